Source: an optimization exercise on an open RTL-to-GDS flow (aim: a short achievable clock period and few clock cycles per item). Production flows keep margins and buffers that such runs may drop.
Function was checked by simulation only, so behaviour that the tests miss may differ from the original.
Order is by start time. A run may have started before the one above it ended, and the first run may already hold edits.
The series may have gaps, and a smaller design here may also do less where the tests do not look.
Power and IR drop assume default switching activity.

==> flow/design.v <==
`default_nettype none
package rv_m_pkg;
    localparam int unsigned xlen = 32;
    typedef enum logic [2:0] {
        op_mul    = 3'd0,   
        op_mulh   = 3'd1,   
        op_mulhsu = 3'd2,   
        op_mulhu  = 3'd3,   
        op_div    = 3'd4,
        op_divu   = 3'd5,
        op_rem    = 3'd6,
        op_remu   = 3'd7
    } muldiv_op_e;
    localparam int unsigned op_div_bit = 2;
endpackage
`default_nettype wire
`default_nettype none
package muldiv_pkg;
    typedef struct packed {
        logic [2:0]                   op;   
        logic [31:0]                  a;
        logic [31:0]                  b;
    } muldiv_req_t;
    typedef struct packed {
        logic [31:0]                  quotient;
        logic [31:0]                  remainder;
    } div_result_t;
    localparam int unsigned div_iterations = 32;
    localparam int unsigned mul_iterations = 32;
    typedef enum logic [1:0] {
        div_idle, div_init, div_divide, div_finish
    } div_state_e;
    typedef enum logic [1:0] {
        mul_idle, mul_run, mul_finish
    } mul_state_e;
    typedef enum logic [1:0] {
        seq_idle, seq_mul, seq_div
    } seq_state_e;
endpackage
`default_nettype wire
`timescale 1ns/1ps
`default_nettype none
module serial_divider (
    input  logic                           clk,
    input  logic                           reset,
    input  logic                           start,
    input  logic                           is_unsigned,
    input  logic [rv_m_pkg::xlen-1:0]      dividend,
    input  logic [rv_m_pkg::xlen-1:0]      divisor,
    output logic                           done,
    output muldiv_pkg::div_result_t        result
);
    muldiv_pkg::div_state_e state;
    logic [$clog2(muldiv_pkg::div_iterations)-1:0] count;
    logic [rv_m_pkg::xlen-1:0]     abs_dividend;
    logic [rv_m_pkg::xlen-1:0]     abs_divisor;
    logic                          quo_neg;
    logic                          rem_neg;
    logic                          div_zero;
    logic [2*rv_m_pkg::xlen-1:0]   rem;
    logic [2*rv_m_pkg::xlen-1:0]   dvs;   
    logic [rv_m_pkg::xlen-1:0]     quo;
    logic                          dividend_neg;
    logic                          divisor_neg;
    logic                          fits;
    assign dividend_neg = !is_unsigned && dividend[rv_m_pkg::xlen-1];
    assign divisor_neg  = !is_unsigned && divisor[rv_m_pkg::xlen-1];
    assign fits         = (dvs <= rem);
    always_ff @(posedge clk) begin
        if (reset) begin
            state <= muldiv_pkg::div_idle;
            count <= '0;
            done  <= 1'b0;
        end else begin
            done <= 1'b0;
            case (state)
                muldiv_pkg::div_idle: begin
                    if (start)
                        state <= muldiv_pkg::div_init;
                end
                muldiv_pkg::div_init: begin
                    count <= '0;
                    state <= muldiv_pkg::div_divide;
                end
                muldiv_pkg::div_divide: begin
                    count <= count + 1'b1;
                    if (32'(count) == muldiv_pkg::div_iterations - 1)
                        state <= muldiv_pkg::div_finish;
                end
                muldiv_pkg::div_finish: begin
                    done  <= 1'b1;
                    state <= muldiv_pkg::div_idle;
                end
                default: state <= muldiv_pkg::div_idle;
            endcase
        end
    end
    always_ff @(posedge clk) begin
        case (state)
            muldiv_pkg::div_idle: begin
                if (start) begin
                    abs_dividend <= dividend_neg ? -dividend : dividend;
                    abs_divisor  <= divisor_neg ? -divisor : divisor;
                    quo_neg      <= dividend_neg ^ divisor_neg;
                    rem_neg      <= dividend_neg;
                    div_zero     <= (divisor == '0);
                end
            end
            muldiv_pkg::div_init: begin
                rem <= {{rv_m_pkg::xlen{1'b0}}, abs_dividend};
                dvs <= {1'b0, abs_divisor, {(rv_m_pkg::xlen-1){1'b0}}};
                quo <= '0;
            end
            muldiv_pkg::div_divide: begin
                if (fits)
                    rem <= rem - dvs;
                quo <= {quo[rv_m_pkg::xlen-2:0], fits};
                dvs <= dvs >> 1;
            end
            muldiv_pkg::div_finish: begin
                if (div_zero)
                    result.quotient <= '1;
                else
                    result.quotient <= quo_neg ? -quo : quo;
                result.remainder <= rem_neg ? -rem[rv_m_pkg::xlen-1:0]
                                            : rem[rv_m_pkg::xlen-1:0];
            end
            default: ;
        endcase
    end
endmodule
`default_nettype wire
`timescale 1ns/1ps
`default_nettype none
module serial_multiplier (
    input  logic                            clk,
    input  logic                            reset,
    input  logic                            start,
    input  logic                            a_signed,
    input  logic                            b_signed,
    input  logic [rv_m_pkg::xlen-1:0]       a,
    input  logic [rv_m_pkg::xlen-1:0]       b,
    output logic                            done,
    output logic [2*rv_m_pkg::xlen-1:0]     product
);
    muldiv_pkg::mul_state_e state;
    logic [$clog2(muldiv_pkg::mul_iterations)-1:0] count;
    logic [2*rv_m_pkg::xlen-1:0]   mcand;    
    logic [rv_m_pkg::xlen-1:0]     mplier;   
    logic [2*rv_m_pkg::xlen-1:0]   acc;
    logic                          neg;
    logic                          a_neg;
    logic                          b_neg;
    assign a_neg = a_signed && a[rv_m_pkg::xlen-1];
    assign b_neg = b_signed && b[rv_m_pkg::xlen-1];
    always_ff @(posedge clk) begin
        if (reset) begin
            state <= muldiv_pkg::mul_idle;
            count <= '0;
            done  <= 1'b0;
        end else begin
            done <= 1'b0;
            case (state)
                muldiv_pkg::mul_idle: begin
                    count <= '0;
                    if (start)
                        state <= muldiv_pkg::mul_run;
                end
                muldiv_pkg::mul_run: begin
                    count <= count + 1'b1;
                    if (32'(count) == muldiv_pkg::mul_iterations - 1)
                        state <= muldiv_pkg::mul_finish;
                end
                muldiv_pkg::mul_finish: begin
                    done  <= 1'b1;
                    state <= muldiv_pkg::mul_idle;
                end
                default: state <= muldiv_pkg::mul_idle;
            endcase
        end
    end
    always_ff @(posedge clk) begin
        case (state)
            muldiv_pkg::mul_idle: begin
                if (start) begin
                    mcand  <= {{rv_m_pkg::xlen{1'b0}}, (a_neg ? -a : a)};
                    mplier <= b_neg ? -b : b;
                    neg    <= a_neg ^ b_neg;
                    acc    <= '0;
                end
            end
            muldiv_pkg::mul_run: begin
                if (mplier[0])
                    acc <= acc + mcand;
                mcand  <= mcand << 1;
                mplier <= mplier >> 1;
            end
            muldiv_pkg::mul_finish: product <= neg ? -acc : acc;   
            default: ;
        endcase
    end
endmodule
`default_nettype wire
`timescale 1ns/1ps
`default_nettype none
module muldiv_sequencer (
    input  logic                           clk,
    input  logic                           reset,
    input  logic                           req,
    input  muldiv_pkg::muldiv_req_t        req_data,
    output logic                           busy,
    output logic                           result_valid,
    output logic [rv_m_pkg::xlen-1:0]      result,
    output logic                           mul_start,
    output logic                           a_signed,
    output logic                           b_signed,
    output logic                           div_start,
    output logic                           div_unsigned,
    output logic [rv_m_pkg::xlen-1:0]      op_a,
    output logic [rv_m_pkg::xlen-1:0]      op_b,
    input  logic                           mul_done,
    input  logic [2*rv_m_pkg::xlen-1:0]    product,
    input  logic                           div_done,
    input  muldiv_pkg::div_result_t        div_result
);
    muldiv_pkg::seq_state_e state;
    muldiv_pkg::muldiv_req_t req_q;   
    assign busy = (state != muldiv_pkg::seq_idle);
    assign op_a         = req_q.a;
    assign op_b         = req_q.b;
    assign a_signed     = (req_q.op == rv_m_pkg::op_mulh) || (req_q.op == rv_m_pkg::op_mulhsu);
    assign b_signed     = (req_q.op == rv_m_pkg::op_mulh);
    assign div_unsigned = (req_q.op == rv_m_pkg::op_divu) || (req_q.op == rv_m_pkg::op_remu);
    always_ff @(posedge clk) begin
        if (req && !busy)
            req_q <= req_data;
    end
    always_ff @(posedge clk) begin
        if (reset) begin
            state        <= muldiv_pkg::seq_idle;
            mul_start    <= 1'b0;
            div_start    <= 1'b0;
            result_valid <= 1'b0;
            result       <= '0;
        end else begin
            mul_start    <= 1'b0;
            div_start    <= 1'b0;
            result_valid <= 1'b0;
            case (state)
                muldiv_pkg::seq_idle: begin
                    if (req) begin
                        if (req_data.op[rv_m_pkg::op_div_bit]) begin
                            div_start <= 1'b1;
                            state     <= muldiv_pkg::seq_div;
                        end else begin
                            mul_start <= 1'b1;
                            state     <= muldiv_pkg::seq_mul;
                        end
                    end
                end
                muldiv_pkg::seq_mul: begin
                    if (mul_done) begin
                        result       <= (req_q.op == rv_m_pkg::op_mul)
                                        ? product[rv_m_pkg::xlen-1:0]
                                        : product[2*rv_m_pkg::xlen-1:rv_m_pkg::xlen];
                        result_valid <= 1'b1;
                        state        <= muldiv_pkg::seq_idle;
                    end
                end
                muldiv_pkg::seq_div: begin
                    if (div_done) begin
                        result       <= req_q.op[1] ? div_result.remainder
                                                    : div_result.quotient;
                        result_valid <= 1'b1;
                        state        <= muldiv_pkg::seq_idle;
                    end
                end
                default: state <= muldiv_pkg::seq_idle;
            endcase
        end
    end
endmodule
`default_nettype wire
`timescale 1ns/1ps
`default_nettype none
module muldiv_unit (
    input  logic                           clk,
    input  logic                           reset,
    input  logic                           req,
    input  muldiv_pkg::muldiv_req_t        req_data,
    output logic                           busy,
    output logic                           result_valid,
    output logic [rv_m_pkg::xlen-1:0]      result
);
    logic                           mul_start;
    logic                           a_signed;
    logic                           b_signed;
    logic                           div_start;
    logic                           div_unsigned;
    logic [rv_m_pkg::xlen-1:0]      op_a;
    logic [rv_m_pkg::xlen-1:0]      op_b;
    logic                           mul_done;
    logic [2*rv_m_pkg::xlen-1:0]    product;
    logic                           div_done;
    muldiv_pkg::div_result_t        div_result;
    muldiv_sequencer u_sequencer (
        .clk          (clk),
        .reset        (reset),
        .req          (req),
        .req_data     (req_data),
        .busy         (busy),
        .result_valid (result_valid),
        .result       (result),
        .mul_start    (mul_start),
        .a_signed     (a_signed),
        .b_signed     (b_signed),
        .div_start    (div_start),
        .div_unsigned (div_unsigned),
        .op_a         (op_a),
        .op_b         (op_b),
        .mul_done     (mul_done),
        .product      (product),
        .div_done     (div_done),
        .div_result   (div_result)
    );
    serial_multiplier u_multiplier (
        .clk      (clk),
        .reset    (reset),
        .start    (mul_start),
        .a_signed (a_signed),
        .b_signed (b_signed),
        .a        (op_a),
        .b        (op_b),
        .done     (mul_done),
        .product  (product)
    );
    serial_divider u_divider (
        .clk         (clk),
        .reset       (reset),
        .start       (div_start),
        .is_unsigned (div_unsigned),
        .dividend    (op_a),
        .divisor     (op_b),
        .done        (div_done),
        .result      (div_result)
    );
endmodule
`default_nettype wire
==> flow/run.sh <==
#!/bin/bash
# synth_recipe.tcl (not shown) runs the flow's synth.tcl, then flattens the netlist and writes it again
# the make line also repeats each setting of config.mk as NAME=value (left out here)
make -C /OpenROAD-flow-scripts/flow DESIGN_CONFIG=/design/flow/config.mk WORK_HOME=/design/flow/orfs CLKGATE_MAP_FILE= SYNTH_SCRIPT=/design/flow/synth_recipe.tcl finish
==> flow/config.mk <==
export PLATFORM = sky130hd
export DESIGN_NAME = muldiv_unit
export DESIGN_NICKNAME = muldiv_unit
export VERILOG_FILES = /design/flow/design.v
export SDC_FILE = /design/flow/constraint.sdc
export NUM_CORES = 4
export LEC_CHECK = 0
export CAP_MARGIN = 20
export CORE_MARGIN = 2
export CORE_UTILIZATION = 40
export SLEW_MARGIN = 20
==> flow/constraint.sdc <==
create_clock -name core_clock -period 10.0 [get_ports {clk}]
set_input_delay 2.0000 -clock core_clock [delete_from_list [all_inputs] [get_ports {clk}]]
set_output_delay 2.0000 -clock core_clock [all_outputs]
set_load 0.01 [all_outputs]
==> metrics.csv, run 1 <==
metric,value,unit
synth_cells,3445,
die_area,92570,um2
arrival,4.52,ns
skew,0.03337,ns
post-dp-hpwl,72410,um
postCtsSetupBuffers,0,
avgRoutedWirePerCell,20.90,um
drv_cap,0,
crit_path_start_kind,flip-flop,
tns,0,ns
worst-slew-pin-transition,1.078,ns
finalWorstSetupSlack,5.826,ns
grt_use_total,20.99,%
start_util,40.18,%
grt_pass1_vias,25200,
ys_seq_elements,635,
drt_iter0_markers,2185,
timing.final.crit_share,41.74,%
cpMaxStageDelayCell,nand3_4,
cts_buffers,75,
die_x,304.3,um
cts_root_buf,clkbuf_16,
vias,26200,
drc,0,
met3RoutedLength,4374,um
cellPowerDensity,226.4,nW/um2
grt_max_degree,175,
final_cell_mix,"582 x edfxtp_1, 326 x nand2_1, 317 x nor2_1, 230 x a21oi_1, 212 x xnor2_1",
cp_max_fo,35,
clock_path_buffers,3,
portBuffers,103,
leakagePower,14.37,nW
firstDrtPassIters,5,
nets,3691,
slew_headroom,27.95,%
ctsResizeCount,0,
cts_tree,done,
drt-met1-wl,46220,um
vias_per_cell,5.561,
cp_top_family,compound AO/OA/AOI/OAI gates,
reg2reg_slack,5.83,ns
end_kind,flip-flop,
setup_viol,0,
area_growth,12.82,%
path_clk_slew,0.06,ns
vdd_ir_drop_max,0.1231,mV
critPathMaxStageDelay,0.50,ns
finalCriticalPeriod,4.174,ns
final_common_cell,edfxtp_1,
rows,110,
async_reset_ff_share,0,%
timing.fmax,239.6,MHz
ys_top_cells_by_area,"edfxtp_1 48%, xnor2_1 5.1%, ha_1 4.9%",
grt_pass1_wl,151300,um
postCtsHoldBufs,0,
clock-sinks,635,
drive_gt1_share,7.072,%
final-hold-violation-count,0,
hold_class,flip-flop to flip-flop,
grt.overflow.total,0,
dp_slack,5.556,ns
io-pin-count,104,
yosysTopAreaCellShare,48.47,%
ys.flop_type,edfxtp_1,
syn-cell-area,36060,um2
cp_common_cell,o21ai_0,
ys_types,77,
critPathBufInv,2,
rsz0062_at_grt,no,
core_area,89740,um2
required,10.35,ns
synth-edff-count,582,
htreeDepth,3,
met2_length,44730,um
slew_viol_final,0,
antenna_found_initial,1,
synth_top_area_cell,edfxtp_1,
postRouteAntennaNets,0,
syn-num-nets,3659,
clkLatencyLatePin,0.64,ns
gp_congestion,0.9033,
status,"complete, no violations",
yosysWarnings,3,
critPathKind,flip-flop to flip-flop,
detail_route.wirelength,98500,um
die_height,304.3,um
finalPower,9.209,mW
cp_cell_sequence,inv_1 > ha_1 > fa_1 > nor2b_1 > o31a_1 > o311a_1 > o21a_1 > o21ai_0 > and2_1 > a2111oi_0 > o21ai_0 > nand3_4 > buf_12,
seq_area_frac_synth,51.41,%
routed.top_layer,met4,
synth_area_per_cell,10.47,um2
cells by family after synthesis:
| logic type | share of synthesized area (%) |
|---|---|
| buffers and inverters | 3.053 |
| adder cells (fa/ha/maj) | 5.038 |
| AO/OA/AOI/OAI | 14.11 |
| XOR/XNOR | 7.991 |
| flip-flops | 51.41 |
| multiplexers | 3.123 |
| AND/OR/NAND/NOR | 15.28 |
sequential cells by signal, indices dropped and copies added (netlist names), 2 cells and up:
signal / cells
u_multiplier.count: 5
u_multiplier.mplier: 32
u_divider.rem: 64
u_multiplier.state: 2
u_divider.count: 5
u_divider.result: 64
u_divider.state: 2
u_multiplier.acc: 64
u_multiplier.product: 64
u_divider.abs_divisor: 32
u_sequencer.state: 2
u_divider.abs_dividend: 32
u_divider.dvs: 63
u_divider.quo: 32
u_multiplier.mcand: 64
u_sequencer.result: 32
u_sequencer.req_q: 67
layer usage:
metal / up-vias / track usage [%]
met2: 685 / 32.94
met3: 138 / 2.368
met5: - / 0
li1: 12670 / -
met4: 0 / 7.311
met1: 12710 / 30.12
final timing paths:
check	cells after the start	from	to
worst max register to register	13	u_divider.rem[0]$_DFFE_PP_	u_divider.rem[57]$_SDFFCE_PN0P_
worst min register to register	0	u_divider.rem[0]$_DFFE_PP_	u_divider.result[0]$_DFFE_PP_
worst min-delay path	0	u_divider.rem[0]$_DFFE_PP_	u_divider.result[0]$_DFFE_PP_
worst max-delay path	13	u_divider.rem[0]$_DFFE_PP_	u_divider.rem[57]$_SDFFCE_PN0P_
cell type report:
cell class	instances	area [um2]
antenna	1	2.502
clock buffer	102	2058
clock inverter	33	386.6
fill	8468	49050
inverter	122	459.2
multi-input combinational	2517	16520
sequential	635	18540
tap	1176	1471
timing repair buffer	126	1246
report_power, final:
group / internal, mW / leakage [nW] / switching (mW)
clock: 1.63 / 1.20 / 1.13
sequential: 3.39 / 5.85 / 0.260
combinational: 1.03 / 7.32 / 1.77
through the flow:
| stage | hold slack, ns | instance area, um2 | util [%] | cells |
|---|---|---|---|---|
| floorplan | 0.4264 | 36060 | - | 3445 |
| global placement | 0.4339 | 38160 | 42.53 | 4572 |
| detailed placement | 0.4469 | 38180 | 42.55 | 4573 |
| CTS | 0.4610 | 40630 | 45.27 | 4708 |
| global route | 0.4748 | 40680 | 45.33 | 4711 |
| finish | 0.4567 | 40680 | 45.34 | 4712 |
cells in the mapped netlist (all sizes together), types with 4 or more instances:
master   count
edfxtp     582
nand2      328
nor2       317
a21oi      230
xnor2      212
o21ai      204
clkbuf     163
ha         142
inv        122
xor2       117
nor3        81
a211oi      80
and2        73
a21o        67
mux2        60
nand4       57
dfxtp       53
nor2b       52
mux2i       45
o31ai       45
or3         38
nand3       36
o21bai      33
or4         33
nand2b      32
o21a        25
and3        21
o41ai       20
a31oi       19
nor4        17
or2         14
o211ai      13
nor3b       12
a21boi      10
buf          8
a2111oi      7
a22oi        7
nand3b       7
a221o        6
o41a         6
a221oi       4
a41oi        4
and4         4
Testbench counts, summed over its fixed seeds: cycles 87,622, ops 2,400.
==> run 2, diff against run 1 <==
==> flow/design.v (replaced) <==
`default_nettype none
package rv_m_pkg;
    localparam int unsigned xlen = 32;
    typedef enum logic [2:0] {
        op_mul    = 3'd0,   
        op_mulh   = 3'd1,   
        op_mulhsu = 3'd2,   
        op_mulhu  = 3'd3,   
        op_div    = 3'd4,
        op_divu   = 3'd5,
        op_rem    = 3'd6,
        op_remu   = 3'd7
    } muldiv_op_e;
    localparam int unsigned op_div_bit = 2;
endpackage
`default_nettype wire
`default_nettype none
package muldiv_pkg;
    typedef struct packed {
        logic [2:0]                   op;   
        logic [31:0]                  a;
        logic [31:0]                  b;
    } muldiv_req_t;
    localparam int unsigned div_radix_bits = 2;                    
    localparam int unsigned div_stages     = 32 / div_radix_bits;  
    localparam int unsigned pipe_depth     = div_stages + 2;
endpackage
`default_nettype wire
`timescale 1ns/1ps
`default_nettype none
module div_pipe (
    input  logic                           clk,
    input  logic [2:0]                     op,         
    input  logic [rv_m_pkg::xlen-1:0]      dividend,
    input  logic [rv_m_pkg::xlen-1:0]      divisor,
    output logic [rv_m_pkg::xlen-1:0]      result      
);
    localparam int unsigned N = muldiv_pkg::div_stages;
    logic [31:0] m_a1, m_b1;
    logic        qneg1, rneg1, dz1, rem1;
    logic sgn;
    assign sgn = !op[0];   
    always_ff @(posedge clk) begin
        m_a1  <= (sgn && dividend[31]) ? -dividend : dividend;
        m_b1  <= (sgn && divisor[31])  ? -divisor  : divisor;
        qneg1 <= sgn && (dividend[31] ^ divisor[31]);
        rneg1 <= sgn && dividend[31];
        dz1   <= (divisor == '0);
        rem1  <= op[1];
    end
    logic [31:0] x2, d2;
    logic [33:0] d3_2;
    logic        qneg2, rneg2, dz2, rem2;
    always_ff @(posedge clk) begin
        x2    <= m_a1;
        d2    <= m_b1;
        d3_2  <= {2'b00, m_b1} + {1'b0, m_b1, 1'b0};
        qneg2 <= qneg1;
        rneg2 <= rneg1;
        dz2   <= dz1;
        rem2  <= rem1;
    end
    logic [31:0] r_s    [N+1];
    logic [31:0] x_s    [N+1];
    logic [31:0] d_s    [N+1];
    logic [33:0] d3_s   [N+1];
    logic        qneg_s [N+1];
    logic        rneg_s [N+1];
    logic        dz_s   [N+1];
    logic        rem_s  [N+1];
    assign r_s[0]    = '0;
    assign x_s[0]    = x2;
    assign d_s[0]    = d2;
    assign d3_s[0]   = d3_2;
    assign qneg_s[0] = qneg2;
    assign rneg_s[0] = rneg2;
    assign dz_s[0]   = dz2;
    assign rem_s[0]  = rem2;
    for (genvar k = 0; k < N; k++) begin : g_iter
        localparam int unsigned RW = (2 * (k + 1) < 32) ? 2 * (k + 1) : 32;
        localparam logic [31:0] RMASK = (RW == 32) ? 32'hFFFF_FFFF : ((32'h1 << RW) - 1);
        logic [33:0] t;
        logic [34:0] s1, s2, s3;
        logic [31:0] r_n;
        logic [1:0]  q;
        assign t  = {r_s[k], x_s[k][31:30]};
        assign s1 = {1'b0, t} - {3'b000, d_s[k]};
        assign s2 = {1'b0, t} - {2'b00, d_s[k], 1'b0};
        assign s3 = {1'b0, t} - {1'b0, d3_s[k]};
        always_comb begin
            if (!s3[34]) begin
                q   = 2'd3;
                r_n = s3[31:0];
            end else if (!s2[34]) begin
                q   = 2'd2;
                r_n = s2[31:0];
            end else if (!s1[34]) begin
                q   = 2'd1;
                r_n = s1[31:0];
            end else begin
                q   = 2'd0;
                r_n = t[31:0];
            end
        end
        always_ff @(posedge clk) begin
            r_s[k+1]    <= r_n & RMASK;
            x_s[k+1]    <= {x_s[k][29:0], q};
            d_s[k+1]    <= d_s[k];
            d3_s[k+1]   <= d3_s[k];
            qneg_s[k+1] <= qneg_s[k];
            rneg_s[k+1] <= rneg_s[k];
            dz_s[k+1]   <= dz_s[k];
            rem_s[k+1]  <= rem_s[k];
        end
    end
    always_comb begin
        if (rem_s[N])
            result = rneg_s[N] ? -r_s[N] : r_s[N];
        else if (dz_s[N])
            result = '1;
        else
            result = qneg_s[N] ? -x_s[N] : x_s[N];
    end
endmodule
`default_nettype wire
`timescale 1ns/1ps
`default_nettype none
module csa_level #(
    parameter int unsigned N_IN  = 3,
    parameter int unsigned N_OUT = 2 * (N_IN / 3) + N_IN % 3
) (
    input  logic [N_IN-1:0][63:0]  rows_in,
    output logic [N_OUT-1:0][63:0] rows_out
);
    localparam int unsigned G = N_IN / 3;
    for (genvar g = 0; g < G; g++) begin : g_fa
        logic [63:0] x, y, z, maj;
        assign x = rows_in[3*g];
        assign y = rows_in[3*g+1];
        assign z = rows_in[3*g+2];
        assign rows_out[2*g]   = x ^ y ^ z;
        assign maj             = (x & y) | (x & z) | (y & z);
        assign rows_out[2*g+1] = {maj[62:0], 1'b0};
    end
    for (genvar p = 0; p < N_IN % 3; p++) begin : g_pass
        assign rows_out[2*G+p] = rows_in[3*G+p];
    end
endmodule
module mul_pipe (
    input  logic                           clk,
    input  logic [2:0]                     op,       
    input  logic [rv_m_pkg::xlen-1:0]      a,
    input  logic [rv_m_pkg::xlen-1:0]      b,
    output logic [rv_m_pkg::xlen-1:0]      result    
);
    localparam int unsigned R0 = 34;
    localparam int unsigned R1 = 23;
    localparam int unsigned R2 = 16;
    localparam int unsigned R3 = 11;
    localparam int unsigned R4 = 8;
    localparam int unsigned R5 = 6;
    localparam int unsigned R6 = 4;
    localparam int unsigned R7 = 3;
    localparam int unsigned R8 = 2;
    logic        a_signed, b_neg;
    logic [63:0] ax;
    assign a_signed = (op == rv_m_pkg::op_mulh) || (op == rv_m_pkg::op_mulhsu);
    assign b_neg    = (op == rv_m_pkg::op_mulh) && b[31];
    assign ax       = {{32{a_signed & a[31]}}, a};
    logic [R0-1:0][63:0] pp;
    for (genvar i = 0; i < 32; i++) begin : g_pp
        assign pp[i] = b[i] ? (ax << i) : 64'd0;
    end
    assign pp[32] = b_neg ? {~a, 32'd0} : 64'd0;
    assign pp[33] = {31'd0, b_neg, 32'd0};
    logic [R1-1:0][63:0] l1;
    logic [R2-1:0][63:0] l2, l2_q;
    logic [R3-1:0][63:0] l3;
    logic [R4-1:0][63:0] l4;
    logic [R5-1:0][63:0] l5, l5_q;
    logic [R6-1:0][63:0] l6;
    logic [R7-1:0][63:0] l7;
    logic [R8-1:0][63:0] l8, l8_q;
    logic                hi1, hi2, hi3;
    csa_level #(.N_IN(R0)) u_l1 (.rows_in(pp),   .rows_out(l1));
    csa_level #(.N_IN(R1)) u_l2 (.rows_in(l1),   .rows_out(l2));
    csa_level #(.N_IN(R2)) u_l3 (.rows_in(l2_q), .rows_out(l3));
    csa_level #(.N_IN(R3)) u_l4 (.rows_in(l3),   .rows_out(l4));
    csa_level #(.N_IN(R4)) u_l5 (.rows_in(l4),   .rows_out(l5));
    csa_level #(.N_IN(R5)) u_l6 (.rows_in(l5_q), .rows_out(l6));
    csa_level #(.N_IN(R6)) u_l7 (.rows_in(l6),   .rows_out(l7));
    csa_level #(.N_IN(R7)) u_l8 (.rows_in(l7),   .rows_out(l8));
    logic [63:0] prod;
    assign prod = l8_q[0] + l8_q[1];
    always_ff @(posedge clk) begin
        l2_q   <= l2;
        hi1    <= (op != rv_m_pkg::op_mul);
        l5_q   <= l5;
        hi2    <= hi1;
        l8_q   <= l8;
        hi3    <= hi2;
        result <= hi3 ? prod[63:32] : prod[31:0];
    end
endmodule
`default_nettype wire
`timescale 1ns/1ps
`default_nettype none
module muldiv_ctrl (
    input  logic                           clk,
    input  logic                           reset,
    input  logic                           req,
    input  muldiv_pkg::muldiv_req_t        req_data,
    output logic                           busy,
    output logic                           result_valid,
    output logic [rv_m_pkg::xlen-1:0]      result,
    output muldiv_pkg::muldiv_req_t        req_q,
    input  logic [rv_m_pkg::xlen-1:0]      mul_result,
    input  logic [rv_m_pkg::xlen-1:0]      div_result
);
    localparam int unsigned D = muldiv_pkg::pipe_depth;
    logic [D:0] valid;   
    logic [D:0] is_div;
    assign busy = 1'b0;
    always_ff @(posedge clk) begin
        req_q <= req_data;
    end
    always_ff @(posedge clk) begin
        if (reset) begin
            valid        <= '0;
            result_valid <= 1'b0;
        end else begin
            valid        <= {valid[D-1:0], req};
            result_valid <= valid[D];
        end
    end
    always_ff @(posedge clk) begin
        is_div <= {is_div[D-1:0], req_data.op[rv_m_pkg::op_div_bit]};
        result <= is_div[D] ? div_result : mul_result;
    end
endmodule
`default_nettype wire
`timescale 1ns/1ps
`default_nettype none
module muldiv_unit (
    input  logic                           clk,
    input  logic                           reset,
    input  logic                           req,
    input  muldiv_pkg::muldiv_req_t        req_data,
    output logic                           busy,
    output logic                           result_valid,
    output logic [rv_m_pkg::xlen-1:0]      result
);
    localparam int unsigned D = muldiv_pkg::pipe_depth;
    localparam int unsigned MUL_LAT = 4;   
    muldiv_pkg::muldiv_req_t        req_q;
    logic [rv_m_pkg::xlen-1:0]      mul_out;
    logic [rv_m_pkg::xlen-1:0]      div_out;
    logic [rv_m_pkg::xlen-1:0]      mul_dly [D-MUL_LAT+1];
    muldiv_ctrl u_ctrl (
        .clk          (clk),
        .reset        (reset),
        .req          (req),
        .req_data     (req_data),
        .busy         (busy),
        .result_valid (result_valid),
        .result       (result),
        .req_q        (req_q),
        .mul_result   (mul_dly[D-MUL_LAT]),
        .div_result   (div_out)
    );
    mul_pipe u_mul (
        .clk    (clk),
        .op     (req_q.op),
        .a      (req_q.a),
        .b      (req_q.b),
        .result (mul_out)
    );
    div_pipe u_div (
        .clk      (clk),
        .op       (req_q.op),
        .dividend (req_q.a),
        .divisor  (req_q.b),
        .result   (div_out)
    );
    assign mul_dly[0] = mul_out;
    for (genvar k = 0; k < D - MUL_LAT; k++) begin : g_dly
        always_ff @(posedge clk) mul_dly[k+1] <= mul_dly[k];
    end
endmodule
`default_nettype wire
==> metrics.csv, run 2 <==
metric,value,unit,change
vias,102600,,+290%
drt_iter0_markers,6095,,+180%
setup_viol,0,,unchanged
io-pin-count,104,,unchanged
final_cell_mix,"3498 x dfxtp_1, 1732 x inv_1, 1151 x fa_1, 1005 x ha_1, 947 x nand2_1",,
cp_max_fo,17,,-51%
cts_root_buf,clkbuf_16,,
cts_buffers,371,,+390%
slew_viol_final,0,,unchanged
clockPowerShare,26.5,%,-3.5 points
drc,0,,unchanged
largest_reg_flops,545,,+710%
finalWorstSetupSlack,5.112,ns,-0.7135 ns
yosysMostFrequentCell,dfxtp_1,,
synth-edff-count,0,,-100%
crit_path_start_kind,flip-flop,,
largest_register,u_mul.l2_q,,
antenna_found_initial,22,,+21
timing.fmax,204.6,MHz,-15%
drv_cap,0,,unchanged
power_switching,19.29,mW,+510%
final-hold-violation-count,0,,unchanged
skew,0.06921,ns,+0.03584 ns
grt_pass1_vias,103900,,+310%
cp-startpoint,u_div.d_s[12][0]$_DFF_P_,,
yosysWarnings,14,,+11
arrival,5.77,ns,+1.25 ns
whs,0.2895,ns,-0.1672 ns
post-route-util,45.18,%,-0.15 points
cts_tree,done,,
vdd_ir_drop_max,0.1872,mV,+52%
dpl-instance-area,164700,um2,+330%
stdcell_area,177500,um2,+340%
drive_gt1_share,5.934,%,-1.1 points
path_clk_slew,0.06,ns,about the same
synthTopCellsByCount,"3510 x dfxtp_1, 1732 x inv_1, 1151 x fa_1",,
power.internal,34.41,mW,+470%
seq_area_frac_synth,44.51,%,-6.9 points
hold_class,flip-flop to flip-flop,,
final_common_cell,dfxtp_1,,
dp_slack,5.230,ns,-0.3258 ns
syn-cell-area,157900,um2,+340%
grt_use_total,20.38,%,-0.61 points
post-dp-hpwl,311800,um,+330%
end_kind,flip-flop,,
postCtsHoldBufs,0,,unchanged
firstDrtPassIters,6,,+1
finalCriticalPeriod,4.888,ns,+0.7135 ns
gp_congestion,0.8964,,-0.76%
grt.overflow.total,0,,unchanged
vias_per_cell,4.967,,-11%
critPathKind,flip-flop to flip-flop,,
finalPower,53.70,mW,+480%
required,10.88,ns,+0.53 ns
clock_path_buffers,4,,+1
postCtsSetupBuffers,0,,unchanged
slew_headroom,28.05,%,+0.099 points
syn-num-nets,17190,,+370%
fill_cells,36720,,+330%
rr_startpoint,u_div.d_s[12][0]$_DFF_P_,,
synth_cells,14970,,+330%
comb_power_share,35.8,%,+5.4 points
area_growth,12.43,%,
rows,230,,+110%
worst-slew-pin-transition,1.079,ns,+0.001533 ns
detail_route.wirelength,410900,um,+320%
grt_max_degree,63,,-64%
ys_top_cells_by_area,"dfxtp_1 45%, fa_1 15%, ha_1 8.0%",,
synth_top_area_cell,dfxtp_1,,
portBuffers,102,,-0.97%
die_area,399700,um2,+330%
tns,0,ns,unchanged
largest_registers,"u_mul.l2_q x545, u_div.x_s x512, u_div.d3_s x495",,
cellPowerDensity,302.6,nW/um2,+34%
ys.flop_type,dfxtp_1,,
die_height,632.2,um,+110%
yosysTopAreaCellShare,44.51,%,-4.0 points
worstHoldStart,u_div.m_a1[27]$_DFF_P_,,
clkLatencyLatePin,0.96,ns,+0.32 ns
status,"complete, no violations",,
ys_types,112,,+45%
rsz0062_at_grt,no,,
stdcell_count,20650,,+340%
timing.final.crit_share,48.88,%,+7.1 points
clock-sinks,3510,,+450%
synth_area_per_cell,10.55,um2,+0.78%
die_x,632.2,um,+110%
ys_seq_elements,3510,,+450%
ctsResizeCount,0,,unchanged
leakagePower,80.70,nW,+460%
grt_pass1_wl,626100,um,+310%
start_util,40.19,%,about the same
switching_share,35.92,%,+1.7 points
p_seq_share,37.8,%,-1.8 points
async_reset_ff_share,0,%,unchanged
core_area,392800,um2,+340%
nets,17330,,+370%
htreeDepth,5,,+2
numPlacedInstances,19960,,+340%
avgRoutedWirePerCell,19.90,um,-4.8%
postRouteAntennaNets,0,,unchanged
-- run 2: metal layers --
| layer | vias up | routed length (um) | share of wire, % | GRT usage, % |
|---|---|---|---|---|
| met5 | - | 7 | 0.0017 | 0 |
| li1 | 49710 | - | - | - |
| met3 | 659 | 19060 | 4.6 | 2.498 |
| met2 | 2410 | 196000 | 48 | 34.81 |
| met4 | 2 | 15520 | 3.8 | 7.558 |
| met1 | 49780 | 180300 | 44 | 26.39 |
-- run 2: worst max-delay path, stage by stage, from the launching register on --
cell and delay (ns):
dfxtp_1 0.39, ha_1 0.26, inv_1 0.08, fa_1 0.40
a21oi_1 0.16, nor2b_1 0.09, a311oi_1 0.50, o211ai_1 0.25
a32oi_1 0.37, o31ai_1 0.19, a21o_1 0.38, nor2_1 0.86
inv_2 0.37, nor3_1 0.27, a31oi_1 0.06, o211ai_1 0.15
-- run 2: power groups by stage --
stage	combinational [mW]	sequential (mW)	clock [mW]
finish	19.2	20.3	14.2
global route	21.8	20.6	15.2
CTS	19.2	20.3	14.6
detailed placement	19.1	20.6	0
global placement	18.9	20.6	0
floorplan	13.8	19.3	0
-- run 2: layout make-up --
| class | instances | area (um2) | share of cell area (%) |
|---|---|---|---|
| tap | 5220 | 6531 | 3.680 |
| antenna | 24 | 60.06 | 0.03384 |
| multi-input combinational | 9267 | 79410 | 44.74 |
| clock inverter | 155 | 2141 | 1.206 |
| sequential | 3510 | 70280 | 39.60 |
| clock buffer | 513 | 10620 | 5.984 |
| inverter | 1735 | 6513 | 3.669 |
| timing repair buffer | 223 | 1929 | 1.087 |
-- run 2: kinds of logic (layout without fill, tap and decap cells) --
group	count (synthesis)	after routing	share of synthesized area [%]
flip-flops	3510	3510	44.51
AND/OR/NAND/NOR	3381	3381	10.81
AO/OA/AOI/OAI	2763	2763	11.29
buffers and inverters	2188	2626	5.264
adder cells (fa/ha/maj)	2156	2156	22.56
XOR/XNOR	787	787	4.366
multiplexers	179	179	1.190
other	1	25	0.002375
-- run 2: final timing paths --
path | to | slack (ns) | cells after the start
max | u_div.r_s[13][5]$_DFF_P_ | 5.11 | 15
min | u_div.x2[27]$_DFF_P_ | 0.29 | 0
max reg2reg | u_div.r_s[13][5]$_DFF_P_ | 5.11 | 15
min reg2reg | u_div.x2[27]$_DFF_P_ | 0.29 | 0
Testbench counts for the RTL of run 2, summed over its fixed seeds: cycles 2,560, ops 2,400.
==> run 3, diff against run 2 <==
--- a/flow/design.v
+++ b/flow/design.v
@@ -23,7 +23,7 @@
     } muldiv_req_t;
     localparam int unsigned div_radix_bits = 2;                    
     localparam int unsigned div_stages     = 32 / div_radix_bits;  
-    localparam int unsigned pipe_depth     = div_stages + 2;
+    localparam int unsigned pipe_depth     = div_stages + 1;
 endpackage
 `default_nettype wire
 `timescale 1ns/1ps
@@ -33,33 +33,18 @@
     input  logic [2:0]                     op,         
     input  logic [rv_m_pkg::xlen-1:0]      dividend,
     input  logic [rv_m_pkg::xlen-1:0]      divisor,
+    input  logic [rv_m_pkg::xlen-1:0]      mul_word,   
     output logic [rv_m_pkg::xlen-1:0]      result      
 );
     localparam int unsigned N = muldiv_pkg::div_stages;
-    logic [31:0] m_a1, m_b1;
-    logic        qneg1, rneg1, dz1, rem1;
-    logic sgn;
-    assign sgn = !op[0];   
-    always_ff @(posedge clk) begin
-        m_a1  <= (sgn && dividend[31]) ? -dividend : dividend;
-        m_b1  <= (sgn && divisor[31])  ? -divisor  : divisor;
-        qneg1 <= sgn && (dividend[31] ^ divisor[31]);
-        rneg1 <= sgn && dividend[31];
-        dz1   <= (divisor == '0);
-        rem1  <= op[1];
-    end
-    logic [31:0] x2, d2;
-    logic [33:0] d3_2;
-    logic        qneg2, rneg2, dz2, rem2;
-    always_ff @(posedge clk) begin
-        x2    <= m_a1;
-        d2    <= m_b1;
-        d3_2  <= {2'b00, m_b1} + {1'b0, m_b1, 1'b0};
-        qneg2 <= qneg1;
-        rneg2 <= rneg1;
-        dz2   <= dz1;
-        rem2  <= rem1;
-    end
+    localparam int unsigned MUL_IN = 1;   
+    logic        sgn, a_neg, b_neg;
+    logic [33:0] d3_pos, d3_neg;
+    assign sgn    = !op[0];   
+    assign a_neg  = sgn && dividend[31];
+    assign b_neg  = sgn && divisor[31];
+    assign d3_pos = {2'b00, divisor} + {1'b0, divisor, 1'b0};
+    assign d3_neg = {2'b00, ~divisor} + {1'b0, ~divisor, 1'b1} + 34'd2;
     logic [31:0] r_s    [N+1];
     logic [31:0] x_s    [N+1];
     logic [31:0] d_s    [N+1];
@@ -68,20 +53,25 @@
     logic        rneg_s [N+1];
     logic        dz_s   [N+1];
     logic        rem_s  [N+1];
-    assign r_s[0]    = '0;
-    assign x_s[0]    = x2;
-    assign d_s[0]    = d2;
-    assign d3_s[0]   = d3_2;
-    assign qneg_s[0] = qneg2;
-    assign rneg_s[0] = rneg2;
-    assign dz_s[0]   = dz2;
-    assign rem_s[0]  = rem2;
+    logic        mul_s  [N+1];
+    assign r_s[0] = '0;
+    always_ff @(posedge clk) begin
+        x_s[0]    <= a_neg ? -dividend : dividend;
+        d_s[0]    <= b_neg ? -divisor  : divisor;
+        d3_s[0]   <= b_neg ? d3_neg : d3_pos;
+        qneg_s[0] <= a_neg ^ b_neg;
+        rneg_s[0] <= a_neg;
+        dz_s[0]   <= (divisor == '0);
+        rem_s[0]  <= op[1];
+        mul_s[0]  <= !op[rv_m_pkg::op_div_bit];
+    end
     for (genvar k = 0; k < N; k++) begin : g_iter
         localparam int unsigned RW = (2 * (k + 1) < 32) ? 2 * (k + 1) : 32;
         localparam logic [31:0] RMASK = (RW == 32) ? 32'hFFFF_FFFF : ((32'h1 << RW) - 1);
         logic [33:0] t;
         logic [34:0] s1, s2, s3;
         logic [31:0] r_n;
+        logic [31:0] x_n;
         logic [1:0]  q;
         assign t  = {r_s[k], x_s[k][31:30]};
         assign s1 = {1'b0, t} - {3'b000, d_s[k]};
@@ -102,19 +92,29 @@
                 r_n = t[31:0];
             end
         end
+        if (k == MUL_IN) begin : g_mul_in
+            assign x_n = mul_s[k] ? mul_word : {x_s[k][29:0], q};
+        end else if (k > MUL_IN) begin : g_mul_hold
+            assign x_n = mul_s[k] ? x_s[k] : {x_s[k][29:0], q};
+        end else begin : g_div_only
+            assign x_n = {x_s[k][29:0], q};
+        end
         always_ff @(posedge clk) begin
             r_s[k+1]    <= r_n & RMASK;
-            x_s[k+1]    <= {x_s[k][29:0], q};
+            x_s[k+1]    <= x_n;
             d_s[k+1]    <= d_s[k];
             d3_s[k+1]   <= d3_s[k];
             qneg_s[k+1] <= qneg_s[k];
             rneg_s[k+1] <= rneg_s[k];
             dz_s[k+1]   <= dz_s[k];
             rem_s[k+1]  <= rem_s[k];
+            mul_s[k+1]  <= mul_s[k];
         end
     end
     always_comb begin
-        if (rem_s[N])
+        if (mul_s[N])
+            result = x_s[N];
+        else if (rem_s[N])
             result = rneg_s[N] ? -r_s[N] : r_s[N];
         else if (dz_s[N])
             result = '1;
@@ -138,8 +138,8 @@
         assign x = rows_in[3*g];
         assign y = rows_in[3*g+1];
         assign z = rows_in[3*g+2];
+        assign maj             = (x & y) | (x & z) | (y & z);
         assign rows_out[2*g]   = x ^ y ^ z;
-        assign maj             = (x & y) | (x & z) | (y & z);
         assign rows_out[2*g+1] = {maj[62:0], 1'b0};
     end
     for (genvar p = 0; p < N_IN % 3; p++) begin : g_pass
@@ -174,33 +174,31 @@
     assign pp[32] = b_neg ? {~a, 32'd0} : 64'd0;
     assign pp[33] = {31'd0, b_neg, 32'd0};
     logic [R1-1:0][63:0] l1;
-    logic [R2-1:0][63:0] l2, l2_q;
-    logic [R3-1:0][63:0] l3;
+    logic [R2-1:0][63:0] l2;
+    logic [R3-1:0][63:0] l3, l3_q;
     logic [R4-1:0][63:0] l4;
-    logic [R5-1:0][63:0] l5, l5_q;
+    logic [R5-1:0][63:0] l5;
     logic [R6-1:0][63:0] l6;
     logic [R7-1:0][63:0] l7;
     logic [R8-1:0][63:0] l8, l8_q;
-    logic                hi1, hi2, hi3;
+    logic                hi1, hi2;
     csa_level #(.N_IN(R0)) u_l1 (.rows_in(pp),   .rows_out(l1));
     csa_level #(.N_IN(R1)) u_l2 (.rows_in(l1),   .rows_out(l2));
-    csa_level #(.N_IN(R2)) u_l3 (.rows_in(l2_q), .rows_out(l3));
-    csa_level #(.N_IN(R3)) u_l4 (.rows_in(l3),   .rows_out(l4));
+    csa_level #(.N_IN(R2)) u_l3 (.rows_in(l2),   .rows_out(l3));
+    csa_level #(.N_IN(R3)) u_l4 (.rows_in(l3_q), .rows_out(l4));
     csa_level #(.N_IN(R4)) u_l5 (.rows_in(l4),   .rows_out(l5));
-    csa_level #(.N_IN(R5)) u_l6 (.rows_in(l5_q), .rows_out(l6));
+    csa_level #(.N_IN(R5)) u_l6 (.rows_in(l5),   .rows_out(l6));
     csa_level #(.N_IN(R6)) u_l7 (.rows_in(l6),   .rows_out(l7));
     csa_level #(.N_IN(R7)) u_l8 (.rows_in(l7),   .rows_out(l8));
+    always_ff @(posedge clk) begin
+        l3_q <= l3;
+        hi1  <= (op != rv_m_pkg::op_mul);
+        l8_q <= l8;
+        hi2  <= hi1;
+    end
     logic [63:0] prod;
-    assign prod = l8_q[0] + l8_q[1];
-    always_ff @(posedge clk) begin
-        l2_q   <= l2;
-        hi1    <= (op != rv_m_pkg::op_mul);
-        l5_q   <= l5;
-        hi2    <= hi1;
-        l8_q   <= l8;
-        hi3    <= hi2;
-        result <= hi3 ? prod[63:32] : prod[31:0];
-    end
+    assign prod   = l8_q[0] + l8_q[1];
+    assign result = hi2 ? prod[63:32] : prod[31:0];
 endmodule
 `default_nettype wire
 `timescale 1ns/1ps
@@ -214,15 +212,14 @@
     output logic                           result_valid,
     output logic [rv_m_pkg::xlen-1:0]      result,
     output muldiv_pkg::muldiv_req_t        req_q,
-    input  logic [rv_m_pkg::xlen-1:0]      mul_result,
-    input  logic [rv_m_pkg::xlen-1:0]      div_result
+    input  logic [rv_m_pkg::xlen-1:0]      pipe_result
 );
     localparam int unsigned D = muldiv_pkg::pipe_depth;
     logic [D:0] valid;   
-    logic [D:0] is_div;
     assign busy = 1'b0;
     always_ff @(posedge clk) begin
-        req_q <= req_data;
+        req_q  <= req_data;
+        result <= pipe_result;
     end
     always_ff @(posedge clk) begin
         if (reset) begin
@@ -233,10 +230,6 @@
             result_valid <= valid[D];
         end
     end
-    always_ff @(posedge clk) begin
-        is_div <= {is_div[D-1:0], req_data.op[rv_m_pkg::op_div_bit]};
-        result <= is_div[D] ? div_result : mul_result;
-    end
 endmodule
 `default_nettype wire
 `timescale 1ns/1ps
@@ -250,12 +243,9 @@
     output logic                           result_valid,
     output logic [rv_m_pkg::xlen-1:0]      result
 );
-    localparam int unsigned D = muldiv_pkg::pipe_depth;
-    localparam int unsigned MUL_LAT = 4;   
     muldiv_pkg::muldiv_req_t        req_q;
-    logic [rv_m_pkg::xlen-1:0]      mul_out;
-    logic [rv_m_pkg::xlen-1:0]      div_out;
-    logic [rv_m_pkg::xlen-1:0]      mul_dly [D-MUL_LAT+1];
+    logic [rv_m_pkg::xlen-1:0]      mul_word;
+    logic [rv_m_pkg::xlen-1:0]      pipe_result;
     muldiv_ctrl u_ctrl (
         .clk          (clk),
         .reset        (reset),
@@ -265,26 +255,22 @@
         .result_valid (result_valid),
         .result       (result),
         .req_q        (req_q),
-        .mul_result   (mul_dly[D-MUL_LAT]),
-        .div_result   (div_out)
+        .pipe_result  (pipe_result)
     );
     mul_pipe u_mul (
         .clk    (clk),
         .op     (req_q.op),
         .a      (req_q.a),
         .b      (req_q.b),
-        .result (mul_out)
+        .result (mul_word)
     );
     div_pipe u_div (
         .clk      (clk),
         .op       (req_q.op),
         .dividend (req_q.a),
         .divisor  (req_q.b),
-        .result   (div_out)
+        .mul_word (mul_word),
+        .result   (pipe_result)
     );
-    assign mul_dly[0] = mul_out;
-    for (genvar k = 0; k < D - MUL_LAT; k++) begin : g_dly
-        always_ff @(posedge clk) mul_dly[k+1] <= mul_dly[k];
-    end
-endmodule
-`default_nettype wire
+endmodule
+`default_nettype wire
==> flow/flow/run.sh (new file) <==
#!/bin/bash
# The standard layout (standard.sh: ORFS synthesis to final layout, unchanged scripts and
# constraints), with ORFS's timing repair asked to leave setup slack beyond what the 10 ns
# clock needs, so that the achieved period comes out as short as repair can make it.
# ORFS writes each step's full log under orfs/logs; make's own output goes to standard_flow.log.
set -euo pipefail
bash standard.sh SETUP_SLACK_MARGIN=7 finish > standard_flow.log 2>&1
==> flow/standard.sh (new file) <==
#!/bin/bash
# synth_recipe.tcl (not shown) runs the flow's synth.tcl, then flattens the netlist and writes it again
# the make line also repeats each setting of config.mk as NAME=value (left out here)
make -C /OpenROAD-flow-scripts/flow DESIGN_CONFIG=/design/flow/config.mk WORK_HOME=/design/flow/orfs CLKGATE_MAP_FILE= SYNTH_SCRIPT=/design/flow/synth_recipe.tcl "${@:-finish}"
--- a/flow/config.mk
+++ b/flow/config.mk
@@ -5,7 +5,11 @@
 export SDC_FILE = /design/flow/constraint.sdc
 export NUM_CORES = 4
 export LEC_CHECK = 0
+export ABC_CLOCK_PERIOD_IN_PS = 2500
 export CAP_MARGIN = 20
 export CORE_MARGIN = 2
-export CORE_UTILIZATION = 40
+export CORE_UTILIZATION = 50
+export CTS_CLUSTER_DIAMETER = 100
+export CTS_CLUSTER_SIZE = 30
 export SLEW_MARGIN = 20
+export TNS_END_PERCENT = 50
removed: flow/run.sh
==> metrics.csv, run 3 <==
metric,value,unit,change
dp_slack,5.426,ns,+0.1962 ns
synth-edff-count,0,,unchanged
htreeDepth,4,,-1
synth_area_per_cell,9.748,um2,-7.6%
cpMaxStageDelayCell,dfxtp_2,,
postRouteAntennaNets,0,,unchanged
yosysMostFrequentCell,dfxtp_1,,
postCtsHoldBufs,0,,unchanged
syn-num-nets,17390,,+1.2%
comb_power_share,59.8,%,+24 points
async_reset_ff_share,0,%,unchanged
drc,0,,unchanged
clockPowerShare,11.5,%,-15 points
vias_per_cell,5.563,,+12%
switching_share,45.21,%,+9.3 points
ys.flop_type,dfxtp_1,,
ys_types,108,,-3.6%
clock-sinks,2572,,-27%
crit_path_start_kind,flip-flop,,
whs,0.2954,ns,+0.005892 ns
worstHoldPathCells,0,,unchanged
setup_viol,0,,unchanged
slew_headroom,24.98,%,-3.1 points
fill_cells,25120,,-32%
power_switching,26.30,mW,+36%
required,10.77,ns,-0.11 ns
grt_use_total,32.14,%,+12 points
synth_cells,15130,,+1.1%
nets,18100,,+4.4%
grt_max_degree,57,,-9.5%
cp_cell_sequence,inv_2 > ha_4 > fa_2 > and2b_2 > o31ai_4 > a21oi_2 > a221o_1 > a31oi_4 > o31ai_4 > o221ai_2 > a211oi_4 > buf_6 > buf_12 > mux2_4 > a211o_1 > a21boi_1,,
critPathMaxStageDelay,0.36,ns,-0.50 ns
synth_top_area_cell,dfxtp_1,,
largest_register,u_div.x_s,,
clkLatencyLatePin,0.89,ns,-0.07 ns
vdd_ir_drop_max,0.3940,mV,+110%
finalWorstSetupSlack,6.256,ns,+1.143 ns
post-route-util,59.57,%,+14 points
drt_iter0_markers,8090,,+33%
grt_pass1_vias,110800,,+6.7%
die_area,299300,um2,-25%
final_cell_mix,"2387 x dfxtp_1, 1933 x inv_1, 1055 x fa_1, 949 x ha_1, 870 x and2_1",,
cts_tree,done,,
syn-cell-area,147500,um2,-6.6%
rows,199,,-13%
largest_registers,"u_div.x_s x544, u_div.d3_s x530, u_div.d_s x510",,
leakagePower,78.80,nW,-2.4%
vias,110500,,+7.7%
final-hold-violation-count,0,,unchanged
post-dp-hpwl,354100,um,+14%
finalPower,58.17,mW,+8.3%
clock_path_buffers,4,,unchanged
seq_area_frac_synth,34.92,%,-9.6 points
largest_reg_flops,544,,-0.18%
die_x,547.1,um,-13%
p_seq_share,28.8,%,-9.0 points
io-pin-count,104,,unchanged
core_area,293600,um2,-25%
cellPowerDensity,332.7,nW/um2,+10%
gp_congestion,0.9796,,+9.3%
drive_gt1_share,18.93,%,+13 points
grt.overflow.total,0,,unchanged
ys_seq_elements,2572,,-27%
area_growth,18.58,%,
finalCriticalPeriod,3.744,ns,-1.143 ns
cp_common_cell,o31ai_4,,
worst-slew-pin-transition,1.124,ns,+0.04452 ns
antenna_found_initial,48,,+120%
synthTopCellsByCount,"2572 x dfxtp_1, 2012 x inv_1, 1125 x fa_1",,
detail_route.wirelength,493800,um,+20%
timing.final.crit_share,37.44,%,-11 points
die_height,547.1,um,-13%
path_clk_slew,0.11,ns,+0.05 ns
yosysWarnings,12,,-2
skew,0.07104,ns,+0.001836 ns
tns,0,ns,unchanged
power.internal,31.87,mW,-7.4%
cp_max_fo,7,,-10
cts_buffers,136,,-63%
arrival,4.51,ns,-1.26 ns
cts_root_buf,clkbuf_16,,
start_util,50.23,%,+10 points
rr_worst_depth,16,,+1
slew_viol_final,0,,unchanged
final_common_cell,dfxtp_1,,
critPathKind,flip-flop to flip-flop,,
hold_class,flip-flop to flip-flop,,
grt_pass1_wl,718100,um,+15%
yosysTopAreaCellShare,34.92,%,-9.6 points
avgRoutedWirePerCell,24.87,um,+25%
portBuffers,102,,unchanged
timing.fmax,267.1,MHz,+31%
status,"complete, no violations",,
ys_top_cells_by_area,"dfxtp_1 35%, fa_1 15%, ha_1 9.1%",,
firstDrtPassIters,6,,unchanged
drv_cap,0,,unchanged
end_kind,flip-flop,,
rsz0062_at_grt,yes,,
==> run 3: kinds of logic (layout without fill, tap and decap cells) <==
kind of cell,count (synthesis),count (layout),synth area share (%)
AND/OR/NAND/NOR,3497,3505,12.15
adder cells (fa/ha/maj),2208,2208,24.44
buffers and inverters,2506,3273,6.421
flip-flops,2572,2572,34.92
other,1,35,0.002543
XOR/XNOR,833,833,4.948
multiplexers,592,592,4.426
AO/OA/AOI/OAI,2918,2920,12.70
==> run 3: layout make-up <==
cell class,instances,area (um2),share of cell area [%]
multi-input combinational,10060,94080,53.80
sequential,2572,51870,29.67
timing repair buffer,1048,11710,6.696
inverter,2015,7742,4.428
tap,3919,4903,2.804
clock buffer,149,3525,2.016
clock inverter,61,948.4,0.5424
antenna,34,85.08,0.04866
==> run 3: routing by layer <==
layer / wire length (um) / global-route usage [%] / up-vias
met1: 195400 / 39.37 / 54360
li1: - / - / 51620
met3: 28170 / 4.188 / 1054
met4: 38450 / 20.48 / 10
met5: 59 / 0 / -
met2: 231700 / 53.46 / 3420
==> run 3: worst max-delay path, delay by kind of cell (launching register included) <==
family | cells | cell delay (ns)
flip-flops | 1 | 0.36
adder cells (fa/ha/maj) | 2 | 0.49
AND/OR/NAND/NOR | 1 | 0.26
multiplexers | 1 | 0.30
buffers and inverters | 3 | 0.37
AO/OA/AOI/OAI | 9 | 1.82
==> run 3: timing repair <==
action                     4_1_cts  5_1_grt
gates cloned                    88       15
setup endpoints to repair      655      646
resized for setup             1554      611
pin swaps                      469      395
setup buffers                  496      197
==> run 3: final timing paths <==
| check | from | end | slack, ns |
|---|---|---|---|
| worst min-delay path | u_div.rneg_s[8]$_DFF_P_ | u_div.rneg_s[9]$_DFF_P_ | 0.30 |
| worst max-delay path | u_div.x_s[12][30]$_DFF_P_ | u_div.r_s[13][16]$_DFF_P_ | 6.26 |
| worst min register to register | u_div.rneg_s[8]$_DFF_P_ | u_div.rneg_s[9]$_DFF_P_ | 0.30 |
| worst max register to register | u_div.x_s[12][30]$_DFF_P_ | u_div.r_s[13][16]$_DFF_P_ | 6.26 |
==> run 3: power by group through the flow <==
stage                     Combinational, mW  Clock (mW)  Sequential, mW
after floorplan                        22.0           0            15.0
after global placement                 30.0           0            16.8
after detailed placement               30.1           0            16.8
after CTS                              33.0        6.80            16.6
after global routing                   38.5        7.13            16.9
final                                  34.8        6.67            16.7
==> run 3: through the flow <==
stage	area, um2	std cells
global placement	153700	18820
floorplan	148600	15130
finish	174900	19860
CTS	170200	19610
global route	174800	19840
detailed placement	153700	18820
Testbench counts for the RTL of run 3, summed over its fixed seeds: cycles 2,552, ops 2,400.
==> run 4, diff against run 3 <==
--- a/flow/design.v
+++ b/flow/design.v
@@ -23,7 +23,7 @@
     } muldiv_req_t;
     localparam int unsigned div_radix_bits = 2;                    
     localparam int unsigned div_stages     = 32 / div_radix_bits;  
-    localparam int unsigned pipe_depth     = div_stages + 1;
+    localparam int unsigned pipe_depth     = div_stages;
 endpackage
 `default_nettype wire
 `timescale 1ns/1ps
@@ -36,65 +36,114 @@
     input  logic [rv_m_pkg::xlen-1:0]      mul_word,   
     output logic [rv_m_pkg::xlen-1:0]      result      
 );
-    localparam int unsigned N = muldiv_pkg::div_stages;
-    localparam int unsigned MUL_IN = 1;   
+    localparam int unsigned N  = muldiv_pkg::div_stages;
+    localparam int unsigned KW = 2;
     logic        sgn, a_neg, b_neg;
-    logic [33:0] d3_pos, d3_neg;
-    assign sgn    = !op[0];   
-    assign a_neg  = sgn && dividend[31];
-    assign b_neg  = sgn && divisor[31];
-    assign d3_pos = {2'b00, divisor} + {1'b0, divisor, 1'b0};
-    assign d3_neg = {2'b00, ~divisor} + {1'b0, ~divisor, 1'b1} + 34'd2;
-    logic [31:0] r_s    [N+1];
-    logic [31:0] x_s    [N+1];
-    logic [31:0] d_s    [N+1];
-    logic [33:0] d3_s   [N+1];
-    logic        qneg_s [N+1];
-    logic        rneg_s [N+1];
-    logic        dz_s   [N+1];
-    logic        rem_s  [N+1];
-    logic        mul_s  [N+1];
-    assign r_s[0] = '0;
+    logic [31:0] ma, mb;
+    logic [1:0]  t0, q0, r0;
+    logic        b_small;   
+    logic [1:0]  bl;        
+    assign sgn     = !op[0];   
+    assign a_neg   = sgn && dividend[31];
+    assign b_neg   = sgn && divisor[31];
+    assign ma      = a_neg ? -dividend : dividend;
+    assign mb      = b_neg ? -divisor  : divisor;
+    assign b_small = b_neg ? (&divisor[31:2] && |divisor[1:0]) : !(|divisor[31:2]);
+    assign bl      = b_neg ? -divisor[1:0] : divisor[1:0];
+    assign t0      = ma[31:30];
+    always_comb begin
+        if (!b_small) begin
+            q0 = 2'd0;
+            r0 = t0;
+        end else if (bl == 2'd0) begin
+            q0 = 2'd3;
+            r0 = t0;
+        end else begin
+            q0 = t0 / bl;
+            r0 = t0 % bl;
+        end
+    end
+    logic [31:0] r_s    [1:N];
+    logic [31:0] x_s    [1:N];
+    logic [31:0] d_s    [1:N];
+    logic [33:0] d3_s   [KW:N];
+    logic        selr_s [1:N];   
+    logic        neg_s  [1:N];   
+    logic        mul_s  [1:N];   
     always_ff @(posedge clk) begin
-        x_s[0]    <= a_neg ? -dividend : dividend;
-        d_s[0]    <= b_neg ? -divisor  : divisor;
-        d3_s[0]   <= b_neg ? d3_neg : d3_pos;
-        qneg_s[0] <= a_neg ^ b_neg;
-        rneg_s[0] <= a_neg;
-        dz_s[0]   <= (divisor == '0);
-        rem_s[0]  <= op[1];
-        mul_s[0]  <= !op[rv_m_pkg::op_div_bit];
-    end
-    for (genvar k = 0; k < N; k++) begin : g_iter
+        r_s[1]    <= {30'd0, r0};
+        x_s[1]    <= {ma[29:0], q0};
+        d_s[1]    <= mb;
+        selr_s[1] <= op[rv_m_pkg::op_div_bit] && op[1];
+        neg_s[1]  <= op[rv_m_pkg::op_div_bit]
+                     && (op[1] ? a_neg : ((a_neg ^ b_neg) && divisor != '0));
+        mul_s[1]  <= !op[rv_m_pkg::op_div_bit];
+    end
+    for (genvar k = 1; k < N; k++) begin : g_iter
         localparam int unsigned RW = (2 * (k + 1) < 32) ? 2 * (k + 1) : 32;
         localparam logic [31:0] RMASK = (RW == 32) ? 32'hFFFF_FFFF : ((32'h1 << RW) - 1);
-        logic [33:0] t;
-        logic [34:0] s1, s2, s3;
         logic [31:0] r_n;
         logic [31:0] x_n;
         logic [1:0]  q;
-        assign t  = {r_s[k], x_s[k][31:30]};
-        assign s1 = {1'b0, t} - {3'b000, d_s[k]};
-        assign s2 = {1'b0, t} - {2'b00, d_s[k], 1'b0};
-        assign s3 = {1'b0, t} - {1'b0, d3_s[k]};
-        always_comb begin
-            if (!s3[34]) begin
-                q   = 2'd3;
-                r_n = s3[31:0];
-            end else if (!s2[34]) begin
-                q   = 2'd2;
-                r_n = s2[31:0];
-            end else if (!s1[34]) begin
-                q   = 2'd1;
-                r_n = s1[31:0];
-            end else begin
-                q   = 2'd0;
-                r_n = t[31:0];
+        if (k < KW) begin : g_narrow
+            localparam int unsigned W = 2 * (k + 1);
+            logic [W-1:0] t, dl;
+            logic         d_fits;
+            logic [W+2:0] s1, s2, s3;
+            assign t      = {r_s[k][W-3:0], x_s[k][31:30]};
+            assign dl     = d_s[k][W-1:0];
+            assign d_fits = !(|d_s[k][31:W]);
+            assign s1     = {3'b000, t} - {3'b000, dl};
+            assign s2     = {3'b000, t} - {2'b00, dl, 1'b0};
+            assign s3     = {3'b000, t} - ({3'b000, dl} + {2'b00, dl, 1'b0});
+            always_comb begin
+                r_n = '0;
+                if (d_fits && !s3[W+2]) begin
+                    q          = 2'd3;
+                    r_n[W-1:0] = s3[W-1:0];
+                end else if (d_fits && !s2[W+2]) begin
+                    q          = 2'd2;
+                    r_n[W-1:0] = s2[W-1:0];
+                end else if (d_fits && !s1[W+2]) begin
+                    q          = 2'd1;
+                    r_n[W-1:0] = s1[W-1:0];
+                end else begin
+                    q          = 2'd0;
+                    r_n[W-1:0] = t;
+                end
             end
-        end
-        if (k == MUL_IN) begin : g_mul_in
+            if (k == KW - 1) begin : g_d3
+                always_ff @(posedge clk)
+                    d3_s[k+1] <= {2'b00, d_s[k]} + {1'b0, d_s[k], 1'b0};
+            end
+        end else begin : g_full
+            logic [33:0] t;
+            logic [34:0] s1, s2, s3;
+            assign t  = {r_s[k], x_s[k][31:30]};
+            assign s1 = {1'b0, t} - {3'b000, d_s[k]};
+            assign s2 = {1'b0, t} - {2'b00, d_s[k], 1'b0};
+            assign s3 = {1'b0, t} - {1'b0, d3_s[k]};
+            always_comb begin
+                if (!s3[34]) begin
+                    q   = 2'd3;
+                    r_n = s3[31:0];
+                end else if (!s2[34]) begin
+                    q   = 2'd2;
+                    r_n = s2[31:0];
+                end else if (!s1[34]) begin
+                    q   = 2'd1;
+                    r_n = s1[31:0];
+                end else begin
+                    q   = 2'd0;
+                    r_n = t[31:0];
+                end
+            end
+            always_ff @(posedge clk)
+                d3_s[k+1] <= d3_s[k];
+        end
+        if (k == 2) begin : g_mul_in
             assign x_n = mul_s[k] ? mul_word : {x_s[k][29:0], q};
-        end else if (k > MUL_IN) begin : g_mul_hold
+        end else if (k > 2) begin : g_mul_hold
             assign x_n = mul_s[k] ? x_s[k] : {x_s[k][29:0], q};
         end else begin : g_div_only
             assign x_n = {x_s[k][29:0], q};
@@ -103,24 +152,14 @@
             r_s[k+1]    <= r_n & RMASK;
             x_s[k+1]    <= x_n;
             d_s[k+1]    <= d_s[k];
-            d3_s[k+1]   <= d3_s[k];
-            qneg_s[k+1] <= qneg_s[k];
-            rneg_s[k+1] <= rneg_s[k];
-            dz_s[k+1]   <= dz_s[k];
-            rem_s[k+1]  <= rem_s[k];
+            selr_s[k+1] <= selr_s[k];
+            neg_s[k+1]  <= neg_s[k];
             mul_s[k+1]  <= mul_s[k];
         end
     end
-    always_comb begin
-        if (mul_s[N])
-            result = x_s[N];
-        else if (rem_s[N])
-            result = rneg_s[N] ? -r_s[N] : r_s[N];
-        else if (dz_s[N])
-            result = '1;
-        else
-            result = qneg_s[N] ? -x_s[N] : x_s[N];
-    end
+    logic [31:0] mag;
+    assign mag    = selr_s[N] ? r_s[N] : x_s[N];
+    assign result = (mag ^ {32{neg_s[N]}}) + {31'd0, neg_s[N]};
 endmodule
 `default_nettype wire
 `timescale 1ns/1ps
--- a/flow/config.mk
+++ b/flow/config.mk
@@ -8,8 +8,5 @@
 export ABC_CLOCK_PERIOD_IN_PS = 2500
 export CAP_MARGIN = 20
 export CORE_MARGIN = 2
-export CORE_UTILIZATION = 50
-export CTS_CLUSTER_DIAMETER = 100
-export CTS_CLUSTER_SIZE = 30
+export CORE_UTILIZATION = 40
 export SLEW_MARGIN = 20
-export TNS_END_PERCENT = 50
==> metrics.csv, run 4 <==
metric,value,unit,change
post-dp-hpwl,307700,um,-13%
grt_pass1_vias,107300,,-3.2%
finalCriticalPeriod,3.747,ns,+0.003140 ns
core_area,352700,um2,+20%
cellPowerDensity,363.2,nW/um2,+9.2%
antenna_found_initial,25,,-48%
cp_max_fo,2,,-5
end_kind,flip-flop,,
synth_top_area_cell,dfxtp_1,,
largest_register,u_div.x_s,,
fill_cells,31810,,+27%
rows,218,,+9.5%
start_util,40.21,%,-10 points
final_cell_mix,"2201 x dfxtp_1, 1898 x inv_1, 1054 x fa_1, 962 x and2_1, 932 x ha_1",,
crit_path_start_kind,flip-flop,,
htreeDepth,5,,+1
worst-slew-pin-transition,1.238,ns,+0.1143 ns
drt_iter0_markers,6796,,-16%
leakagePower,78.91,nW,+0.14%
largest_reg_flops,512,,-5.9%
die_x,599.4,um,+9.6%
drive_gt1_share,21.09,%,+2.2 points
seqCellArea,48500,um2,-6.5%
io-pin-count,104,,unchanged
rr_startpoint,u_div.x_s[15][30]$_DFF_P_,,
slew_viol_final,0,,unchanged
gp_congestion,0.9145,,-6.6%
drc,0,,unchanged
postRouteAntennaNets,0,,unchanged
worstHoldStart,u_div.neg_s[15]$_DFF_P_,,
cts_tree,done,,
timing.fmax,266.8,MHz,about the same
clkLatencyLatePin,0.95,ns,+0.06 ns
avgRoutedWirePerCell,21.44,um,-14%
vdd_ir_drop_max,0.3116,mV,-21%
status,"complete, no violations",,
async_reset_ff_share,0,%,unchanged
skew,0.1047,ns,+0.03361 ns
critPathMaxStageDelay,0.33,ns,-0.03 ns
cp_common_cell,buf_6,,
syn-cell-area,141800,um2,-3.8%
cts_root_buf,clkbuf_16,,
seq_area_frac_synth,33.92,%,-1.0 points
largest_registers,"u_div.x_s x512, u_div.d_s x478, u_div.d3_s x464",,
synth_cells,14480,,-4.3%
critPathKind,flip-flop to flip-flop,,
ys_seq_elements,2403,,-6.6%
yosysMostFrequentCell,dfxtp_1,,
die_area,359300,um2,+20%
met2_length,210800,um,-9.0%
synth-edff-count,0,,unchanged
hold_class,flip-flop to flip-flop,,
multi_input_area,91990,um2,-2.2%
grt.overflow.total,0,,unchanged
ys.flop_type,dfxtp_1,,
clock_path_buffers,4,,unchanged
drt-met1-wl,177500,um,-9.2%
vias_per_cell,5.221,,-6.1%
firstDrtPassIters,8,,+2
die_height,599.4,um,+9.6%
nets,17490,,-3.3%
setup_viol,0,,unchanged
final_common_cell,dfxtp_1,,
syn-num-nets,16720,,-3.9%
tns,0,ns,unchanged
final-hold-violation-count,0,,unchanged
slew_headroom,16.97,%,-8.0 points
arrival,4.60,ns,+0.09 ns
cts_buffers,276,,+100%
portBuffers,102,,unchanged
met3RoutedLength,22480,um,-20%
vias,105500,,-4.5%
yosysTopAreaCellShare,33.92,%,-1.0 points
grt_max_degree,44,,-23%
cp-startpoint,u_div.x_s[15][30]$_DFF_P_,,
drv_cap,0,,unchanged
cpMaxStageDelayCell,dfxtp_2,,
synth_area_per_cell,9.794,um2,+0.47%
rsz0062_at_grt,yes,,
grt_use_total,23.37,%,-8.8 points
synthTopCellsByCount,"2403 x dfxtp_1, 1992 x inv_1, 1150 x fa_1",,
ys_types,106,,-1.9%
clock-sinks,2403,,-6.6%
post-route-util,49.31,%,-10 points
area_growth,22.63,%,
required,10.86,ns,+0.09 ns
detail_route.wirelength,433200,um,-12%
path_clk_slew,0.06,ns,-0.05 ns
yosysWarnings,10,,-2
routed.top_layer,met5,,
timing.final.crit_share,37.47,%,about the same
reg2reg_slack,6.25,ns,about the same
ys_top_cells_by_area,"dfxtp_1 34%, fa_1 16%, ha_1 9.0%",,
grt_pass1_wl,645000,um,-10%
==> run 4: changes by cell type in the layout (fill, tap and decap cells not counted), sizes merged, moves of 38 or more <==
cell and change:
dfxtp -169, buf -94, nand2 -53, clkinv +58, o21ai -80, nor2 -134, clkbuf +222, xor2 -38
mux2i +82, ha -49, and2 +98, a21oi -159
==> run 4: worst paths after layout <==
path / end / depth (start not counted)
min reg2reg: u_div.neg_s[16]$_DFF_P_ / 0
max reg2reg: u_div.r_s[16][0]$_DFF_P_ / 30
max: u_div.r_s[16][0]$_DFF_P_ / 30
min: u_div.neg_s[16]$_DFF_P_ / 0
==> run 4: power by group <==
group / total [mW] / internal, mW / leakage, nW / switching [mW]
clock network: 10.8 / 6.37 / 4.73 / 4.39
logic: 36.4 / 16.5 / 54.0 / 19.9
registers: 16.0 / 13.2 / 20.2 / 2.80
total: 63.2 / 36.1 / 78.9 / 27.1
==> run 4: per-layer routing <==
metal  vias up  GRT usage, %
li1      49560             -
met5         -             0
met1     52020         28.82
met3       962         3.052
met4         6         10.36
met2      2965         40.66
==> run 4: per-stage QoR <==
stage / total power, mW / setup slack, ns / area [um2] / instances / hold WS, ns
floorplan: 37.09 / 6.723 / 142800 / 14480 / 0.3096
global placement: 46.79 / 5.332 / 148600 / 18960 / 0.3103
finish: 63.17 / 6.253 / 173900 / 20210 / 0.2729
CTS: 61.11 / 6.405 / 168300 / 19950 / 0.2724
global route: 67.91 / 6.223 / 173900 / 20200 / 0.2869
detailed placement: 46.93 / 5.235 / 148600 / 18960 / 0.3120
==> run 4: cell families (layout without fill, tap and decap cells) <==
logic type | Yosys count | count (layout) | share of synthesized area [%]
flip-flops | 2403 | 2403 | 33.92
adder cells (fa/ha/maj) | 2171 | 2171 | 25.24
XOR/XNOR | 765 | 765 | 4.725
AO/OA/AOI/OAI | 2579 | 2595 | 11.87
AND/OR/NAND/NOR | 3436 | 3443 | 12.59
buffers and inverters | 2474 | 3439 | 6.637
multiplexers | 651 | 651 | 5.009
other | 1 | 14 | 0.002644
==> run 4: worst max-delay path: cells and delay by family (launching register included) <==
kind     cells  cell delay [ns]
buf+inv     29             3.15
flops        1             0.33
mux          1             0.16
==> run 4: layout make-up <==
class	instances	area share (%)
clock buffer	361	4.414
sequential	2403	27.89
multi-input combinational	9626	52.89
clock inverter	134	1.165
antenna	13	0.01871
timing repair inverter	1	0.009353
inverter	1996	4.360
timing repair buffer	947	5.851
tap	4730	3.403
==> run 4: timing repair <==
action | in CTS | in global routing
pin swaps | 572 | 554
resized for setup | 1541 | 832
cloned | 68 | 25
endpoints found under the setup margin | 625 | 492
hold buffers | 0 | 0
setup buffers | 428 | 219
Testbench counts for the RTL of run 4, summed over its fixed seeds: cycles 2,544, ops 2,400.
==> run 5, diff against run 4 <==
--- a/flow/design.v
+++ b/flow/design.v
@@ -23,11 +23,41 @@
     } muldiv_req_t;
     localparam int unsigned div_radix_bits = 2;                    
     localparam int unsigned div_stages     = 32 / div_radix_bits;  
-    localparam int unsigned pipe_depth     = div_stages;
+    localparam int unsigned pipe_depth     = div_stages - 1;
 endpackage
 `default_nettype wire
 `timescale 1ns/1ps
 `default_nettype none
+module div_step_narrow #(
+    parameter int unsigned W = 4
+) (
+    input  logic [W-1:0]  t,         
+    input  logic [5:0]    d_low,     
+    input  logic [7:0]    d3_low,    
+    input  logic          d_fits,    
+    output logic [1:0]    q,
+    output logic [W-1:0]  r
+);
+    logic [8:0] s1, s2, s3;
+    assign s1     = 9'(t) - {3'b000, d_low};
+    assign s2     = 9'(t) - {2'b00, d_low, 1'b0};
+    assign s3     = 9'(t) - {1'b0, d3_low};
+    always_comb begin
+        if (d_fits && !s3[8]) begin
+            q = 2'd3;
+            r = s3[W-1:0];
+        end else if (d_fits && !s2[8]) begin
+            q = 2'd2;
+            r = s2[W-1:0];
+        end else if (d_fits && !s1[8]) begin
+            q = 2'd1;
+            r = s1[W-1:0];
+        end else begin
+            q = 2'd0;
+            r = t;
+        end
+    end
+endmodule
 module div_pipe (
     input  logic                           clk,
     input  logic [2:0]                     op,         
@@ -37,9 +67,9 @@
     output logic [rv_m_pkg::xlen-1:0]      result      
 );
     localparam int unsigned N  = muldiv_pkg::div_stages;
-    localparam int unsigned KW = 2;
+    localparam int unsigned KW = 3;
     logic        sgn, a_neg, b_neg;
-    logic [31:0] ma, mb;
+    logic [31:0] ma;
     logic [1:0]  t0, q0, r0;
     logic        b_small;   
     logic [1:0]  bl;        
@@ -47,10 +77,14 @@
     assign a_neg   = sgn && dividend[31];
     assign b_neg   = sgn && divisor[31];
     assign ma      = a_neg ? -dividend : dividend;
-    assign mb      = b_neg ? -divisor  : divisor;
     assign b_small = b_neg ? (&divisor[31:2] && |divisor[1:0]) : !(|divisor[31:2]);
     assign bl      = b_neg ? -divisor[1:0] : divisor[1:0];
     assign t0      = ma[31:30];
+    logic       b_lt16, b_lt64;
+    logic [5:0] b6;
+    assign b_lt16 = b_neg ? (&divisor[31:4] && |divisor[3:0]) : !(|divisor[31:4]);
+    assign b_lt64 = b_neg ? (&divisor[31:6] && |divisor[5:0]) : !(|divisor[31:6]);
+    assign b6     = b_neg ? -divisor[5:0] : divisor[5:0];
     always_comb begin
         if (!b_small) begin
             q0 = 2'd0;
@@ -65,93 +99,92 @@
     end
     logic [31:0] r_s    [1:N];
     logic [31:0] x_s    [1:N];
-    logic [31:0] d_s    [1:N];
-    logic [33:0] d3_s   [KW:N];
+    logic [34:0] nd_s   [1:N];   
+    logic [34:0] n3d_s  [KW:N];  
     logic        selr_s [1:N];   
     logic        neg_s  [1:N];   
     logic        mul_s  [1:N];   
+    logic [5:0]  dl_1;           
+    logic [7:0]  d3l_1;          
+    logic        lt16_1, lt64_1;
     always_ff @(posedge clk) begin
         r_s[1]    <= {30'd0, r0};
         x_s[1]    <= {ma[29:0], q0};
-        d_s[1]    <= mb;
+        nd_s[1]   <= b_neg ? {3'b111, divisor} : -{3'b000, divisor};
+        dl_1      <= b6;
         selr_s[1] <= op[rv_m_pkg::op_div_bit] && op[1];
         neg_s[1]  <= op[rv_m_pkg::op_div_bit]
                      && (op[1] ? a_neg : ((a_neg ^ b_neg) && divisor != '0));
         mul_s[1]  <= !op[rv_m_pkg::op_div_bit];
+        d3l_1     <= {2'b00, b6} + {1'b0, b6, 1'b0};
+        lt16_1    <= b_lt16;
+        lt64_1    <= b_lt64;
     end
-    for (genvar k = 1; k < N; k++) begin : g_iter
+    logic [1:0] q1, q2;
+    logic [3:0] r1;
+    logic [5:0] r2;
+    div_step_narrow #(.W(4)) u_it1 (
+        .t       ({r_s[1][1:0], x_s[1][31:30]}),
+        .d_low   (dl_1),
+        .d3_low  (d3l_1),
+        .d_fits  (lt16_1),
+        .q       (q1),
+        .r       (r1)
+    );
+    div_step_narrow #(.W(6)) u_it2 (
+        .t       ({r1, x_s[1][29:28]}),
+        .d_low   (dl_1),
+        .d3_low  (d3l_1),
+        .d_fits  (lt64_1),
+        .q       (q2),
+        .r       (r2)
+    );
+    always_ff @(posedge clk) begin
+        r_s[KW]    <= {26'd0, r2};
+        x_s[KW]    <= {x_s[1][27:0], q1, q2};
+        nd_s[KW]   <= nd_s[1];
+        n3d_s[KW]  <= nd_s[1] + {nd_s[1][33:0], 1'b0};
+        selr_s[KW] <= selr_s[1];
+        neg_s[KW]  <= neg_s[1];
+        mul_s[KW]  <= mul_s[1];
+    end
+    for (genvar k = KW; k < N; k++) begin : g_iter
         localparam int unsigned RW = (2 * (k + 1) < 32) ? 2 * (k + 1) : 32;
         localparam logic [31:0] RMASK = (RW == 32) ? 32'hFFFF_FFFF : ((32'h1 << RW) - 1);
+        logic [33:0] t;
+        logic [34:0] s1, s2, s3;
         logic [31:0] r_n;
         logic [31:0] x_n;
         logic [1:0]  q;
-        if (k < KW) begin : g_narrow
-            localparam int unsigned W = 2 * (k + 1);
-            logic [W-1:0] t, dl;
-            logic         d_fits;
-            logic [W+2:0] s1, s2, s3;
-            assign t      = {r_s[k][W-3:0], x_s[k][31:30]};
-            assign dl     = d_s[k][W-1:0];
-            assign d_fits = !(|d_s[k][31:W]);
-            assign s1     = {3'b000, t} - {3'b000, dl};
-            assign s2     = {3'b000, t} - {2'b00, dl, 1'b0};
-            assign s3     = {3'b000, t} - ({3'b000, dl} + {2'b00, dl, 1'b0});
-            always_comb begin
-                r_n = '0;
-                if (d_fits && !s3[W+2]) begin
-                    q          = 2'd3;
-                    r_n[W-1:0] = s3[W-1:0];
-                end else if (d_fits && !s2[W+2]) begin
-                    q          = 2'd2;
-                    r_n[W-1:0] = s2[W-1:0];
-                end else if (d_fits && !s1[W+2]) begin
-                    q          = 2'd1;
-                    r_n[W-1:0] = s1[W-1:0];
-                end else begin
-                    q          = 2'd0;
-                    r_n[W-1:0] = t;
-                end
-            end
-            if (k == KW - 1) begin : g_d3
-                always_ff @(posedge clk)
-                    d3_s[k+1] <= {2'b00, d_s[k]} + {1'b0, d_s[k], 1'b0};
-            end
-        end else begin : g_full
-            logic [33:0] t;
-            logic [34:0] s1, s2, s3;
-            assign t  = {r_s[k], x_s[k][31:30]};
-            assign s1 = {1'b0, t} - {3'b000, d_s[k]};
-            assign s2 = {1'b0, t} - {2'b00, d_s[k], 1'b0};
-            assign s3 = {1'b0, t} - {1'b0, d3_s[k]};
-            always_comb begin
-                if (!s3[34]) begin
-                    q   = 2'd3;
-                    r_n = s3[31:0];
-                end else if (!s2[34]) begin
-                    q   = 2'd2;
-                    r_n = s2[31:0];
-                end else if (!s1[34]) begin
-                    q   = 2'd1;
-                    r_n = s1[31:0];
-                end else begin
-                    q   = 2'd0;
-                    r_n = t[31:0];
-                end
+        assign t  = {r_s[k], x_s[k][31:30]};
+        assign s1 = {1'b0, t} + nd_s[k];
+        assign s2 = {1'b0, t} + {nd_s[k][33:0], 1'b0};
+        assign s3 = {1'b0, t} + n3d_s[k];
+        always_comb begin
+            if (!s3[34]) begin
+                q   = 2'd3;
+                r_n = s3[31:0];
+            end else if (!s2[34]) begin
+                q   = 2'd2;
+                r_n = s2[31:0];
+            end else if (!s1[34]) begin
+                q   = 2'd1;
+                r_n = s1[31:0];
+            end else begin
+                q   = 2'd0;
+                r_n = t[31:0];
             end
-            always_ff @(posedge clk)
-                d3_s[k+1] <= d3_s[k];
         end
-        if (k == 2) begin : g_mul_in
+        if (k == KW) begin : g_mul_in
             assign x_n = mul_s[k] ? mul_word : {x_s[k][29:0], q};
-        end else if (k > 2) begin : g_mul_hold
+        end else begin : g_mul_hold
             assign x_n = mul_s[k] ? x_s[k] : {x_s[k][29:0], q};
-        end else begin : g_div_only
-            assign x_n = {x_s[k][29:0], q};
         end
         always_ff @(posedge clk) begin
             r_s[k+1]    <= r_n & RMASK;
             x_s[k+1]    <= x_n;
-            d_s[k+1]    <= d_s[k];
+            nd_s[k+1]   <= nd_s[k];
+            n3d_s[k+1]  <= n3d_s[k];
             selr_s[k+1] <= selr_s[k];
             neg_s[k+1]  <= neg_s[k];
             mul_s[k+1]  <= mul_s[k];
--- a/flow/config.mk
+++ b/flow/config.mk
@@ -8,5 +8,6 @@
 export ABC_CLOCK_PERIOD_IN_PS = 2500
 export CAP_MARGIN = 20
 export CORE_MARGIN = 2
-export CORE_UTILIZATION = 40
+export CORE_UTILIZATION = 55
+export PLACE_DENSITY = 0.72
 export SLEW_MARGIN = 20
==> metrics.csv, run 5 <==
metric,value,unit,change
critPathMaxStageDelay,0.35,ns,+0.02 ns
syn-cell-area,139400,um2,-1.7%
hold_class,flip-flop to flip-flop,,
final_common_cell,dfxtp_1,,
cts_tree,done,,
slew_viol_final,0,,unchanged
seq_area_frac_synth,34.00,%,+0.078 points
arrival,4.55,ns,-0.05 ns
die_height,507.4,um,-15%
rows,184,,-16%
post-dp-hpwl,273900,um,-11%
reg2reg_slack,6.27,ns,+0.02 ns
cts_root_buf,clkbuf_16,,
tns,0,ns,unchanged
ys_top_cells_by_area,"dfxtp_1 34%, fa_1 17%, ha_1 9.1%",,
muxShareOfSynthArea,4.845,%,-0.16 points
leakagePower,75.72,nW,-4.0%
slew_headroom,20.89,%,+3.9 points
rsz0062_at_grt,yes,,
syn-num-nets,16200,,-3.1%
avgRoutedWirePerCell,22.86,um,+6.6%
drc,0,,unchanged
largest_register,u_div.nd_s,,
power.internal,34.87,mW,-3.4%
postRouteAntennaNets,0,,unchanged
detail_route.wirelength,417900,um,-3.5%
timing.fmax,268.5,MHz,+0.60%
cts_buffers,277,,+0.36%
cp_max_fo,6,,+4
yosys.area_share.adder,25.64,%,+0.39 points
synth_simple_gate_area_share,12.28,%,-0.31 points
die_area,257400,um2,-28%
largest_registers,"u_div.nd_s x488, u_div.x_s x480, u_div.n3d_s x443",,
synth-edff-count,0,,unchanged
synthTopCellsByCount,"2367 x dfxtp_1, 1558 x inv_1, 1151 x fa_1",,
grt_pass1_vias,110000,,+2.5%
yosysMostFrequentCell,dfxtp_1,,
nets,16940,,-3.2%
comb_power_share,57.8,%,+0.2 points
end_kind,flip-flop,,
largest_reg_flops,488,,-4.7%
finalCriticalPeriod,3.725,ns,-0.02244 ns
gp_congestion,0.9248,,+1.1%
area_growth,21.73,%,
cellPowerDensity,356.3,nW/um2,-1.9%
p_seq_share,25.4,%,about the same
die_x,507.4,um,-15%
drive_gt1_share,20.69,%,-0.39 points
required,10.83,ns,-0.03 ns
grt_pass1_wl,628100,um,-2.6%
antenna_found_initial,17,,-32%
timing.final.crit_share,37.25,%,-0.22 points
portBuffers,102,,unchanged
grt.overflow.total,0,,unchanged
synth_xor_area_share,5.309,%,+0.58 points
synth_comb_area_leader,adder cells,,
drt_iter0_markers,6575,,-3.3%
final-hold-violation-count,0,,unchanged
clockPowerShare,16.8,%,-0.2 points
synth_top_area_cell,dfxtp_1,,
cp_top_family,compound AO/OA/AOI/OAI gates,,
post-route-util,67.42,%,+18 points
dp_slack,5.303,ns,+0.06796 ns
vias_per_cell,5.755,,+10%
ys.flop_type,dfxtp_1,,
clock-sinks,2367,,-1.5%
power_switching,25.58,mW,-5.5%
synth_compound_area_share,12.37,%,+0.50 points
start_util,55.39,%,+15 points
critPathKind,flip-flop to flip-flop,,
grt_max_degree,72,,+64%
status,"complete, no violations",,
cp_cell_sequence,ha_4 > inv_4 > fa_2 > nor2b_2 > o21ai_2 > a21boi_2 > o211ai_1 > a21oi_2 > o211ai_1 > a211oi_2 > buf_4 > o21ai_4 > a211oi_2 > buf_4 > buf_6 > buf_12 > o22ai_4 > mux2_4,,
firstDrtPassIters,6,,-2
cpMaxStageDelayCell,fa_2,,
yosysWarnings,12,,+2
skew,0.08798,ns,-0.01668 ns
clkLatencyLatePin,0.97,ns,+0.02 ns
crit_path_start_kind,flip-flop,,
vias,105200,,-0.29%
grt_use_total,31.49,%,+8.1 points
yosysTopAreaCellShare,34.00,%,+0.078 points
switching_share,42.32,%,-0.52 points
ys_seq_elements,2367,,-1.5%
clock_path_buffers,4,,unchanged
ys_types,102,,-3.8%
core_area,251600,um2,-29%
final_cell_mix,"2203 x dfxtp_1, 1476 x inv_1, 1050 x fa_1, 951 x ha_1, 945 x and2_1",,
path_clk_slew,0.06,ns,about the same
drv_cap,0,,unchanged
critPathBufInv,5,,-83%
worst-slew-pin-transition,1.154,ns,-0.08440 ns
setup_viol,0,,unchanged
htreeDepth,5,,unchanged
finalWorstSetupSlack,6.275,ns,+0.02244 ns
vdd_ir_drop_max,0.4119,mV,+32%
async_reset_ff_share,0,%,unchanged
io-pin-count,104,,unchanged
synth_area_per_cell,9.980,um2,+1.9%
synth_cells,13970,,-3.6%
[run 5: layout make-up]
type | instances | area, um2
antenna | 40 | 100.1
clock buffer | 382 | 7953
timing repair buffer | 910 | 10690
inverter | 1561 | 5961
multi-input combinational | 9586 | 91930
tap | 3348 | 4189
sequential | 2367 | 47720
clock inverter | 87 | 1109
fill | 18210 | 81980
[run 5: final timing paths]
check,start,endpoint,cells after the start
setup / recovery,u_div.x_s[12][30]$_DFF_P_,u_div.r_s[13][0]$_DFF_P_,18
hold / removal,u_div.neg_s[15]$_DFF_P_,u_div.neg_s[16]$_DFF_P_,0
setup reg to reg,u_div.x_s[12][30]$_DFF_P_,u_div.r_s[13][0]$_DFF_P_,18
hold reg to reg,u_div.neg_s[15]$_DFF_P_,u_div.neg_s[16]$_DFF_P_,0
[run 5: kinds of logic after synthesis]
kind of cell / after synthesis
buffers and inverters: 2030
XOR/XNOR: 835
AND/OR/NAND/NOR: 3289
multiplexers: 619
other: 1
flip-flops: 2367
adder cells (fa/ha/maj): 2165
AO/OA/AOI/OAI: 2659
[run 5: worst register-to-register path, stage by stage (launching register included)]
cell and delay (ns):
dfxtp_2 0.34, ha_4 0.15, inv_4 0.04, fa_2 0.35, nor2b_2 0.15, o21ai_2 0.08
a21boi_2 0.20, o211ai_1 0.21, a21oi_2 0.31, o211ai_1 0.21, a211oi_2 0.27, buf_4 0.17
o21ai_4 0.07, a211oi_2 0.19, buf_4 0.15, buf_6 0.13, buf_12 0.16, o22ai_4 0.10
mux2_4 0.32
[run 5: power groups by stage]
stage	logic [mW]	registers (mW)	clock network [mW]
detailed placement	29.9	15.3	0
global placement	29.4	15.2	0
global route	38.4	15.6	10.6
floorplan	21.8	14.3	0
CTS	32.5	15.2	10.2
finish	34.9	15.4	10.1
[run 5: repair_timing]
| item | in CTS | in global routing |
|---|---|---|
| hold buffers | 0 | 0 |
| setup endpoints to repair | 660 | 548 |
| gates cloned | 94 | 11 |
| resized for setup | 1426 | 762 |
| hold endpoints to repair | 0 | 0 |
| setup buffers | 391 | 197 |
| pin swaps | 525 | 512 |
[run 5: layer usage]
metal / track usage (%) / share of wire [%]
met1: 34.45 / 37
met2: 54.52 / 49
met3: 5.488 / 5.6
met4: 23.85 / 9.2
met5: 0 / 0.0031
[run 5: per-stage QoR]
stage	area [um2]	hold WS, ns	instances	power (mW)
floorplan	140800	0.3096	13970	36.08
global placement	145000	0.3098	17080	44.62
detailed placement	145000	0.3121	17080	45.19
CTS	164400	0.3214	18030	57.88
global route	169600	0.3144	18280	64.60
finish	169600	0.2898	18280	60.45
Testbench counts for the RTL of run 5, summed over its fixed seeds: cycles 2,536, ops 2,400.
==> run 6, diff against run 5 <==
--- a/flow/design.v
+++ b/flow/design.v
@@ -21,42 +21,24 @@
         logic [31:0]                  a;
         logic [31:0]                  b;
     } muldiv_req_t;
-    localparam int unsigned div_radix_bits = 2;                    
-    localparam int unsigned div_stages     = 32 / div_radix_bits;  
-    localparam int unsigned pipe_depth     = div_stages - 1;
+    localparam int unsigned pipe_depth = 30;
 endpackage
 `default_nettype wire
 `timescale 1ns/1ps
 `default_nettype none
 module div_step_narrow #(
-    parameter int unsigned W = 4
+    parameter int unsigned W = 2
 ) (
     input  logic [W-1:0]  t,         
-    input  logic [5:0]    d_low,     
-    input  logic [7:0]    d3_low,    
+    input  logic [3:0]    d_low,     
     input  logic          d_fits,    
-    output logic [1:0]    q,
+    output logic          q,
     output logic [W-1:0]  r
 );
-    logic [8:0] s1, s2, s3;
-    assign s1     = 9'(t) - {3'b000, d_low};
-    assign s2     = 9'(t) - {2'b00, d_low, 1'b0};
-    assign s3     = 9'(t) - {1'b0, d3_low};
-    always_comb begin
-        if (d_fits && !s3[8]) begin
-            q = 2'd3;
-            r = s3[W-1:0];
-        end else if (d_fits && !s2[8]) begin
-            q = 2'd2;
-            r = s2[W-1:0];
-        end else if (d_fits && !s1[8]) begin
-            q = 2'd1;
-            r = s1[W-1:0];
-        end else begin
-            q = 2'd0;
-            r = t;
-        end
-    end
+    logic [4:0] s;
+    assign s = 5'(t) - {1'b0, d_low};
+    assign q = d_fits && !s[4];
+    assign r = q ? s[W-1:0] : t;
 endmodule
 module div_pipe (
     input  logic                           clk,
@@ -66,125 +48,85 @@
     input  logic [rv_m_pkg::xlen-1:0]      mul_word,   
     output logic [rv_m_pkg::xlen-1:0]      result      
 );
-    localparam int unsigned N  = muldiv_pkg::div_stages;
-    localparam int unsigned KW = 3;
-    logic        sgn, a_neg, b_neg;
+    localparam int unsigned N  = 32;   
+    localparam int unsigned KW = 4;
+    logic       sgn, a_neg, b_neg;
     logic [31:0] ma;
-    logic [1:0]  t0, q0, r0;
-    logic        b_small;   
-    logic [1:0]  bl;        
-    assign sgn     = !op[0];   
-    assign a_neg   = sgn && dividend[31];
-    assign b_neg   = sgn && divisor[31];
-    assign ma      = a_neg ? -dividend : dividend;
-    assign b_small = b_neg ? (&divisor[31:2] && |divisor[1:0]) : !(|divisor[31:2]);
-    assign bl      = b_neg ? -divisor[1:0] : divisor[1:0];
-    assign t0      = ma[31:30];
-    logic       b_lt16, b_lt64;
-    logic [5:0] b6;
+    logic       q0, r0;
+    logic       b_lt2, b_lt4, b_lt8, b_lt16;   
+    logic [3:0] b4;                            
+    assign sgn    = !op[0];   
+    assign a_neg  = sgn && dividend[31];
+    assign b_neg  = sgn && divisor[31];
+    assign ma     = a_neg ? -dividend : dividend;
+    assign b_lt2  = b_neg ? (&divisor[31:1] && divisor[0])   : !(|divisor[31:1]);
+    assign b_lt4  = b_neg ? (&divisor[31:2] && |divisor[1:0]) : !(|divisor[31:2]);
+    assign b_lt8  = b_neg ? (&divisor[31:3] && |divisor[2:0]) : !(|divisor[31:3]);
     assign b_lt16 = b_neg ? (&divisor[31:4] && |divisor[3:0]) : !(|divisor[31:4]);
-    assign b_lt64 = b_neg ? (&divisor[31:6] && |divisor[5:0]) : !(|divisor[31:6]);
-    assign b6     = b_neg ? -divisor[5:0] : divisor[5:0];
-    always_comb begin
-        if (!b_small) begin
-            q0 = 2'd0;
-            r0 = t0;
-        end else if (bl == 2'd0) begin
-            q0 = 2'd3;
-            r0 = t0;
-        end else begin
-            q0 = t0 / bl;
-            r0 = t0 % bl;
-        end
-    end
+    assign b4     = b_neg ? -divisor[3:0] : divisor[3:0];
+    assign q0 = b_lt2 && (ma[31] || !b4[0]);
+    assign r0 = ma[31] && !(b_lt2 && b4[0]);
     logic [31:0] r_s    [1:N];
     logic [31:0] x_s    [1:N];
-    logic [34:0] nd_s   [1:N];   
-    logic [34:0] n3d_s  [KW:N];  
+    logic [32:0] nd_s   [1:N];   
     logic        selr_s [1:N];   
     logic        neg_s  [1:N];   
     logic        mul_s  [1:N];   
-    logic [5:0]  dl_1;           
-    logic [7:0]  d3l_1;          
-    logic        lt16_1, lt64_1;
+    logic [3:0]  dl_1;           
+    logic [2:0]  lt_1;           
     always_ff @(posedge clk) begin
-        r_s[1]    <= {30'd0, r0};
-        x_s[1]    <= {ma[29:0], q0};
-        nd_s[1]   <= b_neg ? {3'b111, divisor} : -{3'b000, divisor};
-        dl_1      <= b6;
+        r_s[1]    <= {31'd0, r0};
+        x_s[1]    <= {ma[30:0], q0};
+        nd_s[1]   <= b_neg ? {1'b1, divisor} : -{1'b0, divisor};
         selr_s[1] <= op[rv_m_pkg::op_div_bit] && op[1];
         neg_s[1]  <= op[rv_m_pkg::op_div_bit]
                      && (op[1] ? a_neg : ((a_neg ^ b_neg) && divisor != '0));
         mul_s[1]  <= !op[rv_m_pkg::op_div_bit];
-        d3l_1     <= {2'b00, b6} + {1'b0, b6, 1'b0};
-        lt16_1    <= b_lt16;
-        lt64_1    <= b_lt64;
+        dl_1      <= b4;
+        lt_1      <= {b_lt16, b_lt8, b_lt4};
     end
-    logic [1:0] q1, q2;
-    logic [3:0] r1;
-    logic [5:0] r2;
-    div_step_narrow #(.W(4)) u_it1 (
-        .t       ({r_s[1][1:0], x_s[1][31:30]}),
-        .d_low   (dl_1),
-        .d3_low  (d3l_1),
-        .d_fits  (lt16_1),
-        .q       (q1),
-        .r       (r1)
+    logic       q1, q2, q3;
+    logic [1:0] r1;
+    logic [2:0] r2;
+    logic [3:0] r3;
+    div_step_narrow #(.W(2)) u_it1 (
+        .t (({r_s[1][0], x_s[1][31]})), .d_low (dl_1), .d_fits (lt_1[0]), .q (q1), .r (r1)
+    );
+    div_step_narrow #(.W(3)) u_it2 (
+        .t ({r1, x_s[1][30]}), .d_low (dl_1), .d_fits (lt_1[1]), .q (q2), .r (r2)
     );
-    div_step_narrow #(.W(6)) u_it2 (
-        .t       ({r1, x_s[1][29:28]}),
-        .d_low   (dl_1),
-        .d3_low  (d3l_1),
-        .d_fits  (lt64_1),
-        .q       (q2),
-        .r       (r2)
+    div_step_narrow #(.W(4)) u_it3 (
+        .t ({r2, x_s[1][29]}), .d_low (dl_1), .d_fits (lt_1[2]), .q (q3), .r (r3)
     );
     always_ff @(posedge clk) begin
-        r_s[KW]    <= {26'd0, r2};
-        x_s[KW]    <= {x_s[1][27:0], q1, q2};
+        r_s[KW]    <= {28'd0, r3};
+        x_s[KW]    <= {x_s[1][28:0], q1, q2, q3};
         nd_s[KW]   <= nd_s[1];
-        n3d_s[KW]  <= nd_s[1] + {nd_s[1][33:0], 1'b0};
         selr_s[KW] <= selr_s[1];
         neg_s[KW]  <= neg_s[1];
         mul_s[KW]  <= mul_s[1];
     end
     for (genvar k = KW; k < N; k++) begin : g_iter
-        localparam int unsigned RW = (2 * (k + 1) < 32) ? 2 * (k + 1) : 32;
+        localparam int unsigned RW = (k + 1 < 32) ? k + 1 : 32;
         localparam logic [31:0] RMASK = (RW == 32) ? 32'hFFFF_FFFF : ((32'h1 << RW) - 1);
-        logic [33:0] t;
-        logic [34:0] s1, s2, s3;
+        logic [32:0] t;
+        logic [33:0] s;
+        logic        q;
         logic [31:0] r_n;
         logic [31:0] x_n;
-        logic [1:0]  q;
-        assign t  = {r_s[k], x_s[k][31:30]};
-        assign s1 = {1'b0, t} + nd_s[k];
-        assign s2 = {1'b0, t} + {nd_s[k][33:0], 1'b0};
-        assign s3 = {1'b0, t} + n3d_s[k];
-        always_comb begin
-            if (!s3[34]) begin
-                q   = 2'd3;
-                r_n = s3[31:0];
-            end else if (!s2[34]) begin
-                q   = 2'd2;
-                r_n = s2[31:0];
-            end else if (!s1[34]) begin
-                q   = 2'd1;
-                r_n = s1[31:0];
-            end else begin
-                q   = 2'd0;
-                r_n = t[31:0];
-            end
-        end
+        assign t   = {r_s[k], x_s[k][31]};
+        assign s   = {1'b0, t} + {nd_s[k][32], nd_s[k]};   
+        assign q   = !s[33];
+        assign r_n = q ? s[31:0] : t[31:0];
         if (k == KW) begin : g_mul_in
-            assign x_n = mul_s[k] ? mul_word : {x_s[k][29:0], q};
+            assign x_n = mul_s[k] ? mul_word : {x_s[k][30:0], q};
         end else begin : g_mul_hold
-            assign x_n = mul_s[k] ? x_s[k] : {x_s[k][29:0], q};
+            assign x_n = mul_s[k] ? x_s[k] : {x_s[k][30:0], q};
         end
         always_ff @(posedge clk) begin
             r_s[k+1]    <= r_n & RMASK;
             x_s[k+1]    <= x_n;
             nd_s[k+1]   <= nd_s[k];
-            n3d_s[k+1]  <= n3d_s[k];
             selr_s[k+1] <= selr_s[k];
             neg_s[k+1]  <= neg_s[k];
             mul_s[k+1]  <= mul_s[k];
==> metrics.csv, run 6 <==
metric,value,unit,change
status,"complete, no violations",,
tns,0,ns,unchanged
synth_top_area_cell,dfxtp_1,,
avgRoutedWirePerCell,20.00,um,-13%
htreeDepth,5,,unchanged
worst_hold_path.endpoint,u_div.nd_s[4][20]$_DFF_P_,,
met2_length,182600,um,-10%
slew_headroom,31.56,%,+11 points
rows,188,,+2.2%
clkLatencyLatePin,0.93,ns,-0.04 ns
final_common_cell,dfxtp_1,,
cpMaxStageDelayCell,or4_4,,
power.internal,38.53,mW,+11%
clock_path_buffers,4,,unchanged
vias_per_cell,5.420,,-5.8%
drc,0,,unchanged
cellPowerDensity,356.2,nW/um2,about the same
leakagePower,76.38,nW,+0.87%
post-dp-hpwl,221800,um,-19%
numPlacedInstances,16330,,-4.4%
syn-cell-area,145300,um2,+4.2%
rr_startpoint,u_mul.l8_q[73]$_DFF_P_,,
grt.overflow.total,0,,unchanged
postCtsHoldBufs,0,,unchanged
rsz0062_at_grt,yes,,
grt_pass1_vias,102700,,-6.6%
final-hold-violation-count,0,,unchanged
critPathMaxStageDelay,0.48,ns,+0.13 ns
worst-slew-pin-transition,1.027,ns,-0.1270 ns
antenna_found_initial,12,,-5
largest_reg_flops,960,,+97%
ys_seq_elements,3179,,+34%
power_switching,23.28,mW,-9.0%
drive_gt1_share,24.46,%,+3.8 points
grt_use_total,24.99,%,-6.5 points
gp_congestion,0.9063,,-2.0%
seq_area_frac_synth,43.81,%,+9.8 points
cp_common_cell,nand2b_4,,
crit_path_start_kind,flip-flop,,
synthTopCellsByCount,"3179 x dfxtp_1, 1458 x inv_1, 1134 x fa_1",,
largest_registers,"u_div.x_s x960, u_div.nd_s x956, u_div.r_s x523",,
skew,0.05308,ns,-0.03490 ns
finalCriticalPeriod,3.515,ns,-0.2101 ns
cts_tree,done,,
path_clk_slew,0.06,ns,about the same
syn-num-nets,15030,,-7.2%
area_growth,19.45,%,
core_area,262500,um2,+4.3%
end_kind,flip-flop,,
synth-edff-count,0,,unchanged
cts_root_buf,clkbuf_16,,
comb_power_share,48.2,%,-9.6 points
die_height,517.9,um,+2.1%
switching_share,37.66,%,-4.7 points
die_area,268300,um2,+4.2%
met3RoutedLength,19580,um,-16%
async_reset_ff_share,0,%,unchanged
vdd_ir_drop_max,0.4277,mV,+3.8%
critPathKind,flip-flop to flip-flop,,
synth_area_per_cell,11.08,um2,+11%
fill_cells,18680,,+2.6%
final_cell_mix,"2972 x dfxtp_1, 1393 x inv_1, 1059 x fa_1, 979 x mux2_2, 926 x and2_1",,
clockPowerShare,20.5,%,+3.7 points
vias,94350,,-10%
whs,0.3137,ns,+0.02388 ns
yosysMostFrequentCell,dfxtp_1,,
hold_class,flip-flop to flip-flop,,
timing.fmax,284.5,MHz,+6.0%
cts_buffers,330,,+19%
portBuffers,102,,unchanged
cp_max_fo,3,,-3
grt_max_degree,57,,-21%
ys.flop_type,dfxtp_1,,
nets,15550,,-8.2%
clock-sinks,3179,,+34%
p_seq_share,31.3,%,+5.9 points
die_x,517.9,um,+2.1%
ys_top_cells_by_area,"dfxtp_1 44%, fa_1 16%, mux2_2 7.9%",,
r2r_end,u_div.x_s[5][31]$_DFF_P_,,
routed.top_layer,met5,,
drt_iter0_markers,5164,,-21%
required,10.84,ns,about the same
grt_pass1_wl,539500,um,-14%
postRouteAntennaNets,0,,unchanged
arrival,4.36,ns,-0.19 ns
timing.final.crit_share,35.15,%,-2.1 points
drv_cap,0,,unchanged
ys_types,87,,-15%
drt-met1-wl,125200,um,-18%
worstHoldStart,u_div.nd_s[1][20]$_DFF_P_,,
detail_route.wirelength,348200,um,-17%
slew_viol_final,0,,unchanged
rr_worst_depth,15,,-3
stdcell_count,17410,,-4.8%
synth_cells,13110,,-6.1%
start_util,55.34,%,about the same
reg2reg_slack,6.49,ns,+0.21 ns
setup_viol,0,,unchanged
yosysWarnings,9,,-3
largest_register,u_div.x_s,,
worstHoldPathCells,0,,unchanged
cp_cell_sequence,ha_4 > inv_2 > fa_2 > nand2b_4 > a211oi_4 > o311a_1 > o311ai_4 > a2111oi_4 > o211ai_1 > buf_4 > o31ai_4 > a21bo_2 > nand2b_4 > or4_4 > nand3_2,,
firstDrtPassIters,6,,unchanged
yosysTopAreaCellShare,43.81,%,+9.8 points
io-pin-count,104,,unchanged
-- run 6: changes by cell type after synthesis, moves of 117 or more --
cell / delta
ha_1: -298
a21o_1: -160
nor2_1: -140
a21oi_1: -161
mux2_2: +592
xnor2_1: -151
dfxtp_1: +812
a211oi_1: -117
mux2i_1: -122
-- run 6: final cells by class --
type | instances | area (um2) | area share (%)
multi-input cells | 7989 | 80370 | 46.31
flip-flops and latches | 3179 | 64020 | 36.89
clock buffers | 465 | 9557 | 5.507
repair buffers | 668 | 7845 | 4.521
inverters | 1461 | 5525 | 3.184
well taps | 3515 | 4398 | 2.534
clock inverters | 126 | 1809 | 1.043
diodes | 4 | 10.01 | 0.005768
repair inverters | 1 | 5.005 | 0.002884
-- run 6: how the worst max path moves through the flow --
stage,from,endpoint,slack [ns],cells past startpoint
after CTS,u_mul.l8_q[73]$_DFF_P_,u_div.x_s[5][31]$_DFF_P_,6.41,15
after global routing,u_mul.l8_q[73]$_DFF_P_,u_div.x_s[5][19]$_DFF_P_,6.30,16
after global placement,u_div.neg_s[32]$_DFF_P_,u_ctrl.result[23]$_DFF_P_,5.76,12
after detailed placement,u_div.neg_s[32]$_DFF_P_,u_ctrl.result[23]$_DFF_P_,5.84,12
final,u_mul.l8_q[73]$_DFF_P_,u_div.x_s[5][31]$_DFF_P_,6.49,15
after floorplan,u_div.x_s[1][31]$_DFF_P_,u_div.r_s[4][1]$_DFF_P_,6.61,18
-- run 6: through the flow --
stage	setup WS, ns	power [mW]	area, um2	utilization, %
floorplan	6.611	36.12	145700	-
global placement	5.761	43.61	149900	57.11
detailed placement	5.839	44.52	149900	57.11
CTS	6.411	59.95	169200	64.47
global route	6.298	66.03	173500	66.10
finish	6.485	61.81	173500	66.11
-- run 6: layer usage --
metal	vias to the layer above	global-route usage, %
met5	-	0
met4	4	12.69
met3	1104	4.290
met2	2754	46.57
met1	46590	26.98
li1	43900	-
-- run 6: power groups by stage --
stage | logic, mW | clock network [mW] | registers [mW]
3_3_place_gp | 24.4 | 0 | 19.2
6_report | 29.8 | 12.6 | 19.4
2_1_floorplan | 17.7 | 0 | 18.4
5_1_grt | 32.9 | 13.4 | 19.7
4_1_cts | 27.9 | 12.8 | 19.2
3_5_place_dp | 25.2 | 0 | 19.3
-- run 6: what timing repair did --
item / 4_1_cts / 5_1_grt
gates cloned: 70 / 18
pin swaps: 465 / 431
setup buffers: 265 / 127
endpoints found under the setup margin: 900 / 724
gates resized for setup: 1280 / 778
-- run 6: cell families after synthesis --
| group | after synthesis | share of synthesized area [%] |
|---|---|---|
| DFF | 3179 | 43.81 |
| and+or+nand+nor | 2670 | 9.642 |
| xor gates and xnor gates | 592 | 3.569 |
| AOI/OAI and AO/OA | 1753 | 7.454 |
| muxes | 1114 | 8.652 |
| buffers and inverters | 1954 | 5.081 |
| other | 1 | 0.002581 |
| adders and majority gates | 1850 | 21.79 |
-- run 6: worst max-delay path: cells and delay by family (launching register included) --
kind / cells / cell delay [ns]
compound gates: 7 / 1.62
simple gates: 4 / 0.80
buf+inv: 2 / 0.22
fa+ha+maj: 2 / 0.49
flops: 1 / 0.34
Testbench counts for the RTL of run 6, summed over its fixed seeds: cycles 2,656, ops 2,400.
==> run 7, diff against run 6 <==
--- a/flow/design.v
+++ b/flow/design.v
@@ -21,24 +21,40 @@
         logic [31:0]                  a;
         logic [31:0]                  b;
     } muldiv_req_t;
-    localparam int unsigned pipe_depth = 30;
+    localparam int unsigned pipe_depth = 21;
 endpackage
 `default_nettype wire
 `timescale 1ns/1ps
 `default_nettype none
 module div_step_narrow #(
-    parameter int unsigned W = 2
+    parameter int unsigned W = 4
 ) (
     input  logic [W-1:0]  t,         
-    input  logic [3:0]    d_low,     
+    input  logic [5:0]    d_low,     
+    input  logic [7:0]    d3_low,    
     input  logic          d_fits,    
-    output logic          q,
+    output logic [1:0]    q,
     output logic [W-1:0]  r
 );
-    logic [4:0] s;
-    assign s = 5'(t) - {1'b0, d_low};
-    assign q = d_fits && !s[4];
-    assign r = q ? s[W-1:0] : t;
+    logic [W+2:0] s1, s2, s3;
+    assign s1     = {3'b000, t} - {3'b000, d_low[W-1:0]};
+    assign s2     = {3'b000, t} - {2'b00, d_low[W-1:0], 1'b0};
+    assign s3     = {3'b000, t} - {1'b0, d3_low[W+1:0]};
+    always_comb begin
+        if (d_fits && !s3[W+2]) begin
+            q = 2'd3;
+            r = s3[W-1:0];
+        end else if (d_fits && !s2[W+2]) begin
+            q = 2'd2;
+            r = s2[W-1:0];
+        end else if (d_fits && !s1[W+2]) begin
+            q = 2'd1;
+            r = s1[W-1:0];
+        end else begin
+            q = 2'd0;
+            r = t;
+        end
+    end
 endmodule
 module div_pipe (
     input  logic                           clk,
@@ -48,81 +64,146 @@
     input  logic [rv_m_pkg::xlen-1:0]      mul_word,   
     output logic [rv_m_pkg::xlen-1:0]      result      
 );
-    localparam int unsigned N  = 32;   
-    localparam int unsigned KW = 4;
-    logic       sgn, a_neg, b_neg;
+    localparam int unsigned N  = 32;
+    localparam int unsigned KW = 6;    
+    localparam int unsigned K2 = 20;   
+    localparam int unsigned MUL_IN = KW + 4;   
+    logic        sgn, a_neg, b_neg;
     logic [31:0] ma;
-    logic       q0, r0;
-    logic       b_lt2, b_lt4, b_lt8, b_lt16;   
-    logic [3:0] b4;                            
-    assign sgn    = !op[0];   
-    assign a_neg  = sgn && dividend[31];
-    assign b_neg  = sgn && divisor[31];
-    assign ma     = a_neg ? -dividend : dividend;
-    assign b_lt2  = b_neg ? (&divisor[31:1] && divisor[0])   : !(|divisor[31:1]);
-    assign b_lt4  = b_neg ? (&divisor[31:2] && |divisor[1:0]) : !(|divisor[31:2]);
-    assign b_lt8  = b_neg ? (&divisor[31:3] && |divisor[2:0]) : !(|divisor[31:3]);
+    logic [1:0]  t0, q0, r0;
+    logic        b_small;   
+    logic [1:0]  bl;        
+    assign sgn     = !op[0];   
+    assign a_neg   = sgn && dividend[31];
+    assign b_neg   = sgn && divisor[31];
+    assign ma      = a_neg ? -dividend : dividend;
+    assign b_small = b_neg ? (&divisor[31:2] && |divisor[1:0]) : !(|divisor[31:2]);
+    assign bl      = b_neg ? -divisor[1:0] : divisor[1:0];
+    assign t0      = ma[31:30];
+    logic       b_lt16, b_lt64;
+    logic [5:0] b6;
     assign b_lt16 = b_neg ? (&divisor[31:4] && |divisor[3:0]) : !(|divisor[31:4]);
-    assign b4     = b_neg ? -divisor[3:0] : divisor[3:0];
-    assign q0 = b_lt2 && (ma[31] || !b4[0]);
-    assign r0 = ma[31] && !(b_lt2 && b4[0]);
-    logic [31:0] r_s    [1:N];
-    logic [31:0] x_s    [1:N];
-    logic [32:0] nd_s   [1:N];   
-    logic        selr_s [1:N];   
-    logic        neg_s  [1:N];   
-    logic        mul_s  [1:N];   
-    logic [3:0]  dl_1;           
-    logic [2:0]  lt_1;           
+    assign b_lt64 = b_neg ? (&divisor[31:6] && |divisor[5:0]) : !(|divisor[31:6]);
+    assign b6     = b_neg ? -divisor[5:0] : divisor[5:0];
+    always_comb begin
+        if (!b_small) begin
+            q0 = 2'd0;
+            r0 = t0;
+        end else if (bl == 2'd0) begin
+            q0 = 2'd3;
+            r0 = t0;
+        end else begin
+            q0 = t0 / bl;
+            r0 = t0 % bl;
+        end
+    end
+    logic [31:0] r_s    [2:N];
+    logic [31:0] x_s    [2:N];
+    logic [34:0] nd_s   [2:N];   
+    logic [34:0] n3d_s  [KW:K2];  
+    logic        selr_s [2:N];   
+    logic        neg_s  [2:N];   
+    logic        mul_s  [2:N];   
+    logic [5:0]  dl_1;           
+    logic [7:0]  d3l_1;          
+    logic        lt16_1, lt64_1;
     always_ff @(posedge clk) begin
-        r_s[1]    <= {31'd0, r0};
-        x_s[1]    <= {ma[30:0], q0};
-        nd_s[1]   <= b_neg ? {1'b1, divisor} : -{1'b0, divisor};
-        selr_s[1] <= op[rv_m_pkg::op_div_bit] && op[1];
-        neg_s[1]  <= op[rv_m_pkg::op_div_bit]
+        r_s[2]    <= {30'd0, r0};
+        x_s[2]    <= {ma[29:0], q0};
+        nd_s[2]   <= b_neg ? {3'b111, divisor} : -{3'b000, divisor};
+        dl_1      <= b6;
+        selr_s[2] <= op[rv_m_pkg::op_div_bit] && op[1];
+        neg_s[2]  <= op[rv_m_pkg::op_div_bit]
                      && (op[1] ? a_neg : ((a_neg ^ b_neg) && divisor != '0));
-        mul_s[1]  <= !op[rv_m_pkg::op_div_bit];
-        dl_1      <= b4;
-        lt_1      <= {b_lt16, b_lt8, b_lt4};
-    end
-    logic       q1, q2, q3;
-    logic [1:0] r1;
-    logic [2:0] r2;
-    logic [3:0] r3;
-    div_step_narrow #(.W(2)) u_it1 (
-        .t (({r_s[1][0], x_s[1][31]})), .d_low (dl_1), .d_fits (lt_1[0]), .q (q1), .r (r1)
-    );
-    div_step_narrow #(.W(3)) u_it2 (
-        .t ({r1, x_s[1][30]}), .d_low (dl_1), .d_fits (lt_1[1]), .q (q2), .r (r2)
+        mul_s[2]  <= !op[rv_m_pkg::op_div_bit];
+        d3l_1     <= {2'b00, b6} + {1'b0, b6, 1'b0};
+        lt16_1    <= b_lt16;
+        lt64_1    <= b_lt64;
+    end
+    logic [1:0] q1, q2;
+    logic [3:0] r1;
+    logic [5:0] r2;
+    div_step_narrow #(.W(4)) u_it1 (
+        .t       ({r_s[2][1:0], x_s[2][31:30]}),
+        .d_low   (dl_1),
+        .d3_low  (d3l_1),
+        .d_fits  (lt16_1),
+        .q       (q1),
+        .r       (r1)
     );
-    div_step_narrow #(.W(4)) u_it3 (
-        .t ({r2, x_s[1][29]}), .d_low (dl_1), .d_fits (lt_1[2]), .q (q3), .r (r3)
+    div_step_narrow #(.W(6)) u_it2 (
+        .t       ({r1, x_s[2][29:28]}),
+        .d_low   (dl_1),
+        .d3_low  (d3l_1),
+        .d_fits  (lt64_1),
+        .q       (q2),
+        .r       (r2)
     );
     always_ff @(posedge clk) begin
-        r_s[KW]    <= {28'd0, r3};
-        x_s[KW]    <= {x_s[1][28:0], q1, q2, q3};
-        nd_s[KW]   <= nd_s[1];
-        selr_s[KW] <= selr_s[1];
-        neg_s[KW]  <= neg_s[1];
-        mul_s[KW]  <= mul_s[1];
-    end
-    for (genvar k = KW; k < N; k++) begin : g_iter
-        localparam int unsigned RW = (k + 1 < 32) ? k + 1 : 32;
-        localparam logic [31:0] RMASK = (RW == 32) ? 32'hFFFF_FFFF : ((32'h1 << RW) - 1);
+        r_s[KW]    <= {26'd0, r2};
+        x_s[KW]    <= {x_s[2][27:0], q1, q2};
+        nd_s[KW]   <= nd_s[2];
+        n3d_s[KW]  <= nd_s[2] + {nd_s[2][33:0], 1'b0};
+        selr_s[KW] <= selr_s[2];
+        neg_s[KW]  <= neg_s[2];
+        mul_s[KW]  <= mul_s[2];
+    end
+    for (genvar k = KW; k < K2; k += 2) begin : g_r4
+        localparam logic [31:0] RMASK = (32'h1 << (k + 2)) - 1;
+        logic [33:0] t;
+        logic [34:0] s1, s2, s3;
+        logic [31:0] r_n;
+        logic [31:0] x_n;
+        logic [1:0]  q;
+        assign t  = {r_s[k], x_s[k][31:30]};
+        assign s1 = {1'b0, t} + nd_s[k];
+        assign s2 = {1'b0, t} + {nd_s[k][33:0], 1'b0};
+        assign s3 = {1'b0, t} + n3d_s[k];
+        always_comb begin
+            if (!s3[34]) begin
+                q   = 2'd3;
+                r_n = s3[31:0];
+            end else if (!s2[34]) begin
+                q   = 2'd2;
+                r_n = s2[31:0];
+            end else if (!s1[34]) begin
+                q   = 2'd1;
+                r_n = s1[31:0];
+            end else begin
+                q   = 2'd0;
+                r_n = t[31:0];
+            end
+        end
+        if (k + 2 == MUL_IN) begin : g_mul_in
+            assign x_n = mul_s[k] ? mul_word : {x_s[k][29:0], q};
+        end else if (k + 2 > MUL_IN) begin : g_mul_hold
+            assign x_n = mul_s[k] ? x_s[k] : {x_s[k][29:0], q};
+        end else begin : g_div_only
+            assign x_n = {x_s[k][29:0], q};
+        end
+        always_ff @(posedge clk) begin
+            r_s[k+2]    <= r_n & RMASK;
+            x_s[k+2]    <= x_n;
+            nd_s[k+2]   <= nd_s[k];
+            if (k + 2 < K2)
+                n3d_s[k+2] <= n3d_s[k];
+            selr_s[k+2] <= selr_s[k];
+            neg_s[k+2]  <= neg_s[k];
+            mul_s[k+2]  <= mul_s[k];
+        end
+    end
+    for (genvar k = K2; k < N; k++) begin : g_r2
+        localparam logic [31:0] RMASK = (k + 1 >= 32) ? 32'hFFFF_FFFF : ((32'h1 << (k + 1)) - 1);
         logic [32:0] t;
-        logic [33:0] s;
+        logic [34:0] s;
         logic        q;
         logic [31:0] r_n;
         logic [31:0] x_n;
         assign t   = {r_s[k], x_s[k][31]};
-        assign s   = {1'b0, t} + {nd_s[k][32], nd_s[k]};   
-        assign q   = !s[33];
+        assign s   = {2'b00, t} + nd_s[k];   
+        assign q   = !s[34];
         assign r_n = q ? s[31:0] : t[31:0];
-        if (k == KW) begin : g_mul_in
-            assign x_n = mul_s[k] ? mul_word : {x_s[k][30:0], q};
-        end else begin : g_mul_hold
-            assign x_n = mul_s[k] ? x_s[k] : {x_s[k][30:0], q};
-        end
+        assign x_n = mul_s[k] ? x_s[k] : {x_s[k][30:0], q};
         always_ff @(posedge clk) begin
             r_s[k+1]    <= r_n & RMASK;
             x_s[k+1]    <= x_n;
@@ -211,8 +292,9 @@
         hi2  <= hi1;
     end
     logic [63:0] prod;
-    assign prod   = l8_q[0] + l8_q[1];
-    assign result = hi2 ? prod[63:32] : prod[31:0];
+    assign prod = l8_q[0] + l8_q[1];
+    always_ff @(posedge clk)
+        result <= hi2 ? prod[63:32] : prod[31:0];
 endmodule
 `default_nettype wire
 `timescale 1ns/1ps
==> metrics.csv, run 7 <==
metric,value,unit,change
status,"complete, no violations",,
vias,98970,,+4.9%
area_growth,20.48,%,
grt_max_degree,55,,-3.5%
worst-slew-pin-transition,1.098,ns,+0.07113 ns
synth-edff-count,0,,unchanged
met2_length,188300,um,+3.1%
core_area,257200,um2,-2.0%
gp_congestion,0.9511,,+4.9%
met3RoutedLength,25840,um,+32%
cp_max_fo,8,,+5
crit_path_start_kind,flip-flop,,
yosysTopAreaCellShare,39.04,%,-4.8 points
grt_use_total,28.70,%,+3.7 points
muxShareOfSynthArea,7.826,%,-0.83 points
die_height,512.8,um,-0.99%
io-pin-count,104,,unchanged
drt_iter0_markers,6319,,+22%
cts_tree,done,,
ys_top_cells_by_area,"dfxtp_1 39%, fa_1 16%, ha_1 7.5%",,
finalCriticalPeriod,3.633,ns,+0.1181 ns
synth_xor_area_share,4.322,%,+0.75 points
synth_top_area_cell,dfxtp_1,,
synthTopCellsByCount,"2777 x dfxtp_1, 1513 x inv_1, 1145 x fa_1",,
arrival,4.43,ns,+0.07 ns
ys_types,119,,+37%
timing.final.crit_share,36.33,%,+1.2 points
routed.top_layer,met5,,
syn-num-nets,15440,,+2.7%
cp-startpoint,u_div.x_s[2][30]$_DFF_P_,,
yosysWarnings,12,,+3
antenna_found_initial,22,,+10
worstHoldPathCells,0,,unchanged
synth_cells,13370,,+1.9%
setup_viol,0,,unchanged
drc,0,,unchanged
largest_reg_flops,697,,-27%
tns,0,ns,unchanged
die_area,263000,um2,-2.0%
start_util,55.37,%,about the same
rr_worst_depth,19,,+4
cts_root_buf,clkbuf_16,,
drive_gt1_share,22.89,%,-1.6 points
final_cell_mix,"2609 x dfxtp_1, 1400 x inv_1, 1041 x fa_1, 923 x and2_1, 777 x ha_1",,
worstHoldStart,u_div.selr_s[24]$_DFF_P_,,
synth_simple_gate_area_share,10.74,%,+1.1 points
grt_pass1_wl,590600,um,+9.5%
slew_viol_final,0,,unchanged
avgRoutedWirePerCell,21.84,um,+9.2%
required,10.80,ns,-0.04 ns
final_common_cell,dfxtp_1,,
hold_class,flip-flop to flip-flop,,
rsz0062_at_grt,yes,,
stdcell_count,17660,,+1.4%
clock-sinks,2777,,-13%
vias_per_cell,5.604,,+3.4%
grt_pass1_vias,105700,,+2.9%
portBuffers,102,,unchanged
cts_buffers,309,,-6.4%
yosys.area_share.adder,23.62,%,+1.8 points
die_x,512.8,um,-0.99%
rr_startpoint,u_div.x_s[2][30]$_DFF_P_,,
vdd_ir_drop_max,0.4525,mV,+5.8%
dpl-instance-area,147500,um2,-1.6%
rows,186,,-1.1%
r2r_end,u_div.r_s[6][5]$_DFF_P_,,
end_kind,flip-flop,,
worst_hold_path.endpoint,u_div.selr_s[25]$_DFF_P_,,
detail_route.wirelength,385700,um,+11%
drt-met1-wl,144900,um,+16%
largest_registers,"u_div.nd_s x697, u_div.x_s x672, u_div.r_s x424",,
slew_headroom,26.29,%,-5.3 points
seq_area_frac_synth,39.04,%,-4.8 points
async_reset_ff_share,0,%,unchanged
skew,0.07032,ns,+0.01724 ns
synth_area_per_cell,10.65,um2,-3.9%
yosysMostFrequentCell,dfxtp_1,,
post-dp-hpwl,259100,um,+17%
firstDrtPassIters,7,,+1
ys_seq_elements,2777,,-13%
clock_path_buffers,4,,unchanged
clkLatencyLatePin,0.96,ns,+0.03 ns
cellPowerDensity,333.8,nW/um2,-6.3%
syn-cell-area,142400,um2,-2.0%
path_clk_slew,0.06,ns,about the same
finalPower,57.26,mW,-7.4%
timing.fmax,275.3,MHz,-3.3%
critPathKind,flip-flop to flip-flop,,
final-hold-violation-count,0,,unchanged
synth_comb_area_leader,adder cells,,
reg2reg_slack,6.37,ns,-0.12 ns
ys.flop_type,dfxtp_1,,
stdcell_area,171600,um2,-1.1%
grt.overflow.total,0,,unchanged
htreeDepth,5,,unchanged
drv_cap,0,,unchanged
largest_register,u_div.nd_s,,
nets,16100,,+3.6%
postRouteAntennaNets,0,,unchanged
numPlacedInstances,16520,,+1.2%
synth_compound_area_share,9.120,%,+1.7 points
leakagePower,76.50,nW,+0.16%
run 7: cell types whose count changed after synthesis, sizes merged, moves of 65 or more:
cell | previous run | this run
dfxtp | 3179 | 2777
nand2 | 555 | 623
mux2i | 64 | 148
xnor2 | 359 | 458
mux2 | 1050 | 839
nor2 | 489 | 554
clkbuf | 419 | 348
ha | 716 | 856
run 7: worst max-delay path by stage:
stage / end / slack, ns / cells after the start
3_5_place_dp: u_div.d3l_1[6]$_DFF_P_ / 5.75 / 12
3_3_place_gp: u_div.d3l_1[6]$_DFF_P_ / 5.71 / 12
2_1_floorplan: u_div.r_s[6][5]$_DFF_P_ / 6.56 / 19
4_1_cts: u_div.r_s[6][5]$_DFF_P_ / 6.45 / 19
6_report: u_div.r_s[6][5]$_DFF_P_ / 6.37 / 19
5_1_grt: u_div.r_s[6][5]$_DFF_P_ / 6.17 / 19
run 7: area by class of cell:
class / instances / area [um2]
clock inverter: 128 / 1889
antenna: 17 / 42.54
tap: 3384 / 4234
inverter: 1520 / 5796
fill: 18470 / 85610
timing repair buffer: 799 / 9378
multi-input combinational: 8625 / 85520
clock buffer: 409 / 8768
sequential: 2777 / 55920
run 7: kinds of logic after synthesis:
logic type                 Yosys count
adders and majority gates         2001
xor gates and xnor gates           693
other                                1
buffers and inverters             1971
muxes                              989
and+or+nand+nor                   2939
AOI/OAI and AO/OA                 1997
DFF                               2777
run 7: worst max-delay path, cell delays in order, from the launching register on:
cell and delay [ns]:
dfxtp_2 0.33, inv_2 0.04, ha_4 0.17, fa_2 0.40, inv_2 0.06, a21o_1 0.12
a21oi_2 0.07, nor4b_4 0.37, a21oi_2 0.12, o21ai_4 0.33, ha_4 0.26, nor2b_4 0.12
o21ai_2 0.11, nand2b_1 0.08, a21o_1 0.17, a21oi_2 0.17, nor2b_4 0.09, mux2_4 0.31
o21ai_2 0.13, o21ai_1 0.08
run 7: stage by stage:
step / setup slack [ns] / util (%) / hold slack [ns]
6_report: 6.367 / 66.71 / 0.2765
5_1_grt: 6.170 / 66.70 / 0.2852
4_1_cts: 6.450 / 65.06 / 0.2719
3_5_place_dp: 5.751 / 57.37 / 0.3121
3_3_place_gp: 5.711 / 57.36 / 0.3099
2_1_floorplan: 6.556 / - / 0.3096
run 7: repair_timing:
item,4_1_cts,5_1_grt
setup endpoints to repair,814,690
pin swaps,447,476
gates cloned,78,8
hold buffers,0,0
gates resized for setup,1368,744
setup buffers,348,150
run 7: where the power goes:
group	total, mW	switching (mW)	internal (mW)
sequential	16.8	2.17	14.7
combinational	28.5	15.3	13.3
clock	11.9	4.61	7.29
run 7: metal layers:
metal	up-vias	global-route usage, %
li1	45550	-
met1	48780	32.69
met2	3440	49.74
met3	1188	5.830
met4	8	16.88
met5	-	0.03653
Testbench counts for the RTL of run 7, summed over its fixed seeds: cycles 2,584, ops 2,400.
==> run 8, diff against run 7 <==
--- a/flow/design.v
+++ b/flow/design.v
@@ -21,7 +21,7 @@
         logic [31:0]                  a;
         logic [31:0]                  b;
     } muldiv_req_t;
-    localparam int unsigned pipe_depth = 21;
+    localparam int unsigned pipe_depth = 22;
 endpackage
 `default_nettype wire
 `timescale 1ns/1ps
@@ -65,7 +65,7 @@
     output logic [rv_m_pkg::xlen-1:0]      result      
 );
     localparam int unsigned N  = 32;
-    localparam int unsigned KW = 6;    
+    localparam int unsigned KW = 4;    
     localparam int unsigned K2 = 20;   
     localparam int unsigned MUL_IN = KW + 4;   
     logic        sgn, a_neg, b_neg;
@@ -80,11 +80,10 @@
     assign b_small = b_neg ? (&divisor[31:2] && |divisor[1:0]) : !(|divisor[31:2]);
     assign bl      = b_neg ? -divisor[1:0] : divisor[1:0];
     assign t0      = ma[31:30];
-    logic       b_lt16, b_lt64;
+    logic       b_lt16;
     logic [5:0] b6;
     assign b_lt16 = b_neg ? (&divisor[31:4] && |divisor[3:0]) : !(|divisor[31:4]);
-    assign b_lt64 = b_neg ? (&divisor[31:6] && |divisor[5:0]) : !(|divisor[31:6]);
-    assign b6     = b_neg ? -divisor[5:0] : divisor[5:0];
+    assign b6     = {2'b00, b_neg ? -divisor[3:0] : divisor[3:0]};
     always_comb begin
         if (!b_small) begin
             q0 = 2'd0;
@@ -106,7 +105,7 @@
     logic        mul_s  [2:N];   
     logic [5:0]  dl_1;           
     logic [7:0]  d3l_1;          
-    logic        lt16_1, lt64_1;
+    logic        lt16_1;
     always_ff @(posedge clk) begin
         r_s[2]    <= {30'd0, r0};
         x_s[2]    <= {ma[29:0], q0};
@@ -118,11 +117,9 @@
         mul_s[2]  <= !op[rv_m_pkg::op_div_bit];
         d3l_1     <= {2'b00, b6} + {1'b0, b6, 1'b0};
         lt16_1    <= b_lt16;
-        lt64_1    <= b_lt64;
     end
-    logic [1:0] q1, q2;
+    logic [1:0] q1;
     logic [3:0] r1;
-    logic [5:0] r2;
     div_step_narrow #(.W(4)) u_it1 (
         .t       ({r_s[2][1:0], x_s[2][31:30]}),
         .d_low   (dl_1),
@@ -131,17 +128,9 @@
         .q       (q1),
         .r       (r1)
     );
-    div_step_narrow #(.W(6)) u_it2 (
-        .t       ({r1, x_s[2][29:28]}),
-        .d_low   (dl_1),
-        .d3_low  (d3l_1),
-        .d_fits  (lt64_1),
-        .q       (q2),
-        .r       (r2)
-    );
     always_ff @(posedge clk) begin
-        r_s[KW]    <= {26'd0, r2};
-        x_s[KW]    <= {x_s[2][27:0], q1, q2};
+        r_s[KW]    <= {28'd0, r1};
+        x_s[KW]    <= {x_s[2][29:0], q1};
         nd_s[KW]   <= nd_s[2];
         n3d_s[KW]  <= nd_s[2] + {nd_s[2][33:0], 1'b0};
         selr_s[KW] <= selr_s[2];
==> metrics.csv, run 8 <==
metric,value,unit,change
cts_tree,done,,
final_cell_mix,"2706 x dfxtp_1, 1434 x inv_1, 1058 x fa_1, 930 x and2_1, 773 x ha_1",,
detail_route.wirelength,380700,um,-1.3%
seq_area_frac_synth,39.82,%,+0.77 points
top_usage_layer,met2,,
ys_seq_elements,2881,,+3.7%
synthTopCellsByCount,"2881 x dfxtp_1, 1525 x inv_1, 1145 x fa_1",,
grt_max_degree,60,,+9.1%
skew,0.07276,ns,+0.002436 ns
avgRoutedWirePerCell,21.34,um,-2.3%
critPathKind,flip-flop to flip-flop,,
io-pin-count,104,,unchanged
clock_path_buffers,4,,unchanged
start_util,55.28,%,-0.091 points
core_area,262000,um2,+1.9%
htreeDepth,5,,unchanged
largest_registers,"u_div.nd_s x732, u_div.x_s x704, u_div.r_s x428",,
drt_iter0_markers,5787,,-8.4%
worstHoldPathCells,0,,unchanged
drive_gt1_share,21.94,%,-0.95 points
drv_cap,0,,unchanged
rr_worst_depth,19,,unchanged
required,10.72,ns,-0.08 ns
synth_cells,13440,,+0.51%
ys_top_cells_by_area,"dfxtp_1 40%, fa_1 16%, ha_1 7.4%",,
path_clk_slew,0.06,ns,about the same
vdd_ir_drop_max,0.5218,mV,+15%
status,"complete, no violations",,
drc,0,,unchanged
grt.overflow.total,0,,unchanged
worst-slew-pin-transition,1.085,ns,-0.01285 ns
stdcell_count,17840,,+1.0%
use_met1,31.74,%,-0.95 points
arrival,4.35,ns,-0.08 ns
die_area,267500,um2,+1.7%
portBuffers,102,,unchanged
firstDrtPassIters,6,,-1
post-dp-hpwl,257900,um,-0.48%
yosysMostFrequentCell,dfxtp_1,,
cellPowerDensity,332.2,nW/um2,-0.46%
yosysTopAreaCellShare,39.82,%,+0.77 points
tns,0,ns,unchanged
fill_cells,19260,,+4.3%
antenna_found_initial,22,,unchanged
timing.final.crit_share,36.26,%,-0.067 points
reg2reg_slack,6.37,ns,about the same
worstHoldStart,u_div.x_s[4][15]$_DFF_P_,,
cts_root_buf,clkbuf_16,,
r2r_end,u_div.r_s[32][30]$_DFF_P_,,
vias_per_cell,5.531,,-1.3%
clock-sinks,2881,,+3.7%
area_growth,19.25,%,
grt_use_total,27.99,%,-0.71 points
synth-edff-count,0,,unchanged
rsz0062_at_grt,yes,,
hold_class,flip-flop to flip-flop,,
final_common_cell,dfxtp_1,,
grt_pass1_vias,106000,,+0.32%
async_reset_ff_share,0,%,unchanged
slew_viol_final,0,,unchanged
final-hold-violation-count,0,,unchanged
grt.met3_usage,5.537,%,-0.29 points
ys_types,108,,-9.2%
timing.fmax,275.8,MHz,+0.19%
syn-cell-area,144900,um2,+1.7%
grt_pass1_wl,585700,um,-0.84%
grt_use_met2,48.88,%,-0.86 points
postCtsHoldBufs,0,,unchanged
clkLatencyLatePin,0.88,ns,-0.08 ns
worst_hold_path.endpoint,u_div.x_s[6][17]$_DFF_P_,,
ys.flop_type,dfxtp_1,,
leakagePower,77.24,nW,+0.97%
end_kind,flip-flop,,
largest_register,u_div.nd_s,,
cp_max_fo,3,,-5
syn-num-nets,15510,,+0.43%
setup_viol,0,,unchanged
rr_startpoint,u_div.x_s[31][31]$_DFF_P_,,
die_x,517.2,um,+0.86%
crit_path_start_kind,flip-flop,,
gp_congestion,0.9503,,about the same
finalCriticalPeriod,3.626,ns,-0.006750 ns
synth_area_per_cell,10.78,um2,+1.2%
slew_headroom,27.67,%,+1.4 points
postRouteAntennaNets,0,,unchanged
yosysWarnings,11,,-1
nets,16150,,+0.29%
vias,98660,,-0.31%
rows,188,,+1.1%
numPlacedInstances,16720,,+1.2%
largest_reg_flops,732,,+5.0%
cts_buffers,303,,-1.9%
synth_top_area_cell,dfxtp_1,,
die_height,517.2,um,+0.86%
run 8: cell count changes in the layout (fill, tap and decap cells not counted), moves of 35 or more:
| cell | previous run | this run |
|---|---|---|
| o21ai_2 | 84 | 49 |
| mux2_2 | 577 | 619 |
| a21o_1 | 222 | 282 |
| buf_4 | 391 | 426 |
| mux2_4 | 262 | 315 |
| nand2_1 | 529 | 468 |
| nand2_4 | 60 | 13 |
| dfxtp_1 | 2609 | 2706 |
run 8: metal layers:
layer  wire (um)  share of wire [%]  vias up
li1            -                  -    45730
met2      187500                 49     3168
met1      144200                 38    48620
met4       25010                6.6       18
met5         198              0.052        -
met3       23790                6.2     1129
run 8: worst max-delay path by stage:
stage | startpoint | to | cells after the start
2_1_floorplan | u_div.x_s[31][31]$_DFF_P_ | u_div.r_s[32][10]$_DFF_P_ | 14
3_3_place_gp | u_div.nd_s[18][0]$_DFF_P_ | u_div.r_s[20][13]$_DFF_P_ | 13
3_5_place_dp | u_div.nd_s[18][0]$_DFF_P_ | u_div.r_s[20][13]$_DFF_P_ | 13
4_1_cts | u_div.x_s[31][31]$_DFF_P_ | u_div.r_s[32][21]$_DFF_P_ | 15
5_1_grt | u_div.x_s[31][31]$_DFF_P_ | u_div.r_s[32][30]$_DFF_P_ | 19
6_report | u_div.x_s[31][31]$_DFF_P_ | u_div.r_s[32][30]$_DFF_P_ | 19
run 8: worst max-delay path, stage by stage (launching register included):
cell and delay, ns:
dfxtp_2 0.35, ha_4 0.14, inv_2 0.03, fa_2 0.34, nor2b_2 0.15, o31a_1 0.23, a41oi_4 0.18, a211oi_4 0.43
o31ai_4 0.11, o31ai_4 0.27, nand2_1 0.11, buf_4 0.15, buf_6 0.11, buf_6 0.10, buf_6 0.10, buf_6 0.10
buf_6 0.11, o21bai_2 0.13, xor2_1 0.08, mux2_4 0.26
run 8: power by group:
group / leakage (nW) / internal (mW) / total [mW] / switching, mW
Combinational: 48.1 / 13.4 / 28.4 / 15.0
Clock: 5.00 / 6.80 / 11.5 / 4.68
Sequential: 24.2 / 15.3 / 17.5 / 2.25
run 8: through the flow:
stage / hold slack [ns] / power [mW] / utilization [%] / setup slack (ns) / area, um2
global placement: 0.3109 / 41.77 / 57.47 / 5.700 / 150600
global route: 0.3014 / 61.46 / 65.91 / 6.221 / 172700
floorplan: 0.3095 / 34.41 / - / 6.702 / 146200
CTS: 0.2946 / 56.19 / 64.49 / 6.399 / 169000
finish: 0.3029 / 57.39 / 65.92 / 6.374 / 172700
detailed placement: 0.3121 / 42.68 / 57.47 / 5.699 / 150600
run 8: layout make-up:
class | instances | area [um2] | share of cell area (%)
multi-input cells | 8579 | 85570 | 49.54
flip-flops and latches | 2881 | 57980 | 33.57
clock buffers | 427 | 8776 | 5.081
repair buffers | 785 | 8688 | 5.030
inverters | 1529 | 5827 | 3.373
well taps | 3515 | 4398 | 2.546
clock inverters | 101 | 1439 | 0.8330
diodes | 19 | 47.55 | 0.02753
repair inverters | 1 | 5.005 | 0.002897
run 8: timing repair:
action                     in CTS  in global routing
gates cloned                   55                 14
setup buffers                 361                137
pin swaps                     390                378
gates resized for setup      1121                608
setup endpoints to repair     818                681
run 8: cells by family after synthesis:
kind of cell / after synthesis / synth area share, %
other: 1 / 0.002589
flip-flops: 2881 / 39.82
adder cells (fa/ha/maj): 1999 / 23.20
XOR/XNOR: 692 / 4.226
multiplexers: 1069 / 8.259
AO/OA/AOI/OAI: 1962 / 8.798
buffers and inverters: 1979 / 5.212
AND/OR/NAND/NOR: 2853 / 10.48
Testbench counts for the RTL of run 8, summed over its fixed seeds: cycles 2,592, ops 2,400.
==> run 9, diff against run 8 <==
--- a/flow/design.v
+++ b/flow/design.v
@@ -21,7 +21,7 @@
         logic [31:0]                  a;
         logic [31:0]                  b;
     } muldiv_req_t;
-    localparam int unsigned pipe_depth = 22;
+    localparam int unsigned pipe_depth = 23;
 endpackage
 `default_nettype wire
 `timescale 1ns/1ps
@@ -66,37 +66,50 @@
 );
     localparam int unsigned N  = 32;
     localparam int unsigned KW = 4;    
-    localparam int unsigned K2 = 20;   
-    localparam int unsigned MUL_IN = KW + 4;   
+    localparam int unsigned K2 = 18;   
+    localparam int unsigned MUL_IN = KW + 6;   
     logic        sgn, a_neg, b_neg;
     logic [31:0] ma;
-    logic [1:0]  t0, q0, r0;
     logic        b_small;   
     logic [1:0]  bl;        
+    logic        a_low0;    
+    logic [1:0]  ta_pos, ta_neg, ta_negc;
+    logic [3:0]  f_pos, f_neg, f_negc;
+    logic [1:0]  q0, r0;
     assign sgn     = !op[0];   
     assign a_neg   = sgn && dividend[31];
     assign b_neg   = sgn && divisor[31];
     assign ma      = a_neg ? -dividend : dividend;
     assign b_small = b_neg ? (&divisor[31:2] && |divisor[1:0]) : !(|divisor[31:2]);
     assign bl      = b_neg ? -divisor[1:0] : divisor[1:0];
-    assign t0      = ma[31:30];
+    assign a_low0  = (dividend[29:0] == '0);
+    assign ta_pos  = dividend[31:30];
+    assign ta_neg  = ~dividend[31:30];
+    assign ta_negc = ~dividend[31:30] + 2'd1;
+    function automatic logic [3:0] div_top(input logic [1:0] t, input logic fits,
+                                           input logic [1:0] d);
+        logic [3:0] f;
+        if (!fits)
+            f = {2'd0, t};
+        else begin
+            case (d)
+                2'd0:    f = {2'd3, t};
+                2'd1:    f = {t, 2'd0};
+                2'd2:    f = {1'b0, t[1], 1'b0, t[0]};
+                default: f = (t == 2'd3) ? 4'b0100 : {2'd0, t};
+            endcase
+        end
+        div_top = f;
+    endfunction
+    assign f_pos   = div_top(ta_pos,  b_small, bl);
+    assign f_neg   = div_top(ta_neg,  b_small, bl);
+    assign f_negc  = div_top(ta_negc, b_small, bl);
+    assign {q0, r0} = !a_neg ? f_pos : (a_low0 ? f_negc : f_neg);
     logic       b_lt16;
     logic [5:0] b6;
     assign b_lt16 = b_neg ? (&divisor[31:4] && |divisor[3:0]) : !(|divisor[31:4]);
     assign b6     = {2'b00, b_neg ? -divisor[3:0] : divisor[3:0]};
-    always_comb begin
-        if (!b_small) begin
-            q0 = 2'd0;
-            r0 = t0;
-        end else if (bl == 2'd0) begin
-            q0 = 2'd3;
-            r0 = t0;
-        end else begin
-            q0 = t0 / bl;
-            r0 = t0 % bl;
-        end
-    end
-    logic [31:0] r_s    [2:N];
+    logic [31:0] r_s    [2:K2];
     logic [31:0] x_s    [2:N];
     logic [34:0] nd_s   [2:N];   
     logic [34:0] n3d_s  [KW:K2];  
@@ -181,20 +194,28 @@
             mul_s[k+2]  <= mul_s[k];
         end
     end
+    logic [31:0] ra_s [K2:N];   
+    logic [31:0] rb_s [K2:N];   
+    logic        qp_s [K2:N];   
+    assign ra_s[K2] = r_s[K2];
+    assign rb_s[K2] = r_s[K2];
+    assign qp_s[K2] = 1'b0;
     for (genvar k = K2; k < N; k++) begin : g_r2
         localparam logic [31:0] RMASK = (k + 1 >= 32) ? 32'hFFFF_FFFF : ((32'h1 << (k + 1)) - 1);
-        logic [32:0] t;
-        logic [34:0] s;
+        logic [32:0] ta, tb;
+        logic [34:0] sa, sb;   
         logic        q;
-        logic [31:0] r_n;
         logic [31:0] x_n;
-        assign t   = {r_s[k], x_s[k][31]};
-        assign s   = {2'b00, t} + nd_s[k];   
-        assign q   = !s[34];
-        assign r_n = q ? s[31:0] : t[31:0];
+        assign ta  = {ra_s[k], x_s[k][31]};
+        assign tb  = {rb_s[k], x_s[k][31]};
+        assign sa  = {2'b00, ta} + nd_s[k];
+        assign sb  = {2'b00, tb} + nd_s[k];
+        assign q   = qp_s[k] ? !sa[34] : !sb[34];
         assign x_n = mul_s[k] ? x_s[k] : {x_s[k][30:0], q};
         always_ff @(posedge clk) begin
-            r_s[k+1]    <= r_n & RMASK;
+            ra_s[k+1]   <= (qp_s[k] ? sa[31:0] : sb[31:0]) & RMASK;
+            rb_s[k+1]   <= (qp_s[k] ? ta[31:0] : tb[31:0]) & RMASK;
+            qp_s[k+1]   <= q;
             x_s[k+1]    <= x_n;
             nd_s[k+1]   <= nd_s[k];
             selr_s[k+1] <= selr_s[k];
@@ -203,7 +224,7 @@
         end
     end
     logic [31:0] mag;
-    assign mag    = selr_s[N] ? r_s[N] : x_s[N];
+    assign mag    = selr_s[N] ? (qp_s[N] ? ra_s[N] : rb_s[N]) : x_s[N];
     assign result = (mag ^ {32{neg_s[N]}}) + {31'd0, neg_s[N]};
 endmodule
 `default_nettype wire
@@ -262,28 +283,30 @@
     logic [R3-1:0][63:0] l3, l3_q;
     logic [R4-1:0][63:0] l4;
     logic [R5-1:0][63:0] l5;
-    logic [R6-1:0][63:0] l6;
+    logic [R6-1:0][63:0] l6, l6_q;
     logic [R7-1:0][63:0] l7;
     logic [R8-1:0][63:0] l8, l8_q;
-    logic                hi1, hi2;
+    logic                hi1, hi2, hi3;
     csa_level #(.N_IN(R0)) u_l1 (.rows_in(pp),   .rows_out(l1));
     csa_level #(.N_IN(R1)) u_l2 (.rows_in(l1),   .rows_out(l2));
     csa_level #(.N_IN(R2)) u_l3 (.rows_in(l2),   .rows_out(l3));
     csa_level #(.N_IN(R3)) u_l4 (.rows_in(l3_q), .rows_out(l4));
     csa_level #(.N_IN(R4)) u_l5 (.rows_in(l4),   .rows_out(l5));
     csa_level #(.N_IN(R5)) u_l6 (.rows_in(l5),   .rows_out(l6));
-    csa_level #(.N_IN(R6)) u_l7 (.rows_in(l6),   .rows_out(l7));
+    csa_level #(.N_IN(R6)) u_l7 (.rows_in(l6_q), .rows_out(l7));
     csa_level #(.N_IN(R7)) u_l8 (.rows_in(l7),   .rows_out(l8));
     always_ff @(posedge clk) begin
         l3_q <= l3;
         hi1  <= (op != rv_m_pkg::op_mul);
-        l8_q <= l8;
+        l6_q <= l6;
         hi2  <= hi1;
+        l8_q <= l8;
+        hi3  <= hi2;
     end
     logic [63:0] prod;
     assign prod = l8_q[0] + l8_q[1];
     always_ff @(posedge clk)
-        result <= hi2 ? prod[63:32] : prod[31:0];
+        result <= hi3 ? prod[63:32] : prod[31:0];
 endmodule
 `default_nettype wire
 `timescale 1ns/1ps
==> metrics.csv, run 9 <==
metric,value,unit,change
status,"complete, no violations",,
clockPowerShare,22.0,%,+2.0 points
cp_cell_sequence,ha_4 > inv_4 > fa_2 > nor2b_4 > o31a_1 > o41a_1 > a311o_1 > o221ai_2 > o211ai_1 > xor2_1 > buf_6 > clkinvlp_4 > a21oi_4 > mux2_2,,
skew,0.07749,ns,+0.004728 ns
numPlacedInstances,20340,,+22%
cts_buffers,355,,+17%
path_clk_slew,0.06,ns,about the same
timing.fmax,291.9,MHz,+5.9%
clock-sinks,3504,,+22%
critPathKind,flip-flop to flip-flop,,
portBuffers,102,,unchanged
seq_area_frac_synth,40.44,%,+0.63 points
finalCriticalPeriod,3.426,ns,-0.2006 ns
leakagePower,88.65,nW,+15%
cp_max_fo,4,,+1
cellPowerDensity,312.6,nW/um2,-5.9%
final-hold-violation-count,0,,unchanged
vias_per_cell,5.562,,+0.56%
drv_cap,0,,unchanged
async_reset_ff_share,0,%,unchanged
detail_route.wirelength,444900,um,+17%
avgRoutedWirePerCell,20.74,um,-2.8%
synthTopCellsByCount,"3504 x dfxtp_1, 1504 x inv_1, 1165 x ha_1",,
dpl-instance-area,178800,um2,+19%
ys_types,98,,-9.3%
required,10.79,ns,+0.07 ns
yosysWarnings,14,,+3
core_area,314500,um2,+20%
io-pin-count,104,,unchanged
cpMaxStageDelayCell,dfxtp_4,,
rsz0062_at_grt,yes,,
post-dp-hpwl,318900,um,+24%
stdcell_count,21450,,+20%
largest_reg_flops,764,,+4.4%
end_kind,flip-flop,,
synth_top_area_cell,dfxtp_1,,
cts_tree,done,,
postCtsHoldBufs,0,,unchanged
setup_viol,0,,unchanged
start_util,55.16,%,-0.12 points
clkLatencyLatePin,0.95,ns,+0.07 ns
ys.flop_type,dfxtp_1,,
stdcell_area,200700,um2,+16%
worst-slew-pin-transition,1.160,ns,+0.07474 ns
yosysMostFrequentCell,dfxtp_1,,
grt.overflow.total,0,,unchanged
area_growth,15.69,%,
cts_root_buf,clkbuf_16,,
grt_use_total,27.15,%,-0.84 points
largest_registers,"u_div.nd_s x764, u_div.x_s x736, u_mul.l3_q x392",,
syn-cell-area,173500,um2,+20%
largest_register,u_div.nd_s,,
synth_cells,16510,,+23%
hold_class,flip-flop to flip-flop,,
antenna_found_initial,18,,-18%
multi_input_area,100700,um2,+18%
rows,206,,+9.6%
gp_congestion,0.9056,,-4.7%
postRouteAntennaNets,0,,unchanged
nets,19340,,+20%
critPathBufInv,3,,-4
firstDrtPassIters,6,,unchanged
critPathMaxStageDelay,0.35,ns,-0.08 ns
cp_top_family,compound AO/OA/AOI/OAI gates,,
clock_path_buffers,4,,unchanged
switching_share,37.57,%,-0.70 points
die_area,319900,um2,+20%
syn-num-nets,18870,,+22%
timing.final.crit_share,34.26,%,-2.0 points
fill_cells,24310,,+26%
grt_max_degree,93,,+55%
synth_area_per_cell,10.51,um2,-2.5%
crit_path_start_kind,flip-flop,,
slew_viol_final,0,,unchanged
ys_top_cells_by_area,"dfxtp_1 40%, fa_1 13%, ha_1 8.4%",,
final_common_cell,dfxtp_1,,
synth-edff-count,0,,unchanged
vias,119300,,+21%
final_cell_mix,"3334 x dfxtp_1, 1468 x inv_1, 1090 x fa_1, 1069 x ha_1, 948 x and2_1",,
drc,0,,unchanged
htreeDepth,5,,unchanged
die_x,565.6,um,+9.4%
yosysTopAreaCellShare,40.44,%,+0.63 points
tns,0,ns,unchanged
ys_seq_elements,3504,,+22%
finalPower,62.72,mW,+9.3%
arrival,4.21,ns,-0.14 ns
die_height,565.6,um,+9.4%
vdd_ir_drop_max,0.1828,mV,-65%
power.internal,39.16,mW,+11%
grt_pass1_vias,123300,,+16%
seqCellArea,70510,um2,+22%
p_seq_share,34.4,%,+3.9 points
comb_power_share,43.6,%,-5.9 points
drt_iter0_markers,7306,,+26%
grt_pass1_wl,681400,um,+16%
power_switching,23.56,mW,+7.3%
drive_gt1_share,18.20,%,-3.7 points
slew_headroom,22.69,%,-5.0 points
## run 9: changes by cell type after synthesis, sizes merged, moves of 208 or more
cell,delta
nand2,+327
nor2,+208
ha,+311
dfxtp,+623
a21oi,+293
o21ai,+264
## run 9: stage by stage
step / hold slack (ns) / utilization (%) / worst slack [ns]
2_1_floorplan: 0.3096 / - / 6.915
3_3_place_gp: 0.3099 / 56.86 / 6.021
3_5_place_dp: 0.3121 / 56.86 / 5.956
4_1_cts: 0.3112 / 62.44 / 6.551
5_1_grt: 0.3110 / 63.81 / 6.478
6_report: 0.3073 / 63.82 / 6.574
## run 9: cell families (layout without fill, tap and decap cells)
kind of cell,Yosys count,after routing,share of synthesized area (%)
xor gates and xnor gates,1000,1000,5.069
and+or+nand+nor,3587,3587,10.60
buffers and inverters,2056,2818,4.475
adders and majority gates,2308,2308,21.52
muxes,1096,1096,7.015
other,1,19,0.002162
DFF,3504,3504,40.44
AOI/OAI and AO/OA,2955,2956,10.87
## run 9: power groups by stage
| stage | Combinational, mW | Sequential (mW) | Clock, mW |
|---|---|---|---|
| 2_1_floorplan | 18.3 | 20.4 | 0 |
| 3_3_place_gp | 23.9 | 21.7 | 0 |
| 3_5_place_dp | 24.3 | 21.8 | 0 |
| 4_1_cts | 25.8 | 21.6 | 14.0 |
| 5_1_grt | 30.4 | 22.0 | 14.6 |
| 6_report | 27.3 | 21.6 | 13.8 |
## run 9: final timing paths
path | start | endpoint | slack, ns | depth (start not counted)
worst max-delay path | u_div.x_s[14][30]$_DFF_P_ | u_div.r_s[16][0]$_DFF_P_ | 6.57 | 14
worst min-delay path | u_div.x_s[2][20]$_DFF_P_ | u_div.x_s[4][22]$_DFF_P_ | 0.31 | 0
worst max register to register | u_div.x_s[14][30]$_DFF_P_ | u_div.r_s[16][0]$_DFF_P_ | 6.57 | 14
worst min register to register | u_div.x_s[2][20]$_DFF_P_ | u_div.x_s[4][22]$_DFF_P_ | 0.31 | 0
## run 9: layout make-up
class                      instances  share of cell area [%]
multi-input combinational      10950                   50.19
sequential                      3504                   35.14
clock buffer                     466                   4.961
timing repair buffer             663                   3.068
inverter                        1506                   2.848
tap                             4160                   2.594
clock inverter                   183                   1.179
antenna                           18                 0.02245
## run 9: timing repair
| action | in CTS | in global routing |
|---|---|---|
| endpoints found under the setup margin | 496 | 357 |
| pin swaps | 298 | 414 |
| resized for setup | 903 | 658 |
| setup buffers | 231 | 189 |
| gates cloned | 18 | 5 |
## run 9: metal layers
metal	global-route usage, %	vias up	part of all wire [%]	routed length, um
met5	0	-	0.017	76
met4	14.46	12	5.9	26420
met3	3.411	1262	4.9	21620
met2	48.59	3388	50	221700
met1	31.63	58010	39	175100
li1	-	56620	-	-
Testbench counts for the RTL of run 9, summed over its fixed seeds: cycles 2,600, ops 2,400.
==> run 10, diff against run 9 <==
--- a/flow/config.mk
+++ b/flow/config.mk
@@ -8,6 +8,6 @@
 export ABC_CLOCK_PERIOD_IN_PS = 2500
 export CAP_MARGIN = 20
 export CORE_MARGIN = 2
-export CORE_UTILIZATION = 55
-export PLACE_DENSITY = 0.72
+export CORE_UTILIZATION = 65
+export PLACE_DENSITY = 0.8
 export SLEW_MARGIN = 20
==> metrics.csv, run 10 <==
metric,value,unit,change
status,"complete, no violations",,
timing.final.crit_share,35.12,%,+0.86 points
largest_reg_flops,764,,unchanged
post-dp-hpwl,316600,um,-0.72%
firstDrtPassIters,6,,unchanged
detail_route.wirelength,461900,um,+3.8%
drt_iter0_markers,7427,,+1.7%
synth-edff-count,0,,unchanged
power.internal,39.97,mW,+2.1%
synth_xor_area_share,5.069,%,unchanged
postCtsHoldBufs,0,,unchanged
area_growth,16.13,%,
cts_buffers,351,,-1.1%
seq_area_frac_synth,40.44,%,unchanged
cts_tree,done,,
synth_top_area_cell,dfxtp_1,,
arrival,4.33,ns,+0.12 ns
end_kind,flip-flop,,
slew_headroom,27.14,%,+4.5 points
worstHoldStart,u_div.x_s[4][14]$_DFF_P_,,
switching_share,37.62,%,+0.049 points
comb_power_share,44.5,%,+0.9 points
ys.flop_type,dfxtp_1,,
die_x,520.6,um,-8.0%
grt_use_total,32.89,%,+5.7 points
synth_compound_area_share,10.87,%,unchanged
timing.fmax,284.8,MHz,-2.4%
drv_cap,0,,unchanged
gp_congestion,0.9536,,+5.3%
drc,0,,unchanged
postRouteAntennaNets,0,,unchanged
rows,189,,-8.3%
skew,0.06900,ns,-0.008483 ns
dp_slack,5.928,ns,-0.02790 ns
synth_simple_gate_area_share,10.60,%,unchanged
syn-num-nets,18870,,unchanged
grt_pass1_vias,129100,,+4.8%
syn-cell-area,173500,um2,unchanged
largest_register,u_div.nd_s,,
tns,0,ns,unchanged
final-hold-violation-count,0,,unchanged
finalCriticalPeriod,3.512,ns,+0.08599 ns
core_area,265300,um2,-16%
final_common_cell,dfxtp_1,,
hold_class,flip-flop to flip-flop,,
vias_per_cell,5.855,,+5.3%
final_cell_mix,"3326 x dfxtp_1, 1461 x inv_1, 1084 x fa_1, 1056 x ha_1, 941 x and2_1",,
cellPowerDensity,318.1,nW/um2,+1.8%
slew_viol_final,0,,unchanged
vias,122000,,+2.2%
vdd_ir_drop_max,0.1800,mV,-1.6%
htreeDepth,5,,unchanged
nets,19370,,+0.14%
die_area,271000,um2,-15%
rr_startpoint,u_div.x_s[14][30]$_DFF_P_,,
reg2reg_slack,6.49,ns,-0.09 ns
post-route-util,75.92,%,+12 points
critPathKind,flip-flop to flip-flop,,
ys_top_cells_by_area,"dfxtp_1 40%, fa_1 13%, ha_1 8.4%",,
cp_max_fo,5,,+1
required,10.82,ns,+0.03 ns
synth_cells,16510,,unchanged
ys_types,98,,unchanged
grt_max_degree,80,,-14%
setup_viol,0,,unchanged
synth_comb_area_leader,adder cells,,
path_clk_slew,0.06,ns,about the same
crit_path_start_kind,flip-flop,,
cp-startpoint,u_div.x_s[14][30]$_DFF_P_,,
drive_gt1_share,19.19,%,+0.99 points
clkLatencyLatePin,0.95,ns,about the same
worst-slew-pin-transition,1.092,ns,-0.06797 ns
p_seq_share,33.5,%,-0.9 points
avgRoutedWirePerCell,22.17,um,+6.9%
yosysWarnings,14,,unchanged
finalWorstSetupSlack,6.488,ns,-0.08599 ns
muxShareOfSynthArea,7.015,%,unchanged
antenna_found_initial,16,,-2
clock_path_buffers,4,,unchanged
yosys.area_share.adder,21.52,%,unchanged
synthTopCellsByCount,"3504 x dfxtp_1, 1504 x inv_1, 1165 x ha_1",,
leakagePower,89.23,nW,+0.65%
clock-sinks,3504,,unchanged
rsz0062_at_grt,yes,,
grt_pass1_wl,703100,um,+3.2%
portBuffers,102,,unchanged
ys_seq_elements,3504,,unchanged
finalPower,64.07,mW,+2.1%
synth_area_per_cell,10.51,um2,unchanged
cts_root_buf,clkbuf_16,,
power_switching,24.10,mW,+2.3%
start_util,65.37,%,+10 points
largest_registers,"u_div.nd_s x764, u_div.x_s x736, u_mul.l3_q x392",,
grt.overflow.total,0,,unchanged
async_reset_ff_share,0,%,unchanged
clockPowerShare,22.1,%,about the same
yosysTopAreaCellShare,40.44,%,unchanged
die_height,520.6,um,-8.0%
io-pin-count,104,,unchanged
yosysMostFrequentCell,dfxtp_1,,
==> run 10: cell types whose count changed in the layout (fill, tap and decap cells not counted), sizes merged, moves of 6 or more <==
cell      delta
clkbuf       +6
bufinv      +14
clkinvlp     -6
clkinv      -11
buf         +28
inv          -8
diode       -12
==> run 10: metal layers <==
layer  track usage, %  up-vias  share of wire (%)
li1                 -    56620                  -
met1            35.46    59370                 36
met2            58.70     4305                 50
met3            5.358     1669                5.8
met4            23.15       10                8.3
met5                0        -              0.014
==> run 10: cell families (layout without fill, tap and decap cells) <==
kind of cell / count (synthesis) / after routing
and+or+nand+nor: 3587 / 3587
AOI/OAI and AO/OA: 2955 / 2955
adders and majority gates: 2308 / 2308
buffers and inverters: 2056 / 2844
xor gates and xnor gates: 1000 / 1000
DFF: 3504 / 3504
muxes: 1096 / 1096
other: 1 / 7
==> run 10: power by group through the flow <==
stage                     Clock (mW)  Sequential, mW  Combinational (mW)
after floorplan                    0            20.4                18.3
after global placement             0            21.3                23.8
after detailed placement           0            21.4                24.4
after CTS                       14.2            21.3                26.7
after global routing            14.8            21.8                31.3
final                           14.1            21.5                28.5
==> run 10: what timing repair did <==
item,4_1_cts,5_1_grt
gates cloned,19,7
endpoints found under the setup margin,537,363
pin swaps,376,411
setup buffers,286,153
resized for setup,1108,684
==> run 10: path summary, 6_finish.rpt <==
check,endpoint,cells after the start
worst max register to register,u_div.r_s[16][0]$_DFF_P_,16
worst min-delay path,u_div.x_s[6][16]$_DFF_P_,0
worst max-delay path,u_div.r_s[16][0]$_DFF_P_,16
worst min register to register,u_div.x_s[6][16]$_DFF_P_,0
==> run 10: final cells by class <==
cell class                      instances  area [um2]
Timing Repair Buffer                  696        6524
Fill cell                           16520       63900
Multi-Input combinational cell      10950      101700
Antenna cell                            6       15.01
Sequential cell                      3504       70510
Tap cell                             3533        4420
Inverter                             1506        5731
Clock inverter                        172        2555
Clock buffer                          470        9997
==> run 10: critical path, stage by stage, from the launching register on <==
cell and delay, ns:
dfxtp_2 0.34, ha_4 0.17, inv_4 0.06, buf_6 0.09
fa_2 0.20, nor2b_2 0.05, o31a_1 0.27, or4_4 0.46
a211oi_4 0.30, nor3_2 0.09, o31a_1 0.29, o21ai_2 0.16
xor2_2 0.09, buf_4 0.15, buf_12 0.14, a21oi_4 0.21
mux2_4 0.33
==> run 10: metrics by stage <==
| stage | instance area, um2 | hold WS [ns] | std cells |
|---|---|---|---|
| floorplan | 173800 | 0.3096 | 16510 |
| global placement | 178100 | 0.3096 | 19720 |
| detailed placement | 178100 | 0.3121 | 19720 |
| CTS | 197300 | 0.3000 | 20670 |
| global route | 201400 | 0.3142 | 20830 |
| finish | 201400 | 0.3070 | 20830 |
==> run 11, diff against run 10 <==
--- a/flow/design.v
+++ b/flow/design.v
@@ -21,7 +21,7 @@
         logic [31:0]                  a;
         logic [31:0]                  b;
     } muldiv_req_t;
-    localparam int unsigned pipe_depth = 23;
+    localparam int unsigned pipe_depth = 25;
 endpackage
 `default_nettype wire
 `timescale 1ns/1ps
@@ -66,8 +66,8 @@
 );
     localparam int unsigned N  = 32;
     localparam int unsigned KW = 4;    
-    localparam int unsigned K2 = 18;   
-    localparam int unsigned MUL_IN = KW + 6;   
+    localparam int unsigned K2 = 14;   
+    localparam int unsigned MUL_IN = KW + 8;   
     logic        sgn, a_neg, b_neg;
     logic [31:0] ma;
     logic        b_small;   
@@ -286,7 +286,7 @@
     logic [R6-1:0][63:0] l6, l6_q;
     logic [R7-1:0][63:0] l7;
     logic [R8-1:0][63:0] l8, l8_q;
-    logic                hi1, hi2, hi3;
+    logic                hi1, hi2, hi3, hi4;
     csa_level #(.N_IN(R0)) u_l1 (.rows_in(pp),   .rows_out(l1));
     csa_level #(.N_IN(R1)) u_l2 (.rows_in(l1),   .rows_out(l2));
     csa_level #(.N_IN(R2)) u_l3 (.rows_in(l2),   .rows_out(l3));
@@ -303,10 +303,16 @@
         l8_q <= l8;
         hi3  <= hi2;
     end
-    logic [63:0] prod;
-    assign prod = l8_q[0] + l8_q[1];
-    always_ff @(posedge clk)
-        result <= hi3 ? prod[63:32] : prod[31:0];
+    logic [32:0] lo_q;      
+    logic [31:0] hi0_q;     
+    logic [31:0] hi1_q;     
+    always_ff @(posedge clk) begin
+        lo_q   <= {1'b0, l8_q[0][31:0]} + {1'b0, l8_q[1][31:0]};
+        hi0_q  <= l8_q[0][63:32] + l8_q[1][63:32];
+        hi1_q  <= l8_q[0][63:32] + l8_q[1][63:32] + 32'd1;
+        hi4    <= hi3;
+        result <= !hi4 ? lo_q[31:0] : (lo_q[32] ? hi1_q : hi0_q);
+    end
 endmodule
 `default_nettype wire
 `timescale 1ns/1ps
--- a/flow/config.mk
+++ b/flow/config.mk
@@ -8,6 +8,6 @@
 export ABC_CLOCK_PERIOD_IN_PS = 2500
 export CAP_MARGIN = 20
 export CORE_MARGIN = 2
-export CORE_UTILIZATION = 65
-export PLACE_DENSITY = 0.8
+export CORE_UTILIZATION = 55
+export PLACE_DENSITY = 0.72
 export SLEW_MARGIN = 20
==> metrics.csv, run 11 <==
metric,value,unit,change
grt_max_degree,95,,+19%
yosysMostFrequentCell,dfxtp_1,,
detail_route.wirelength,450900,um,-2.4%
slew_viol_final,0,,unchanged
path_clk_slew,0.06,ns,about the same
die_area,332700,um2,+23%
cpMaxStageDelayCell,a2111oi_4,,
die_x,576.8,um,+11%
cts_tree,done,,
worstHoldStart,u_div.x_s[4][16]$_DFF_P_,,
critPathMaxStageDelay,0.41,ns,-0.05 ns
required,10.82,ns,about the same
numPlacedInstances,20980,,+6.4%
yosysTopAreaCellShare,41.91,%,+1.5 points
drv_cap,0,,unchanged
cellPowerDensity,313.9,nW/um2,-1.3%
gp_congestion,0.9176,,-3.8%
cts_buffers,377,,+7.4%
drc,0,,unchanged
synthTopCellsByCount,"3778 x dfxtp_1, 1556 x inv_1, 1197 x ha_1",,
io-pin-count,104,,unchanged
rsz0062_at_grt,yes,,
cp_common_cell,a2111oi_4,,
largest_reg_flops,834,,+9.2%
synth_area_per_cell,10.66,um2,+1.4%
cts_root_buf,clkbuf_16,,
grt_use_total,26.23,%,-6.7 points
start_util,55.21,%,-10 points
clkLatencyLatePin,0.97,ns,+0.02 ns
hold_class,flip-flop to flip-flop,,
core_area,326900,um2,+23%
largest_register,u_div.nd_s,,
routed.top_layer,met5,,
finalPower,65.96,mW,+3.0%
ys_types,103,,+5.1%
reg2reg_slack,6.55,ns,+0.06 ns
stdcell_count,22310,,+7.1%
cp_max_fo,2,,-3
rr_worst_depth,15,,-1
end_kind,flip-flop,,
final_cell_mix,"3616 x dfxtp_1, 1504 x inv_1, 1116 x ha_1, 1105 x fa_1, 1016 x mux2_2",,
postRouteAntennaNets,0,,unchanged
syn-cell-area,180500,um2,+4.0%
arrival,4.27,ns,-0.06 ns
crit_path_start_kind,flip-flop,,
ys_seq_elements,3778,,+7.8%
synth_cells,16940,,+2.6%
status,"complete, no violations",,
syn-num-nets,19360,,+2.6%
worst_hold_path.endpoint,u_div.x_s[6][18]$_DFF_P_,,
finalCriticalPeriod,3.452,ns,-0.05945 ns
cp_top_family,compound AO/OA/AOI/OAI gates,,
area_growth,16.43,%,
met3RoutedLength,23270,um,-13%
postCtsHoldBufs,0,,unchanged
die_height,576.8,um,+11%
skew,0.04461,ns,-0.02440 ns
final-hold-violation-count,0,,unchanged
leakagePower,92.41,nW,+3.6%
timing.fmax,289.7,MHz,+1.7%
firstDrtPassIters,6,,unchanged
largest_registers,"u_div.nd_s x834, u_div.x_s x800",,
vias_per_cell,5.443,,-7.0%
rr_startpoint,u_div.x_s[31][31]$_DFF_P_,,
portBuffers,102,,unchanged
setup_viol,0,,unchanged
drt-met1-wl,173400,um,+4.9%
r2r_end,u_div.x_s[32][0]$_DFF_P_,,
post-dp-hpwl,326600,um,+3.2%
async_reset_ff_share,0,%,unchanged
clock-sinks,3778,,+7.8%
rows,210,,+11%
vias,121500,,-0.43%
worst-slew-pin-transition,1.060,ns,-0.03154 ns
final_common_cell,dfxtp_1,,
timing.final.crit_share,34.52,%,-0.59 points
grt_pass1_vias,124800,,-3.3%
antenna_found_initial,29,,+13
slew_headroom,28.57,%,+1.4 points
synth-edff-count,0,,unchanged
ys.flop_type,dfxtp_1,,
yosysWarnings,14,,unchanged
grt.overflow.total,0,,unchanged
met2_length,224200,um,-3.2%
synth_top_area_cell,dfxtp_1,,
cp_cell_sequence,ha_4 > inv_2 > fa_2 > nand2b_4 > a21oi_2 > o21ai_2 > a2111oi_4 > o311ai_4 > a2111oi_4 > buf_4 > o41ai_2 > nand3b_1 > a211o_1 > xor2_2 > mux2_2,,
htreeDepth,5,,unchanged
worstHoldPathCells,0,,unchanged
seq_area_frac_synth,41.91,%,+1.5 points
tns,0,ns,unchanged
vdd_ir_drop_max,0.2097,mV,+17%
avgRoutedWirePerCell,20.21,um,-8.9%
critPathBufInv,2,,-2
ys_top_cells_by_area,"dfxtp_1 42%, fa_1 13%, ha_1 8.3%",,
drt_iter0_markers,6614,,-11%
critPathKind,flip-flop to flip-flop,,
nets,19980,,+3.1%
drive_gt1_share,19.41,%,+0.22 points
grt_pass1_wl,687600,um,-2.2%
clock_path_buffers,4,,unchanged
run 11: changes by cell type after synthesis, moves of 33 or more:
cell / previous run / this run
mux2_2: 957 / 1041
clkbuf_1: 475 / 412
buf_1: 55 / 88
a21o_1: 412 / 373
inv_1: 1504 / 1556
nand2_1: 831 / 756
nor2_1: 690 / 807
dfxtp_1: 3504 / 3778
a31oi_1: 96 / 59
run 11: per-stage QoR:
| step | hold slack (ns) | area (um2) | worst slack (ns) | utilization, % |
|---|---|---|---|---|
| 2_1_floorplan | 0.3096 | 180800 | 6.695 | - |
| 3_3_place_gp | 0.3097 | 186100 | 5.918 | 56.94 |
| 3_5_place_dp | 0.3121 | 186100 | 5.863 | 56.94 |
| 4_1_cts | 0.3210 | 205200 | 6.529 | 62.79 |
| 5_1_grt | 0.3184 | 210100 | 6.404 | 64.28 |
| 6_report | 0.3196 | 210100 | 6.548 | 64.28 |
run 11: worst max path at each step:
stage | from | to | cells after the start | slack (ns)
2_1_floorplan | u_div.x_s[31][31]$_DFF_P_ | u_div.x_s[32][0]$_DFF_P_ | 14 | 6.69
3_3_place_gp | u_div.x_s[29][31]$_DFF_P_ | u_div.x_s[30][0]$_DFF_P_ | 14 | 5.92
3_5_place_dp | u_div.x_s[29][31]$_DFF_P_ | u_div.x_s[30][0]$_DFF_P_ | 14 | 5.86
4_1_cts | u_ctrl.result[23]$_DFF_P_ | result[23] | 1 | 6.53
5_1_grt | u_div.x_s[31][31]$_DFF_P_ | u_div.x_s[32][0]$_DFF_P_ | 15 | 6.40
6_report | u_div.x_s[31][31]$_DFF_P_ | u_div.x_s[32][0]$_DFF_P_ | 15 | 6.55
run 11: kinds of logic (layout without fill, tap and decap cells):
family                     after synthesis  count (layout)  share of synthesized area, %
DFF                                   3778            3778                         41.91
and+or+nand+nor                       3665            3665                         10.42
AOI/OAI and AO/OA                     2846            2846                         9.901
adders and majority gates             2356            2356                         21.15
buffers and inverters                 2089            3011                         4.379
muxes                                 1200            1200                         7.378
xor gates and xnor gates              1001            1003                         4.862
other                                    1             109                      0.002078
run 11: final cells by class:
type / instances / area, um2
fillers: 25140 / 116700
multi-input cells: 11070 / 102500
flip-flops and latches: 3778 / 75960
clock buffers: 507 / 10640
repair buffers: 756 / 6724
inverters: 1567 / 5969
well taps: 4346 / 5438
clock inverters: 181 / 2592
diodes: 108 / 270.3
run 11: report_power, final:
part           switching, mW  internal, mW  total (mW)  leakage (nW)
logic                   15.1          12.9        28.0          54.2
registers               3.03          20.1        23.1          31.7
clock network           6.10          8.80        14.9          6.45
total                   24.2          41.7        66.0          92.4
run 11: timing repair:
item                        CTS  global route
resized for setup          1052           678
pin swaps                   414           523
setup buffers               307           213
cloned                        8             8
setup endpoints to repair   557           393
run 11: worst reg2reg max path, cell delays in order, from the launching register on:
cell	delay, ns
dfxtp_4	0.36
ha_4	0.13
inv_2	0.04
fa_2	0.34
nand2b_4	0.15
a21oi_2	0.12
o21ai_2	0.08
a2111oi_4	0.41
o311ai_4	0.17
a2111oi_4	0.33
buf_4	0.19
o41ai_2	0.10
nand3b_1	0.17
a211o_1	0.33
xor2_2	0.16
mux2_2	0.25
run 11: per-layer routing:
| layer | vias to the layer above | track usage, % |
|---|---|---|
| met5 | - | 0 |
| met4 | 4 | 15.18 |
| met3 | 1212 | 3.803 |
| met2 | 3215 | 46.83 |
| met1 | 58880 | 29.85 |
| li1 | 58140 | - |
Testbench counts for the RTL of run 11, summed over its fixed seeds: cycles 2,616, ops 2,400.
==> run 12, diff against run 11 <==
--- a/flow/design.v
+++ b/flow/design.v
@@ -196,26 +196,36 @@
     end
     logic [31:0] ra_s [K2:N];   
     logic [31:0] rb_s [K2:N];   
-    logic        qp_s [K2:N];   
+    logic        qa_s [K2:N];   
+    logic        qb_s [K2:N];   
+    logic        qs_s [K2:N];   
     assign ra_s[K2] = r_s[K2];
     assign rb_s[K2] = r_s[K2];
-    assign qp_s[K2] = 1'b0;
+    assign qa_s[K2] = 1'b0;
+    assign qb_s[K2] = 1'b0;
+    assign qs_s[K2] = 1'b0;
     for (genvar k = K2; k < N; k++) begin : g_r2
         localparam logic [31:0] RMASK = (k + 1 >= 32) ? 32'hFFFF_FFFF : ((32'h1 << (k + 1)) - 1);
+        logic        qp;       
         logic [32:0] ta, tb;
         logic [34:0] sa, sb;   
-        logic        q;
         logic [31:0] x_n;
+        assign qp  = qs_s[k] ? qa_s[k] : qb_s[k];
         assign ta  = {ra_s[k], x_s[k][31]};
         assign tb  = {rb_s[k], x_s[k][31]};
         assign sa  = {2'b00, ta} + nd_s[k];
         assign sb  = {2'b00, tb} + nd_s[k];
-        assign q   = qp_s[k] ? !sa[34] : !sb[34];
-        assign x_n = mul_s[k] ? x_s[k] : {x_s[k][30:0], q};
+        if (k == K2) begin : g_first
+            assign x_n = mul_s[k] ? x_s[k] : {x_s[k][30:0], 1'b0};
+        end else begin : g_next
+            assign x_n = mul_s[k] ? x_s[k] : {x_s[k][30:1], qp, 1'b0};
+        end
         always_ff @(posedge clk) begin
-            ra_s[k+1]   <= (qp_s[k] ? sa[31:0] : sb[31:0]) & RMASK;
-            rb_s[k+1]   <= (qp_s[k] ? ta[31:0] : tb[31:0]) & RMASK;
-            qp_s[k+1]   <= q;
+            ra_s[k+1]   <= (qp ? sa[31:0] : sb[31:0]) & RMASK;
+            rb_s[k+1]   <= (qp ? ta[31:0] : tb[31:0]) & RMASK;
+            qa_s[k+1]   <= !sa[34];
+            qb_s[k+1]   <= !sb[34];
+            qs_s[k+1]   <= qp;
             x_s[k+1]    <= x_n;
             nd_s[k+1]   <= nd_s[k];
             selr_s[k+1] <= selr_s[k];
@@ -223,8 +233,12 @@
             mul_s[k+1]  <= mul_s[k];
         end
     end
+    logic        q_last;
     logic [31:0] mag;
-    assign mag    = selr_s[N] ? (qp_s[N] ? ra_s[N] : rb_s[N]) : x_s[N];
+    assign q_last = qs_s[N] ? qa_s[N] : qb_s[N];
+    assign mag    = mul_s[N]  ? x_s[N]
+                  : selr_s[N] ? (q_last ? ra_s[N] : rb_s[N])
+                  :             {x_s[N][31:1], q_last};
     assign result = (mag ^ {32{neg_s[N]}}) + {31'd0, neg_s[N]};
 endmodule
 `default_nettype wire
==> metrics.csv, run 12 <==
metric,value,unit,change
status,"complete, no violations",,
seq_area_frac_synth,42.09,%,+0.18 points
critPathBufInv,1,,-1
slew_viol_final,0,,unchanged
rows,210,,unchanged
drc,0,,unchanged
grt_pass1_wl,739100,um,+7.5%
ys_top_cells_by_area,"dfxtp_1 42%, fa_1 13%, ha_1 8.3%",,
path_clk_slew,0.06,ns,about the same
fill_cells,24940,,-0.80%
start_util,55.35,%,+0.14 points
synth_area_per_cell,10.24,um2,-3.9%
synth_compound_area_share,9.813,%,-0.088 points
die_area,334400,um2,+0.48%
die_x,578.2,um,+0.24%
skew,0.1024,ns,+0.05784 ns
worstHoldStart,u_div.x_s[2][13]$_DFF_P_,,
synth-edff-count,0,,unchanged
grt_pass1_vias,129200,,+3.5%
portBuffers,102,,unchanged
rr_worst_depth,12,,-3
timing.fmax,285.0,MHz,-1.6%
clock_path_buffers,4,,unchanged
worst_hold_path.endpoint,u_div.x_s[4][15]$_DFF_P_,,
syn-num-nets,20130,,+4.0%
seqCellArea,76660,um2,+0.93%
largest_register,u_div.nd_s,,
htreeDepth,5,,unchanged
core_area,327700,um2,+0.24%
slew_headroom,26.05,%,-2.5 points
final_cell_mix,"3646 x dfxtp_1, 1733 x nand2_1, 1469 x inv_1, 1092 x ha_1, 1086 x fa_1",,
yosysTopAreaCellShare,42.09,%,+0.18 points
vdd_ir_drop_max,0.1760,mV,-16%
synthTopCellsByCount,"3813 x dfxtp_1, 1768 x nand2_1, 1539 x inv_1",,
arrival,1.51,ns,-2.76 ns
synth_comb_area_leader,adder cells,,
ys_seq_elements,3813,,+0.93%
hold_class,flip-flop to flip-flop,,
clkLatencyLatePin,0.98,ns,about the same
muxShareOfSynthArea,5.236,%,-2.1 points
gp_congestion,0.9440,,+2.9%
cts_buffers,384,,+1.9%
postRouteAntennaNets,0,,unchanged
drt_iter0_markers,8314,,+26%
required,8.00,ns,-2.82 ns
synth_top_area_cell,dfxtp_1,,
cp_cell_sequence,buf_6,,
post-dp-hpwl,336100,um,+2.9%
r2r_end,u_mul.hi1_q[31]$_DFF_P_,,
drv_cap,0,,unchanged
clock-sinks,3813,,+0.93%
rr_startpoint,u_mul.l8_q[42]$_DFF_P_,,
antenna_found_initial,28,,-3.4%
synth_simple_gate_area_share,12.59,%,+2.2 points
grt.overflow.total,0,,unchanged
largest_reg_flops,834,,unchanged
multi_input_area,103700,um2,+1.2%
rsz0062_at_grt,yes,,
cp_top_family,flip-flops,,
setup_viol,0,,unchanged
avgRoutedWirePerCell,21.12,um,+4.5%
final_common_cell,dfxtp_1,,
yosysWarnings,16,,+2
async_reset_ff_share,0,%,unchanged
vias,126900,,+4.5%
critPathKind,flip-flop to output port,,
final-hold-violation-count,0,,unchanged
vias_per_cell,5.522,,+1.5%
timing.final.crit_share,35.09,%,+0.57 points
reg2reg_slack,6.67,ns,+0.12 ns
detail_route.wirelength,485300,um,+7.6%
worstHoldPathCells,0,,unchanged
cts_tree,done,,
stdcell_count,22980,,+3.0%
die_height,578.2,um,+0.24%
tns,0,ns,unchanged
ys_types,95,,-7.8%
yosysMostFrequentCell,dfxtp_1,,
numPlacedInstances,21720,,+3.5%
grt_use_total,28.28,%,+2.0 points
worst-slew-pin-transition,1.109,ns,+0.04903 ns
critPathMaxStageDelay,0.40,ns,about the same
cpMaxStageDelayCell,dfxtp_2,,
yosys.area_share.adder,21.05,%,-0.10 points
firstDrtPassIters,15,,+9
finalCriticalPeriod,3.509,ns,+0.05664 ns
cellPowerDensity,322.7,nW/um2,+2.8%
dp_slack,6.083,ns,+0.2195 ns
end_kind,output port,,
drive_gt1_share,17.73,%,-1.7 points
area_growth,17.24,%,
ys.flop_type,dfxtp_1,,
io-pin-count,104,,unchanged
synth_cells,17710,,+4.5%
largest_registers,"u_div.nd_s x834, u_div.x_s x800",,
finalWorstSetupSlack,6.491,ns,-0.05664 ns
crit_path_start_kind,flip-flop,,
cts_root_buf,clkbuf_16,,
synth_xor_area_share,4.825,%,-0.037 points
cp_max_fo,1,,-1
grt_max_degree,72,,-24%
nets,20710,,+3.7%
leakagePower,95.02,nW,+2.8%
syn-cell-area,181400,um2,+0.49%
[run 12: changes by cell type in the layout (fill, tap and decap cells not counted), sizes merged, moves of 35 or more]
cell   change
a21o      -38
dfxtp     +35
diode     -87
mux2     -343
nand2   +1012
nor2      -48
[run 12: area by class of cell]
cell class	count	area share [%]
multi-input combinational	11780	48.79
sequential	3813	36.06
antenna	21	0.02472
clock inverter	195	1.385
tap	4346	2.557
clock buffer	516	5.193
inverter	1551	2.783
timing repair buffer	753	3.211
[run 12: kinds of logic (layout without fill, tap and decap cells)]
kind of cell,after synthesis,count (layout)
AO/OA/AOI/OAI,2857,2857
flip-flops,3813,3813
multiplexers,860,860
XOR/XNOR,999,1001
AND/OR/NAND/NOR,4703,4705
adder cells (fa/ha/maj),2356,2356
buffers and inverters,2116,3015
other,1,22
[run 12: power breakdown]
part | total (mW) | internal [mW] | switching, mW
clock network | 15.6 | 9.40 | 6.24
registers | 23.6 | 20.3 | 3.38
logic | 29.3 | 13.3 | 16.1
total | 68.6 | 42.9 | 25.7
[run 12: worst max-delay path by stage]
| stage | startpoint | to | slack [ns] | cells past startpoint |
|---|---|---|---|---|
| floorplan | u_ctrl.req_q[64]$_DFF_P_ | u_mul.l3_q[306]$_DFF_P_ | 6.98 | 9 |
| global placement | u_div.x_s[28][31]$_DFF_P_ | u_div.qa_s[29]$_DFF_P_ | 6.11 | 14 |
| detailed placement | u_div.x_s[28][31]$_DFF_P_ | u_div.qa_s[29]$_DFF_P_ | 6.08 | 14 |
| CTS | u_ctrl.result[0]$_DFF_P_ | result[0] | 6.47 | 1 |
| global route | u_ctrl.result[19]$_DFF_P_ | result[19] | 6.45 | 1 |
| finish | u_ctrl.result[19]$_DFF_P_ | result[19] | 6.49 | 1 |
[run 12: repair_timing]
action                                  4_1_cts  5_1_grt
hold buffers                                  0        0
resized for setup                          1196      759
gates cloned                                 12        6
hold endpoints to repair                      0        0
setup buffers                               302      204
endpoints found under the setup margin      540      420
pin swaps                                   441      503
[run 12: stage by stage]
step                hold WS [ns]  instance area, um2  power [mW]  util [%]
CTS                       0.2814              207800       66.62     63.41
floorplan                 0.3096              181600       40.86         -
global route              0.2929              212600       72.97     64.89
detailed placement        0.3121              187100       48.54     57.09
finish                    0.2763              212600       68.61     64.89
global placement          0.3096              187100       48.01     57.09
[run 12: per-layer routing]
metal  vias to the layer above  wire length (um)  track usage [%]
li1                      59980                 -                -
met3                      1205             31170            5.410
met4                        16             30520            15.02
met2                      4023            231300            47.88
met1                     61650            192100            34.07
met5                         -               208                0
Testbench counts for the RTL of run 12, summed over its fixed seeds: cycles 2,616, ops 2,400.

-- static timing again, ports no longer ideal --
The flow's constraints put no driver on any port. The routed layouts listed below were extracted and timed again, unchanged, in two steps.
Step 1: set_driving_cell puts a clkbuf_16 on clk and a buf_2 on each other input, an assumption about the parent block.
Step 2 moves the port delays by t, midway between the first and last clock arrival at a register: inputs arrive t later, outputs are due t later. That takes back most of the time a late clock gives input paths.
a / b / c = ideal ports / drivers / drivers and shift; a / b = the first two.
run	shift t [ns]	setup WS [ns]	worst register clock-pin slew, ns	worst slew at a driven data input, ns
run 1	0.686	5.826 / 5.826 / 5.826	0.06 / 0.06	0.05
run 2	1.033	5.112 / 5.112 / 5.112	0.07 / 0.07	0.08
run 3	0.969	6.256 / 6.256 / 6.256	0.12 / 0.12	0.09
run 4	1.016	6.253 / 6.253 / 6.253	0.07 / 0.07	0.13
run 5	1.034	6.275 / 6.275 / 6.275	0.07 / 0.07	0.05
run 6	0.991	6.485 / 6.485 / 6.485	0.07 / 0.07	0.04
run 7	1.024	6.367 / 6.348 / 6.367	0.07 / 0.07	0.06
run 8	0.940	6.374 / 6.374 / 6.374	0.07 / 0.07	0.06
run 9	1.023	6.574 / 6.527 / 6.574	0.07 / 0.07	0.06
run 10	1.022	6.488 / 6.483 / 6.488	0.07 / 0.07	0.06
run 11	1.054	6.548 / 6.489 / 6.548	0.07 / 0.07	0.12
run 12	1.042	6.491 / 6.385 / 6.666	0.07 / 0.07	0.09
After both steps setup and hold are still met in every run listed.
